Context: an optimization exercise on an open-source flow, tuned for small area, a short achievable clock period and few clock cycles per item. The choices shown serve that exercise and are no tape-out recipe.
In this exercise RTL edits were held to simulation tests only and were not proved equivalent to the original.
Order is by start time. A run may have started before the one above it ended, and the first run may already hold edits.
Some runs may be left out. An edit can pass the tests and still lose a function that they never use.
No activity file was given, so power comes from the tool's default toggle rates.

==> flow/design.v <==
`default_nettype none
package ptns_pkg;
    localparam int TUNE_DEPTH_DEFAULT = 64;
    localparam int WORD_W     = 32;
    localparam int HALF_W     = 16;
    localparam int BYTE_W     = 8;
    localparam int CMD_W      = 2;
    localparam int VOLUME_W   = 2;
    localparam int ELAPSED_W  = 18;
    localparam int CFG_IDX_W  = 1;
    localparam int CFG_DATA_W = 16;
    localparam int DIV_STEPS  = 16;
    localparam int DIV_CNT_W  = $clog2(DIV_STEPS + 1);
    localparam logic [HALF_W-1:0]    TONE_CLOCK    = 16'd50000;
    localparam logic [HALF_W-1:0]    STOP_COMPARE  = 16'd5001;
    localparam logic [HALF_W-1:0]    STOP_PERIOD   = 16'd5000;
    localparam logic [HALF_W-1:0]    FIXED_COMPARE = 16'd5000;
    localparam logic [HALF_W-1:0]    PERIOD_RESET  = 16'd999;
    localparam logic [HALF_W-1:0]    COMPARE_RESET = 16'd500;
    localparam logic [ELAPSED_W-1:0] ELAPSED_MAX   = 18'h3FFFF;
    localparam logic [VOLUME_W-1:0]  VOLUME_RESET  = 2'd3;
    localparam logic [HALF_W-1:0]    PAUSE_RESET   = 16'd1;
    localparam logic [VOLUME_W-1:0] VOL_FIXED   = 2'd0;
    localparam logic [VOLUME_W-1:0] VOL_EIGHTH  = 2'd1;
    localparam logic [VOLUME_W-1:0] VOL_QUARTER = 2'd2;
    localparam logic [VOLUME_W-1:0] VOL_HALF    = 2'd3;
    localparam logic [CFG_IDX_W-1:0] CFG_VOLUME = 1'd0;
    localparam logic [CFG_IDX_W-1:0] CFG_PAUSE  = 1'd1;
    typedef enum logic [CMD_W-1:0] {
        CMD_LOAD = 2'd0,
        CMD_PLAY = 2'd1,
        CMD_TICK = 2'd2
    } cmd_code_t;
    typedef struct packed {
        logic [CMD_W-1:0]  command;
        logic [BYTE_W-1:0] word_address;
        logic [WORD_W-1:0] note_word;
        logic [BYTE_W-1:0] tune_start;
        logic [BYTE_W-1:0] request_priority;
    } in_item_t;
    typedef struct packed {
        logic              timer_enable;
        logic [HALF_W-1:0] period;
        logic [HALF_W-1:0] compare;
        logic              counter_restart;
        logic              pin_forced_low;
        logic              note_active;
        logic [BYTE_W-1:0] current_priority;
        logic [BYTE_W-1:0] note_index;
    } out_item_t;
    typedef struct packed {
        logic latch_in;
        logic play_take;
        logic tick_count;
        logic stop;
        logic addr_fetch;
        logic addr_load;
        logic reduce_step;
        logic mem_write;
        logic mem_read;
        logic apply_note;
        logic div_start;
        logic div_step;
        logic div_finish;
        logic out_load;
    } ctl_cmd_t;
    typedef struct packed {
        cmd_code_t command;
        logic      prio_ok;
        logic      expire;
        logic      addr_over;
        logic      tone_normal;
        logic      div_done;
        logic      out_busy;
    } ctl_status_t;
endpackage
`default_nettype wire
`default_nettype none
module ptns_ram #(
    parameter int WIDTH = 32,
    parameter int DEPTH = 256
) (
    input  wire logic                     clk,
    input  wire logic                     we,
    input  wire logic                     re,
    input  wire logic [$clog2(DEPTH)-1:0] addr,
    input  wire logic [WIDTH-1:0]         wdata,
    output logic      [WIDTH-1:0]         rdata
);
    logic [WIDTH-1:0] mem [DEPTH];
    always_ff @(posedge clk)
    begin
        if (we)
        begin
            mem[addr] <= wdata;
        end
        if (re)
        begin
            rdata <= mem[addr];
        end
    end
endmodule
`default_nettype wire
`default_nettype none
module ptns_ctrl (
    input  wire logic                  clk,
    input  wire logic                  rst_n,
    input  wire logic                  in_valid,
    output logic                       in_ready,
    input  wire ptns_pkg::ctl_status_t status,
    output ptns_pkg::ctl_cmd_t         cmd
);
    typedef enum logic [3:0] {
        ST_IDLE,
        ST_DISPATCH,
        ST_CHECK,
        ST_FETCH_ADDR,
        ST_REDUCE,
        ST_WRITE,
        ST_READ,
        ST_APPLY,
        ST_DIV,
        ST_DONE
    } state_t;
    state_t state_reg;
    state_t state_next;
    always_ff @(posedge clk or negedge rst_n)
    begin
        if (!rst_n)
        begin
            state_reg <= ST_IDLE;
        end
        else
        begin
            state_reg <= state_next;
        end
    end
    always_comb
    begin
        state_next = state_reg;
        cmd        = '0;
        in_ready   = 1'b0;
        unique case (state_reg)
            ST_IDLE:
            begin
                in_ready = 1'b1;
                if (in_valid)
                begin
                    cmd.latch_in = 1'b1;
                    state_next   = ST_DISPATCH;
                end
            end
            ST_DISPATCH:
            begin
                unique case (status.command)
                    ptns_pkg::CMD_LOAD:
                    begin
                        cmd.addr_load = 1'b1;
                        state_next    = ST_REDUCE;
                    end
                    ptns_pkg::CMD_PLAY:
                    begin
                        if (status.prio_ok)
                        begin
                            cmd.play_take = 1'b1;
                            state_next    = ST_FETCH_ADDR;
                        end
                        else
                        begin
                            state_next = ST_DONE;
                        end
                    end
                    ptns_pkg::CMD_TICK:
                    begin
                        cmd.tick_count = 1'b1;
                        state_next     = ST_CHECK;
                    end
                    default:
                    begin
                        state_next = ST_DONE;
                    end
                endcase
            end
            ST_CHECK:
            begin
                if (status.expire)
                begin
                    cmd.stop   = 1'b1;
                    state_next = ST_FETCH_ADDR;
                end
                else
                begin
                    state_next = ST_DONE;
                end
            end
            ST_FETCH_ADDR:
            begin
                cmd.addr_fetch = 1'b1;
                state_next     = ST_REDUCE;
            end
            ST_REDUCE:
            begin
                if (status.addr_over)
                begin
                    cmd.reduce_step = 1'b1;
                end
                else if (status.command == ptns_pkg::CMD_LOAD)
                begin
                    state_next = ST_WRITE;
                end
                else
                begin
                    state_next = ST_READ;
                end
            end
            ST_WRITE:
            begin
                cmd.mem_write = 1'b1;
                state_next    = ST_DONE;
            end
            ST_READ:
            begin
                cmd.mem_read = 1'b1;
                state_next   = ST_APPLY;
            end
            ST_APPLY:
            begin
                cmd.apply_note = 1'b1;
                if (status.tone_normal)
                begin
                    cmd.div_start = 1'b1;
                    state_next    = ST_DIV;
                end
                else
                begin
                    state_next = ST_DONE;
                end
            end
            ST_DIV:
            begin
                if (status.div_done)
                begin
                    cmd.div_finish = 1'b1;
                    state_next     = ST_DONE;
                end
                else
                begin
                    cmd.div_step = 1'b1;
                end
            end
            ST_DONE:
            begin
                if (!status.out_busy)
                begin
                    cmd.out_load = 1'b1;
                    state_next   = ST_IDLE;
                end
            end
            default:
            begin
                state_next = ST_IDLE;
            end
        endcase
    end
endmodule
`default_nettype wire
`default_nettype none
module ptns_datapath #(
    parameter int TUNE_DEPTH = ptns_pkg::TUNE_DEPTH_DEFAULT
) (
    input  wire logic                             clk,
    input  wire logic                             rst_n,
    input  wire ptns_pkg::in_item_t               in_item,
    input  wire logic                             cfg_we,
    input  wire logic [ptns_pkg::CFG_IDX_W-1:0]   cfg_index,
    input  wire logic [ptns_pkg::CFG_DATA_W-1:0]  cfg_data,
    input  wire ptns_pkg::ctl_cmd_t               cmd,
    output ptns_pkg::ctl_status_t                 status,
    input  wire logic                             out_ready,
    output logic                                  out_valid,
    output ptns_pkg::out_item_t                   out_item
);
    localparam int AW     = $clog2(TUNE_DEPTH);
    localparam int ADDR_W = (AW + 1 > ptns_pkg::BYTE_W + 1) ? AW + 1 : ptns_pkg::BYTE_W + 1;
    localparam logic [ADDR_W-1:0] DEPTH_C = ADDR_W'(TUNE_DEPTH);
    localparam bit                DEPTH_POW2 = ((1 << AW) == TUNE_DEPTH);
    localparam logic [ADDR_W-1:0] ADDR_MASK  = DEPTH_POW2 ? ADDR_W'(TUNE_DEPTH - 1) : '1;
    localparam int HW = ptns_pkg::HALF_W;
    localparam int BW = ptns_pkg::BYTE_W;
    localparam int EW = ptns_pkg::ELAPSED_W;
    ptns_pkg::in_item_t                  in_reg,      in_next;
    logic [ptns_pkg::VOLUME_W-1:0]       volume_reg,  volume_next;
    logic [HW-1:0]                       pause_reg,   pause_next;
    logic [BW-1:0]                       base_reg,    base_next;
    logic [BW-1:0]                       offset_reg,  offset_next;
    logic [BW-1:0]                       prio_reg,    prio_next;
    logic [HW-1:0]                       len_reg,     len_next;
    logic [EW-1:0]                       elapsed_reg, elapsed_next;
    logic [HW-1:0]                       period_reg,  period_next;
    logic [HW-1:0]                       compare_reg, compare_next;
    logic                                running_reg, running_next;
    logic                                restart_reg, restart_next;
    logic                                stop_reg,    stop_next;
    logic [ADDR_W-1:0]                   addr_reg,    addr_next;
    logic [HW-1:0]                       rem_reg,     rem_next;
    logic [HW-1:0]                       quo_reg,     quo_next;
    logic [ptns_pkg::DIV_CNT_W-1:0]      cnt_reg,     cnt_next;
    logic                                ovalid_reg,  ovalid_next;
    ptns_pkg::out_item_t                 oitem_reg,   oitem_next;
    logic [ptns_pkg::WORD_W-1:0]         rd_data;
    logic [HW-1:0]                       tone;
    logic [HW-1:0]                       word_len;
    logic [HW:0]                         rem_sh;
    logic [HW:0]                         rem_diff;
    ptns_ram #(
        .WIDTH (ptns_pkg::WORD_W),
        .DEPTH (TUNE_DEPTH)
    ) u_tune_ram (
        .clk   (clk),
        .we    (cmd.mem_write),
        .re    (cmd.mem_read),
        .addr  (addr_reg[AW-1:0]),
        .wdata (in_reg.note_word),
        .rdata (rd_data)
    );
    assign tone     = rd_data[ptns_pkg::WORD_W-1:HW];
    assign word_len = rd_data[HW-1:0];
    assign rem_sh   = {rem_reg, quo_reg[HW-1]};
    assign rem_diff = rem_sh - {1'b0, tone};
    always_comb
    begin
        status.command     = ptns_pkg::cmd_code_t'(in_reg.command);
        status.prio_ok     = in_reg.request_priority >= prio_reg;
        status.expire      = (len_reg != '0) && (elapsed_reg > {1'b0, len_reg, 1'b0});
        status.addr_over   = addr_reg >= DEPTH_C;
        status.tone_normal = (tone != '0) && (tone != pause_reg);
        status.div_done    = cnt_reg == '0;
        status.out_busy    = ovalid_reg && !out_ready;
    end
    always_comb
    begin
        in_next      = in_reg;
        volume_next  = volume_reg;
        pause_next   = pause_reg;
        base_next    = base_reg;
        offset_next  = offset_reg;
        prio_next    = prio_reg;
        len_next     = len_reg;
        elapsed_next = elapsed_reg;
        period_next  = period_reg;
        compare_next = compare_reg;
        running_next = running_reg;
        restart_next = restart_reg;
        stop_next    = stop_reg;
        addr_next    = addr_reg;
        rem_next     = rem_reg;
        quo_next     = quo_reg;
        cnt_next     = cnt_reg;
        ovalid_next  = ovalid_reg && !out_ready;
        oitem_next   = oitem_reg;
        if (cfg_we)
        begin
            unique case (cfg_index)
                ptns_pkg::CFG_VOLUME: volume_next = cfg_data[ptns_pkg::VOLUME_W-1:0];
                ptns_pkg::CFG_PAUSE:  pause_next  = cfg_data[HW-1:0];
                default:              volume_next = volume_reg;
            endcase
        end
        if (cmd.latch_in)
        begin
            in_next      = in_item;
            restart_next = 1'b0;
            stop_next    = 1'b0;
        end
        if (cmd.play_take)
        begin
            prio_next   = in_reg.request_priority;
            base_next   = in_reg.tune_start;
            offset_next = '0;
        end
        if (cmd.tick_count && (elapsed_reg != ptns_pkg::ELAPSED_MAX))
        begin
            elapsed_next = elapsed_reg + 1'b1;
        end
        if (cmd.addr_load)
        begin
            addr_next = ADDR_W'(in_reg.word_address) & ADDR_MASK;
        end
        if (cmd.addr_fetch)
        begin
            addr_next = (ADDR_W'(base_reg) + ADDR_W'(offset_reg)) & ADDR_MASK;
        end
        if (cmd.reduce_step)
        begin
            addr_next = addr_reg - DEPTH_C;
        end
        if (cmd.stop || (cmd.apply_note && (tone == '0)))
        begin
            len_next     = '0;
            compare_next = ptns_pkg::STOP_COMPARE;
            period_next  = ptns_pkg::STOP_PERIOD;
            restart_next = 1'b1;
            running_next = 1'b0;
            stop_next    = 1'b1;
        end
        if (cmd.apply_note)
        begin
            offset_next = offset_reg + 1'b1;
            if (tone != '0)
            begin
                len_next     = word_len;
                elapsed_next = '0;
                if (tone == pause_reg)
                begin
                    compare_next = ptns_pkg::STOP_COMPARE;
                    running_next = 1'b0;
                end
            end
            if (word_len == '0)
            begin
                prio_next = '0;
            end
        end
        if (cmd.div_start)
        begin
            rem_next = '0;
            quo_next = ptns_pkg::TONE_CLOCK;
            cnt_next = ptns_pkg::DIV_CNT_W'(ptns_pkg::DIV_STEPS);
        end
        if (cmd.div_step)
        begin
            cnt_next = cnt_reg - 1'b1;
            if (rem_sh >= {1'b0, tone})
            begin
                rem_next = rem_diff[HW-1:0];
                quo_next = {quo_reg[HW-2:0], 1'b1};
            end
            else
            begin
                rem_next = rem_sh[HW-1:0];
                quo_next = {quo_reg[HW-2:0], 1'b0};
            end
        end
        if (cmd.div_finish)
        begin
            period_next  = quo_reg;
            restart_next = 1'b1;
            running_next = 1'b1;
            case (volume_reg)
                ptns_pkg::VOL_FIXED:   compare_next = ptns_pkg::FIXED_COMPARE;
                ptns_pkg::VOL_EIGHTH:  compare_next = quo_reg >> 3;
                ptns_pkg::VOL_QUARTER: compare_next = quo_reg >> 2;
                default:               compare_next = quo_reg >> 1;
            endcase
        end
        if (cmd.out_load)
        begin
            ovalid_next                 = 1'b1;
            oitem_next.timer_enable     = running_reg;
            oitem_next.period           = period_reg;
            oitem_next.compare          = compare_reg;
            oitem_next.counter_restart  = restart_reg;
            oitem_next.pin_forced_low   = stop_reg;
            oitem_next.note_active      = len_reg != '0;
            oitem_next.current_priority = prio_reg;
            oitem_next.note_index       = offset_reg;
        end
    end
    always_ff @(posedge clk or negedge rst_n)
    begin
        if (!rst_n)
        begin
            in_reg      <= '0;
            volume_reg  <= ptns_pkg::VOLUME_RESET;
            pause_reg   <= ptns_pkg::PAUSE_RESET;
            base_reg    <= '0;
            offset_reg  <= '0;
            prio_reg    <= '0;
            len_reg     <= '0;
            elapsed_reg <= '0;
            period_reg  <= ptns_pkg::PERIOD_RESET;
            compare_reg <= ptns_pkg::COMPARE_RESET;
            running_reg <= 1'b0;
            restart_reg <= 1'b0;
            stop_reg    <= 1'b0;
            addr_reg    <= '0;
            rem_reg     <= '0;
            quo_reg     <= '0;
            cnt_reg     <= '0;
            ovalid_reg  <= 1'b0;
            oitem_reg   <= '0;
        end
        else
        begin
            in_reg      <= in_next;
            volume_reg  <= volume_next;
            pause_reg   <= pause_next;
            base_reg    <= base_next;
            offset_reg  <= offset_next;
            prio_reg    <= prio_next;
            len_reg     <= len_next;
            elapsed_reg <= elapsed_next;
            period_reg  <= period_next;
            compare_reg <= compare_next;
            running_reg <= running_next;
            restart_reg <= restart_next;
            stop_reg    <= stop_next;
            addr_reg    <= addr_next;
            rem_reg     <= rem_next;
            quo_reg     <= quo_next;
            cnt_reg     <= cnt_next;
            ovalid_reg  <= ovalid_next;
            oitem_reg   <= oitem_next;
        end
    end
    assign out_valid = ovalid_reg;
    assign out_item  = oitem_reg;
endmodule
`default_nettype wire
`default_nettype none
module priority_tune_note_sequencer_unit #(
    parameter int TUNE_DEPTH = ptns_pkg::TUNE_DEPTH_DEFAULT
) (
    input  wire logic        clk,
    input  wire logic        rst_n,
    input  wire logic        req_valid,
    output logic             req_ready,
    input  wire logic [1:0]  req_command,
    input  wire logic [7:0]  req_word_address,
    input  wire logic [31:0] req_note_word,
    input  wire logic [7:0]  req_tune_start,
    input  wire logic [7:0]  req_request_priority,
    output logic             rsp_valid,
    input  wire logic        rsp_ready,
    output logic             rsp_timer_enable,
    output logic [15:0]      rsp_period,
    output logic [15:0]      rsp_compare,
    output logic             rsp_counter_restart,
    output logic             rsp_pin_forced_low,
    output logic             rsp_note_active,
    output logic [7:0]       rsp_current_priority,
    output logic [7:0]       rsp_note_index,
    input  wire logic        cfg_valid,
    output logic             cfg_ready,
    input  wire logic        cfg_index,
    input  wire logic [15:0] cfg_data
);
    ptns_pkg::ctl_cmd_t    cmd;
    ptns_pkg::ctl_status_t status;
    ptns_pkg::in_item_t    in_item;
    ptns_pkg::out_item_t   out_item;
    logic                  in_ready;
    logic                  out_valid;
    always_comb
    begin
        in_item.command          = req_command;
        in_item.word_address     = req_word_address;
        in_item.note_word        = req_note_word;
        in_item.tune_start       = req_tune_start;
        in_item.request_priority = req_request_priority;
    end
    assign req_ready = in_ready;
    assign cfg_ready = 1'b1;
    assign rsp_valid            = out_valid;
    assign rsp_timer_enable     = out_item.timer_enable;
    assign rsp_period           = out_item.period;
    assign rsp_compare          = out_item.compare;
    assign rsp_counter_restart  = out_item.counter_restart;
    assign rsp_pin_forced_low   = out_item.pin_forced_low;
    assign rsp_note_active      = out_item.note_active;
    assign rsp_current_priority = out_item.current_priority;
    assign rsp_note_index       = out_item.note_index;
    ptns_ctrl u_ctrl (
        .clk      (clk),
        .rst_n    (rst_n),
        .in_valid (req_valid),
        .in_ready (in_ready),
        .status   (status),
        .cmd      (cmd)
    );
    ptns_datapath #(
        .TUNE_DEPTH (TUNE_DEPTH)
    ) u_datapath (
        .clk       (clk),
        .rst_n     (rst_n),
        .in_item   (in_item),
        .cfg_we    (cfg_valid),
        .cfg_index (cfg_index),
        .cfg_data  (cfg_data),
        .cmd       (cmd),
        .status    (status),
        .out_ready (rsp_ready),
        .out_valid (out_valid),
        .out_item  (out_item)
    );
endmodule
`default_nettype wire
==> flow/run.sh <==
#!/bin/bash
# synth_recipe.tcl (not shown) runs the flow's synth.tcl, then flattens the netlist and writes it again
# the make line also repeats each setting of config.mk as NAME=value (left out here)
make -C /OpenROAD-flow-scripts/flow DESIGN_CONFIG=/design/flow/config.mk WORK_HOME=/design/flow/orfs CLKGATE_MAP_FILE= SYNTH_SCRIPT=/design/flow/synth_recipe.tcl finish
==> flow/config.mk <==
export PLATFORM = sky130hd
export DESIGN_NAME = priority_tune_note_sequencer_unit
export DESIGN_NICKNAME = priority_tune_note_sequencer_unit
export VERILOG_FILES = /design/flow/design.v
export SDC_FILE = /design/flow/constraint.sdc
export NUM_CORES = 4
export LEC_CHECK = 0
export CAP_MARGIN = 20
export CORE_MARGIN = 2
export CORE_UTILIZATION = 40
export SLEW_MARGIN = 20
==> flow/constraint.sdc <==
create_clock -name core_clock -period 6.0 [get_ports {clk}]
set_input_delay 1.2000 -clock core_clock [delete_from_list [all_inputs] [get_ports {clk}]]
set_output_delay 1.2000 -clock core_clock [all_outputs]
set_load 0.01 [all_outputs]
==> results of run 1 <==
## through the flow
stage	hold WS, ns	setup slack (ns)	utilization	power [uW]	std cells
after CTS	0.420	1.57	0.463	53500	8813
after detailed placement	0.470	1.57	0.430	38900	8384
after global placement	0.468	1.59	0.429	38600	8382
final	0.431	1.45	0.463	53600	8814
after floorplan	0.446	2.66	-	31300	5345
after global routing	0.486	1.44	0.463	55200	8814
## metal layers
layer	wire length (microns)	vias up	track usage	part of all wire
met5	29	-	0	0.00010
li1	-	22300	-	-
met3	28400	466	0.0441	0.10
met2	132000	3075	0.373	0.46
met4	8680	6	0.0711	0.031
met1	115000	28400	0.332	0.40
## worst paths after layout
| kind | from | to | cells after the start |
|---|---|---|---|
| min in group core_clock | u_datapath.running_reg | u_datapath.running_reg | 1 |
| min | rst_n | u_datapath.prio_reg[4] | 1 |
| max reg2reg | u_datapath.addr_reg[0] | u_datapath.u_tune_ram.mem[56][30] | 5 |
| max | u_datapath.addr_reg[0] | u_datapath.u_tune_ram.mem[56][30] | 5 |
| max in group asynchronous | rst_n | u_datapath.in_reg[44] | 2 |
| min reg2reg | u_datapath.running_reg | u_datapath.running_reg | 1 |
## Yosys cell counts, types with 25 or more instances
master / instances / area, sq um
nor2_1: 258 / 968
a22oi_1: 106 / 796
a211oi_1: 25 / 188
buf_2: 121 / 606
nand2_1: 219 / 822
mux4_2: 159 / 3580
nand3_1: 62 / 310
o221ai_1: 30 / 263
mux2_2: 289 / 3250
xor2_1: 36 / 315
a21oi_1: 127 / 636
clkbuf_1: 135 / 507
inv_1: 64 / 240
buf_4: 42 / 315
mux2i_1: 199 / 1990
o21ai_0: 150 / 751
a221o_1: 48 / 480
a221oi_1: 270 / 2360
nand4_1: 31 / 194
o22ai_1: 106 / 663
buf_6: 29 / 327
edfxtp_1: 2080 / 62500
a22o_1: 42 / 368
ha_1: 50 / 626
dfrtp_1: 249 / 6230
## power by group through the flow
stage | Clock [uW] | Combinational [uW] | Sequential (uW)
6_report | 14800 | 17000 | 21900
5_1_grt | 15600 | 17700 | 22000
4_1_cts | 14900 | 16700 | 21800
3_5_place_dp | 0 | 16700 | 22200
3_3_place_gp | 0 | 16400 | 22200
2_1_floorplan | 0 | 8730 | 22500
## cell families (layout without fill, tap and decap cells)
group / count (synthesis) / count (layout) / share of synthesized area
buf+inv: 419 / 862 / 0.0231
simple gates: 719 / 719 / 0.0354
xor+xnor: 49 / 49 / 0.00462
fa+ha+maj: 52 / 52 / 0.00717
compound gates: 1104 / 1104 / 0.0889
mux: 655 / 655 / 0.0962
flops: 2346 / 2346 / 0.745
other cells: 1 / 1 / 0.0000404
## final cells by class
class                   instances  area, sq um  share of cell area
well taps                    3026         3790              0.0355
clock inverters               129         1450              0.0136
multi-input cells            2580        22200               0.208
clock buffers                 300         6320              0.0592
flip-flops and latches       2346        69200               0.648
inverters                      66          260             0.00244
repair buffers                367         3520              0.0330
## placed cells by master, fill, tap and decap left out, types with 18 or more instances in the layout
cell,instances
a222oi_1,18
clkbuf_8,24
mux2_2,289
inv_1,63
nor2_4,69
xor2_1,36
mux4_2,159
dfrtp_2,29
a211oi_1,25
clkbuf_16,233
dfrtp_1,214
buf_12,35
o2bb2ai_1,19
o221ai_1,30
bufinv_16,24
clkinv_2,52
mux2i_1,199
nand2_1,217
nand2b_1,20
nor2_1,185
edfxtp_1,2080
a22o_1,42
ha_1,50
a21oi_1,127
nand4_1,31
clkinv_1,34
a221oi_1,270
o22ai_1,106
a22oi_1,106
buf_4,201
clkdlybuf4s50_1,128
o21ai_0,150
nand3_1,61
o211ai_1,23
clkbuf_1,43
a221o_1,48
==> results.toml, run 1 <==
[sta]
finalCritPeriodShare = 0.759
setup_violations = 0
slew_violations = 0
worst_pin_slew_ns = 1.13
fin_setup_tns_ns = 0
hold_viol = 0
fin_crit_ns = 4.55
rsz0062_at_grt = "no"
relSlewSlack = 0.247
fin_skew_ns = 0.0553
clock.fmax_ghz = 0.220

[power]
p_clk_frac = 0.276
p_leak_uw = 0.0354
power_frac_seq = 0.408
switching_share = 0.354
p_int_uw = 34600
vdd_drop_max_mv = 0.418
p_switching_uw = 19000
powerDensity_nw_per_um2 = 503
comb_power_share = 0.317

[critical_path]
crit_fanout = 23
path_buf_inv = 1
worst_setup_path_start_kind = "flip-flop"
regToRegSetupSlack_ns = 1.45
crit_slowest_cell = "nor2_4"
max_stage_delay_ns = 0.77
arrival_ns = 5.08
crit_family = "simple AND/OR/NAND/NOR gates"
crit_path_cell_trace = "or2_1 -> nor2_4 -> nand2_1 -> nor2_4 -> buf_4"
crit_type = "reg2reg"
cpMostUsedCell = "nor2_4"
required_ns = 6.53
end_kind = "flip-flop"

[clock_tree]
cts.sinks = 2346
cts_tree = "built"
clk_latency_ns = 0.91
cts_buffers = 230
clockBufferDepth = 3
htreeDepth = 4
root_buffer = "clkbuf_16"
cts_setup_buffers = 0
cts_hold_buf = 0
cts.repair.resized = 0
cts.reportedPaths.clkPinSlew_ns = 0.06

[global_routing]
grtUsageTotal = 0.236
first_global_vias = 52000
grt_max_degree = 113
grt_pass1_wl_microns = 399000
antenna_found_initial = 14
grt_overflow = 0

[yosys]
synth-edff-count = 2080
ys.flop_type = "edfxtp_1"
postSynth.asyncResetShare = 0.113
synth_area_sq_um = 92900
avgSynthCellArea_sq_um = 17.4
ys_warn_count = 4
syn-num-nets = 5477
yosys.cell_types.count = 87
syn_inst = 5345
yosysSeqAreaShare = 0.745
ys_ff_latch = 2346

[routing]
postRouteAntennaNets = 0
vias_per_cell = 6.15
dr.pass1.iters = 6
num_vias = 54200
drc = 0
first_iter_violations = 8096
wl_per_cell_microns = 32.3
routed_wl_microns = 284000

[placement]
place.gp.congestion = 0.874
placed_cell_area_sq_um = 98900
numPortBuffers = 129
hpwl_microns = 167000

[cells_and_area]
area_growth_pct = 15.0
nFillCells = 19500
drive_above_1_share = 0.211
n_antenna_cell = 0
num-nets-final = 5723
fin_area_sq_um = 107000
largest_register_ff_count = 2048

[die]
fp-row-count = 176
initial_core_util = 0.403
die_area_sq_um = 236000
core_area_sq_um = 230000
io_pins = 135
fp.dieH_microns = 486
chipWidth_microns = 486

[run]
drv_cap = 0

[worst_hold_path]
hold_class = "in2async"

[outcome]
status = "timing/DRC/antenna clean"
Testbench counts, summed over its fixed seeds: cycles 29,905, items 6,112.
==> run 2: changes to the inputs <==
==> flow/design.v (replaced) <==
`default_nettype none
package ptns_pkg;
    localparam int TUNE_DEPTH_DEFAULT = 64;
    localparam int WORD_W     = 32;
    localparam int HALF_W     = 16;
    localparam int BYTE_W     = 8;
    localparam int CMD_W      = 2;
    localparam int VOLUME_W   = 2;
    localparam int ELAPSED_W  = 18;
    localparam int CFG_IDX_W  = 1;
    localparam int CFG_DATA_W = 16;
    localparam int DIV_STEPS  = 16;
    localparam int DIV_CNT_W  = $clog2(DIV_STEPS + 1);
    localparam logic [HALF_W-1:0]    TONE_CLOCK    = 16'd50000;
    localparam logic [HALF_W-1:0]    STOP_COMPARE  = 16'd5001;
    localparam logic [HALF_W-1:0]    STOP_PERIOD   = 16'd5000;
    localparam logic [HALF_W-1:0]    FIXED_COMPARE = 16'd5000;
    localparam logic [HALF_W-1:0]    PERIOD_RESET  = 16'd999;
    localparam logic [HALF_W-1:0]    COMPARE_RESET = 16'd500;
    localparam logic [ELAPSED_W-1:0] ELAPSED_MAX   = 18'h3FFFF;
    localparam logic [VOLUME_W-1:0]  VOLUME_RESET  = 2'd3;
    localparam logic [HALF_W-1:0]    PAUSE_RESET   = 16'd1;
    localparam logic [VOLUME_W-1:0] VOL_FIXED   = 2'd0;
    localparam logic [VOLUME_W-1:0] VOL_EIGHTH  = 2'd1;
    localparam logic [VOLUME_W-1:0] VOL_QUARTER = 2'd2;
    localparam logic [VOLUME_W-1:0] VOL_HALF    = 2'd3;
    localparam logic [CFG_IDX_W-1:0] CFG_VOLUME = 1'd0;
    localparam logic [CFG_IDX_W-1:0] CFG_PAUSE  = 1'd1;
    typedef enum logic [CMD_W-1:0] {
        CMD_LOAD = 2'd0,
        CMD_PLAY = 2'd1,
        CMD_TICK = 2'd2
    } cmd_code_t;
    typedef struct packed {
        logic [CMD_W-1:0]  command;
        logic [BYTE_W-1:0] word_address;
        logic [WORD_W-1:0] note_word;
        logic [BYTE_W-1:0] tune_start;
        logic [BYTE_W-1:0] request_priority;
    } in_item_t;
    typedef struct packed {
        logic              timer_enable;
        logic [HALF_W-1:0] period;
        logic [HALF_W-1:0] compare;
        logic              counter_restart;
        logic              pin_forced_low;
        logic              note_active;
        logic [BYTE_W-1:0] current_priority;
        logic [BYTE_W-1:0] note_index;
    } out_item_t;
    typedef struct packed {
        logic latch_in;
        logic play_take;
        logic tick_count;
        logic stop;
        logic addr_fetch;
        logic addr_load;
        logic reduce_step;
        logic mem_write;
        logic mem_read;
        logic apply_note;
        logic div_start;
        logic div_step;
        logic div_finish;
        logic out_load;
    } ctl_cmd_t;
    typedef struct packed {
        cmd_code_t command;
        logic      prio_ok;
        logic      expire;
        logic      addr_over;
        logic      tone_normal;
        logic      div_done;
        logic      out_busy;
    } ctl_status_t;
endpackage
`default_nettype wire
`default_nettype none
module ptns_ram #(
    parameter int WIDTH = 32,
    parameter int DEPTH = 64
) (
    input  wire logic                     clk,
    input  wire logic                     we,
    input  wire logic [$clog2(DEPTH)-1:0] waddr,
    input  wire logic [WIDTH-1:0]         wdata,
    input  wire logic [$clog2(DEPTH)-1:0] raddr,
    output logic      [WIDTH-1:0]         rdata
);
    logic [WIDTH-1:0] mem [DEPTH];
    always_ff @(posedge clk)
    begin
        if (we)
        begin
            mem[waddr] <= wdata;
        end
    end
    assign rdata = mem[raddr];
endmodule
`default_nettype wire
`default_nettype none
module ptns_div (
    input  wire logic        clk,
    input  wire logic        rst_n,
    input  wire logic        start,
    input  wire logic [15:0] tone,
    output logic             done,
    output logic [15:0]      quo
);
    localparam logic [15:0] N = 16'd50000;
    logic [15:0] d1_q;
    logic [17:0] d3_q;
    logic [15:0] rem_q;
    logic [15:0] quo_q;
    logic [3:0]  cnt_q;
    logic [3:0]  skip;
    always_comb
    begin
        skip = 4'd0;
        for (int i = 2; i < 16; i += 2)
        begin
            if ((tone >> i) != 16'd0) skip = 4'(i);
        end
    end
    logic [17:0] x;
    logic [18:0] s1, s2, s3;
    assign x  = {rem_q, quo_q[15:14]};
    assign s1 = {1'b0, x} - {3'b0, d1_q};
    assign s2 = {1'b0, x} - {2'b0, d1_q, 1'b0};
    assign s3 = {1'b0, x} - {1'b0, d3_q};
    always_ff @(posedge clk)
    begin
        if (start)
        begin
            d1_q  <= tone;
            d3_q  <= {2'b0, tone} + {1'b0, tone, 1'b0};
            rem_q <= 16'(N >> (5'd16 - {1'b0, skip}));
            quo_q <= N << skip;
        end
        else if (cnt_q != '0)
        begin
            if (!s3[18])
            begin
                rem_q <= s3[15:0];
                quo_q <= {quo_q[13:0], 2'd3};
            end
            else if (!s2[18])
            begin
                rem_q <= s2[15:0];
                quo_q <= {quo_q[13:0], 2'd2};
            end
            else if (!s1[18])
            begin
                rem_q <= s1[15:0];
                quo_q <= {quo_q[13:0], 2'd1};
            end
            else
            begin
                rem_q <= x[15:0];
                quo_q <= {quo_q[13:0], 2'd0};
            end
        end
    end
    always_ff @(posedge clk or negedge rst_n)
    begin
        if (!rst_n)
        begin
            cnt_q <= '0;
        end
        else if (start)
        begin
            cnt_q <= 4'd8 - {1'b0, skip[3:1]};
        end
        else if (cnt_q != '0)
        begin
            cnt_q <= cnt_q - 1'b1;
        end
    end
    assign done = (cnt_q == '0);
    assign quo  = quo_q;
endmodule
`default_nettype wire
`default_nettype none
module priority_tune_note_sequencer_unit #(
    parameter int TUNE_DEPTH = ptns_pkg::TUNE_DEPTH_DEFAULT
) (
    input  wire logic        clk,
    input  wire logic        rst_n,
    input  wire logic        req_valid,
    output logic             req_ready,
    input  wire logic [1:0]  req_command,
    input  wire logic [7:0]  req_word_address,
    input  wire logic [31:0] req_note_word,
    input  wire logic [7:0]  req_tune_start,
    input  wire logic [7:0]  req_request_priority,
    output logic             rsp_valid,
    input  wire logic        rsp_ready,
    output logic             rsp_timer_enable,
    output logic [15:0]      rsp_period,
    output logic [15:0]      rsp_compare,
    output logic             rsp_counter_restart,
    output logic             rsp_pin_forced_low,
    output logic             rsp_note_active,
    output logic [7:0]       rsp_current_priority,
    output logic [7:0]       rsp_note_index,
    input  wire logic        cfg_valid,
    output logic             cfg_ready,
    input  wire logic        cfg_index,
    input  wire logic [15:0] cfg_data
);
    localparam int DLY = 3;
    localparam logic [1:0] C_LOAD = 2'd0;
    localparam logic [1:0] C_PLAY = 2'd1;
    localparam logic [1:0] C_TICK = 2'd2;
    localparam logic [1:0] A_NONE   = 2'd0;
    localparam logic [1:0] A_HALT   = 2'd1;
    localparam logic [1:0] A_PAUSE  = 2'd2;
    localparam logic [1:0] A_NORMAL = 2'd3;
    typedef struct packed {
        logic       running;
        logic       restart;
        logic       stop;
        logic [1:0] action;
        logic       active;
        logic [7:0] prio;
        logic [7:0] index;
    } rec_t;
    logic [1:0]  volume_q;
    logic [15:0] pause_q;
    always_ff @(posedge clk or negedge rst_n)
    begin
        if (!rst_n)
        begin
            volume_q <= 2'd3;
            pause_q  <= 16'd1;
        end
        else if (cfg_valid)
        begin
            if (cfg_index) pause_q  <= cfg_data;
            else           volume_q <= cfg_data[1:0];
        end
    end
    assign cfg_ready = 1'b1;
    logic fs;        
    logic bs;        
    logic        sk_v;
    logic [1:0]  sk_cmd;
    logic [5:0]  sk_a;
    logic [31:0] sk_d;
    logic        r1_v;
    logic [1:0]  r1_cmd;
    logic [5:0]  r1_a;
    logic [31:0] r1_d;
    logic        acc;
    logic [5:0]  in_a;
    logic [31:0] in_d;
    assign req_ready = !sk_v;
    assign acc       = req_valid && !sk_v;
    assign in_a      = (req_command == C_PLAY) ? req_tune_start[5:0] : req_word_address[5:0];
    assign in_d      = (req_command == C_LOAD) ? req_note_word : {24'd0, req_request_priority};
    always_ff @(posedge clk or negedge rst_n)
    begin
        if (!rst_n)
        begin
            sk_v <= 1'b0;
            r1_v <= 1'b0;
        end
        else if (!fs)
        begin
            sk_v <= 1'b0;
            r1_v <= sk_v || acc;
        end
        else if (acc)
        begin
            sk_v <= 1'b1;
        end
    end
    always_ff @(posedge clk)
    begin
        if (fs && acc)
        begin
            sk_cmd <= req_command;
            sk_a   <= in_a;
            sk_d   <= in_d;
        end
        if (!fs)
        begin
            r1_cmd <= sk_v ? sk_cmd : req_command;
            r1_a   <= sk_v ? sk_a   : in_a;
            r1_d   <= sk_v ? sk_d   : in_d;
        end
    end
    logic [5:0]  naddr_q;    
    logic [5:0]  rd_addr;
    logic [31:0] rd_data;
    assign rd_addr = (r1_cmd == C_PLAY) ? r1_a : naddr_q;
    ptns_ram #(
        .WIDTH (32),
        .DEPTH (TUNE_DEPTH)
    ) u_tune_ram (
        .clk   (clk),
        .we    (r1_v && (r1_cmd == C_LOAD)),
        .waddr (r1_a),
        .wdata (r1_d),
        .raddr (rd_addr),
        .rdata (rd_data)
    );
    logic        r2_v;
    logic [1:0]  r2_cmd;
    logic [5:0]  r2_ts;
    logic [7:0]  r2_prio;
    logic [31:0] r2_w;
    always_ff @(posedge clk or negedge rst_n)
    begin
        if (!rst_n)
        begin
            r2_v <= 1'b0;
        end
        else if (!fs)
        begin
            r2_v <= r1_v;
        end
    end
    always_ff @(posedge clk)
    begin
        if (!fs)
        begin
            r2_cmd  <= r1_cmd;
            r2_ts   <= r1_a;
            r2_prio <= r1_d[7:0];
            r2_w    <= rd_data;
        end
    end
    logic [7:0]  prio_q;
    logic [7:0]  index_q;
    logic        active_q;   
    logic        running_q;
    logic [16:0] left_q;     
    logic        end_q;      
    logic [15:0] tone;
    logic [15:0] wlen;
    logic        is_play;
    logic        is_tick;
    logic        note;
    logic        tone_zero;
    logic        tone_pause;
    logic        normal;
    logic        fire;
    logic        div_busy_q;
    logic        hz;
    assign tone       = r2_w[31:16];
    assign wlen       = r2_w[15:0];
    assign is_play    = (r2_cmd == C_PLAY);
    assign is_tick    = (r2_cmd == C_TICK);
    assign note       = (is_play && (r2_prio >= prio_q)) || (is_tick && end_q);
    assign tone_zero  = (tone == '0);
    assign tone_pause = (tone == pause_q);
    assign normal     = note && !tone_zero && !tone_pause;
    assign hz         = r2_v && normal && div_busy_q;
    assign fs         = bs || hz;
    assign fire       = r2_v && !fs;
    rec_t rec;
    always_comb
    begin
        rec.running = running_q;
        rec.restart = 1'b0;
        rec.stop    = 1'b0;
        rec.action  = A_NONE;
        rec.active  = active_q;
        rec.prio    = prio_q;
        rec.index   = index_q;
        if (note)
        begin
            rec.index  = is_play ? 8'd1 : index_q + 8'd1;
            rec.prio   = (wlen == '0) ? 8'd0 : (is_play ? r2_prio : prio_q);
            rec.active = !tone_zero && (wlen != '0);
            if (tone_zero || (is_tick && tone_pause))
            begin
                rec.running = 1'b0;
                rec.restart = 1'b1;
                rec.stop    = 1'b1;
                rec.action  = A_HALT;
            end
            else if (tone_pause)
            begin
                rec.running = 1'b0;
                rec.action  = A_PAUSE;
            end
            else
            begin
                rec.running = 1'b1;
                rec.restart = 1'b1;
                rec.stop    = is_tick;
                rec.action  = A_NORMAL;
            end
        end
    end
    always_ff @(posedge clk or negedge rst_n)
    begin
        if (!rst_n)
        begin
            prio_q    <= '0;
            index_q   <= '0;
            active_q  <= 1'b0;
            running_q <= 1'b0;
            end_q     <= 1'b0;
        end
        else if (fire)
        begin
            prio_q    <= rec.prio;
            index_q   <= rec.index;
            active_q  <= rec.active;
            running_q <= rec.running;
            if (note)
            begin
                end_q <= 1'b0;
            end
            else if (is_tick && active_q)
            begin
                end_q <= (left_q == 17'd1);
            end
        end
    end
    always_ff @(posedge clk)
    begin
        if (fire)
        begin
            if (note)
            begin
                naddr_q <= (is_play ? r2_ts : naddr_q) + 6'd1;
                left_q  <= {wlen, 1'b0};
            end
            else if (is_tick)
            begin
                left_q  <= left_q - 17'd1;
            end
        end
    end
    logic        div_done;
    logic [15:0] div_q;
    logic        o_take_normal;
    ptns_div u_div (
        .clk   (clk),
        .rst_n (rst_n),
        .start (fire && normal),
        .tone  (tone),
        .done  (div_done),
        .quo   (div_q)
    );
    always_ff @(posedge clk or negedge rst_n)
    begin
        if (!rst_n)
        begin
            div_busy_q <= 1'b0;
        end
        else if (fire && normal)
        begin
            div_busy_q <= 1'b1;
        end
        else if (o_take_normal)
        begin
            div_busy_q <= 1'b0;
        end
    end
    logic [DLY-1:0] d_v;
    localparam int RW = 22;   
    logic [DLY*RW-1:0] d_rec;
    always_ff @(posedge clk or negedge rst_n)
    begin
        if (!rst_n)
        begin
            d_v <= '0;
        end
        else if (!bs)
        begin
            d_v <= {d_v[DLY-2:0], fire};
        end
    end
    always_ff @(posedge clk)
    begin
        if (!bs)
        begin
            d_rec <= {d_rec[(DLY-1)*RW-1:0], rec};
        end
    end
    rec_t        head;
    logic        head_v;
    logic        o_v;
    rec_t        o_rec;
    logic [15:0] o_period;
    logic [15:0] o_compare;
    logic        o_load;
    assign head   = d_rec[DLY*RW-1 -: RW];
    assign head_v = d_v[DLY-1];
    assign bs     = (o_v && !rsp_ready) || (head_v && (head.action == A_NORMAL) && !div_done);
    assign o_load = !bs && head_v;
    assign o_take_normal = o_load && (head.action == A_NORMAL);
    always_ff @(posedge clk or negedge rst_n)
    begin
        if (!rst_n)
        begin
            o_v       <= 1'b0;
            o_period  <= 16'd999;
            o_compare <= 16'd500;
        end
        else
        begin
            o_v <= bs ? (o_v && !rsp_ready) : head_v;
            if (o_load)
            begin
                case (head.action)
                    A_HALT:
                    begin
                        o_period  <= 16'd5000;
                        o_compare <= 16'd5001;
                    end
                    A_PAUSE:
                    begin
                        o_compare <= 16'd5001;
                    end
                    A_NORMAL:
                    begin
                        o_period <= div_q;
                        case (volume_q)
                            2'd0:    o_compare <= 16'd5000;
                            2'd1:    o_compare <= div_q >> 3;
                            2'd2:    o_compare <= div_q >> 2;
                            default: o_compare <= div_q >> 1;
                        endcase
                    end
                    default: ;
                endcase
            end
        end
    end
    always_ff @(posedge clk)
    begin
        if (o_load)
        begin
            o_rec <= head;
        end
    end
    assign rsp_valid            = o_v;
    assign rsp_timer_enable     = o_rec.running;
    assign rsp_period           = o_period;
    assign rsp_compare          = o_compare;
    assign rsp_counter_restart  = o_rec.restart;
    assign rsp_pin_forced_low   = o_rec.stop;
    assign rsp_note_active      = o_rec.active;
    assign rsp_current_priority = o_rec.prio;
    assign rsp_note_index       = o_rec.index;
endmodule
`default_nettype wire
==> run 2 against run 1 <==
Effect of this change: register-to-register slack worse by 0.05 ns; flip-flop and latch count grew 81; count of clock-buffer cells in the layout is 9 lower; maximum frequency down 1.1%; clock power hardly changed; cell count increased by 0.40%; design area up 5.0%; via count is 6.7% lower; wire length is 13% lower; critical path depth increased by 5; sequential power increased by 4%; utilization decreased by 0.23 points; critical endpoint is now r2_w[13]; largest cell class unchanged.
==> results.toml, run 2 <==
[yosys]
avgSynthCellArea_sq_um = 19.0
syn-num-nets = 5315
synth.largest_area_cell = "edfxtp_1"
syn_inst = 5136
yosysMostFrequentCell = "edfxtp_1"
postSynth.asyncResetShare = 0.0330
ys_ff_latch = 2427
yosys-top-cells-count = "2347 x edfxtp_1, 512 x mux4_2, 360 x nand2_1, 170 x a211oi_1, 168 x nor2_1"
yosys.cell_types.count = 76
ys_top_cells_by_area = "edfxtp_1 72%, mux4_2 12%, dfrtp_1 1.6%"
synth_area_sq_um = 97600
ys_warn_count = 3
yosysSeqAreaShare = 0.743
ys.flop_type = "edfxtp_1"
synth-edff-count = 2347
synth_top_cell_area_share = 0.722

[sta]
setup_violations = 0
clock.fmax_ghz = 0.217
worst_pin_slew_ns = 1.19
rsz0062_at_grt = "no"
layout_setup_ws_ns = 1.40
fin_skew_ns = 0.0408
hold_viol = 0
fin_setup_tns_ns = 0
finalCritPeriodShare = 0.767
relSlewSlack = 0.204
fin_crit_ns = 4.60
slew_violations = 0

[power]
vdd_drop_max_mv = 0.416
p_int_uw = 35500
p_leak_uw = 0.0361
switching_share = 0.314
p_clk_frac = 0.288
power_frac_seq = 0.441
p_switching_uw = 16200
powerDensity_nw_per_um2 = 462
comb_power_share = 0.271

[global_routing]
grt_pass1_wl_microns = 357000
grt_max_degree = 106
first_global_vias = 51800
grtUsageTotal = 0.196
antenna_found_initial = 10
grt_overflow = 0

[routing]
num_vias = 50600
first_iter_violations = 5590
postRouteAntennaNets = 0
drc = 0
dr.pass1.iters = 6
routed_wl_microns = 247000
vias_per_cell = 5.71
wl_per_cell_microns = 27.9

[critical_path]
crit_family = "compound AO/OA/AOI/OAI gates"
crit_type = "reg2reg"
arrival_ns = 5.18
regToRegSetupSlack_ns = 1.40
worst_setup_path_start_kind = "flip-flop"
endpoint = "r2_w[13]"
cp-startpoint = "r1_cmd[1]"
required_ns = 6.57
r2r_start = "r1_cmd[1]"
crit_slowest_cell = "a211oi_1"
worst-path-stages = 10
r2r_end = "r2_w[13]"
crit_path_cell_trace = "nor2b_2 -> buf_4 -> mux2i_4 -> buf_4 -> mux4_2 -> and2_1 -> a211oi_1 -> a31oi_1 -> a211oi_1 -> a21oi_1"
end_kind = "flip-flop"
max_stage_delay_ns = 0.98
crit_fanout = 14
r2r_cells = 10
path_buf_inv = 2

[outcome]
status = "timing/DRC/antenna clean"

[clock_tree]
clk_latency_ns = 0.88
cts_tree = "built"
htreeDepth = 4
cts_hold_buf = 0
root_buffer = "clkbuf_16"
cts.repair.resized = 0
cts.sinks = 2427
cts.reportedPaths.clkPinSlew_ns = 0.06
clockBufferDepth = 3
cts_buffers = 232
cts_setup_buffers = 0

[die]
fp.dieH_microns = 498
io_pins = 135
fp-row-count = 181
die_area_sq_um = 248000
initial_core_util = 0.402
chipWidth_microns = 498
core_area_sq_um = 243000

[cells_and_area]
fin_area_sq_um = 112000
area_growth_pct = 14.8
final_common_cell = "edfxtp_1"
drive_above_1_share = 0.225
num-nets-final = 5627
nFillCells = 20400
layout_common_cells = "2347 x edfxtp_1, 512 x mux4_2, 360 x nand2_1"
largest_register = "u_tune_ram.mem"
largest_register_ff_count = 2048

[placement]
place.gp.congestion = 0.816
placed_cell_area_sq_um = 104000
post-place-ws_ns = 1.35
numPortBuffers = 128
hpwl_microns = 140000

[run]
drv_cap = 0

[worst_hold_path]
hold_class = "in2async"
==> run 2: how the worst min path moves through the flow <==
stage | start | to | slack [ns] | cells after the start
final | rst_n | pause_q[2] | 0.17 | 1
after global routing | rst_n | pause_q[7] | 0.14 | 1
after CTS | rst_n | pause_q[4] | 0.11 | 1
after detailed placement | d_rec[1] | d_rec[23] | 0.40 | 0
after global placement | d_rec[37] | d_rec[59] | 0.40 | 0
after floorplan | d_rec[0] | d_rec[22] | 0.40 | 0
==> run 2: power groups by stage <==
stage | clock network, uW | logic [uW] | registers (uW)
2_1_floorplan | 0 | 7730 | 23800
3_3_place_gp | 0 | 13800 | 23100
3_5_place_dp | 0 | 14100 | 23200
4_1_cts | 15100 | 14100 | 22800
5_1_grt | 15800 | 15100 | 22900
6_report | 14900 | 14000 | 22800
==> run 2: area by class of cell <==
class	count	area, sq um	share of cell area
Timing Repair Buffer	346	3390	0.0302
Inverter	98	368	0.00328
Clock inverter	140	1570	0.0140
Antenna cell	2	5.00	0.0000447
Sequential cell	2427	72500	0.647
Multi-Input combinational cell	2343	24100	0.215
Tap cell	3202	4010	0.0358
Clock buffer	291	6140	0.0548
==> run 2: kinds of logic after synthesis <==
| family | share of synthesized area |
|---|---|
| buffers and inverters | 0.0174 |
| other | 0.0000769 |
| AND/OR/NAND/NOR | 0.0415 |
| multiplexers | 0.132 |
| flip-flops | 0.743 |
| adder cells (fa/ha/maj) | 0.0130 |
| AO/OA/AOI/OAI | 0.0465 |
| XOR/XNOR | 0.00745 |
==> run 2: metal layers <==
layer,wire length (microns),global-route usage,vias up
met4,7070,0.0588,0
met5,0,0,-
met3,17200,0.0329,353
met1,101000,0.266,26900
met2,121000,0.327,1869
li1,-,-,21500
==> run 2: worst reg2reg max path, cell delays in order, from the launching register on <==
cell      delay (ns)
edfxtp_1        0.41
nor2b_2         0.13
buf_4           0.27
mux2i_4         0.80
buf_4           0.45
mux4_2          0.55
and2_1          0.16
a211oi_1        0.28
a31oi_1         0.18
a211oi_1        0.98
a21oi_1         0.10
==> run 2: per-stage QoR <==
stage               std cells  power [uW]  hold slack, ns   util
floorplan                5136       31500           0.400      -
global placement         8410       37000           0.402  0.429
detailed placement       8415       37300           0.405  0.429
CTS                      8846       52100           0.111  0.461
global route             8847       53800           0.137  0.461
finish                   8849       51700           0.169  0.461
Testbench counts for the RTL of run 2, summed over its fixed seeds: cycles 6,655, items 6,112.
==> run 3: changes to the inputs <==
--- a/flow/design.v
+++ b/flow/design.v
@@ -82,8 +82,7 @@
 ) (
-    input  wire logic                     clk,
-    input  wire logic                     we,
-    input  wire logic [$clog2(DEPTH)-1:0] waddr,
-    input  wire logic [WIDTH-1:0]         wdata,
-    input  wire logic [$clog2(DEPTH)-1:0] raddr,
-    output logic      [WIDTH-1:0]         rdata
+    input  wire logic              clk,
+    input  wire logic              we,
+    input  wire logic [DEPTH-1:0]  sel,
+    input  wire logic [WIDTH-1:0]  wdata,
+    output logic      [WIDTH-1:0]  rdata
 );
@@ -92,8 +91,18 @@
     begin
-        if (we)
+        for (int i = 0; i < DEPTH; i++)
         begin
-            mem[waddr] <= wdata;
+            if (we && sel[i])
+            begin
+                mem[i] <= wdata;
+            end
+        end
+    end
+    always_comb
+    begin
+        rdata = '0;
+        for (int i = 0; i < DEPTH; i++)
+        begin
+            rdata = rdata | (mem[i] & {WIDTH{sel[i]}});
         end
     end
-    assign rdata = mem[raddr];
 endmodule
@@ -106,2 +115,3 @@
     input  wire logic [15:0] tone,
+    output logic             hit,      
     output logic             done,
@@ -110,2 +120,3 @@
     localparam logic [15:0] N = 16'd50000;
+    logic        have_q;
     logic [15:0] d1_q;
@@ -115,11 +126,26 @@
     logic [3:0]  cnt_q;
-    logic [3:0]  skip;
+    logic [2:0]  skip;
     always_comb
     begin
-        skip = 4'd0;
-        for (int i = 2; i < 16; i += 2)
+        skip = 3'd0;
+        for (int i = 1; i < 8; i++)
         begin
-            if ((tone >> i) != 16'd0) skip = 4'(i);
+            if ((tone >> (2 * i)) != 16'd0) skip = 3'(i);
         end
     end
+    logic [15:0] rem0;
+    logic [15:0] quo0;
+    always_comb
+    begin
+        case (skip)
+            3'd0:    begin rem0 = 16'd0;            quo0 = N;        end
+            3'd1:    begin rem0 = 16'(N >> 14);     quo0 = N << 2;   end
+            3'd2:    begin rem0 = 16'(N >> 12);     quo0 = N << 4;   end
+            3'd3:    begin rem0 = 16'(N >> 10);     quo0 = N << 6;   end
+            3'd4:    begin rem0 = 16'(N >> 8);      quo0 = N << 8;   end
+            3'd5:    begin rem0 = 16'(N >> 6);      quo0 = N << 10;  end
+            3'd6:    begin rem0 = 16'(N >> 4);      quo0 = N << 12;  end
+            default: begin rem0 = 16'(N >> 2);      quo0 = N << 14;  end
+        endcase
+    end
     logic [17:0] x;
@@ -136,4 +162,4 @@
             d3_q  <= {2'b0, tone} + {1'b0, tone, 1'b0};
-            rem_q <= 16'(N >> (5'd16 - {1'b0, skip}));
-            quo_q <= N << skip;
+            rem_q <= rem0;
+            quo_q <= quo0;
         end
@@ -167,3 +193,4 @@
         begin
-            cnt_q <= '0;
+            have_q <= 1'b0;
+            cnt_q  <= '0;
         end
@@ -171,3 +198,4 @@
         begin
-            cnt_q <= 4'd8 - {1'b0, skip[3:1]};
+            have_q <= 1'b1;
+            cnt_q  <= 4'd8 - {1'b0, skip};
         end
@@ -178,2 +206,3 @@
     end
+    assign hit  = have_q && (tone == d1_q);
     assign done = (cnt_q == '0);
@@ -210,3 +239,3 @@
 );
-    localparam int DLY = 3;
+    localparam int DLY = 5;
     localparam logic [1:0] C_LOAD = 2'd0;
@@ -251,3 +280,4 @@
     logic [1:0]  r1_cmd;
-    logic [5:0]  r1_a;
+    logic [5:0]  r1_a;       
+    logic [63:0] r1_sel;     
     logic [31:0] r1_d;
@@ -256,2 +286,5 @@
     logic [31:0] in_d;
+    logic [1:0]  nx_cmd;
+    logic [5:0]  nx_a;
+    logic [5:0]  naddr_q;    
     assign req_ready = !sk_v;
@@ -260,2 +293,4 @@
     assign in_d      = (req_command == C_LOAD) ? req_note_word : {24'd0, req_request_priority};
+    assign nx_cmd    = sk_v ? sk_cmd : req_command;
+    assign nx_a      = (nx_cmd == C_TICK) ? naddr_q : (sk_v ? sk_a : in_a);
     always_ff @(posedge clk or negedge rst_n)
@@ -287,11 +322,9 @@
         begin
-            r1_cmd <= sk_v ? sk_cmd : req_command;
-            r1_a   <= sk_v ? sk_a   : in_a;
-            r1_d   <= sk_v ? sk_d   : in_d;
+            r1_cmd <= nx_cmd;
+            r1_a   <= nx_a;
+            r1_sel <= 64'd1 << nx_a;
+            r1_d   <= sk_v ? sk_d : in_d;
         end
     end
-    logic [5:0]  naddr_q;    
-    logic [5:0]  rd_addr;
     logic [31:0] rd_data;
-    assign rd_addr = (r1_cmd == C_PLAY) ? r1_a : naddr_q;
     ptns_ram #(
@@ -302,5 +335,4 @@
         .we    (r1_v && (r1_cmd == C_LOAD)),
-        .waddr (r1_a),
+        .sel   (r1_sel),
         .wdata (r1_d),
-        .raddr (rd_addr),
         .rdata (rd_data)
@@ -348,3 +380,7 @@
     logic        fire;
-    logic        div_busy_q;
+    logic [2:0]  nrec_q;     
+    logic        qh_v;       
+    logic [15:0] qh_q;
+    logic        need_div;   
+    logic        div_hit;
     logic        hz;
@@ -358,3 +394,4 @@
     assign normal     = note && !tone_zero && !tone_pause;
-    assign hz         = r2_v && normal && div_busy_q;
+    assign need_div   = (nrec_q != {2'b0, qh_v});
+    assign hz         = r2_v && normal && !div_hit && need_div;
     assign fs         = bs || hz;
@@ -440,3 +477,6 @@
     logic [15:0] div_q;
+    logic        div_start;
     logic        o_take_normal;
+    assign div_start = r2_v && !div_hit && !need_div
+                    && (normal || (is_tick && !note && !tone_zero && !tone_pause));
     ptns_div u_div (
@@ -444,4 +484,5 @@
         .rst_n (rst_n),
-        .start (fire && normal),
+        .start (div_start),
         .tone  (tone),
+        .hit   (div_hit),
         .done  (div_done),
@@ -453,11 +494,23 @@
         begin
-            div_busy_q <= 1'b0;
+            nrec_q <= '0;
+            qh_v   <= 1'b0;
         end
-        else if (fire && normal)
+        else
         begin
-            div_busy_q <= 1'b1;
+            nrec_q <= nrec_q + 3'(fire && normal) - 3'(o_take_normal);
+            if (o_take_normal)
+            begin
+                qh_v <= 1'b0;
+            end
+            else if (!qh_v && (nrec_q != '0) && div_done)
+            begin
+                qh_v <= 1'b1;
+            end
         end
-        else if (o_take_normal)
+    end
+    always_ff @(posedge clk)
+    begin
+        if (!qh_v)
         begin
-            div_busy_q <= 1'b0;
+            qh_q <= div_q;
         end
@@ -494,3 +547,3 @@
     assign head_v = d_v[DLY-1];
-    assign bs     = (o_v && !rsp_ready) || (head_v && (head.action == A_NORMAL) && !div_done);
+    assign bs     = (o_v && !rsp_ready) || (head_v && (head.action == A_NORMAL) && !qh_v);
     assign o_load = !bs && head_v;
@@ -522,8 +575,8 @@
                     begin
-                        o_period <= div_q;
+                        o_period <= qh_q;
                         case (volume_q)
                             2'd0:    o_compare <= 16'd5000;
-                            2'd1:    o_compare <= div_q >> 3;
-                            2'd2:    o_compare <= div_q >> 2;
-                            default: o_compare <= div_q >> 1;
+                            2'd1:    o_compare <= qh_q >> 3;
+                            2'd2:    o_compare <= qh_q >> 2;
+                            default: o_compare <= qh_q >> 1;
                         endcase
--- a/flow/config.mk
+++ b/flow/config.mk
@@ -10,2 +10,3 @@
 export CORE_UTILIZATION = 40
+export SETUP_SLACK_MARGIN = 3
 export SLEW_MARGIN = 20
==> run 3 against run 2 <==
Effect of this change: still clean; count of clock-buffer cells in the layout grew 9; non-clock buffer count grew 224; cell count grew 4.8%; die area shrank 1.3%; sequential share of layout area grew 2.5 points; sequential power grew 18%; first-iteration DRC count grew 130%; largest power group unchanged.
==> results.toml, run 3 <==
[critical_path]
end_kind = "flip-flop"
worst_setup_path_start_kind = "input port"
r2r_cells = 12
crit_fanout = 33
required_ns = 6.77
arrival_ns = 3.92
crit_type = "in2reg"

[sta]
fin_skew_ns = 0.0597
setup_violations = 0
hold_viol = 0
worst_pin_slew_ns = 1.06
rsz0062_at_grt = "yes"
fin_crit_ns = 3.15
relSlewSlack = 0.293
finalCritPeriodShare = 0.525
hold_ws_ns = 0.229
slew_violations = 0
clock.fmax_ghz = 0.317

[power]
comb_power_share = 0.336
switching_share = 0.369
p_clk_frac = 0.237
power_uw = 63100
p_switching_uw = 23300
powerDensity_nw_per_um2 = 556
p_int_uw = 39900
power_frac_seq = 0.428
vdd_drop_max_mv = 0.413
p_leak_uw = 0.0380

[global_routing]
first_global_vias = 56400
grt_pass1_wl_microns = 485000
grtUsageTotal = 0.291
grt_overflow = 0
antenna_found_initial = 29
grt_max_degree = 89

[yosys]
yosys-top-cells-count = "2469 x edfxtp_1, 520 x a22o_1, 513 x a221oi_1, 260 x clkbuf_1, 145 x nand2_1"
yosysMostFrequentCell = "edfxtp_1"
muxShareOfSynthArea = 0.0135
ys_top_cells_by_area = "edfxtp_1 77%, a22o_1 4.7%, a221oi_1 4.7%"
ys.flop_type = "edfxtp_1"
ys_ff_latch = 2555
synth.largest_area_cell = "edfxtp_1"
syn-num-nets = 5528
ys_warn_count = 4
postSynth.asyncResetShare = 0.0337
synth_xor_area_frac = 0.00891
syn_inst = 5348
synth_comb_area_leader = "compound AO/OA/AOI/OAI gates"
synth-edff-count = 2469
synth_top_cell_area_share = 0.769
synth_compound_area_frac = 0.115
synth_area_sq_um = 96400
synth_fa_ha_area_frac = 0.0134
yosys.cell_types.count = 84
synth-simple-area-share = 0.0412
avgSynthCellArea_sq_um = 18.0
yosysSeqAreaShare = 0.792

[cells_and_area]
num-nets-final = 6050
largest_register_ff_count = 2048
largest_register = "u_tune_ram.mem"
layout_common_cells = "2469 x edfxtp_1, 520 x a22o_1, 512 x a221oi_1"
area_growth_pct = 17.8
drive_above_1_share = 0.188
final_common_cell = "edfxtp_1"
nFillCells = 20100
finalNonFillerCells = 9271

[die]
io_pins = 135
die_area_sq_um = 245000
chipWidth_microns = 495
initial_core_util = 0.401
core_area_sq_um = 240000
fp-row-count = 180
fp.dieH_microns = 495

[routing]
wl_per_cell_microns = 39.9
postRouteAntennaNets = 0
routed_wl_microns = 370000
dr.pass1.iters = 7
first_iter_violations = 13100
num_vias = 62100
vias_per_cell = 6.69
drc = 0

[run]
drv_cap = 0

[clock_tree]
root_buffer = "clkbuf_16"
clk_latency_ns = 0.91
cts_buffers = 237
cts.reportedPaths.clkPinSlew_ns = 0.07
htreeDepth = 4
cts.sinks = 2555
cts_tree = "built"
clockBufferDepth = 3
cts_hold_buf = 0

[placement]
place.gp.congestion = 0.875
hpwl_microns = 203000
post-place-cells = 8606
numPortBuffers = 128

[worst_hold_path]
hold_class = "in2async"

[outcome]
status = "timing/DRC/antenna clean"
run 3: cell types whose count changed after synthesis, sizes merged, moves of 34 or more:
cell / delta
or4: +34
a311oi: -61
buf: -92
a31oi: -54
edfxtp: +122
a22o: +513
clkbuf: +118
a21oi: -72
nand4: +132
nand2: -215
and2: -64
a221oi: +507
a211oi: -159
mux4: -512
run 3: critical path, stage by stage:
cell	delay, ns
clkdlybuf4s50_1	0.47
nand2b_1	0.24
o31a_4	0.24
inv_8	0.05
nor2_2	0.10
nand2_1	0.06
buf_4	0.23
nor2_2	0.16
ha_1	0.26
inv_1	0.10
ha_4	0.14
inv_2	0.03
fa_2	0.34
xnor2_2	0.15
xnor2_1	0.13
run 3: final timing paths:
kind	start	slack, ns	to
max	rsp_ready	2.85	nrec_q[2]
min	rst_n	0.23	active_q
max reg2reg	u_div.d3_q[0]	2.87	u_div.rem_q[12]
min reg2reg	d_rec[63]	0.40	d_rec[85]
max in group asynchronous	rst_n	4.55	pause_q[5]
min in group core_clock	d_rec[63]	0.40	d_rec[85]
run 3: kinds of logic after synthesis:
logic type / after synthesis
flops: 2555
compound gates: 1340
simple gates: 744
buf+inv: 396
mux: 113
fa+ha+maj: 100
xor+xnor: 98
other cells: 2
run 3: layout make-up:
cell class	count	area, sq um	area share
Antenna cell	11	27.5	0.000242
Timing Repair inverter	1	8.76	0.0000772
Tap cell	3185	3990	0.0351
Clock inverter	144	1320	0.0116
Inverter	102	410	0.00362
Timing Repair Buffer	570	5500	0.0485
Multi-Input combinational cell	2403	19700	0.173
Sequential cell	2555	76300	0.672
Clock buffer	300	6260	0.0552
run 3: metal layers:
layer | vias to the layer above | global-route usage | share of wire
met5 | - | 0 | 0.00039
met4 | 22 | 0.138 | 0.059
met3 | 1223 | 0.0950 | 0.16
met2 | 5908 | 0.428 | 0.43
met1 | 31600 | 0.390 | 0.35
li1 | 23300 | - | -
run 3: timing repair:
item | CTS | global route
setup endpoints to repair | 1655 | 516
gates cloned | 8 | 23
pin swaps | 47 | 64
resized for setup | 204 | 179
setup buffers | 99 | 80
run 3: power by group through the flow:
stage	clock network (uW)	logic (uW)	registers (uW)
after floorplan	0	8030	28000
after global placement	0	17400	27500
after detailed placement	0	17700	27600
after CTS	14900	19000	26900
after global routing	15600	21200	27200
final	15000	21200	27000
run 3: stage by stage:
step | utilization | setup TNS, ns | setup WS [ns] | cell area [sq um]
floorplan | - | -57.54 | -1.44 | 96500
global route | 0.473 | 0 | 2.72 | 113000
finish | 0.473 | 0 | 2.85 | 114000
CTS | 0.465 | 0 | 2.89 | 112000
detailed placement | 0.427 | 0 | 1.47 | 103000
global placement | 0.427 | 0 | 1.48 | 102000
Testbench counts for the RTL of run 3, summed over its fixed seeds: cycles 6,396, items 6,112.
==> run 4: changes to the inputs <==
--- a/flow/design.v
+++ b/flow/design.v
@@ -243,15 +243,7 @@
     localparam logic [1:0] C_TICK = 2'd2;
-    localparam logic [1:0] A_NONE   = 2'd0;
-    localparam logic [1:0] A_HALT   = 2'd1;
-    localparam logic [1:0] A_PAUSE  = 2'd2;
-    localparam logic [1:0] A_NORMAL = 2'd3;
-    typedef struct packed {
-        logic       running;
-        logic       restart;
-        logic       stop;
-        logic [1:0] action;
-        logic       active;
-        logic [7:0] prio;
-        logic [7:0] index;
-    } rec_t;
+    localparam logic [1:0] A_NONE   = 2'd0;    
+    localparam logic [1:0] A_HALT   = 2'd1;    
+    localparam logic [1:0] A_PAUSE  = 2'd2;    
+    localparam logic [1:0] A_NORMAL = 2'd3;    
+    localparam int RW = 20;
     logic [1:0]  volume_q;
@@ -368,3 +360,2 @@
     logic        active_q;   
-    logic        running_q;
     logic [16:0] left_q;     
@@ -380,5 +371,2 @@
     logic        fire;
-    logic [2:0]  nrec_q;     
-    logic        qh_v;       
-    logic [15:0] qh_q;
     logic        need_div;   
@@ -394,3 +382,2 @@
     assign normal     = note && !tone_zero && !tone_pause;
-    assign need_div   = (nrec_q != {2'b0, qh_v});
     assign hz         = r2_v && normal && !div_hit && need_div;
@@ -398,23 +385,21 @@
     assign fire       = r2_v && !fs;
-    rec_t rec;
+    logic [RW-1:0] rec;
+    logic [1:0]    rec_action;
+    logic          rec_active;
+    logic [7:0]    rec_prio;
+    logic [7:0]    rec_index;
     always_comb
     begin
-        rec.running = running_q;
-        rec.restart = 1'b0;
-        rec.stop    = 1'b0;
-        rec.action  = A_NONE;
-        rec.active  = active_q;
-        rec.prio    = prio_q;
-        rec.index   = index_q;
+        rec_action = A_NONE;
+        rec_active = active_q;
+        rec_prio   = prio_q;
+        rec_index  = index_q;
         if (note)
         begin
-            rec.index  = is_play ? 8'd1 : index_q + 8'd1;
-            rec.prio   = (wlen == '0) ? 8'd0 : (is_play ? r2_prio : prio_q);
-            rec.active = !tone_zero && (wlen != '0);
+            rec_index  = is_play ? 8'd1 : index_q + 8'd1;
+            rec_prio   = (wlen == '0) ? 8'd0 : (is_play ? r2_prio : prio_q);
+            rec_active = !tone_zero && (wlen != '0);
             if (tone_zero || (is_tick && tone_pause))
             begin
-                rec.running = 1'b0;
-                rec.restart = 1'b1;
-                rec.stop    = 1'b1;
-                rec.action  = A_HALT;
+                rec_action = A_HALT;
             end
@@ -422,4 +407,3 @@
             begin
-                rec.running = 1'b0;
-                rec.action  = A_PAUSE;
+                rec_action = A_PAUSE;
             end
@@ -427,6 +411,3 @@
             begin
-                rec.running = 1'b1;
-                rec.restart = 1'b1;
-                rec.stop    = is_tick;
-                rec.action  = A_NORMAL;
+                rec_action = A_NORMAL;
             end
@@ -434,2 +415,3 @@
     end
+    assign rec = {rec_action, is_tick, rec_active, rec_prio, rec_index};
     always_ff @(posedge clk or negedge rst_n)
@@ -438,7 +420,6 @@
         begin
-            prio_q    <= '0;
-            index_q   <= '0;
-            active_q  <= 1'b0;
-            running_q <= 1'b0;
-            end_q     <= 1'b0;
+            prio_q   <= '0;
+            index_q  <= '0;
+            active_q <= 1'b0;
+            end_q    <= 1'b0;
         end
@@ -446,6 +427,5 @@
         begin
-            prio_q    <= rec.prio;
-            index_q   <= rec.index;
-            active_q  <= rec.active;
-            running_q <= rec.running;
+            prio_q   <= rec_prio;
+            index_q  <= rec_index;
+            active_q <= rec_active;
             if (note)
@@ -460,2 +440,13 @@
     end
+    always_ff @(posedge clk or negedge rst_n)
+    begin
+        if (!rst_n)
+        begin
+            naddr_q <= '0;
+        end
+        else if (fire && note)
+        begin
+            naddr_q <= (is_play ? r2_ts : naddr_q) + 6'd1;
+        end
+    end
     always_ff @(posedge clk)
@@ -466,3 +457,2 @@
             begin
-                naddr_q <= (is_play ? r2_ts : naddr_q) + 6'd1;
                 left_q  <= {wlen, 1'b0};
@@ -478,3 +468,20 @@
     logic        div_start;
+    logic        qh_v;       
+    logic [15:0] qh_q;
     logic        o_take_normal;
+    logic [DLY-1:0] d_v;
+    logic [DLY-1:0] d_normal;
+    logic        nrec_any;   
+    logic        nrec_two;   
+    always_comb
+    begin
+        nrec_any = 1'b0;
+        nrec_two = 1'b0;
+        for (int i = 0; i < DLY; i++)
+        begin
+            nrec_two = nrec_two || (nrec_any && d_normal[i]);
+            nrec_any = nrec_any || d_normal[i];
+        end
+    end
+    assign need_div  = nrec_two || (nrec_any && !qh_v);
     assign div_start = r2_v && !div_hit && !need_div
@@ -494,16 +501,11 @@
         begin
-            nrec_q <= '0;
-            qh_v   <= 1'b0;
+            qh_v <= 1'b0;
         end
-        else
+        else if (o_take_normal)
         begin
-            nrec_q <= nrec_q + 3'(fire && normal) - 3'(o_take_normal);
-            if (o_take_normal)
-            begin
-                qh_v <= 1'b0;
-            end
-            else if (!qh_v && (nrec_q != '0) && div_done)
-            begin
-                qh_v <= 1'b1;
-            end
+            qh_v <= 1'b0;
+        end
+        else if (!qh_v && nrec_any && div_done)
+        begin
+            qh_v <= 1'b1;
         end
@@ -517,4 +519,2 @@
     end
-    logic [DLY-1:0] d_v;
-    localparam int RW = 22;   
     logic [DLY*RW-1:0] d_rec;
@@ -524,3 +524,4 @@
         begin
-            d_v <= '0;
+            d_v      <= '0;
+            d_normal <= '0;
         end
@@ -528,3 +529,4 @@
         begin
-            d_v <= {d_v[DLY-2:0], fire};
+            d_v      <= {d_v[DLY-2:0], fire};
+            d_normal <= {d_normal[DLY-2:0], fire && normal};
         end
@@ -538,14 +540,21 @@
     end
-    rec_t        head;
-    logic        head_v;
-    logic        o_v;
-    rec_t        o_rec;
-    logic [15:0] o_period;
-    logic [15:0] o_compare;
-    logic        o_load;
-    assign head   = d_rec[DLY*RW-1 -: RW];
-    assign head_v = d_v[DLY-1];
-    assign bs     = (o_v && !rsp_ready) || (head_v && (head.action == A_NORMAL) && !qh_v);
-    assign o_load = !bs && head_v;
-    assign o_take_normal = o_load && (head.action == A_NORMAL);
+    logic [RW-1:0] head;
+    logic [1:0]    head_action;
+    logic          head_v;
+    logic          o_v;
+    logic          o_running;
+    logic          o_restart;
+    logic          o_stop;
+    logic          o_active;
+    logic [7:0]    o_prio;
+    logic [7:0]    o_index;
+    logic [15:0]   o_period;
+    logic [15:0]   o_compare;
+    logic          o_load;
+    assign head          = d_rec[DLY*RW-1 -: RW];
+    assign head_action   = head[19:18];
+    assign head_v        = d_v[DLY-1];
+    assign bs            = (o_v && !rsp_ready) || (d_normal[DLY-1] && !qh_v);
+    assign o_load        = !bs && head_v;
+    assign o_take_normal = !bs && d_normal[DLY-1];
     always_ff @(posedge clk or negedge rst_n)
@@ -555,2 +564,3 @@
             o_v       <= 1'b0;
+            o_running <= 1'b0;
             o_period  <= 16'd999;
@@ -563,5 +573,6 @@
             begin
-                case (head.action)
+                case (head_action)
                     A_HALT:
                     begin
+                        o_running <= 1'b0;
                         o_period  <= 16'd5000;
@@ -571,2 +582,3 @@
                     begin
+                        o_running <= 1'b0;
                         o_compare <= 16'd5001;
@@ -575,3 +587,4 @@
                     begin
-                        o_period <= qh_q;
+                        o_running <= 1'b1;
+                        o_period  <= qh_q;
                         case (volume_q)
@@ -592,3 +605,7 @@
         begin
-            o_rec <= head;
+            o_restart <= (head_action == A_HALT) || (head_action == A_NORMAL);
+            o_stop    <= (head_action == A_HALT) || ((head_action == A_NORMAL) && head[17]);
+            o_active  <= head[16];
+            o_prio    <= head[15:8];
+            o_index   <= head[7:0];
         end
@@ -596,10 +613,10 @@
     assign rsp_valid            = o_v;
-    assign rsp_timer_enable     = o_rec.running;
+    assign rsp_timer_enable     = o_running;
     assign rsp_period           = o_period;
     assign rsp_compare          = o_compare;
-    assign rsp_counter_restart  = o_rec.restart;
-    assign rsp_pin_forced_low   = o_rec.stop;
-    assign rsp_note_active      = o_rec.active;
-    assign rsp_current_priority = o_rec.prio;
-    assign rsp_note_index       = o_rec.index;
+    assign rsp_counter_restart  = o_restart;
+    assign rsp_pin_forced_low   = o_stop;
+    assign rsp_note_active      = o_active;
+    assign rsp_current_priority = o_prio;
+    assign rsp_note_index       = o_index;
 endmodule
--- a/flow/config.mk
+++ b/flow/config.mk
@@ -10,2 +10,4 @@
 export CORE_UTILIZATION = 40
+export CTS_CLUSTER_DIAMETER = 80
+export CTS_CLUSTER_SIZE = 24
 export SETUP_SLACK_MARGIN = 3
==> run 4 against run 3 <==
Effect of this change: global-route usage fell by 0.090 points; register-to-register slack barely moved; synthesized cell count fell by 0.21%; maximum frequency rose by 0.34%; critical path type is now reg2reg; critical endpoint is now u_tune_ram.mem[37][28]; largest cell class unchanged; highest routed layer unchanged.
==> results.toml, run 4 <==
[clock_tree]
cts.reportedPaths.clkPinSlew_ns = 0.10
clockBufferDepth = 3
cts.sinks = 2551
cts_buffers = 121
htreeDepth = 3
cts_tree = "built"
clk_latency_ns = 0.85
cts_hold_buf = 0
root_buffer = "clkbuf_16"

[routing]
dr.pass1.iters = 6
highest_layer = "met5"
wl_met1_microns = 126000
num_vias = 60800
first_iter_violations = 13900
wl_met3_microns = 56600
routed_wl_microns = 367000
vias_per_cell = 6.81
drc = 0
postRouteAntennaNets = 0
wl_per_cell_microns = 41.1
met2_length_microns = 159000

[sta]
fin_setup_tns_ns = 0
slew_violations = 0
finalCritPeriodShare = 0.523
worst_pin_slew_ns = 1.16
relSlewSlack = 0.225
hold_ws_ns = 0.416
fin_crit_ns = 3.14
layout_setup_ws_ns = 2.86
setup_violations = 0
rsz0062_at_grt = "yes"
fin_skew_ns = 0.0851
clock.fmax_ghz = 0.318
hold_viol = 0

[cells_and_area]
largest_register = "u_tune_ram.mem"
final_common_cell = "edfxtp_1"
num-nets-final = 5885
finalNonFillerCells = 8927
layout_common_cells = "2457 x edfxtp_1, 514 x a22o_1, 503 x a221oi_1"
area_growth_pct = 12.5
drive_above_1_share = 0.147
largest_register_ff_count = 2048

[global_routing]
grt_overflow = 0
antenna_found_initial = 15
grt_max_degree = 85
grt_pass1_wl_microns = 481000
first_global_vias = 55000
grtUsageTotal = 0.290

[critical_path]
r2r_start = "r1_cmd[0]"
path_buf_inv = 2
crit_type = "reg2reg"
cp-startpoint = "r1_cmd[0]"
crit_path_cell_trace = "nor3b_2 -> bufbuf_8 -> and2_4 -> buf_4"
crit_fanout = 70
worst_setup_path_start_kind = "flip-flop"
crit_family = "buffers and inverters"
max_stage_delay_ns = 0.75
required_ns = 6.47
arrival_ns = 3.61
crit_slowest_cell = "and2_4"
end_kind = "flip-flop"

[power]
p_leak_uw = 0.0354
power_frac_seq = 0.507
vdd_drop_max_mv = 0.323
p_int_uw = 30700
powerDensity_nw_per_um2 = 433
switching_share = 0.343
comb_power_share = 0.288
p_switching_uw = 16000
p_clk_frac = 0.205

[outcome]
status = "timing/DRC/antenna clean"

[yosys]
yosysSeqAreaShare = 0.793
yosysMostFrequentCell = "edfxtp_1"
yosys.cell_types.count = 84
avgSynthCellArea_sq_um = 18.0
ys_warn_count = 4
postSynth.asyncResetShare = 0.0368
synth.largest_area_cell = "edfxtp_1"
synth-edff-count = 2457
ys_top_cells_by_area = "edfxtp_1 77%, a22o_1 4.7%, a221oi_1 4.6%"
syn_inst = 5337
ys_ff_latch = 2551
synth_top_cell_area_share = 0.768
synth_area_sq_um = 96000
ys.flop_type = "edfxtp_1"
yosys-top-cells-count = "2457 x edfxtp_1, 514 x a22o_1, 505 x a221oi_1, 238 x clkbuf_1, 152 x nand2_1"
syn-num-nets = 5515

[die]
fp-row-count = 179
core_area_sq_um = 238000
io_pins = 135
fp.dieH_microns = 494
chipWidth_microns = 494
die_area_sq_um = 244000
initial_core_util = 0.403

[run]
drv_cap = 0

[placement]
post-place-ws_ns = 1.70
hpwl_microns = 198000
place.gp.congestion = 0.866
post-place-cells = 8585
numPortBuffers = 128

[worst_hold_path]
hold_class = "in2async"
run 4: repair_timing:
action | CTS | global route
endpoints found under the hold margin | 0 | 0
cloned | 11 | 6
pin swaps | 25 | 50
endpoints found under the setup margin | 1688 | 627
setup buffers | 70 | 79
resized for setup | 173 | 94
run 4: cell families after synthesis:
family                     Yosys count  synth area share
and+or+nand+nor                    752            0.0414
DFF                               2551             0.793
muxes                              113            0.0129
buffers and inverters              371            0.0149
xor gates and xnor gates            98           0.00894
AOI/OAI and AO/OA                 1352             0.115
adders and majority gates           98            0.0131
other                                2         0.0000782
run 4: metrics by stage:
step	utilization	total power (uW)	area, sq um
2_1_floorplan	-	30000	96000
3_3_place_gp	0.429	35800	102000
3_5_place_dp	0.429	36000	102000
4_1_cts	0.449	45700	107000
5_1_grt	0.453	47500	108000
6_report	0.453	46800	108000
run 4: area by class of cell:
| type | instances | area (sq um) |
|---|---|---|
| diodes | 16 | 40.0 |
| clock buffers | 144 | 3240 |
| clock inverters | 16 | 256 |
| fillers | 20300 | 130000 |
| inverters | 95 | 397 |
| multi-input cells | 2425 | 19300 |
| flip-flops and latches | 2551 | 76200 |
| well taps | 3167 | 3960 |
| repair buffers | 509 | 4660 |
| repair inverters | 4 | 86.3 |
run 4: layer usage:
layer / vias to the layer above / GRT usage
met5: - / 0
met2: 5708 / 0.436
met3: 1232 / 0.0817
met1: 31100 / 0.383
met4: 2 / 0.153
li1: 22700 / -
run 4: power groups by stage:
stage | clock [uW] | combinational [uW] | sequential, uW
6_report | 9570 | 13500 | 23700
2_1_floorplan | 0 | 5450 | 24500
3_5_place_dp | 0 | 11800 | 24200
3_3_place_gp | 0 | 11600 | 24200
5_1_grt | 10100 | 13600 | 23900
4_1_cts | 9520 | 12500 | 23700
run 4: worst paths after layout:
path                                     endpoint  slack (ns)  cells after the start
hold / removal                               r2_v        0.42                      1
setup / recovery           u_tune_ram.mem[37][28]        2.86                      4
min in group core_clock                  r2_ts[4]        0.42                      0
max in group asynchronous             pause_q[11]        4.42                      2
setup reg to reg           u_tune_ram.mem[37][28]        2.86                      4
hold reg to reg                          r2_ts[4]        0.42                      0
Testbench counts for the RTL of run 4, summed over its fixed seeds: cycles 6,396, items 6,112.
==> run 5: changes to the inputs <==
--- a/flow/design.v
+++ b/flow/design.v
@@ -83,3 +83,3 @@
     input  wire logic              clk,
-    input  wire logic              we,
+    input  wire logic [DEPTH/8-1:0] wg,    
     input  wire logic [DEPTH-1:0]  sel,
@@ -93,3 +93,3 @@
         begin
-            if (we && sel[i])
+            if (wg[i / 8] && sel[i])
             begin
@@ -156,2 +156,31 @@
     assign s3 = {1'b0, x} - {1'b0, d3_q};
+    logic [15:0] rem_n;
+    logic [1:0]  dig;
+    always_comb
+    begin
+        if (!s3[18])
+        begin
+            rem_n = s3[15:0];
+            dig   = 2'd3;
+        end
+        else if (!s2[18])
+        begin
+            rem_n = s2[15:0];
+            dig   = 2'd2;
+        end
+        else if (!s1[18])
+        begin
+            rem_n = s1[15:0];
+            dig   = 2'd1;
+        end
+        else
+        begin
+            rem_n = x[15:0];
+            dig   = 2'd0;
+        end
+    end
+    always_ff @(posedge clk)
+    begin
+        rem_q <= start ? rem0 : rem_n;
+    end
     always_ff @(posedge clk)
@@ -162,3 +191,2 @@
             d3_q  <= {2'b0, tone} + {1'b0, tone, 1'b0};
-            rem_q <= rem0;
             quo_q <= quo0;
@@ -167,22 +195,3 @@
         begin
-            if (!s3[18])
-            begin
-                rem_q <= s3[15:0];
-                quo_q <= {quo_q[13:0], 2'd3};
-            end
-            else if (!s2[18])
-            begin
-                rem_q <= s2[15:0];
-                quo_q <= {quo_q[13:0], 2'd2};
-            end
-            else if (!s1[18])
-            begin
-                rem_q <= s1[15:0];
-                quo_q <= {quo_q[13:0], 2'd1};
-            end
-            else
-            begin
-                rem_q <= x[15:0];
-                quo_q <= {quo_q[13:0], 2'd0};
-            end
+            quo_q <= {quo_q[13:0], dig};
         end
@@ -274,2 +283,3 @@
     logic [63:0] r1_sel;     
+    logic [7:0]  r1_wg;      
     logic [31:0] r1_d;
@@ -317,2 +327,3 @@
             r1_sel <= 64'd1 << nx_a;
+            r1_wg  <= ((sk_v || acc) && (nx_cmd == C_LOAD)) ? (8'd1 << nx_a[5:3]) : 8'd0;
             r1_d   <= sk_v ? sk_d : in_d;
@@ -326,3 +337,3 @@
         .clk   (clk),
-        .we    (r1_v && (r1_cmd == C_LOAD)),
+        .wg    (r1_wg),
         .sel   (r1_sel),
--- a/flow/config.mk
+++ b/flow/config.mk
@@ -7,2 +7,3 @@
 export LEC_CHECK = 0
+export ABC_AREA = 1
 export CAP_MARGIN = 20
==> run 5 against run 4 <==
Effect of this change: still clean on timing, DRC and antenna; critical path depth up 1; total power up 27%; global-route usage up 0.95 points; register-to-register slack about the same; die area up 3.3%; maximum frequency down 0.23%; synthesized cell count up 41%; critical endpoint is now r2_w[9]; largest cell class unchanged.
==> results.toml, run 5 <==
[critical_path]
crit_fanout = 12
cpMostUsedCell = "nand4_1"
arrival_ns = 3.43
crit_slowest_cell = "nand4_1"
required_ns = 6.28
max_stage_delay_ns = 0.86
crit_family = "simple AND/OR/NAND/NOR gates"
worst_setup_path_start_kind = "flip-flop"
end_kind = "flip-flop"
crit_type = "reg2reg"
regToRegSetupSlack_ns = 2.85
crit_path_cell_trace = "buf_4 -> nand2_1 -> nand4_1 -> nor4_1 -> nand4_1"
path_buf_inv = 1

[cells_and_area]
final_common_cell = "nand2_1"
num-nets-final = 7973
largest_register_ff_count = 2048
area_growth_pct = 11.5
largest_register = "u_tune_ram.mem"
layout_common_cells = "2603 x nand2_1, 2449 x edfxtp_1, 549 x nand4_1"
finalNonFillerCells = 11200
drive_above_1_share = 0.0823

[yosys]
synth.largest_area_cell = "edfxtp_1"
yosys.cell_types.count = 53
ys_ff_latch = 2559
avgSynthCellArea_sq_um = 13.2
synth-edff-count = 2449
yosys-top-cells-count = "2617 x nand2_1, 2449 x edfxtp_1, 549 x nand4_1, 349 x inv_1, 293 x clkbuf_1"
ys.flop_type = "edfxtp_1"
yosysMostFrequentCell = "nand2_1"
postSynth.asyncResetShare = 0.0367
yosysSeqAreaShare = 0.768
syn_inst = 7537
synth_area_sq_um = 99200
ys_warn_count = 4
syn-num-nets = 7715
synth_top_cell_area_share = 0.741
ys_top_cells_by_area = "edfxtp_1 74%, nand2_1 9.9%, nand4_1 3.5%"

[clock_tree]
clk_latency_ns = 0.84
cts_buffers = 132
cts.reportedPaths.clkPinSlew_ns = 0.10
clockBufferDepth = 3
cts.sinks = 2559
htreeDepth = 4
root_buffer = "clkbuf_16"
cts_hold_buf = 0
cts_tree = "built"

[routing]
vias_per_cell = 6.10
first_iter_violations = 14000
routed_wl_microns = 386000
drc = 0
wl_per_cell_microns = 34.6
num_vias = 68100
dr.pass1.iters = 6
postRouteAntennaNets = 0

[sta]
layout_setup_ws_ns = 2.85
fin_setup_tns_ns = 0
rsz0062_at_grt = "yes"
hold_viol = 0
clock.fmax_ghz = 0.318
fin_crit_ns = 3.15
hold_ws_ns = 0.418
slew_violations = 0
finalCritPeriodShare = 0.525
fin_skew_ns = 0.0484
worst_pin_slew_ns = 1.31
relSlewSlack = 0.125
setup_violations = 0

[die]
core_area_sq_um = 246000
die_area_sq_um = 252000
fp-row-count = 182
initial_core_util = 0.403
fp.dieH_microns = 502
io_pins = 135
chipWidth_microns = 502

[global_routing]
antenna_found_initial = 29
grt_max_degree = 66
grt_overflow = 0
grt_pass1_wl_microns = 514000
grtUsageTotal = 0.299
first_global_vias = 61000

[power]
p_leak_uw = 0.0388
vdd_drop_max_mv = 0.475
power_uw = 59300
powerDensity_nw_per_um2 = 536

[run]
drv_cap = 0

[placement]
hpwl_microns = 215000
place.gp.congestion = 0.907
post-place-cells = 10900
numPortBuffers = 128
post-place-ws_ns = 1.50

[outcome]
status = "timing/DRC/antenna clean"

[worst_hold_path]
hold_class = "reg2reg"
run 5: where the power goes:
part / internal, uW / total (uW) / switching (uW)
logic: 4900 / 22700 / 17800
clock network: 4260 / 10100 / 5820
registers: 25300 / 26600 / 1290
run 5: metrics by stage:
stage / util / area [sq um]
5_1_grt: 0.449 / 111000
3_3_place_gp: 0.428 / 105000
2_1_floorplan: - / 99300
6_report: 0.449 / 111000
3_5_place_dp: 0.428 / 105000
4_1_cts: 0.447 / 110000
run 5: worst paths after layout:
kind / from / to / cells past startpoint
max: r1_sel[18] / r2_w[9] / 5
min: d_rec[82] / o_index[2] / 0
max reg2reg: r1_sel[18] / r2_w[9] / 5
min reg2reg: d_rec[82] / o_index[2] / 0
max in group asynchronous: rst_n / pause_q[2] / 2
min in group asynchronous: rst_n / naddr_q[5] / 1
run 5: timing repair:
| action | in CTS | in global routing |
|---|---|---|
| pin swaps | 14 | 14 |
| setup endpoints to repair | 629 | 340 |
| cloned | 8 | 2 |
| resized for setup | 88 | 63 |
| setup buffers | 45 | 25 |
run 5: layout make-up:
class	instances	area, sq um
Fill cell	21900	136000
Sequential cell	2559	76200
Multi-Input combinational cell	4302	20800
Timing Repair Buffer	443	4250
Tap cell	3312	4140
Clock buffer	145	3420
Inverter	355	1400
Clock inverter	33	363
Antenna cell	15	37.5
Timing Repair inverter	2	8.76
run 5: kinds of logic (layout without fill, tap and decap cells):
logic type,count (synthesis),after routing,share of synthesized area
AOI/OAI and AO/OA,386,386,0.0242
xor gates and xnor gates,59,59,0.00521
adders and majority gates,98,98,0.0127
buffers and inverters,679,978,0.0262
DFF,2559,2559,0.768
muxes,4,4,0.000441
other,2,17,0.0000757
and+or+nand+nor,3750,3753,0.163
run 5: metal layers:
| metal | vias up | part of all wire | GRT usage |
|---|---|---|---|
| li1 | 27300 | - | - |
| met1 | 33800 | 0.36 | 0.400 |
| met3 | 1215 | 0.16 | 0.0946 |
| met2 | 5767 | 0.42 | 0.441 |
| met4 | 24 | 0.061 | 0.148 |
| met5 | - | 0.00044 | 0 |
Testbench counts for the RTL of run 5, summed over its fixed seeds: cycles 6,396, items 6,112.
==> run 6: changes to the inputs <==
--- a/flow/design.v
+++ b/flow/design.v
@@ -316,3 +316,3 @@
     begin
-        if (fs && acc)
+        if (!sk_v)
         begin
--- a/flow/config.mk
+++ b/flow/config.mk
@@ -13,3 +13,3 @@
 export CTS_CLUSTER_SIZE = 24
-export SETUP_SLACK_MARGIN = 3
+export SETUP_SLACK_MARGIN = 3.5
 export SLEW_MARGIN = 20
==> run 6 against run 5 <==
Effect of this change: cell count grew 1.3%; count of clock-buffer cells in the layout is 4 higher; maximum frequency rose by 14%; die area fell by 0.57%; first-iteration DRC count decreased by 0.81%; clock power about the same; still clean; worst hold slack worse by 0.025 ns; total power is 4.4% lower; setup slack better by 0.39 ns; synthesized area fell by 0.57%; design area is 4.8% higher.
==> results.toml, run 6 <==
[critical_path]
cp-startpoint = "r1_sel[49]"
path_buf_inv = 1
end_kind = "flip-flop"
crit_fanout = 33
cpMostUsedCell = "nand4_1"
crit_path_cell_trace = "buf_12 -> nand2_1 -> nand4_1 -> nor3_1 -> nor3b_2 -> nand4_1"
required_ns = 6.30
crit_family = "simple AND/OR/NAND/NOR gates"
r2r_start = "r1_sel[49]"
max_stage_delay_ns = 0.73
worst_setup_path_start_kind = "flip-flop"
arrival_ns = 3.06
crit_type = "reg2reg"
crit_slowest_cell = "nand4_1"

[clock_tree]
clk_latency_ns = 0.86
cts.reportedPaths.clkPinSlew_ns = 0.09
root_buffer = "clkbuf_16"
clockBufferDepth = 3
cts_hold_buf = 0
cts_buffers = 134
cts_tree = "built"
cts.sinks = 2559
htreeDepth = 4

[die]
fp-row-count = 182
chipWidth_microns = 501
fp.dieH_microns = 501
io_pins = 135
initial_core_util = 0.402
core_area_sq_um = 245000
die_area_sq_um = 251000

[power]
comb_power_share = 0.368
p_leak_uw = 0.0409
p_int_uw = 34900
p_clk_frac = 0.180
p_switching_uw = 21800
powerDensity_nw_per_um2 = 489
vdd_drop_max_mv = 0.343
power_frac_seq = 0.452
switching_share = 0.385

[yosys]
ys_top_cells_by_area = "edfxtp_1 73%, nand2_1 9.5%, nand4_1 3.4%"
avgSynthCellArea_sq_um = 13.3
ys.flop_type = "edfxtp_1"
synth.largest_area_cell = "edfxtp_1"
synth_top_cell_area_share = 0.733
ys_warn_count = 4
ys_ff_latch = 2559
synth-edff-count = 2409
yosysSeqAreaShare = 0.769
syn-num-nets = 7614
postSynth.asyncResetShare = 0.0367
yosysMostFrequentCell = "nand2_1"
syn_inst = 7436
yosys.cell_types.count = 57
yosys-top-cells-count = "2508 x nand2_1, 2409 x edfxtp_1, 532 x nand4_1, 313 x inv_1, 264 x clkbuf_1"
synth_area_sq_um = 98600

[sta]
slew_violations = 0
worst_pin_slew_ns = 1.14
rsz0062_at_grt = "yes"
fin_crit_ns = 2.76
setup_violations = 0
fin_setup_tns_ns = 0
clock.fmax_ghz = 0.363
fin_skew_ns = 0.0603
relSlewSlack = 0.241
hold_viol = 0
finalCritPeriodShare = 0.459

[cells_and_area]
num-nets-final = 8205
largest_register_ff_count = 2048
finalNonFillerCells = 11300
final_common_cell = "nand2_1"
largest_register = "u_tune_ram.mem"
drive_above_1_share = 0.160
layout_common_cells = "2444 x nand2_1, 2409 x edfxtp_1, 532 x nand4_1"
area_growth_pct = 17.6

[global_routing]
met2_usage = 0.452
grt_max_degree = 66
grtUsageMet3 = 0.0896
grtUsageTotal = 0.300
grt_pass1_wl_microns = 513000
first_global_vias = 61900
busiest_layer = "met2"
antenna_found_initial = 27
met1_usage = 0.390
grt_overflow = 0

[routing]
wl_per_cell_microns = 35.0
postRouteAntennaNets = 0
first_iter_violations = 13900
dr.pass1.iters = 8
num_vias = 69000
routed_wl_microns = 396000
drc = 0
vias_per_cell = 6.10

[placement]
numPortBuffers = 128
post-place-cells = 10700
hpwl_microns = 215000
place.gp.congestion = 0.903

[worst_hold_path]
hold_class = "reg2reg"
worstHoldStart = "d_rec[95]"

[outcome]
status = "timing/DRC/antenna clean"

[run]
drv_cap = 0
[run 6: cell count changes after synthesis, sizes merged, moves of 27 or more]
cell | before | now
nand2 | 2621 | 2517
dfxtp | 16 | 56
edfxtp | 2449 | 2409
a21oi | 132 | 161
clkbuf | 301 | 272
inv | 353 | 326
[run 6: power by group through the flow]
stage / logic [uW] / registers, uW / clock network (uW)
3_5_place_dp: 15300 / 26200 / 0
6_report: 20900 / 25700 / 10200
5_1_grt: 21200 / 25900 / 10700
2_1_floorplan: 7120 / 26500 / 0
4_1_cts: 17900 / 25600 / 10100
3_3_place_gp: 15100 / 26200 / 0
[run 6: path summary, 6_finish.rpt]
kind                               end  slack (ns)  cells after the start
max reg2reg                   r2_w[31]        3.24                      6
max in group asynchronous  o_period[1]        4.45                      2
min in group asynchronous   index_q[7]        0.47                      1
min                          o_prio[7]        0.39                      0
min reg2reg                  o_prio[7]        0.39                      0
max                           r2_w[31]        3.24                      6
[run 6: metal layers]
| metal | vias to the layer above | routed length [microns] |
|---|---|---|
| met5 | - | 160 |
| met1 | 34100 | 135000 |
| li1 | 27800 | - |
| met4 | 14 | 28100 |
| met3 | 1261 | 62000 |
| met2 | 5787 | 170000 |
[run 6: kinds of logic after synthesis]
family | synth area share
AO/OA/AOI/OAI | 0.0282
XOR/XNOR | 0.00497
adder cells (fa/ha/maj) | 0.0127
buffers and inverters | 0.0258
flip-flops | 0.769
multiplexers | 0.000101
other | 0.0000761
AND/OR/NAND/NOR | 0.159
[run 6: metrics by stage]
stage	hold WS [ns]	worst slack [ns]	cell area [sq um]	total power (uW)	utilization
6_report	0.393	3.24	116000	56700	0.473
3_5_place_dp	0.405	1.48	105000	41600	0.427
3_3_place_gp	0.401	1.50	105000	41300	0.426
4_1_cts	0.399	3.26	112000	53600	0.458
5_1_grt	0.404	3.27	116000	57800	0.472
2_1_floorplan	0.400	3.47	98900	33600	-
[run 6: area by class of cell]
cell class	instances	area (sq um)
antenna	9	22.5
inverter	329	1400
clock buffer	149	3470
fill	21300	129000
sequential	2559	75800
clock inverter	38	422
timing repair inverter	7	56.3
timing repair buffer	760	8490
multi-input combinational	4236	22300
tap	3220	4030
[run 6: what timing repair did]
item,CTS,global route
setup buffers,198,153
cloned,27,34
pin swaps,66,137
endpoints found under the setup margin,1283,553
gates resized for setup,619,391
Testbench counts for the RTL of run 6, summed over its fixed seeds: cycles 6,396, items 6,112.
==> run 7: changes to the inputs <==
--- a/flow/config.mk
+++ b/flow/config.mk
@@ -7,3 +7,2 @@
 export LEC_CHECK = 0
-export ABC_AREA = 1
 export CAP_MARGIN = 20
==> run 7 against run 6 <==
Effect of this change: total power fell by 9.0%; utilization rose by 0.98 points; die area fell by 2.9%; register-to-register slack got worse by 0.23 ns; wire length fell by 1.6%; design area fell by 1.0%; combinational power fell by 19%; via count fell by 7.7%; synthesized area fell by 2.9%; setup slack got worse by 0.23 ns.
==> results.toml, run 7 <==
[sta]
setup_violations = 0
relSlewSlack = 0.235
fin_skew_ns = 0.0643
slew_violations = 0
worst_pin_slew_ns = 1.15
finalCritPeriodShare = 0.497
fin_crit_ns = 2.98
clock.fmax_ghz = 0.335
hold_viol = 0
fin_setup_tns_ns = 0
rsz0062_at_grt = "yes"

[run]
drv_cap = 0

[global_routing]
grt_max_degree = 66
grt_pass1_wl_microns = 498000
grtUsageTotal = 0.302
grt_overflow = 0
antenna_found_initial = 39
first_global_vias = 56800

[yosys]
synth-edff-count = 2409
synth_area_sq_um = 95800
postSynth.asyncResetShare = 0.0367
ys.flop_type = "edfxtp_1"
ys_ff_latch = 2559
ys_warn_count = 4
yosysMostFrequentCell = "edfxtp_1"
syn_inst = 5414
syn-num-nets = 5592
ys_top_cells_by_area = "edfxtp_1 76%, a22o_1 4.8%, a221oi_1 4.7%"
yosys-top-cells-count = "2409 x edfxtp_1, 524 x a22o_1, 513 x a221oi_1, 255 x clkbuf_1, 206 x nand2_1"
synth.largest_area_cell = "edfxtp_1"
yosysSeqAreaShare = 0.792
yosys.cell_types.count = 85
synth_top_cell_area_share = 0.755
avgSynthCellArea_sq_um = 17.7

[critical_path]
max_stage_delay_ns = 0.50
arrival_ns = 3.73
worst-path-stages = 10
worst_setup_path_start_kind = "flip-flop"
crit_type = "reg2reg"
end_kind = "flip-flop"
path_buf_inv = 0
crit_path_cell_trace = "ha_4 -> fa_2 -> and2b_2 -> o2111ai_4 -> a21oi_2 -> o21a_4 -> o21ai_4 -> o31a_1 -> a221o_1 -> a22oi_1"
crit_fanout = 5
required_ns = 6.74
crit_slowest_cell = "edfxtp_1"
r2r_cells = 10
crit_family = "compound AO/OA/AOI/OAI gates"

[placement]
numPortBuffers = 128
place.gp.congestion = 0.875
hpwl_microns = 195000
post-place-cells = 8646

[clock_tree]
cts.sinks = 2559
htreeDepth = 4
cts_buffers = 130
cts_hold_buf = 0
clk_latency_ns = 0.88
cts_tree = "built"
cts.reportedPaths.clkPinSlew_ns = 0.09
root_buffer = "clkbuf_16"
clockBufferDepth = 3

[cells_and_area]
nFillCells = 19400
final_util = 0.482
num-nets-final = 6226
largest_register = "u_tune_ram.mem"
layout_common_cells = "2409 x edfxtp_1, 521 x a22o_1, 385 x a221oi_1"
finalNonFillerCells = 9296
final_common_cell = "edfxtp_1"
area_growth_pct = 19.9
largest_register_ff_count = 2048
drive_above_1_share = 0.233

[routing]
routed_wl_microns = 389000
vias_per_cell = 6.85
dr.pass1.iters = 6
first_iter_violations = 14100
postRouteAntennaNets = 0
drc = 0
wl_per_cell_microns = 41.9
num_vias = 63700

[worst_hold_path]
hold_class = "in2async"

[die]
die_area_sq_um = 243000
initial_core_util = 0.402
fp.dieH_microns = 493
core_area_sq_um = 238000
chipWidth_microns = 493
fp-row-count = 179
io_pins = 135

[power]
powerDensity_nw_per_um2 = 450
p_leak_uw = 0.0385
vdd_drop_max_mv = 0.358

[outcome]
status = "timing/DRC/antenna clean"
-- run 7: changes by cell type after synthesis, sizes merged, moves of 75 or more --
| cell | change |
|---|---|
| nor3 | -75 |
| a221oi | +504 |
| a22o | +447 |
| nand2 | -2311 |
| nand3 | -96 |
| inv | -230 |
| nand4 | -390 |
| and2 | +75 |
| nor4 | -87 |
-- run 7: per-layer routing --
metal | routed length, microns | global-route usage
met5 | 338 | 0.00626
met4 | 28200 | 0.170
met3 | 64600 | 0.105
met2 | 166000 | 0.443
met1 | 131000 | 0.391
-- run 7: power by group --
group	internal, uW	switching, uW
Sequential	23400	1120
Combinational	5790	11300
Clock	4320	5770
-- run 7: metrics by stage --
stage | cell area (sq um) | total power, uW | hold WS [ns] | setup WS (ns)
final | 115000 | 51600 | 0.347 | 3.02
after global routing | 115000 | 52100 | 0.385 | 2.94
after CTS | 112000 | 49300 | 0.361 | 3.08
after detailed placement | 102000 | 37100 | 0.405 | 1.96
after global placement | 102000 | 36900 | 0.402 | 1.95
after floorplan | 96300 | 30800 | 0.400 | 1.05
-- run 7: cells by family after synthesis --
family          count (synthesis)  share of synthesized area
buf+inv                       380                     0.0153
mux                            82                    0.00919
compound gates               1407                      0.120
simple gates                  800                     0.0428
fa+ha+maj                      98                     0.0131
other cells                     2                  0.0000784
xor+xnor                       86                    0.00787
flops                        2559                      0.792
-- run 7: final timing paths --
path                                from             end  slack [ns]
hold reg to reg                d_rec[28]       d_rec[48]        0.41
max in group asynchronous          rst_n     pause_q[15]        4.50
setup / recovery           u_div.d3_q[0]  u_div.rem_q[2]        3.02
setup reg to reg           u_div.d3_q[0]  u_div.rem_q[2]        3.02
hold / removal                     rst_n            r1_v        0.35
min in group core_clock        d_rec[28]       d_rec[48]        0.41
-- run 7: area by class of cell --
cell class | instances | area [sq um] | share of cell area
Clock buffer | 159 | 3450 | 0.0300
Antenna cell | 32 | 80.1 | 0.000697
Tap cell | 3167 | 3960 | 0.0345
Sequential cell | 2559 | 75800 | 0.660
Clock inverter | 22 | 335 | 0.00292
Timing Repair Buffer | 771 | 9450 | 0.0823
Inverter | 97 | 375 | 0.00327
Timing Repair inverter | 1 | 5.00 | 0.0000436
Multi-Input combinational cell | 2488 | 21300 | 0.186
-- run 7: timing repair --
action,CTS,global route
endpoints found under the setup margin,1837,503
cloned,63,17
gates resized for setup,846,299
setup buffers,240,117
pin swaps,115,114
==> run 8: changes to the inputs <==
--- a/flow/config.mk
+++ b/flow/config.mk
@@ -7,2 +7,3 @@
 export LEC_CHECK = 0
+export ABC_AREA = 1
 export CAP_MARGIN = 20
@@ -12,3 +13,3 @@
 export CTS_CLUSTER_SIZE = 24
-export SETUP_SLACK_MARGIN = 3.5
+export SETUP_SLACK_MARGIN = 3.3
 export SLEW_MARGIN = 20
==> run 8 against run 7 <==
Effect of this change: still clean on timing, DRC and antenna; highest routed layer unchanged; clock power hardly changed; wire length is 1.8% lower; cell count is 19% higher; largest power group unchanged; utilization is 2.7 points lower; synthesized cell count is 37% higher; critical path type unchanged; setup slack better by 0.090 ns.
==> results.toml, run 8 <==
[die]
fp-row-count = 182
core_area_sq_um = 245000
die_area_sq_um = 251000
fp.dieH_microns = 501
io_pins = 135
initial_core_util = 0.402
chipWidth_microns = 501

[yosys]
ys_top_cells_by_area = "edfxtp_1 73%, nand2_1 9.5%, nand4_1 3.4%"
synth_fa_ha_area_frac = 0.0127
muxShareOfSynthArea = 0.000101
syn-num-nets = 7614
syn_inst = 7436
avgSynthCellArea_sq_um = 13.3
synth-edff-count = 2409
synth_comb_area_leader = "simple AND/OR/NAND/NOR gates"
synth_xor_area_frac = 0.00497
yosysMostFrequentCell = "nand2_1"
ys_ff_latch = 2559
synth.largest_area_cell = "edfxtp_1"
ys.flop_type = "edfxtp_1"
synth_area_sq_um = 98600
yosysSeqAreaShare = 0.769
yosys-top-cells-count = "2508 x nand2_1, 2409 x edfxtp_1, 532 x nand4_1, 313 x inv_1, 264 x clkbuf_1"
yosys.cell_types.count = 57
synth_top_cell_area_share = 0.733
ys_warn_count = 4
synth-simple-area-share = 0.159
synth_compound_area_frac = 0.0282
postSynth.asyncResetShare = 0.0367

[clock_tree]
cts_tree = "built"
clockBufferDepth = 3
cts.sinks = 2559
cts.reportedPaths.clkPinSlew_ns = 0.10
root_buffer = "clkbuf_16"
clk_latency_ns = 0.83
cts_buffers = 130
htreeDepth = 4
cts_hold_buf = 0

[global_routing]
grt_pass1_wl_microns = 503000
first_global_vias = 60200
antenna_found_initial = 23
grt_overflow = 0
met2_usage = 0.439
busiest_layer = "met2"
grt_max_degree = 86
met1_usage = 0.402
grtUsageTotal = 0.294
grtUsageMet3 = 0.0868

[critical_path]
end_kind = "flip-flop"
worst_setup_path_start_kind = "flip-flop"
arrival_ns = 3.36
regToRegSetupSlack_ns = 3.11
required_ns = 6.46
r2r_cells = 4
r2r_end = "u_tune_ram.mem[31][19]"
crit_type = "reg2reg"
crit_fanout = 19
r2r_start = "r1_sel[31]"

[routing]
dr.pass1.iters = 7
postRouteAntennaNets = 0
wl_per_cell_microns = 34.5
vias_per_cell = 6.14
num_vias = 68000
first_iter_violations = 14300
drc = 0
routed_wl_microns = 382000

[power]
p_leak_uw = 0.0392
powerDensity_nw_per_um2 = 482
power_uw = 53800
vdd_drop_max_mv = 0.334

[worst_hold_path]
whs_path_depth = 0
min_to = "d_rec[28]"
hold_class = "reg2reg"
worstHoldStart = "d_rec[8]"

[placement]
place.gp.congestion = 0.892
hpwl_microns = 210000
numPortBuffers = 128

[cells_and_area]
layout_common_cells = "2484 x nand2_1, 2409 x edfxtp_1, 532 x nand4_1"
area_growth_pct = 13.2
final_common_cell = "nand2_1"
largest_register = "u_tune_ram.mem"
num-nets-final = 7991
drive_above_1_share = 0.113
largest_register_ff_count = 2048

[outcome]
status = "timing/DRC/antenna clean"

[sta]
relSlewSlack = 0.165
hold_viol = 0
rsz0062_at_grt = "yes"
fin_crit_ns = 2.89
setup_violations = 0
clock.fmax_ghz = 0.345
fin_setup_tns_ns = 0
fin_skew_ns = 0.0492
slew_violations = 0
finalCritPeriodShare = 0.482
worst_pin_slew_ns = 1.25

[run]
drv_cap = 0
run 8: cell type report:
cell class | count | area (sq um)
Multi-Input combinational cell | 4233 | 21000
Timing Repair Buffer | 557 | 5690
Timing Repair inverter | 3 | 22.5
Clock inverter | 24 | 285
Tap cell | 3220 | 4030
Inverter | 329 | 1350
Fill cell | 21700 | 134000
Antenna cell | 9 | 22.5
Sequential cell | 2559 | 75800
Clock buffer | 153 | 3460
run 8: kinds of logic after synthesis:
family / count (synthesis)
XOR/XNOR: 56
AO/OA/AOI/OAI: 444
flip-flops: 2559
AND/OR/NAND/NOR: 3628
other: 2
adder cells (fa/ha/maj): 98
multiplexers: 1
buffers and inverters: 648
run 8: timing repair:
item | CTS | global route
setup buffers | 94 | 89
endpoints found under the setup margin | 659 | 426
pin swaps | 24 | 29
gates cloned | 8 | 9
gates resized for setup | 313 | 241
run 8: where the power goes:
part / switching, uW / total, uW / leakage [uW] / internal [uW]
combinational: 13800 / 18300 / 0.0134 / 4520
sequential: 1030 / 25600 / 0.0240 / 24600
clock: 5680 / 9940 / 0.00182 / 4260
run 8: worst max path at each step:
stage | slack (ns) | startpoint | depth (start not counted) | end
after floorplan | 3.30 | rsp_ready | 10 | o_compare[13]
after global placement | 1.55 | rsp_ready | 11 | o_compare[12]
after detailed placement | 1.71 | rsp_ready | 11 | o_compare[3]
after CTS | 3.23 | r2_w[23] | 15 | u_div.rem_q[2]
after global routing | 3.24 | sk_v | 2 | req_ready
final | 3.11 | r1_sel[31] | 4 | u_tune_ram.mem[31][19]
run 8: layer usage:
metal | vias up | wire length [microns]
li1 | 27300 | -
met1 | 33900 | 137000
met2 | 5726 | 164000
met3 | 1059 | 60500
met4 | 14 | 20400
met5 | - | 134
run 8: metrics by stage:
step                setup WS (ns)  instance area [sq um]  cells   util  hold WS (ns)
floorplan                    3.30                  98700   7436      -         0.400
global placement             1.55                 105000  10700  0.426         0.400
detailed placement           1.71                 105000  10700  0.426         0.405
CTS                          3.23                 110000  11000  0.448         0.421
global route                 3.24                 112000  11100  0.455         0.420
finish                       3.11                 112000  11100  0.455         0.422
run 8: worst max-delay path: stages (launching register included):
cell	delay [ns]
edfxtp_1	0.64
buf_4	0.54
nand2_1	0.13
inv_2	0.65
buf_6	0.49
==> run 9: changes to the inputs <==
--- a/flow/config.mk
+++ b/flow/config.mk
@@ -10,6 +10,6 @@
 export CORE_MARGIN = 2
-export CORE_UTILIZATION = 40
+export CORE_UTILIZATION = 55
 export CTS_CLUSTER_DIAMETER = 80
 export CTS_CLUSTER_SIZE = 24
-export SETUP_SLACK_MARGIN = 3.3
+export SETUP_SLACK_MARGIN = 3.5
 export SLEW_MARGIN = 20
==> run 9 against run 8 <==
Effect of this change: still clean on timing, DRC and antenna; synthesized area stayed put; setup slack better by 0.097 ns; maximum frequency is 3.5% higher; flip-flop and latch count stayed put; clock skew rose by 0.0032 ns; critical endpoint is now r2_w[28].
==> results.toml, run 9 <==
[outcome]
status = "timing/DRC/antenna clean"

[cells_and_area]
layout_common_cells = "2461 x nand2_1, 2409 x edfxtp_1, 532 x nand4_1"
area_growth_pct = 15.8
largest_register_ff_count = 2048
largest_register = "u_tune_ram.mem"
fin_area_sq_um = 114000
num-nets-final = 8123
final_util = 0.640
final_common_cell = "nand2_1"
finalNonFillerCells = 10400
drive_above_1_share = 0.152
nFillCells = 13200

[die]
chipWidth_microns = 428
io_pins = 135
die_area_sq_um = 183000
fp.dieH_microns = 428
fp-row-count = 155
core_area_sq_um = 178000
initial_core_util = 0.553

[sta]
setup_violations = 0
hold_viol = 0
fin_crit_ns = 2.80
rsz0062_at_grt = "yes"
worst_pin_slew_ns = 1.21
clock.fmax_ghz = 0.357
slew_violations = 0
hold_ws_ns = 0.352
fin_setup_tns_ns = 0
relSlewSlack = 0.192
finalCritPeriodShare = 0.466
fin_skew_ns = 0.0524

[clock_tree]
cts.reportedPaths.clkPinSlew_ns = 0.09
cts_hold_buf = 0
cts_tree = "built"
htreeDepth = 4
clk_latency_ns = 0.83
cts_buffers = 134
root_buffer = "clkbuf_16"
cts.sinks = 2559
clockBufferDepth = 3

[critical_path]
crit_slowest_cell = "nand4_1"
end_kind = "flip-flop"
arrival_ns = 3.08
r2r_end = "r2_w[28]"
crit_type = "reg2reg"
max_stage_delay_ns = 0.74
crit_path_cell_trace = "buf_6 -> buf_16 -> nand2_1 -> nand4_1 -> nor4_4 -> nand4_1"
cpMostUsedCell = "nand4_1"
r2r_start = "r1_sel[10]"
r2r_cells = 6
crit_fanout = 13
required_ns = 6.28
path_buf_inv = 2
cp-startpoint = "r1_sel[10]"
regToRegSetupSlack_ns = 3.20
crit_family = "simple AND/OR/NAND/NOR gates"
worst_setup_path_start_kind = "flip-flop"

[routing]
vias_per_cell = 6.60
first_iter_violations = 13100
num_vias = 68500
dr.pass1.iters = 8
drc = 0
wl_per_cell_microns = 37.4
routed_wl_microns = 388000
postRouteAntennaNets = 0

[yosys]
synth-edff-count = 2409
ys.flop_type = "edfxtp_1"
ys_top_cells_by_area = "edfxtp_1 73%, nand2_1 9.5%, nand4_1 3.4%"
avgSynthCellArea_sq_um = 13.3
synth.largest_area_cell = "edfxtp_1"
synth_area_sq_um = 98600
syn-num-nets = 7614
syn_inst = 7436
ys_ff_latch = 2559
ys_warn_count = 4
yosys-top-cells-count = "2508 x nand2_1, 2409 x edfxtp_1, 532 x nand4_1, 313 x inv_1, 264 x clkbuf_1"
yosys.cell_types.count = 57
yosysSeqAreaShare = 0.769
yosysMostFrequentCell = "nand2_1"
synth_top_cell_area_share = 0.733
postSynth.asyncResetShare = 0.0367

[power]
comb_power_share = 0.365
switching_share = 0.382
p_clk_frac = 0.182
vdd_drop_max_mv = 0.383
p_switching_uw = 21600
powerDensity_nw_per_um2 = 495
p_int_uw = 35000
p_leak_uw = 0.0405
power_frac_seq = 0.454

[global_routing]
grt_pass1_wl_microns = 505000
grt_overflow = 0
grtUsageMet3 = 0.113
grt_max_degree = 66
grtUsageTotal = 0.412
busiest_layer = "met2"
met1_usage = 0.544
antenna_found_initial = 22
first_global_vias = 60600
met2_usage = 0.626

[placement]
post-place-cells = 9829
numPortBuffers = 128
hpwl_microns = 210000
placed_cell_area_sq_um = 104000
place.gp.congestion = 0.907

[run]
drv_cap = 0

[worst_hold_path]
hold_class = "in2async"
run 9: cell types whose count changed in the layout (fill, tap and decap cells not counted), sizes merged, moves of 3 or more:
cell / change
bufbuf: +3
buf: +135
clkinv: +7
nand2: +6
clkbuf: +15
diode: +9
clkdlybuf4s15: -18
dlygate4sd2: -4
run 9: final cells by class:
class	count	area, sq um	share of cell area
diodes	18	45.0	0.000394
repair inverters	7	56.3	0.000493
multi-input cells	4237	22300	0.195
flip-flops and latches	2559	75800	0.664
clock buffers	164	3610	0.0316
well taps	2355	2950	0.0258
clock inverters	26	359	0.00314
inverters	329	1450	0.0127
repair buffers	677	7610	0.0666
run 9: routing by layer:
metal	vias to the layer above	part of all wire
met2	5562	0.44
met3	1295	0.15
met4	18	0.070
met1	34000	0.34
li1	27600	-
met5	-	0.00081
run 9: power by group through the flow:
stage | combinational [uW] | sequential [uW] | clock (uW)
after detailed placement | 15300 | 26200 | 0
final | 20600 | 25700 | 10300
after global placement | 15200 | 26100 | 0
after floorplan | 7120 | 26500 | 0
after CTS | 17800 | 25600 | 10200
after global routing | 21000 | 25900 | 10800
run 9: metrics by stage:
| step | setup WS (ns) | total power (uW) |
|---|---|---|
| floorplan | 3.47 | 33600 |
| global placement | 1.72 | 41300 |
| detailed placement | 1.68 | 41500 |
| CTS | 3.24 | 53600 |
| global route | 3.23 | 57600 |
| finish | 3.20 | 56600 |
run 9: cell families (layout without fill, tap and decap cells):
logic type | count (synthesis) | after routing | share of synthesized area
fa+ha+maj | 98 | 98 | 0.0127
buf+inv | 648 | 1203 | 0.0258
compound gates | 444 | 445 | 0.0282
xor+xnor | 56 | 56 | 0.00497
simple gates | 3628 | 3635 | 0.159
mux | 1 | 1 | 0.000101
other cells | 2 | 20 | 0.0000761
flops | 2559 | 2559 | 0.769
run 9: worst max path at each step:
stage	to	slack, ns	depth (start not counted)
4_1_cts	req_ready	3.24	2
6_report	r2_w[28]	3.20	6
3_5_place_dp	r1_wg[7]	1.68	11
5_1_grt	r1_sel[22]	3.23	14
2_1_floorplan	r1_sel[0]	3.47	10
3_3_place_gp	r1_wg[5]	1.72	11
run 9: repair_timing:
item,in CTS,in global routing
cloned,27,33
setup buffers,172,103
endpoints found under the setup margin,1436,482
endpoints found under the hold margin,0,0
gates resized for setup,612,376
pin swaps,63,121
run 9: worst reg2reg max path, stage by stage, from the launching register on:
cell      delay, ns
edfxtp_1       0.41
buf_6          0.22
buf_16         0.27
nand2_1        0.14
nand4_1        0.17
nor4_4         0.30
nand4_1        0.74
==> run 10: changes to the inputs <==
--- a/flow/config.mk
+++ b/flow/config.mk
@@ -10,6 +10,6 @@
 export CORE_MARGIN = 2
-export CORE_UTILIZATION = 55
+export CORE_UTILIZATION = 40
 export CTS_CLUSTER_DIAMETER = 80
 export CTS_CLUSTER_SIZE = 24
-export SETUP_SLACK_MARGIN = 3.5
+export SETUP_SLACK_MARGIN = 3.7
 export SLEW_MARGIN = 20
==> run 10 against run 9 <==
Effect of this change: clock skew increased by 0.029 ns; critical path depth unchanged; via count increased by 3.6%; count of clock-buffer cells in the layout decreased by 10; largest power group unchanged; critical path type unchanged.
==> results.toml, run 10 <==
[die]
core_area_sq_um = 245000
die_area_sq_um = 251000
chipWidth_microns = 501
fp.dieH_microns = 501
initial_core_util = 0.402
io_pins = 135
fp-row-count = 182

[yosys]
ys_top_cells_by_area = "edfxtp_1 73%, nand2_1 9.5%, nand4_1 3.4%"
postSynth.asyncResetShare = 0.0367
syn_inst = 7436
ys_ff_latch = 2559
yosysMostFrequentCell = "nand2_1"
synth.largest_area_cell = "edfxtp_1"
synth-edff-count = 2409
synth_area_sq_um = 98600
yosysSeqAreaShare = 0.769
avgSynthCellArea_sq_um = 13.3
yosys-top-cells-count = "2508 x nand2_1, 2409 x edfxtp_1, 532 x nand4_1, 313 x inv_1, 264 x clkbuf_1"
syn-num-nets = 7614
ys_warn_count = 4
yosys.cell_types.count = 57
ys.flop_type = "edfxtp_1"
synth_top_cell_area_share = 0.733

[global_routing]
antenna_found_initial = 23
grt_max_degree = 66
grtUsageTotal = 0.309
grt_pass1_wl_microns = 526000
first_global_vias = 62100
grt_overflow = 0

[sta]
setup_violations = 0
fin_skew_ns = 0.0812
rsz0062_at_grt = "yes"
finalCritPeriodShare = 0.480
clock.fmax_ghz = 0.347
fin_setup_tns_ns = 0
fin_crit_ns = 2.88
relSlewSlack = 0.220
slew_violations = 0
worst_pin_slew_ns = 1.17
hold_viol = 0

[clock_tree]
cts.reportedPaths.clkPinSlew_ns = 0.11
clk_latency_ns = 0.89
cts_hold_buf = 0
clockBufferDepth = 3
cts_buffers = 133
htreeDepth = 4
cts_tree = "built"
root_buffer = "clkbuf_16"
cts.sinks = 2559

[cells_and_area]
nFillCells = 20500
final_common_cell = "edfxtp_1"
drive_above_1_share = 0.212
layout_common_cells = "2409 x edfxtp_1, 2361 x nand2_1, 532 x nand4_1"
num-nets-final = 8337
area_growth_pct = 22.0
largest_register = "u_tune_ram.mem"
largest_register_ff_count = 2048
finalNonFillerCells = 11400

[placement]
place.gp.congestion = 0.890
numPortBuffers = 128
post-place-cells = 10700
hpwl_microns = 210000

[critical_path]
worst_setup_path_start_kind = "flip-flop"
arrival_ns = 3.19
required_ns = 6.32
crit_fanout = 34
crit_type = "reg2reg"
end_kind = "flip-flop"

[worst_hold_path]
hold_class = "reg2reg"

[routing]
routed_wl_microns = 409000
dr.pass1.iters = 10
wl_per_cell_microns = 35.7
drc = 0
postRouteAntennaNets = 0
num_vias = 70900
vias_per_cell = 6.20
first_iter_violations = 14300

[power]
vdd_drop_max_mv = 0.378
powerDensity_nw_per_um2 = 497
p_leak_uw = 0.0426

[run]
drv_cap = 0

[outcome]
status = "timing/DRC/antenna clean"
[run 10: cell counts after synthesis]
No cell type changed its count.
[run 10: kinds of logic (layout without fill, tap and decap cells)]
logic type | Yosys count | count (layout) | synth area share
AND/OR/NAND/NOR | 3628 | 3649 | 0.159
flip-flops | 2559 | 2559 | 0.769
buffers and inverters | 648 | 1400 | 0.0258
AO/OA/AOI/OAI | 444 | 445 | 0.0282
adder cells (fa/ha/maj) | 98 | 98 | 0.0127
XOR/XNOR | 56 | 56 | 0.00497
other | 2 | 17 | 0.0000761
multiplexers | 1 | 1 | 0.000101
[run 10: layout make-up]
| cell class | count | area, sq um | area share |
|---|---|---|---|
| flip-flops and latches | 2559 | 75900 | 0.630 |
| clock buffers | 154 | 3580 | 0.0297 |
| inverters | 329 | 1620 | 0.0134 |
| clock inverters | 32 | 370 | 0.00308 |
| repair inverters | 14 | 229 | 0.00190 |
| well taps | 3220 | 4030 | 0.0335 |
| repair buffers | 871 | 10300 | 0.0858 |
| multi-input cells | 4251 | 24300 | 0.202 |
| diodes | 15 | 37.5 | 0.000312 |
[run 10: timing repair]
| action | CTS | global route |
|---|---|---|
| setup buffers | 287 | 166 |
| resized for setup | 943 | 691 |
| hold endpoints to repair | 0 | 0 |
| cloned | 42 | 54 |
| pin swaps | 155 | 248 |
| setup endpoints to repair | 1816 | 583 |
[run 10: worst max-delay path, stage by stage (launching register included)]
cell and delay [ns]:
edfxtp_1 0.44, buf_12 0.25, nand2_1 0.13, nand4_1 0.10, nor3_2 0.24, nor3b_2 0.27, nand4_1 0.77
[run 10: metal layers]
metal  GRT usage  up-vias  wire length, microns
li1            -    28100                     -
met1       0.403    35100                139000
met2       0.460     6311                175000
met3       0.101     1486                 65300
met4       0.159       24                 28700
met5           0        -                   856
[run 10: worst paths after layout]
path | from | end | slack [ns] | cells past startpoint
setup / recovery | r1_sel[27] | r2_w[10] | 3.12 | 6
hold / removal | d_rec[3] | d_rec[23] | 0.42 | 0
hold reg to reg | d_rec[3] | d_rec[23] | 0.42 | 0
setup reg to reg | r1_sel[27] | r2_w[10] | 3.12 | 6
max in group asynchronous | rst_n | volume_q[1] | 4.46 | 2
min in group asynchronous | rst_n | sk_v | 0.43 | 1
[run 10: where the power goes]
part	internal [uW]	switching, uW
Combinational	7460	16400
Clock	4370	5920
Sequential	24600	1120
[run 10: per-stage QoR]
step	util	hold slack, ns	cell area, sq um	power, uW	setup WS (ns)
after global routing	0.490	0.421	120000	60700	3.20
after CTS	0.469	0.415	115000	55200	3.22
final	0.490	0.419	120000	59800	3.12
after floorplan	-	0.400	99100	33700	3.47
after global placement	0.427	0.401	105000	41400	1.40
after detailed placement	0.427	0.405	105000	41600	1.38
==> run 11: changes to the inputs <==
--- a/flow/design.v
+++ b/flow/design.v
@@ -294,5 +294,6 @@
     assign in_a      = (req_command == C_PLAY) ? req_tune_start[5:0] : req_word_address[5:0];
-    assign in_d      = (req_command == C_LOAD) ? req_note_word : {24'd0, req_request_priority};
+    assign in_d      = {req_note_word[31:8],
+                        (req_command == C_LOAD) ? req_note_word[7:0] : req_request_priority};
     assign nx_cmd    = sk_v ? sk_cmd : req_command;
-    assign nx_a      = (nx_cmd == C_TICK) ? naddr_q : (sk_v ? sk_a : in_a);
+    assign nx_a      = nx_cmd[1] ? naddr_q : (sk_v ? sk_a : in_a);
     always_ff @(posedge clk or negedge rst_n)
@@ -498,3 +499,3 @@
     assign div_start = r2_v && !div_hit && !need_div
-                    && (normal || (is_tick && !note && !tone_zero && !tone_pause));
+                    && (normal || (r2_cmd[1] && !note && !tone_zero && !tone_pause));
     ptns_div u_div (
--- a/flow/config.mk
+++ b/flow/config.mk
@@ -13,3 +13,3 @@
 export CTS_CLUSTER_SIZE = 24
-export SETUP_SLACK_MARGIN = 3.7
+export SETUP_SLACK_MARGIN = 3.5
 export SLEW_MARGIN = 20
==> run 11 against run 10 <==
Effect of this change: critical path depth is the same; wire length decreased by 5.3%; maximum frequency fell by 1.1%; setup slack worse by 0.033 ns; via count decreased by 4.1%; synthesized cell count shrank 0.98%; synthesized area decreased by 0.21%; register-to-register slack worse by 0.03 ns; critical path type unchanged; largest power group unchanged.
==> results.toml, run 11 <==
[outcome]
status = "timing/DRC/antenna clean"

[sta]
hold_viol = 0
clock.fmax_ghz = 0.343
fin_crit_ns = 2.91
setup_violations = 0
fin_setup_tns_ns = 0
relSlewSlack = 0.230
fin_skew_ns = 0.0568
rsz0062_at_grt = "yes"
worst_pin_slew_ns = 1.16
slew_violations = 0
finalCritPeriodShare = 0.485

[yosys]
synth.largest_area_cell = "edfxtp_1"
ys_ff_latch = 2559
syn_inst = 7363
ys_warn_count = 4
synth_area_sq_um = 98400
yosysSeqAreaShare = 0.770
ys_top_cells_by_area = "edfxtp_1 73%, nand2_1 9.4%, nand4_1 3.3%"
yosys-top-cells-count = "2458 x nand2_1, 2409 x edfxtp_1, 512 x nand4_1, 315 x inv_1, 273 x clkbuf_1"
synth-edff-count = 2409
postSynth.asyncResetShare = 0.0367
syn-num-nets = 7541
avgSynthCellArea_sq_um = 13.4
yosysMostFrequentCell = "nand2_1"
ys.flop_type = "edfxtp_1"
yosys.cell_types.count = 62
synth_top_cell_area_share = 0.735

[global_routing]
grt_max_degree = 78
first_global_vias = 60300
grt_overflow = 0
grt_pass1_wl_microns = 504000
grtUsageTotal = 0.295
antenna_found_initial = 31

[cells_and_area]
largest_register_ff_count = 2048
final_util = 0.466
final_common_cell = "edfxtp_1"
fin_area_sq_um = 114000
layout_common_cells = "2409 x edfxtp_1, 2408 x nand2_1, 512 x nand4_1"
area_growth_pct = 16.1
largest_register = "u_tune_ram.mem"
num-nets-final = 8044
drive_above_1_share = 0.146
finalNonFillerCells = 11200

[die]
io_pins = 135
chipWidth_microns = 500
fp-row-count = 182
fp.dieH_microns = 500
core_area_sq_um = 245000
initial_core_util = 0.401
die_area_sq_um = 250000

[power]
power_uw = 57100
p_leak_uw = 0.0400
switching_share = 0.383
p_switching_uw = 21900
p_clk_frac = 0.180
power_frac_seq = 0.467
vdd_drop_max_mv = 0.339
p_int_uw = 35300
powerDensity_nw_per_um2 = 500
comb_power_share = 0.353

[critical_path]
path_buf_inv = 3
end_kind = "flip-flop"
crit_path_cell_trace = "buf_6 -> buf_16 -> buf_12 -> a22o_4 -> nor4b_4 -> nand4_1"
worst_setup_path_start_kind = "flip-flop"
arrival_ns = 3.21
crit_family = "simple AND/OR/NAND/NOR gates"
crit_slowest_cell = "nand4_1"
max_stage_delay_ns = 0.75
required_ns = 6.30
crit_type = "reg2reg"
crit_fanout = 8

[worst_hold_path]
hold_class = "in2async"

[placement]
hpwl_microns = 207000
post-place-cells = 10600
placed_cell_area_sq_um = 104000
place.gp.congestion = 0.891
numPortBuffers = 128

[routing]
dr.pass1.iters = 9
wl_per_cell_microns = 34.7
postRouteAntennaNets = 0
routed_wl_microns = 387000
vias_per_cell = 6.09
first_iter_violations = 14200
drc = 0
num_vias = 68000

[clock_tree]
htreeDepth = 4
clk_latency_ns = 0.86
cts.reportedPaths.clkPinSlew_ns = 0.10
cts.sinks = 2559
root_buffer = "clkbuf_16"
cts_buffers = 134
clockBufferDepth = 3
cts_tree = "built"

[run]
drv_cap = 0
[run 11: cell types whose count changed in the layout (fill, tap and decap cells not counted), moves of 35 or more]
| cell | delta |
|---|---|
| buf_4 | -35 |
| buf_6 | -81 |
| nor2_1 | +40 |
| nand2_1 | +47 |
| nand2_2 | -50 |
| nor3_1 | +62 |
| o21ai_0 | +46 |
| nor3_2 | -44 |
[run 11: logic make-up (layout without fill, tap and decap cells)]
family          count (synthesis)  in the layout  share of synthesized area
simple gates                 3546           3551                      0.157
flops                        2559           2559                      0.770
buf+inv                       642           1199                     0.0256
compound gates                452            452                     0.0287
fa+ha+maj                      98             98                     0.0128
xor+xnor                       58             58                    0.00516
mux                             6              6                   0.000686
other cells                     2             13                  0.0000763
[run 11: timing repair]
item / in CTS / in global routing
gates cloned: 18 / 27
endpoints found under the hold margin: 0 / 0
gates resized for setup: 611 / 282
endpoints found under the setup margin: 1301 / 466
pin swaps: 77 / 105
setup buffers: 179 / 106
hold buffers: 0 / 0
[run 11: metrics by stage]
step / hold slack [ns] / setup WS (ns)
after detailed placement: 0.405 / 1.53
final: 0.403 / 3.09
after global placement: 0.401 / 1.58
after floorplan: 0.400 / 1.71
after CTS: 0.399 / 3.25
after global routing: 0.415 / 3.21
[run 11: final cells by class]
type / count / area [sq um]
clock buffers: 162 / 3570
diodes: 11 / 27.5
fillers: 21200 / 131000
clock inverters: 33 / 398
repair inverters: 6 / 52.6
multi-input cells: 4167 / 21600
flip-flops and latches: 2559 / 75800
repair buffers: 673 / 7380
well taps: 3220 / 4030
inverters: 325 / 1390
[run 11: path summary, 6_finish.rpt]
check | from | to | slack [ns] | depth (start not counted)
max reg2reg | r1_sel[60] | r2_w[19] | 3.09 | 6
min in group core_clock | d_rec[36] | d_rec[56] | 0.42 | 0
min reg2reg | d_rec[36] | d_rec[56] | 0.42 | 0
max in group asynchronous | rst_n | o_period[4] | 4.43 | 2
max | r1_sel[60] | r2_w[19] | 3.09 | 6
min | rst_n | prio_q[5] | 0.40 | 1
[run 11: worst reg2reg max path, delay by kind of cell, from the launching register on]
family,cells,cell delay (ns)
flops,1,0.55
simple gates,2,1.05
compound gates,1,0.23
buf+inv,3,0.52
[run 11: per-layer routing]
layer / GRT usage / wire length, microns / up-vias
met3: 0.0924 / 62500 / 1224
met1: 0.389 / 133000 / 33600
met5: 0 / 240 / -
met4: 0.151 / 26100 / 36
met2: 0.438 / 165000 / 5799
li1: - / - / 27300
[run 11: power by group through the flow]
stage               Combinational (uW)  Sequential (uW)  Clock, uW
finish                           20200            26700      10300
global route                     20500            26900      10800
CTS                              17800            26600      10200
detailed placement               15800            27000          0
global placement                 15600            27000          0
floorplan                         6930            27700          0
Testbench counts for the RTL of run 11, summed over its fixed seeds: cycles 6,393, items 6,112.
==> run 12: changes to the inputs <==
--- a/flow/design.v
+++ b/flow/design.v
@@ -117,3 +117,5 @@
     output logic             done,
-    output logic [15:0]      quo
+    output logic             last,     
+    output logic [15:0]      quo,
+    output logic [15:0]      quo_next  
 );
@@ -216,4 +218,6 @@
     assign hit  = have_q && (tone == d1_q);
-    assign done = (cnt_q == '0);
-    assign quo  = quo_q;
+    assign done     = (cnt_q == '0);
+    assign last     = (cnt_q == 4'd1);
+    assign quo      = quo_q;
+    assign quo_next = {quo_q[13:0], dig};
 endmodule
@@ -478,3 +482,5 @@
     logic        div_done;
+    logic        div_last;
     logic [15:0] div_q;
+    logic [15:0] div_q_next;
     logic        div_start;
@@ -506,4 +512,6 @@
         .hit   (div_hit),
-        .done  (div_done),
-        .quo   (div_q)
+        .done     (div_done),
+        .last     (div_last),
+        .quo      (div_q),
+        .quo_next (div_q_next)
     );
@@ -519,3 +527,3 @@
         end
-        else if (!qh_v && nrec_any && div_done)
+        else if (!qh_v && nrec_any && (div_done || div_last))
         begin
@@ -528,3 +536,3 @@
         begin
-            qh_q <= div_q;
+            qh_q <= div_done ? div_q : div_q_next;
         end
==> run 12 against run 11 <==
Effect of this change: design area grew 1.7%; clock skew shrank 0.0042 ns; setup slack lost 0.029 ns; first-iteration DRC count grew 1.1%; worst hold slack gained 0.018 ns.
==> results.toml, run 12 <==
[outcome]
status = "timing/DRC/antenna clean"

[sta]
relSlewSlack = 0.202
fin_skew_ns = 0.0526
worst_pin_slew_ns = 1.20
layout_setup_ws_ns = 3.06
setup_violations = 0
fin_setup_tns_ns = 0
clock.fmax_ghz = 0.340
fin_crit_ns = 2.94
hold_viol = 0
slew_violations = 0
finalCritPeriodShare = 0.490
rsz0062_at_grt = "yes"

[placement]
hpwl_microns = 209000
place.gp.congestion = 0.905
numPortBuffers = 128
post-place-cells = 10700
post-place-ws_ns = 1.57
placed_cell_area_sq_um = 105000

[routing]
postRouteAntennaNets = 0
dr.pass1.iters = 9
drc = 0
first_iter_violations = 14300
num_vias = 69300
routed_wl_microns = 393000
vias_per_cell = 6.14
wl_per_cell_microns = 34.9

[clock_tree]
cts_hold_buf = 0
clk_latency_ns = 0.86
cts_tree = "built"
cts_buffers = 132
htreeDepth = 4
cts.sinks = 2559
clockBufferDepth = 3
cts.reportedPaths.clkPinSlew_ns = 0.10
root_buffer = "clkbuf_16"

[critical_path]
r2r_end = "r2_w[31]"
crit_path_cell_trace = "buf_6 -> buf_6 -> buf_12 -> buf_16 -> nand2_4 -> nand4_1 -> nor3_2 -> nor4b_4 -> nand4_1"
crit_type = "reg2reg"
arrival_ns = 3.21
end_kind = "flip-flop"
required_ns = 6.27
max_stage_delay_ns = 0.79
crit_slowest_cell = "nand4_1"
regToRegSetupSlack_ns = 3.06
r2r_cells = 9
crit_fanout = 4
worst_setup_path_start_kind = "flip-flop"
cp-startpoint = "r1_sel[1]"
worst-path-stages = 9
r2r_start = "r1_sel[1]"
endpoint = "r2_w[31]"
crit_family = "simple AND/OR/NAND/NOR gates"
path_buf_inv = 4

[yosys]
postSynth.asyncResetShare = 0.0367
synth_comb_area_leader = "simple AND/OR/NAND/NOR gates"
syn-num-nets = 7581
muxShareOfSynthArea = 0.000686
synth-simple-area-share = 0.157
syn_inst = 7403
yosysSeqAreaShare = 0.770
synth_xor_area_frac = 0.00542
yosysMostFrequentCell = "nand2_1"
synth.largest_area_cell = "edfxtp_1"
synth_fa_ha_area_frac = 0.0127
yosys-top-cells-count = "2508 x nand2_1, 2409 x edfxtp_1, 516 x nand4_1, 309 x inv_1, 273 x clkbuf_1"
synth-edff-count = 2409
ys.flop_type = "edfxtp_1"
ys_warn_count = 4
ys_top_cells_by_area = "edfxtp_1 73%, nand2_1 9.6%, nand4_1 3.3%"
synth_area_sq_um = 98500
synth_compound_area_frac = 0.0288
avgSynthCellArea_sq_um = 13.3
ys_ff_latch = 2559
yosys.cell_types.count = 61
synth_top_cell_area_share = 0.734

[die]
initial_core_util = 0.401
io_pins = 135
fp.dieH_microns = 500
core_area_sq_um = 245000
chipWidth_microns = 500
die_area_sq_um = 250000
fp-row-count = 182

[global_routing]
grt_pass1_wl_microns = 515000
grtUsageMet3 = 0.103
met1_usage = 0.390
met2_usage = 0.445
antenna_found_initial = 27
busiest_layer = "met2"
grt_max_degree = 66
first_global_vias = 61700
grt_overflow = 0
grtUsageTotal = 0.301

[cells_and_area]
drive_above_1_share = 0.162
largest_register = "u_tune_ram.mem"
final_common_cell = "nand2_1"
finalNonFillerCells = 11300
area_growth_pct = 18.0
num-nets-final = 8152
largest_register_ff_count = 2048
layout_common_cells = "2434 x nand2_1, 2409 x edfxtp_1, 516 x nand4_1"
fin_area_sq_um = 116000

[power]
power_frac_seq = 0.443
powerDensity_nw_per_um2 = 520
p_leak_uw = 0.0407
p_switching_uw = 23900
comb_power_share = 0.386
switching_share = 0.396
p_clk_frac = 0.171
p_int_uw = 36500
power_uw = 60500
vdd_drop_max_mv = 0.477

[run]
drv_cap = 0

[worst_hold_path]
hold_class = "reg2reg"
[run 12: timing repair]
item	4_1_cts	5_1_grt
endpoints found under the setup margin	1366	550
gates cloned	31	37
resized for setup	678	408
setup buffers	205	120
pin swaps	79	114
[run 12: worst min path at each step]
stage	depth (start not counted)	end	start
after detailed placement	0	d_rec[37]	d_rec[17]
after global routing	0	o_prio[6]	d_rec[94]
after floorplan	0	d_rec[20]	d_rec[0]
after global placement	0	d_rec[37]	d_rec[17]
final	0	o_prio[6]	d_rec[94]
after CTS	1	index_q[1]	rst_n
[run 12: power groups by stage]
stage               Sequential, uW  Combinational [uW]  Clock (uW)
floorplan                    27800                7630           0
global placement             27200               17300           0
detailed placement           27200               17500           0
CTS                          26700               20300       10300
global route                 27000               23600       10900
finish                       26800               23400       10300
[run 12: per-stage QoR]
step	utilization	hold slack (ns)
final	0.473	0.421
after global routing	0.473	0.422
after CTS	0.460	0.399
after detailed placement	0.426	0.405
after global placement	0.426	0.400
after floorplan	-	0.400
[run 12: cell families (layout without fill, tap and decap cells)]
kind of cell    count (synthesis)  count (layout)
other cells                     2              15
fa+ha+maj                      98              98
simple gates                 3578            3586
flops                        2559            2559
xor+xnor                       61              61
mux                             6               6
buf+inv                       635            1262
compound gates                464             464
[run 12: per-layer routing]
metal,vias to the layer above,wire length [microns]
li1,27600,-
met1,34300,135000
met2,6006,169000
met3,1340,62700
met4,34,26500
met5,-,342
[run 12: area by class of cell]
class,instances,area [sq um]
fillers,21000,129000
flip-flops and latches,2559,75800
multi-input cells,4217,22300
repair buffers,737,8540
well taps,3220,4030
clock buffers,161,3550
inverters,317,1370
clock inverters,37,452
repair inverters,10,120
diodes,13,32.5
Testbench counts for the RTL of run 12, summed over its fixed seeds: cycles 6,297, items 6,112.
==> run 13: changes to the inputs <==
--- a/flow/design.v
+++ b/flow/design.v
@@ -279,2 +279,3 @@
     logic bs;        
+    logic        rdy_q;      
     logic        sk_v;
@@ -295,4 +296,5 @@
     logic [5:0]  naddr_q;    
-    assign req_ready = !sk_v;
-    assign acc       = req_valid && !sk_v;
+    assign sk_v      = !rdy_q;
+    assign req_ready = rdy_q;
+    assign acc       = req_valid && rdy_q;
     assign in_a      = (req_command == C_PLAY) ? req_tune_start[5:0] : req_word_address[5:0];
@@ -306,4 +308,4 @@
         begin
-            sk_v <= 1'b0;
-            r1_v <= 1'b0;
+            rdy_q <= 1'b1;
+            r1_v  <= 1'b0;
         end
@@ -311,4 +313,4 @@
         begin
-            sk_v <= 1'b0;
-            r1_v <= sk_v || acc;
+            rdy_q <= 1'b1;
+            r1_v  <= sk_v || acc;
         end
@@ -316,3 +318,3 @@
         begin
-            sk_v <= 1'b1;
+            rdy_q <= 1'b0;
         end
==> run 13 against run 12 <==
Effect of this change: die area about the same; sequential power is essentially flat; worst hold slack better by 0.0010 ns; first-iteration DRC count fell by 21%; clock power is essentially flat; combinational power shrank 3%; utilization decreased by 0.89 points; non-clock buffer count fell by 69; critical path type is now reg2out; largest cell class unchanged.
==> results.toml, run 13 <==
[worst_hold_path]
whs_path_depth = 0
worstHoldStart = "d_rec[27]"
hold_class = "reg2reg"
min_to = "d_rec[47]"

[global_routing]
antenna_found_initial = 19
first_global_vias = 59700
grtUsageTotal = 0.271
grt_overflow = 0
grt_pass1_wl_microns = 471000
grt_max_degree = 66

[yosys]
ys.flop_type = "edfxtp_1"
synth_area_sq_um = 98500
syn-num-nets = 7514
synth-edff-count = 2409
postSynth.asyncResetShare = 0.0367
synth.largest_area_cell = "edfxtp_1"
ys_top_cells_by_area = "edfxtp_1 73%, nand2_1 9.0%, nand4_1 2.8%"
yosys-top-cells-count = "2409 x edfxtp_1, 2366 x nand2_1, 434 x nand4_1, 307 x inv_1, 238 x clkbuf_1"
ys_ff_latch = 2559
yosys.cell_types.count = 62
ys_warn_count = 4
yosysMostFrequentCell = "edfxtp_1"
syn_inst = 7336
synth_top_cell_area_share = 0.734
avgSynthCellArea_sq_um = 13.4
yosysSeqAreaShare = 0.770

[cells_and_area]
num-nets-final = 8027
finalNonFillerCells = 11100
fin_area_sq_um = 114000
final_common_cell = "edfxtp_1"
nFillCells = 21300
largest_register = "u_tune_ram.mem"
largest_register_ff_count = 2048
layout_common_cells = "2409 x edfxtp_1, 2318 x nand2_1, 434 x nand4_1"
area_growth_pct = 15.8
drive_above_1_share = 0.146

[power]
vdd_drop_max_mv = 0.412
p_leak_uw = 0.0399
p_clk_frac = 0.168
power_frac_seq = 0.451
powerDensity_nw_per_um2 = 521
p_int_uw = 35900
comb_power_share = 0.381
switching_share = 0.396
p_switching_uw = 23500

[critical_path]
end_kind = "output pin"
r2r_cells = 5
r2r_end = "r2_w[2]"
regToRegSetupSlack_ns = 3.29
worst_setup_path_start_kind = "flip-flop"
crit_slowest_cell = "dfstp_4"
max_stage_delay_ns = 0.64
crit_path_cell_trace = "buf_6"
arrival_ns = 1.56
crit_type = "reg2out"
crit_fanout = 3
crit_family = "flip-flops"
required_ns = 4.80
path_buf_inv = 1
r2r_start = "r1_sel[61]"

[routing]
postRouteAntennaNets = 0
dr.pass1.iters = 9
num_vias = 65500
first_iter_violations = 11300
drc = 0
routed_wl_microns = 354000
wl_per_cell_microns = 31.8
vias_per_cell = 5.89

[sta]
setup_violations = 0
fin_crit_ns = 2.76
relSlewSlack = 0.287
hold_ws_ns = 0.422
fin_skew_ns = 0.0419
clock.fmax_ghz = 0.363
worst_pin_slew_ns = 1.07
slew_violations = 0
rsz0062_at_grt = "yes"
hold_viol = 0
fin_setup_tns_ns = 0
finalCritPeriodShare = 0.459

[placement]
place.gp.congestion = 0.929
placed_cell_area_sq_um = 105000
post-place-cells = 10600
numPortBuffers = 128
hpwl_microns = 193000

[clock_tree]
cts.reportedPaths.clkPinSlew_ns = 0.09
root_buffer = "clkbuf_16"
cts_hold_buf = 0
clk_latency_ns = 0.84
cts_buffers = 132
clockBufferDepth = 3
htreeDepth = 4
cts.sinks = 2559
cts_tree = "built"

[die]
initial_core_util = 0.401
chipWidth_microns = 500
io_pins = 135
fp.dieH_microns = 500
core_area_sq_um = 245000
die_area_sq_um = 250000
fp-row-count = 182

[run]
drv_cap = 0

[outcome]
status = "timing/DRC/antenna clean"
-- run 13: timing repair --
item,in CTS,in global routing
setup buffers,163,113
pin swaps,61,91
resized for setup,562,301
gates cloned,24,19
setup endpoints to repair,841,482
-- run 13: cell type report --
class | instances | area [sq um] | area share
sequential | 2559 | 75800 | 0.665
multi-input combinational | 4162 | 21900 | 0.192
timing repair buffer | 668 | 7080 | 0.0621
tap | 3220 | 4030 | 0.0353
clock buffer | 158 | 3530 | 0.0309
inverter | 319 | 1320 | 0.0116
clock inverter | 24 | 282 | 0.00247
timing repair inverter | 7 | 81.3 | 0.000713
antenna | 10 | 25.0 | 0.000219
-- run 13: power by group through the flow --
stage	Clock, uW	Sequential, uW	Combinational, uW
after detailed placement	0	27300	18000
after floorplan	0	27800	7970
after global placement	0	27200	17700
after CTS	10000	26700	20400
after global routing	10600	27000	23100
final	10000	26800	22600
-- run 13: routing by layer --
layer / global-route usage / up-vias / wire length (microns)
met2: 0.426 / 4621 / 159000
met1: 0.349 / 32600 / 125000
met5: 0 / - / 69
met3: 0.0735 / 998 / 48700
li1: - / 27300 / -
met4: 0.132 / 10 / 21100
-- run 13: how the worst max path moves through the flow --
stage | startpoint | to | slack [ns] | cells after the start
floorplan | rsp_ready | left_q[0] | 1.54 | 8
global placement | rsp_ready | left_q[4] | 1.50 | 9
detailed placement | rsp_ready | left_q[14] | 1.48 | 9
CTS | rdy_q | req_ready | 3.20 | 1
global route | rdy_q | req_ready | 3.20 | 1
finish | rdy_q | req_ready | 3.24 | 1
-- run 13: through the flow --
step	total power, uW	utilization	setup slack [ns]
global placement	44900	0.426	1.50
floorplan	35800	-	1.54
CTS	57100	0.454	3.20
global route	60700	0.465	3.20
finish	59400	0.465	3.24
detailed placement	45300	0.426	1.48
-- run 13: logic make-up (layout without fill, tap and decap cells) --
| logic type | after synthesis | count (layout) | share of synthesized area |
|---|---|---|---|
| AND/OR/NAND/NOR | 3418 | 3423 | 0.150 |
| AO/OA/AOI/OAI | 568 | 568 | 0.0365 |
| flip-flops | 2559 | 2559 | 0.770 |
| XOR/XNOR | 65 | 65 | 0.00578 |
| adder cells (fa/ha/maj) | 98 | 98 | 0.0127 |
| other | 2 | 12 | 0.0000762 |
| multiplexers | 6 | 6 | 0.000686 |
| buffers and inverters | 620 | 1176 | 0.0248 |
Testbench counts for the RTL of run 13, summed over its fixed seeds: cycles 6,297, items 6,112.
==> run 14: changes to the inputs <==
--- a/flow/design.v
+++ b/flow/design.v
@@ -400,3 +400,3 @@
     assign normal     = note && !tone_zero && !tone_pause;
-    assign hz         = r2_v && normal && !div_hit && need_div;
+    assign hz         = r2_v && note && need_div;
     assign fs         = bs || hz;
==> run 14 against run 13 <==
Effect of this change: die area is 0.45% higher; register-to-register slack got worse by 0.06 ns; wire length is 8.2% higher; count of clock-buffer cells in the layout decreased by 10; largest cell class unchanged; setup slack worse by 0.039 ns; critical endpoint unchanged; via count grew 5.1%; worst hold slack worse by 0.013 ns; utilization decreased by 0.25 points; non-clock buffer count shrank 40; flip-flop and latch count unchanged.
==> results.toml, run 14 <==
[cells_and_area]
largest_register = "u_tune_ram.mem"
multi_input_area_sq_um = 21900
final_common_cell = "nand2_1"
drive_above_1_share = 0.135
final_util = 0.462
layout_common_cells = "2516 x nand2_1, 2409 x edfxtp_1, 506 x nand4_1"
largest_register_ff_count = 2048
area_growth_pct = 14.8
nFillCells = 21500
seq_area_sq_um = 75800
num-nets-final = 8195

[power]
vdd_drop_max_mv = 0.348
p_leak_uw = 0.0400
powerDensity_nw_per_um2 = 493

[sta]
slew_violations = 0
clock.fmax_ghz = 0.358
fin_crit_ns = 2.80
hold_viol = 0
fin_setup_tns_ns = 0
hold_ws_ns = 0.410
setup_violations = 0
layout_setup_ws_ns = 3.20
relSlewSlack = 0.197
fin_skew_ns = 0.0494
rsz0062_at_grt = "yes"
finalCritPeriodShare = 0.466
worst_pin_slew_ns = 1.20

[yosys]
synth_compound_area_frac = 0.0292
ys.flop_type = "edfxtp_1"
synth-simple-area-share = 0.160
synth-edff-count = 2409
syn-num-nets = 7718
ys_top_cells_by_area = "edfxtp_1 73%, nand2_1 9.7%, nand4_1 3.2%"
yosys-top-cells-count = "2557 x nand2_1, 2409 x edfxtp_1, 506 x nand4_1, 364 x inv_1, 241 x clkbuf_1"
ys_warn_count = 4
synth_xor_area_frac = 0.00513
synth_fa_ha_area_frac = 0.0127
yosys.cell_types.count = 57
yosysSeqAreaShare = 0.766
synth_comb_area_leader = "simple AND/OR/NAND/NOR gates"
synth_top_cell_area_share = 0.731
ys_ff_latch = 2559
postSynth.asyncResetShare = 0.0367
syn_inst = 7540
synth_area_sq_um = 99000
avgSynthCellArea_sq_um = 13.1
yosysMostFrequentCell = "nand2_1"
synth.largest_area_cell = "edfxtp_1"
muxShareOfSynthArea = 0.000114

[critical_path]
crit_family = "flip-flops"
worst_setup_path_start_kind = "flip-flop"
regToRegSetupSlack_ns = 3.23
crit_path_cell_trace = "buf_12 -> buf_6"
r2r_cells = 8
arrival_ns = 1.60
required_ns = 4.80
end_kind = "output pin"
path_buf_inv = 2
crit_fanout = 3
max_stage_delay_ns = 0.56
r2r_end = "r2_w[31]"
crit_type = "reg2out"
r2r_start = "r1_sel[57]"
crit_slowest_cell = "dfstp_2"

[global_routing]
met1_usage = 0.394
antenna_found_initial = 22
first_global_vias = 61200
grtUsageMet3 = 0.0860
grtUsageTotal = 0.294
grt_overflow = 0
busiest_layer = "met2"
grt_pass1_wl_microns = 506000
met2_usage = 0.439
grt_max_degree = 77

[routing]
wl_per_cell_microns = 33.9
first_iter_violations = 13500
routed_wl_microns = 383000
num_vias = 68900
dr.pass1.iters = 10
drc = 0
vias_per_cell = 6.09
postRouteAntennaNets = 0

[placement]
place.gp.congestion = 0.907
post-place-ws_ns = 1.78
hpwl_microns = 211000
numPortBuffers = 128

[die]
core_area_sq_um = 246000
fp-row-count = 182
chipWidth_microns = 501
io_pins = 135
fp.dieH_microns = 501
die_area_sq_um = 251000
initial_core_util = 0.402

[clock_tree]
clockBufferDepth = 3
cts_buffers = 131
root_buffer = "clkbuf_16"
cts_hold_buf = 0
cts.reportedPaths.clkPinSlew_ns = 0.09
clk_latency_ns = 0.84
cts.sinks = 2559
htreeDepth = 4
cts_tree = "built"

[worst_hold_path]
whs_path_depth = 0
min_to = "d_rec[70]"
hold_class = "reg2reg"
worstHoldStart = "d_rec[50]"

[run]
drv_cap = 0

[outcome]
status = "timing/DRC/antenna clean"
## run 14: cell count changes after synthesis, sizes merged, moves of 14 or more
cell,delta
inv,+60
nand4,+72
nand2,+185
a21oi,-61
nand3b,-14
nor2,+49
nor3,+19
nand3,-32
## run 14: what timing repair did
item,4_1_cts,5_1_grt
pin swaps,57,82
gates cloned,13,13
endpoints found under the setup margin,1151,508
setup buffers,156,98
resized for setup,510,251
## run 14: how the worst max path moves through the flow
stage	slack (ns)	from	to	cells past startpoint
after global placement	1.78	rsp_ready	o_compare[12]	11
after global routing	3.16	rdy_q	req_ready	2
after detailed placement	1.78	rsp_ready	left_q[13]	10
after CTS	3.16	rdy_q	req_ready	2
after floorplan	1.76	rsp_ready	r1_a[0]	6
final	3.20	rdy_q	req_ready	2
## run 14: layout make-up
| type | instances | share of cell area |
|---|---|---|
| timing repair inverter | 9 | 0.000672 |
| tap | 3220 | 0.0354 |
| inverter | 378 | 0.0140 |
| antenna | 17 | 0.000374 |
| sequential | 2559 | 0.667 |
| clock buffer | 148 | 0.0303 |
| clock inverter | 28 | 0.00250 |
| multi-input combinational | 4310 | 0.192 |
| timing repair buffer | 628 | 0.0571 |
## run 14: worst reg2reg max path: stages (launching register included)
cell and delay (ns):
edfxtp_1 0.37, buf_4 0.20, buf_12 0.15, nand2_1 0.05, nand4_1 0.13, a211oi_4 0.51
nand2_2 0.14, nor3_4 0.41, nand4_1 0.41
## run 14: where the power goes
part / internal (uW) / leakage [uW] / switching, uW
clock: 4250 / 0.00182 / 5650
sequential: 25300 / 0.0237 / 1180
combinational: 5130 / 0.0145 / 14500
## run 14: routing by layer
| metal | vias to the layer above | routed length, microns | share of wire |
|---|---|---|---|
| met4 | 16 | 23100 | 0.060 |
| li1 | 27700 | - | - |
| met1 | 34000 | 136000 | 0.36 |
| met2 | 5862 | 164000 | 0.43 |
| met5 | - | 107 | 0.00028 |
| met3 | 1220 | 59400 | 0.16 |
## run 14: through the flow
stage | instances | area (sq um) | power, uW
3_3_place_gp | 10800 | 105000 | 42600
3_5_place_dp | 10800 | 105000 | 42900
6_report | 11300 | 114000 | 56100
5_1_grt | 11300 | 114000 | 57200
4_1_cts | 11200 | 112000 | 53900
2_1_floorplan | 7540 | 99100 | 34600
## run 14: cell families after synthesis
kind of cell | after synthesis
simple gates | 3694
flops | 2559
buf+inv | 674
compound gates | 454
fa+ha+maj | 98
xor+xnor | 58
other cells | 2
mux | 1
Testbench counts for the RTL of run 14, summed over its fixed seeds: cycles 6,300, items 6,112.
==> run 15: changes to the inputs <==
--- a/flow/design.v
+++ b/flow/design.v
@@ -400,3 +400,3 @@
     assign normal     = note && !tone_zero && !tone_pause;
-    assign hz         = r2_v && note && need_div;
+    assign hz         = r2_v && normal && !div_hit && need_div;
     assign fs         = bs || hz;
--- a/flow/config.mk
+++ b/flow/config.mk
@@ -11,4 +11,4 @@
 export CORE_UTILIZATION = 40
-export CTS_CLUSTER_DIAMETER = 80
-export CTS_CLUSTER_SIZE = 24
+export CTS_CLUSTER_DIAMETER = 90
+export CTS_CLUSTER_SIZE = 28
 export SETUP_SLACK_MARGIN = 3.5
==> run 15 against run 14 <==
Effect of this change: still clean; flip-flop and latch count unchanged; register-to-register slack improved by 0.02 ns; global-route usage shrank 2.4 points; largest power group unchanged.
==> results.toml, run 15 <==
[critical_path]
crit_fanout = 4
crit_family = "simple AND/OR/NAND/NOR gates"
required_ns = 6.43
path_buf_inv = 2
crit_type = "reg2reg"
worst-path-stages = 6
r2r_cells = 6
arrival_ns = 3.18
worst_setup_path_start_kind = "flip-flop"
max_stage_delay_ns = 0.59
end_kind = "flip-flop"
crit_path_cell_trace = "buf_12 -> buf_4 -> a22o_1 -> nand3b_1 -> nor4_1 -> nand4_1"
crit_slowest_cell = "edfxtp_1"

[die]
io_pins = 135
die_area_sq_um = 250000
initial_core_util = 0.401
fp.dieH_microns = 500
fp-row-count = 182
core_area_sq_um = 245000
chipWidth_microns = 500

[cells_and_area]
area_growth_pct = 14.9
largest_register = "u_tune_ram.mem"
drive_above_1_share = 0.140
fin_area_sq_um = 113000
nFillCells = 21400
final_common_cell = "edfxtp_1"
layout_common_cells = "2409 x edfxtp_1, 2320 x nand2_1, 434 x nand4_1"
num-nets-final = 7982
largest_register_ff_count = 2048

[sta]
clock.fmax_ghz = 0.364
worst_pin_slew_ns = 1.07
hold_ws_ns = 0.423
rsz0062_at_grt = "yes"
fin_skew_ns = 0.0713
fin_setup_tns_ns = 0
setup_violations = 0
relSlewSlack = 0.285
finalCritPeriodShare = 0.458
fin_crit_ns = 2.75
slew_violations = 0
hold_viol = 0

[yosys]
synth.largest_area_cell = "edfxtp_1"
ys.flop_type = "edfxtp_1"
syn-num-nets = 7514
synth_top_cell_area_share = 0.734
synth-edff-count = 2409
synth_area_sq_um = 98500
syn_inst = 7336
yosysSeqAreaShare = 0.770
yosysMostFrequentCell = "edfxtp_1"
yosys-top-cells-count = "2409 x edfxtp_1, 2366 x nand2_1, 434 x nand4_1, 307 x inv_1, 238 x clkbuf_1"
ys_ff_latch = 2559
ys_warn_count = 4
yosys.cell_types.count = 62
avgSynthCellArea_sq_um = 13.4
ys_top_cells_by_area = "edfxtp_1 73%, nand2_1 9.0%, nand4_1 2.8%"
postSynth.asyncResetShare = 0.0367

[clock_tree]
cts.sinks = 2559
htreeDepth = 3
cts.reportedPaths.clkPinSlew_ns = 0.12
root_buffer = "clkbuf_16"
clk_latency_ns = 0.86
cts_tree = "built"
cts_buffers = 104
clockBufferDepth = 3
cts_hold_buf = 0

[power]
vdd_drop_max_mv = 0.412
p_leak_uw = 0.0393
powerDensity_nw_per_um2 = 514

[routing]
wl_per_cell_microns = 31.7
drc = 0
routed_wl_microns = 351000
dr.pass1.iters = 8
first_iter_violations = 11400
postRouteAntennaNets = 0
num_vias = 65200
vias_per_cell = 5.88

[global_routing]
grt_pass1_wl_microns = 470000
grt_max_degree = 66
grtUsageTotal = 0.270
first_global_vias = 59300
grt_overflow = 0
antenna_found_initial = 22

[placement]
hpwl_microns = 193000
placed_cell_area_sq_um = 105000
numPortBuffers = 128
place.gp.congestion = 0.929

[run]
drv_cap = 0

[worst_hold_path]
whs_path_depth = 0
hold_class = "reg2reg"

[outcome]
status = "timing/DRC/antenna clean"
-- run 15: cell count changes after synthesis, sizes merged, moves of 6 or more --
cell / before / now
nand2: 2564 / 2379
nand4: 506 / 434
a21oi: 108 / 169
inv: 377 / 317
nor2: 239 / 190
nand3: 132 / 164
nor3: 144 / 125
nand3b: 5 / 19
o211ai: 2 / 14
a2111oi: 2 / 11
buf: 47 / 55
o21ai: 177 / 185
xor2: 33 / 39
-- run 15: stage by stage --
step | std cells | utilization | total power (uW) | worst slack, ns
3_5_place_dp | 10600 | 0.426 | 45300 | 1.48
4_1_cts | 11000 | 0.451 | 55900 | 3.20
6_report | 11100 | 0.461 | 58200 | 3.25
2_1_floorplan | 7336 | - | 35800 | 1.54
3_3_place_gp | 10600 | 0.426 | 44900 | 1.50
5_1_grt | 11100 | 0.461 | 59500 | 3.20
-- run 15: area by class of cell --
class,instances,area (sq um),share of cell area
tap,3220,4030,0.0356
timing repair inverter,6,51.3,0.000453
multi-input combinational,4163,22000,0.194
sequential,2559,75900,0.670
clock inverter,16,264,0.00233
inverter,319,1330,0.0118
timing repair buffer,651,6910,0.0610
clock buffer,136,2790,0.0246
antenna,7,17.5,0.000155
-- run 15: kinds of logic after synthesis --
| logic type | share of synthesized area |
|---|---|
| AO/OA/AOI/OAI | 0.0365 |
| flip-flops | 0.770 |
| adder cells (fa/ha/maj) | 0.0127 |
| buffers and inverters | 0.0248 |
| other | 0.0000762 |
| multiplexers | 0.000686 |
| AND/OR/NAND/NOR | 0.150 |
| XOR/XNOR | 0.00578 |
-- run 15: per-layer routing --
layer,wire length [microns],GRT usage,share of wire
met5,282,0,0.00080
met4,21000,0.126,0.060
met3,46300,0.0712,0.13
met2,158000,0.426,0.45
met1,125000,0.349,0.36
-- run 15: worst register-to-register path, stage by stage, from the launching register on --
cell,delay (ns)
edfxtp_1,0.59
buf_12,0.23
buf_4,0.18
a22o_1,0.21
nand3b_1,0.14
nor4_1,0.44
nand4_1,0.54
-- run 15: report_power, final --
| group | internal [uW] | total [uW] | switching, uW |
|---|---|---|---|
| Clock | 3400 | 8900 | 5510 |
| Sequential | 25600 | 26800 | 1250 |
| Combinational | 6050 | 22500 | 16400 |
-- run 15: what timing repair did --
| action | 4_1_cts | 5_1_grt |
|---|---|---|
| endpoints found under the setup margin | 866 | 438 |
| gates resized for setup | 564 | 285 |
| endpoints found under the hold margin | 0 | 0 |
| gates cloned | 25 | 17 |
| setup buffers | 163 | 97 |
| pin swaps | 57 | 101 |
-- run 15: path summary, 6_finish.rpt --
check                            from         end  slack [ns]
max                        r1_sel[62]    r2_w[11]        3.25
min                         d_rec[87]  o_index[7]        0.42
max reg2reg                r1_sel[62]    r2_w[11]        3.25
min reg2reg                 d_rec[87]  o_index[7]        0.42
max in group asynchronous       rst_n      d_v[4]        4.41
min in group asynchronous       rst_n  index_q[6]        0.46
Testbench counts for the RTL of run 15, summed over its fixed seeds: cycles 6,297, items 6,112.
==> run 16: changes to the inputs <==
--- a/flow/design.v
+++ b/flow/design.v
@@ -252,3 +252,3 @@
 );
-    localparam int DLY = 5;
+    localparam int DLY = 4;
     localparam logic [1:0] C_LOAD = 2'd0;
--- a/flow/config.mk
+++ b/flow/config.mk
@@ -11,4 +11,4 @@
 export CORE_UTILIZATION = 40
-export CTS_CLUSTER_DIAMETER = 90
-export CTS_CLUSTER_SIZE = 28
+export CTS_CLUSTER_DIAMETER = 80
+export CTS_CLUSTER_SIZE = 24
 export SETUP_SLACK_MARGIN = 3.5
==> run 16 against run 15 <==
Effect of this change: non-clock buffer count grew 112; count of clock-buffer cells in the layout is 19 higher; global-route usage is 3.2 points higher; combinational power rose by 16%; cell count grew 2.9%; worst hold slack worse by 0.055 ns; flip-flop and latch count decreased by 22; wire length up 12%; die area about the same; critical path type unchanged; highest routed layer unchanged.
==> results.toml, run 16 <==
[power]
p_clk_frac = 0.164
p_leak_uw = 0.0414
p_switching_uw = 25900
powerDensity_nw_per_um2 = 543
vdd_drop_max_mv = 0.417
power_frac_seq = 0.424
switching_share = 0.409
p_int_uw = 37300
comb_power_share = 0.411

[critical_path]
r2r_start = "r1_sel[39]"
worst_setup_path_start_kind = "flip-flop"
worst-path-stages = 7
r2r_cells = 7
end_kind = "flip-flop"
crit_type = "reg2reg"
crit_slowest_cell = "nand4_1"
crit_fanout = 4
crit_path_cell_trace = "buf_12 -> clkbuf_16 -> nand2_1 -> nand4_1 -> nor4_4 -> and3_4 -> nand4_1"
regToRegSetupSlack_ns = 3.15
arrival_ns = 3.19
cp-startpoint = "r1_sel[39]"
crit_family = "simple AND/OR/NAND/NOR gates"
max_stage_delay_ns = 0.58
path_buf_inv = 2
r2r_end = "r2_w[1]"
cpMostUsedCell = "nand4_1"
required_ns = 6.34
endpoint = "r2_w[1]"

[routing]
num_vias = 69400
routed_wl_microns = 393000
first_iter_violations = 13000
vias_per_cell = 6.09
drc = 0
dr.pass1.iters = 9
wl_per_cell_microns = 34.5
postRouteAntennaNets = 0

[die]
fp.dieH_microns = 500
core_area_sq_um = 245000
die_area_sq_um = 250000
io_pins = 135
fp-row-count = 182
initial_core_util = 0.401
chipWidth_microns = 500

[sta]
relSlewSlack = 0.178
hold_viol = 0
slew_violations = 0
finalCritPeriodShare = 0.475
fin_skew_ns = 0.0535
clock.fmax_ghz = 0.351
worst_pin_slew_ns = 1.23
layout_setup_ws_ns = 3.15
fin_setup_tns_ns = 0
fin_crit_ns = 2.85
setup_violations = 0
rsz0062_at_grt = "yes"
hold_ws_ns = 0.367

[yosys]
synth_area_sq_um = 98500
yosys.cell_types.count = 56
syn-num-nets = 7699
syn_inst = 7521
ys_warn_count = 4
ys.flop_type = "edfxtp_1"
yosysMostFrequentCell = "nand2_1"
ys_ff_latch = 2537
synth_compound_area_frac = 0.0306
muxShareOfSynthArea = 0.000102
synth.largest_area_cell = "edfxtp_1"
avgSynthCellArea_sq_um = 13.1
synth_comb_area_leader = "simple AND/OR/NAND/NOR gates"
synth_top_cell_area_share = 0.728
synth-edff-count = 2389
yosys-top-cells-count = "2520 x nand2_1, 2389 x edfxtp_1, 475 x nand4_1, 323 x inv_1, 273 x clkbuf_1"
ys_top_cells_by_area = "edfxtp_1 73%, nand2_1 9.6%, nand4_1 3.0%"
synth-simple-area-share = 0.162
postSynth.asyncResetShare = 0.0363
synth_xor_area_frac = 0.00507
yosysSeqAreaShare = 0.763
synth_fa_ha_area_frac = 0.0128

[cells_and_area]
area_growth_pct = 18.1
finalNonFillerCells = 11400
drive_above_1_share = 0.165
layout_common_cells = "2447 x nand2_1, 2389 x edfxtp_1, 475 x nand4_1"
largest_register_ff_count = 2048
nFillCells = 21100
num-nets-final = 8289
final_util = 0.474
final_common_cell = "nand2_1"
largest_register = "u_tune_ram.mem"

[clock_tree]
cts_hold_buf = 0
clockBufferDepth = 3
htreeDepth = 4
cts.reportedPaths.clkPinSlew_ns = 0.10
cts_buffers = 132
cts.sinks = 2537
root_buffer = "clkbuf_16"
clk_latency_ns = 0.85
cts_tree = "built"

[placement]
post-place-ws_ns = 1.85
place.gp.congestion = 0.910
hpwl_microns = 211000
numPortBuffers = 128
post-place-cells = 10800

[outcome]
status = "timing/DRC/antenna clean"

[global_routing]
grt_overflow = 0
grtUsageTotal = 0.302
grt_pass1_wl_microns = 519000
first_global_vias = 62700
antenna_found_initial = 26
grt_max_degree = 66

[run]
drv_cap = 0

[worst_hold_path]
hold_class = "in2async"
## run 16: worst min-delay path by stage
| stage | start | to | slack (ns) | cells past startpoint |
|---|---|---|---|---|
| 2_1_floorplan | d_rec[0] | d_rec[20] | 0.40 | 0 |
| 3_3_place_gp | r1_a[1] | r2_ts[1] | 0.40 | 0 |
| 3_5_place_dp | d_rec[0] | d_rec[20] | 0.40 | 0 |
| 4_1_cts | rst_n | index_q[7] | 0.34 | 1 |
| 5_1_grt | rst_n | index_q[4] | 0.38 | 1 |
| 6_report | rst_n | index_q[4] | 0.37 | 1 |
## run 16: cells by family after synthesis
family                   Yosys count
AO/OA/AOI/OAI                    482
XOR/XNOR                          57
adder cells (fa/ha/maj)           98
buffers and inverters            661
flip-flops                      2537
multiplexers                       1
other                              2
AND/OR/NAND/NOR                 3683
## run 16: through the flow
stage	power (uW)	area [sq um]
after floorplan	36300	98800
after global placement	46600	105000
after detailed placement	46800	105000
after CTS	60200	114000
after global routing	64200	116000
final	63200	116000
## run 16: cell type report
class,instances,area (sq um),area share
Antenna cell,15,37.5,0.000323
Clock buffer,155,3520,0.0302
Clock inverter,36,523,0.00449
Inverter,341,1460,0.0126
Multi-Input combinational cell,4328,22700,0.195
Sequential cell,2537,75200,0.646
Tap cell,3220,4030,0.0346
Timing Repair Buffer,763,8830,0.0759
Timing Repair inverter,8,85.1,0.000731
## run 16: timing repair
action | in CTS | in global routing
cloned | 57 | 10
setup buffers | 240 | 106
pin swaps | 90 | 111
setup endpoints to repair | 989 | 580
resized for setup | 731 | 337
endpoints found under the hold margin | 0 | 0
## run 16: routing by layer
layer,share of wire,GRT usage
met1,0.34,0.392
met2,0.43,0.455
met3,0.16,0.0931
met4,0.072,0.163
met5,0.0012,0
## run 16: power by group through the flow
stage	clock, uW	combinational (uW)	sequential [uW]
CTS	10400	23200	26700
finish	10400	26000	26800
detailed placement	0	19500	27300
global route	10900	26200	27000
floorplan	0	8610	27700
global placement	0	19300	27300
## run 16: worst register-to-register path, cell delays in order, from the launching register on
cell	delay (ns)
edfxtp_1	0.48
buf_12	0.18
clkbuf_16	0.21
nand2_1	0.08
nand4_1	0.12
nor4_4	0.40
and3_4	0.31
nand4_1	0.58
Testbench counts for the RTL of run 16, summed over its fixed seeds: cycles 6,326, items 6,112.
==> run 17: changes to the inputs <==
--- a/flow/design.v
+++ b/flow/design.v
@@ -252,3 +252,3 @@
 );
-    localparam int DLY = 4;
+    localparam int DLY = 5;
     localparam logic [1:0] C_LOAD = 2'd0;
@@ -260,3 +260,3 @@
     localparam logic [1:0] A_NORMAL = 2'd3;    
-    localparam int RW = 20;
+    localparam int RW = 12;
     logic [1:0]  volume_q;
@@ -376,3 +376,2 @@
     logic [7:0]  prio_q;
-    logic [7:0]  index_q;
     logic        active_q;   
@@ -407,3 +406,2 @@
     logic [7:0]    rec_prio;
-    logic [7:0]    rec_index;
     always_comb
@@ -413,6 +411,4 @@
         rec_prio   = prio_q;
-        rec_index  = index_q;
         if (note)
         begin
-            rec_index  = is_play ? 8'd1 : index_q + 8'd1;
             rec_prio   = (wlen == '0) ? 8'd0 : (is_play ? r2_prio : prio_q);
@@ -433,3 +429,3 @@
     end
-    assign rec = {rec_action, is_tick, rec_active, rec_prio, rec_index};
+    assign rec = {rec_action, is_tick, rec_active, rec_prio};
     always_ff @(posedge clk or negedge rst_n)
@@ -439,3 +435,2 @@
             prio_q   <= '0;
-            index_q  <= '0;
             active_q <= 1'b0;
@@ -446,3 +441,2 @@
             prio_q   <= rec_prio;
-            index_q  <= rec_index;
             active_q <= rec_active;
@@ -576,3 +570,3 @@
     assign head          = d_rec[DLY*RW-1 -: RW];
-    assign head_action   = head[19:18];
+    assign head_action   = head[11:10];
     assign head_v        = d_v[DLY-1];
@@ -587,2 +581,3 @@
             o_running <= 1'b0;
+            o_index   <= '0;
             o_period  <= 16'd999;
@@ -595,2 +590,6 @@
             begin
+                if (head_action != A_NONE)
+                begin
+                    o_index <= head[9] ? o_index + 8'd1 : 8'd1;
+                end
                 case (head_action)
@@ -628,6 +627,5 @@
             o_restart <= (head_action == A_HALT) || (head_action == A_NORMAL);
-            o_stop    <= (head_action == A_HALT) || ((head_action == A_NORMAL) && head[17]);
-            o_active  <= head[16];
-            o_prio    <= head[15:8];
-            o_index   <= head[7:0];
+            o_stop    <= (head_action == A_HALT) || ((head_action == A_NORMAL) && head[9]);
+            o_active  <= head[8];
+            o_prio    <= head[7:0];
         end
==> run 17 against run 16 <==
Effect of this change: total power shrank 8.6%; clock skew up 0.026 ns; synthesized area fell by 1.6%; highest routed layer unchanged; count of clock-buffer cells in the layout decreased by 9; register-to-register slack hardly changed; die area down 1.6%; wire length decreased by 6.6%; sequential power shrank 4%; first-iteration DRC count shrank 11%; worst hold slack better by 0.032 ns; critical path type unchanged.
==> results.toml, run 17 <==
[outcome]
status = "timing/DRC/antenna clean"

[routing]
vias_per_cell = 5.99
routed_wl_microns = 367000
drc = 0
wl_per_cell_microns = 33.0
num_vias = 66800
postRouteAntennaNets = 0
dr.pass1.iters = 6
first_iter_violations = 11500

[yosys]
synth-edff-count = 2361
syn-num-nets = 7495
yosys-top-cells-count = "2444 x nand2_1, 2361 x edfxtp_1, 458 x nand4_1, 312 x inv_1, 256 x clkbuf_1"
synth_compound_area_frac = 0.0311
synth_fa_ha_area_frac = 0.0130
synth_area_sq_um = 96900
muxShareOfSynthArea = 0.000581
ys_warn_count = 4
ys.flop_type = "edfxtp_1"
yosysMostFrequentCell = "nand2_1"
yosysSeqAreaShare = 0.768
ys_ff_latch = 2511
syn_inst = 7317
synth.largest_area_cell = "edfxtp_1"
yosys.cell_types.count = 61
avgSynthCellArea_sq_um = 13.2
postSynth.asyncResetShare = 0.0374
synth-simple-area-share = 0.156
synth_xor_area_frac = 0.00551
synth_top_cell_area_share = 0.732
ys_top_cells_by_area = "edfxtp_1 73%, nand2_1 9.5%, nand4_1 3.0%"
synth_comb_area_leader = "simple AND/OR/NAND/NOR gates"

[global_routing]
first_global_vias = 60800
grt_max_degree = 73
antenna_found_initial = 18
grtUsageTotal = 0.286
grt_overflow = 0
grt_pass1_wl_microns = 483000

[cells_and_area]
largest_register_ff_count = 2048
fin_area_sq_um = 114000
drive_above_1_share = 0.160
area_growth_pct = 17.4
final_common_cell = "nand2_1"
final_util = 0.472
num-nets-final = 8075
largest_register = "u_tune_ram.mem"
layout_common_cells = "2365 x nand2_1, 2361 x edfxtp_1, 458 x nand4_1"

[critical_path]
required_ns = 6.45
crit_type = "reg2reg"
end_kind = "flip-flop"
crit_fanout = 3
worst_setup_path_start_kind = "flip-flop"
arrival_ns = 3.29

[power]
switching_share = 0.394
p_leak_uw = 0.0400
vdd_drop_max_mv = 0.366
powerDensity_nw_per_um2 = 508
power_frac_seq = 0.447
p_clk_frac = 0.162
comb_power_share = 0.392
p_int_uw = 35000
p_switching_uw = 22800

[die]
fp.dieH_microns = 496
io_pins = 135
fp-row-count = 180
core_area_sq_um = 241000
chipWidth_microns = 496
initial_core_util = 0.402
die_area_sq_um = 246000

[sta]
finalCritPeriodShare = 0.473
relSlewSlack = 0.262
clock.fmax_ghz = 0.352
fin_crit_ns = 2.84
fin_setup_tns_ns = 0
hold_viol = 0
worst_pin_slew_ns = 1.11
layout_setup_ws_ns = 3.16
fin_skew_ns = 0.0799
setup_violations = 0
rsz0062_at_grt = "yes"
slew_violations = 0

[clock_tree]
cts_tree = "built"
clk_latency_ns = 0.86
root_buffer = "clkbuf_16"
clockBufferDepth = 3
cts_buffers = 119
cts_hold_buf = 0
cts.reportedPaths.clkPinSlew_ns = 0.11
htreeDepth = 3
cts.sinks = 2511

[worst_hold_path]
hold_class = "in2async"

[placement]
hpwl_microns = 199000
place.gp.congestion = 0.917
post-place-ws_ns = 1.19
placed_cell_area_sq_um = 103000
numPortBuffers = 128

[run]
drv_cap = 0
-- run 17: cell types whose count changed in the layout (fill, tap and decap cells not counted), moves of 22 or more --
cell      change
nor3_2       -23
nor2_1       -30
nand2_1      -82
buf_4        +44
buf_6        -26
a21oi_1      +25
a221oi_1     -22
nand3_1      -37
edfxtp_1     -28
nor3_1       +23
-- run 17: area by class of cell --
type | count | area, sq um
Sequential cell | 2511 | 74400
Inverter | 329 | 1390
Fill cell | 20800 | 127000
Multi-Input combinational cell | 4176 | 22100
Clock inverter | 20 | 263
Clock buffer | 146 | 3170
Timing Repair Buffer | 757 | 8370
Tap cell | 3185 | 3990
Antenna cell | 14 | 35.0
Timing Repair inverter | 3 | 38.8
-- run 17: stage by stage --
| step | power (uW) | hold WS, ns | cells |
|---|---|---|---|
| finish | 57800 | 0.399 | 11100 |
| global route | 59000 | 0.409 | 11100 |
| CTS | 54700 | 0.389 | 11000 |
| detailed placement | 43100 | 0.405 | 10600 |
| global placement | 42700 | 0.401 | 10600 |
| floorplan | 34100 | 0.400 | 7317 |
-- run 17: per-layer routing --
layer / track usage / up-vias / routed length, microns
met5: 0 / - / 116
met4: 0.154 / 14 / 24300
met3: 0.0874 / 1175 / 53800
met2: 0.434 / 5094 / 161000
met1: 0.368 / 33200 / 128000
li1: - / 27300 / -
-- run 17: critical path, stage by stage (launching register included) --
cell	delay, ns
edfxtp_1	0.41
buf_4	0.19
nand2_1	0.08
nand4_1	0.15
nor3b_4	0.25
nand4_1	0.59
nor4_4	0.49
nand3_4	0.26
-- run 17: path summary, 6_finish.rpt --
path | to | startpoint | slack (ns) | depth (start not counted)
max | r2_w[17] | r1_sel[56] | 3.16 | 7
min | o_index[5] | rst_n | 0.40 | 1
max reg2reg | r2_w[17] | r1_sel[56] | 3.16 | 7
min reg2reg | d_rec[18] | d_rec[6] | 0.42 | 0
max in group asynchronous | pause_q[10] | rst_n | 4.44 | 2
min in group core_clock | d_rec[18] | d_rec[6] | 0.42 | 0
-- run 17: power by group through the flow --
stage / sequential (uW) / clock, uW / combinational [uW]
3_5_place_dp: 26400 / 0 / 16700
2_1_floorplan: 26700 / 0 / 7450
6_report: 25800 / 9330 / 22600
5_1_grt: 26000 / 9870 / 23000
3_3_place_gp: 26300 / 0 / 16400
4_1_cts: 25700 / 9320 / 19700
-- run 17: logic make-up (layout without fill, tap and decap cells) --
logic type,count (synthesis),in the layout
compound gates,492,492
xor+xnor,61,61
fa+ha+maj,98,98
buf+inv,637,1255
flops,2511,2511
mux,5,5
other cells,2,16
simple gates,3511,3518
-- run 17: repair_timing --
item                       4_1_cts  5_1_grt
gates resized for setup        625      360
cloned                          29       32
pin swaps                       63      141
setup buffers                  199      137
setup endpoints to repair      787      417
Testbench counts for the RTL of run 17, summed over its fixed seeds: cycles 6,297, items 6,112.
==> run 18: changes to the inputs <==
--- a/flow/config.mk
+++ b/flow/config.mk
@@ -11,4 +11,4 @@
 export CORE_UTILIZATION = 40
-export CTS_CLUSTER_DIAMETER = 80
-export CTS_CLUSTER_SIZE = 24
+export CTS_CLUSTER_DIAMETER = 85
+export CTS_CLUSTER_SIZE = 26
 export SETUP_SLACK_MARGIN = 3.5
==> run 18 against run 17 <==
Effect of this change: first-iteration DRC count grew 0.52%; critical path type unchanged; setup slack improved by 0.00050 ns; wire length barely moved; total power is 0.56% lower; maximum frequency barely moved; die area stayed put; largest cell class unchanged; worst hold slack improved by 0.017 ns; non-clock buffer count decreased by 24; synthesized cell count unchanged; utilization down 0.086 points; clock skew fell by 0.0025 ns; synthesized area did not move.
==> results.toml, run 18 <==
[cells_and_area]
num-nets-final = 8042
final_common_cell = "nand2_1"
drive_above_1_share = 0.157
area_growth_pct = 17.1
fin_area_sq_um = 114000
layout_common_cells = "2373 x nand2_1, 2361 x edfxtp_1, 458 x nand4_1"
largest_register = "u_tune_ram.mem"
largest_register_ff_count = 2048
final_util = 0.471

[die]
fp.dieH_microns = 496
core_area_sq_um = 241000
chipWidth_microns = 496
initial_core_util = 0.402
io_pins = 135
die_area_sq_um = 246000
fp-row-count = 180

[placement]
hpwl_microns = 199000
numPortBuffers = 128
place.gp.congestion = 0.917
post-place-ws_ns = 1.19
placed_cell_area_sq_um = 103000

[routing]
dr.pass1.iters = 8
routed_wl_microns = 367000
num_vias = 66700
wl_per_cell_microns = 33.1
drc = 0
postRouteAntennaNets = 0
vias_per_cell = 6.00
first_iter_violations = 11600

[yosys]
synth_area_sq_um = 96900
ys_ff_latch = 2511
ys.flop_type = "edfxtp_1"
avgSynthCellArea_sq_um = 13.2
syn-num-nets = 7495
postSynth.asyncResetShare = 0.0374
yosysSeqAreaShare = 0.768
yosys.cell_types.count = 61
ys_top_cells_by_area = "edfxtp_1 73%, nand2_1 9.5%, nand4_1 3.0%"
syn_inst = 7317
synth.largest_area_cell = "edfxtp_1"
yosys-top-cells-count = "2444 x nand2_1, 2361 x edfxtp_1, 458 x nand4_1, 312 x inv_1, 256 x clkbuf_1"
yosysMostFrequentCell = "nand2_1"
synth-edff-count = 2361
synth_top_cell_area_share = 0.732
ys_warn_count = 4

[sta]
hold_viol = 0
slew_violations = 0
fin_skew_ns = 0.0774
hold_ws_ns = 0.416
fin_crit_ns = 2.84
fin_setup_tns_ns = 0
worst_pin_slew_ns = 1.10
setup_violations = 0
relSlewSlack = 0.270
layout_setup_ws_ns = 3.16
rsz0062_at_grt = "yes"
finalCritPeriodShare = 0.473
clock.fmax_ghz = 0.352

[critical_path]
worst_setup_path_start_kind = "flip-flop"
end_kind = "flip-flop"
crit_fanout = 19
arrival_ns = 3.31
required_ns = 6.47
crit_type = "reg2reg"
r2r_cells = 6

[power]
p_switching_uw = 22700
p_int_uw = 34700
p_leak_uw = 0.0399
switching_share = 0.395
p_clk_frac = 0.158
vdd_drop_max_mv = 0.365
comb_power_share = 0.393
powerDensity_nw_per_um2 = 506
power_frac_seq = 0.449

[clock_tree]
clk_latency_ns = 0.84
cts_tree = "built"
htreeDepth = 3
root_buffer = "clkbuf_16"
cts_buffers = 112
cts.sinks = 2511
clockBufferDepth = 3
cts_hold_buf = 0
cts.reportedPaths.clkPinSlew_ns = 0.11

[global_routing]
first_global_vias = 60800
grtUsageTotal = 0.288
grt_max_degree = 73
grt_pass1_wl_microns = 487000
antenna_found_initial = 15
grt_overflow = 0

[outcome]
status = "timing/DRC/antenna clean"

[worst_hold_path]
hold_class = "in2async"

[run]
drv_cap = 0
run 18: cell types whose count changed in the layout (fill, tap and decap cells not counted), moves of 4 or more:
cell,delta
nor4_2,-8
ha_1,-6
clkbuf_16,-16
buf_8,-10
nand2_2,-11
buf_16,+7
buf_12,+11
inv_1,-4
nor4_1,+9
ha_2,+4
buf_4,-28
inv_16,+5
nand2_1,+8
run 18: routing by layer:
metal	GRT usage	part of all wire	wire length [microns]	vias to the layer above
met5	0	0.00061	225	-
met4	0.152	0.065	24000	8
met2	0.439	0.44	161000	5036
met3	0.0910	0.15	53300	1075
li1	-	-	-	27200
met1	0.369	0.35	129000	33300
run 18: through the flow:
step                      power, uW  std cells
after floorplan               34100       7317
after global routing          58600      11100
after CTS                     54900      11000
after detailed placement      43100      10600
final                         57400      11100
after global placement        42700      10600
run 18: timing repair:
| item | CTS | global route |
|---|---|---|
| endpoints found under the setup margin | 776 | 473 |
| setup buffers | 211 | 100 |
| pin swaps | 81 | 130 |
| gates cloned | 44 | 16 |
| gates resized for setup | 663 | 315 |
run 18: cells by family (layout without fill, tap and decap cells):
family                   Yosys count  count (layout)  share of synthesized area
buffers and inverters            637            1220                     0.0255
adder cells (fa/ha/maj)           98              98                     0.0130
AO/OA/AOI/OAI                    492             492                     0.0311
other                              2              18                  0.0000775
flip-flops                      2511            2511                      0.768
AND/OR/NAND/NOR                 3511            3517                      0.156
multiplexers                       5               5                   0.000581
XOR/XNOR                          61              61                    0.00551
run 18: area by class of cell:
class | instances | area (sq um)
clock inverters | 18 | 235
inverters | 329 | 1400
repair buffers | 733 | 8350
multi-input cells | 4175 | 22100
flip-flops and latches | 2511 | 74400
repair inverters | 2 | 36.3
well taps | 3185 | 3990
clock buffers | 138 | 2970
fillers | 20800 | 127000
diodes | 16 | 40.0
run 18: worst max-delay path, stage by stage, from the launching register on:
cell and delay (ns):
edfxtp_1 0.41, buf_4 0.29, a22o_1 0.27, a21oi_1 0.15, nand3_1 0.14, nor4_4 0.81
nand3_4 0.35
run 18: path summary, 6_finish.rpt:
path,endpoint,startpoint,slack [ns]
max,r2_w[17],r1_sel[55],3.16
min,o_period[14],rst_n,0.42
max reg2reg,r2_w[17],r1_sel[55],3.16
min reg2reg,d_rec[18],d_rec[6],0.42
max in group asynchronous,pause_q[9],rst_n,4.42
min in group core_clock,d_rec[18],d_rec[6],0.42
run 18: power by group through the flow:
stage | Sequential, uW | Combinational, uW | Clock [uW]
after floorplan | 26700 | 7450 | 0
after global placement | 26300 | 16400 | 0
after detailed placement | 26400 | 16700 | 0
after CTS | 25700 | 20200 | 9030
after global routing | 26000 | 23000 | 9600
final | 25800 | 22600 | 9070
==> run 19: changes to the inputs <==
--- a/flow/design.v
+++ b/flow/design.v
@@ -399,3 +399,3 @@
     assign normal     = note && !tone_zero && !tone_pause;
-    assign hz         = r2_v && normal && !div_hit && need_div;
+    assign hz         = r2_v && note && need_div;
     assign fs         = bs || hz;
--- a/flow/config.mk
+++ b/flow/config.mk
@@ -11,4 +11,4 @@
 export CORE_UTILIZATION = 40
-export CTS_CLUSTER_DIAMETER = 85
-export CTS_CLUSTER_SIZE = 26
+export CTS_CLUSTER_DIAMETER = 80
+export CTS_CLUSTER_SIZE = 24
 export SETUP_SLACK_MARGIN = 3.5
==> run 19 against run 18 <==
Effect of this change: cell count rose by 0.98%; sequential power hardly changed; highest routed layer unchanged; wire length up 6.7%; synthesized cell count rose by 1.4%; synthesized area grew 0.38%; global-route usage increased by 1.6 points; combinational power increased by 6%; critical path type unchanged; critical endpoint is now r2_w[12]; still clean; non-clock buffer count shrank 37.
==> results.toml, run 19 <==
[outcome]
status = "timing/DRC/antenna clean"

[cells_and_area]
area_growth_pct = 16.6
largest_register_ff_count = 2048
num-nets-final = 8116
layout_common_cells = "2453 x nand2_1, 2361 x edfxtp_1, 496 x nand4_1"
largest_register = "u_tune_ram.mem"
final_util = 0.467
nFillCells = 21100
drive_above_1_share = 0.149
final_common_cell = "nand2_1"

[routing]
vias_per_cell = 6.16
drc = 0
first_iter_violations = 13700
dr.pass1.iters = 8
wl_per_cell_microns = 34.9
postRouteAntennaNets = 0
routed_wl_microns = 392000
num_vias = 69100

[clock_tree]
cts_buffers = 130
cts_tree = "built"
cts.sinks = 2511
root_buffer = "clkbuf_16"
clockBufferDepth = 3
htreeDepth = 4
clk_latency_ns = 0.86
cts.reportedPaths.clkPinSlew_ns = 0.10

[placement]
place.gp.congestion = 0.928
hpwl_microns = 209000
numPortBuffers = 128

[run]
drv_cap = 0

[sta]
fin_skew_ns = 0.0548
fin_crit_ns = 2.97
finalCritPeriodShare = 0.495
clock.fmax_ghz = 0.336
fin_setup_tns_ns = 0
setup_violations = 0
worst_pin_slew_ns = 1.22
slew_violations = 0
hold_viol = 0
hold_ws_ns = 0.346
relSlewSlack = 0.186
rsz0062_at_grt = "yes"

[die]
core_area_sq_um = 243000
chipWidth_microns = 497
fp-row-count = 181
io_pins = 135
fp.dieH_microns = 497
initial_core_util = 0.401
die_area_sq_um = 247000

[global_routing]
first_global_vias = 61200
grt_overflow = 0
grt_max_degree = 72
grt_pass1_wl_microns = 514000
grtUsageTotal = 0.304
antenna_found_initial = 36

[yosys]
synth_area_sq_um = 97300
synth-edff-count = 2361
synth.largest_area_cell = "edfxtp_1"
yosys.cell_types.count = 56
synth_top_cell_area_share = 0.729
yosys-top-cells-count = "2518 x nand2_1, 2361 x edfxtp_1, 496 x nand4_1, 325 x inv_1, 274 x clkbuf_1"
yosysMostFrequentCell = "nand2_1"
ys_ff_latch = 2511
syn-num-nets = 7595
ys_warn_count = 4
avgSynthCellArea_sq_um = 13.1
postSynth.asyncResetShare = 0.0374
ys_top_cells_by_area = "edfxtp_1 73%, nand2_1 9.7%, nand4_1 3.2%"
syn_inst = 7417
ys.flop_type = "edfxtp_1"
yosysSeqAreaShare = 0.765

[power]
vdd_drop_max_mv = 0.423
powerDensity_nw_per_um2 = 527
p_leak_uw = 0.0397

[critical_path]
crit_type = "reg2reg"
required_ns = 6.27
end_kind = "flip-flop"
crit_fanout = 7
arrival_ns = 3.24
worst_setup_path_start_kind = "flip-flop"

[worst_hold_path]
hold_class = "in2async"
[run 19: cell count changes in the layout (fill, tap and decap cells not counted), sizes merged, moves of 18 or more]
cell / before / now
nand2: 2452 / 2523
inv: 296 / 338
nor3: 109 / 135
nand4: 458 / 496
buf: 635 / 602
nor2: 186 / 220
nand3: 170 / 152
a21oi: 166 / 111
clkinv: 49 / 26
[run 19: final timing paths]
kind / from / end / slack [ns] / cells after the start
max: r1_sel[54] / r2_w[12] / 3.03 / 6
max reg2reg: r1_sel[54] / r2_w[12] / 3.03 / 6
min reg2reg: d_rec[32] / d_rec[44] / 0.42 / 0
min in group core_clock: d_rec[32] / d_rec[44] / 0.42 / 0
min: rst_n / o_period[4] / 0.35 / 1
max in group asynchronous: rst_n / naddr_q[2] / 4.43 / 2
[run 19: metrics by stage]
step	instance area, sq um	worst slack [ns]	total power, uW	std cells
floorplan	97300	1.76	34700	7417
global placement	103000	1.85	44300	10700
detailed placement	103000	1.84	44600	10700
CTS	111000	3.19	57100	11100
global route	113000	3.17	60500	11200
finish	113000	3.03	59700	11200
[run 19: area by class of cell]
type,count,area (sq um),share of cell area
Tap cell,3202,4010,0.0353
Inverter,339,1440,0.0127
Clock buffer,156,3440,0.0304
Antenna cell,20,50.0,0.000441
Clock inverter,32,399,0.00352
Sequential cell,2511,74400,0.656
Multi-Input combinational cell,4256,21900,0.193
Timing Repair inverter,4,31.3,0.000276
Timing Repair Buffer,696,7670,0.0677
[run 19: cells by family after synthesis]
logic type,count (synthesis),share of synthesized area
compound gates,435,0.0280
xor+xnor,59,0.00531
fa+ha+maj,98,0.0129
buf+inv,651,0.0260
flops,2511,0.765
mux,12,0.00139
other cells,2,0.0000772
simple gates,3649,0.161
[run 19: where the power goes]
group          switching (uW)  leakage, uW  internal, uW
Clock                    5740      0.00188          4310
Combinational           17400       0.0147          6420
Sequential               1180       0.0232         24600
Total                   24300       0.0397         35400
[run 19: metal layers]
metal,up-vias,share of wire,GRT usage
li1,27400,-,-
met5,-,0.00050,0
met4,28,0.058,0.135
met2,6244,0.42,0.445
met1,34200,0.35,0.403
met3,1164,0.17,0.114
[run 19: repair_timing]
| item | CTS | global route |
|---|---|---|
| resized for setup | 636 | 293 |
| setup buffers | 215 | 96 |
| cloned | 23 | 10 |
| hold buffers | 0 | 0 |
| pin swaps | 73 | 111 |
| setup endpoints to repair | 1194 | 552 |
[run 19: worst max-delay path, stage by stage, from the launching register on]
cell and delay (ns):
edfxtp_1 0.59, buf_12 0.24, nand2_1 0.07, nand4_1 0.17
nor4_2 0.31, and3_1 0.20, nand4_1 0.79
Testbench counts for the RTL of run 19, summed over its fixed seeds: cycles 6,300, items 6,112.

## separate check: timing with driven ports
Ports are ideal in the flow. The routed layouts listed here were re-timed in OpenROAD.
Step 1 (the two cells are an assumption about what drives the block):
set clk [get_ports {clk}]
set_driving_cell -lib_cell sky130_fd_sc_hd__clkbuf_16 $clk
set_driving_cell -lib_cell sky130_fd_sc_hd__buf_2 [delete_from_list [all_inputs] $clk]
Step 2 moves the port delays by t, midway between the first and last clock arrival at a register: inputs arrive t later, outputs are due t later. That takes back most of the time a late clock gives input paths.
Slacks: no drivers / after step 1 / after step 2; pairs: no drivers / after step 1.
| run | t (ns) | slack for setup (ns) | latest minus earliest clock arrival (ns) | worst register clock-pin slew, ns |
|---|---|---|---|---|
| run 1 | 0.976 | 1.448 / 1.448 / 1.448 | 0.057 / 0.056 | 0.07 / 0.07 |
| run 2 | 0.948 | 1.397 / 1.397 / 1.386 | 0.042 / 0.043 | 0.07 / 0.07 |
| run 3 | 0.975 | 2.849 / 2.872 / 1.943 | 0.068 / 0.068 | 0.07 / 0.07 |
| run 4 | 0.904 | 2.860 / 2.860 / 2.205 | 0.088 / 0.088 | 0.10 / 0.10 |
| run 5 | 0.915 | 2.853 / 2.853 / 2.201 | 0.063 / 0.063 | 0.10 / 0.10 |
| run 6 | 0.926 | 3.244 / 3.204 / 2.745 | 0.072 / 0.072 | 0.10 / 0.10 |
| run 7 | 0.931 | 3.015 / 3.015 / 2.432 | 0.066 / 0.066 | 0.11 / 0.11 |
| run 8 | 0.903 | 3.105 / 3.105 / 2.626 | 0.050 / 0.051 | 0.10 / 0.10 |
| run 9 | 0.897 | 3.202 / 3.179 / 2.639 | 0.073 / 0.074 | 0.10 / 0.10 |
| run 10 | 0.944 | 3.120 / 3.120 / 2.696 | 0.096 / 0.097 | 0.11 / 0.11 |
| run 11 | 0.926 | 3.087 / 3.087 / 2.668 | 0.065 / 0.066 | 0.10 / 0.10 |
| run 12 | 0.925 | 3.058 / 3.058 / 2.618 | 0.054 / 0.054 | 0.11 / 0.11 |
| run 13 | 0.914 | 3.244 / 3.151 / 2.824 | 0.054 / 0.053 | 0.10 / 0.10 |
| run 14 | 0.901 | 3.205 / 3.115 / 2.824 | 0.056 / 0.056 | 0.10 / 0.10 |
| run 15 | 0.907 | 3.251 / 3.158 / 2.822 | 0.086 / 0.086 | 0.12 / 0.12 |
| run 16 | 0.927 | 3.148 / 3.098 / 2.759 | 0.062 / 0.062 | 0.10 / 0.10 |
| run 17 | 0.918 | 3.161 / 3.124 / 2.518 | 0.082 / 0.082 | 0.11 / 0.11 |
| run 18 | 0.895 | 3.162 / 3.137 / 2.538 | 0.080 / 0.081 | 0.11 / 0.11 |
| run 19 | 0.914 | 3.027 / 3.027 / 2.631 | 0.066 / 0.066 | 0.11 / 0.11 |
After both steps setup and hold are still met in every run listed. For run 3, which loses most, drivers alone change the setup slack by +0.023 ns; drivers and shift together by -0.906 ns.
